From an optimization exercise on the open Yosys and OpenROAD flow, aimed at small area, a short achievable clock period and few clock cycles per item; shortcuts taken in it are not production practice.
The RTL was checked by simulation tests, not by an equivalence proof against the original design.
Order is by start time. A run may have started before the one above it ended, and the first run may already hold edits.
Not every run is shown, and edits may drop behaviour that the tests do not exercise.

## flow/config.mk

```make
export PLATFORM = sky130hd
export DESIGN_NAME = attn_score_top
export DESIGN_NICKNAME = attn_score_top
export VERILOG_FILES = /design/flow/design.v
export SDC_FILE = /design/flow/constraint.sdc
export NUM_CORES = 4
export LEC_CHECK = 0
export CAP_MARGIN = 20
export CORE_MARGIN = 2
export CORE_UTILIZATION = 40
export SLEW_MARGIN = 20
```

## flow/constraint.sdc

```tcl
create_clock -name core_clock -period 135.0 [get_ports {clk}]
set_input_delay 27.0000 -clock core_clock [delete_from_list [all_inputs] [get_ports {clk}]]
set_output_delay 27.0000 -clock core_clock [all_outputs]
set_load 0.01 [all_outputs]
```

## flow/design.v

```verilog
`default_nettype none
package attn_pkg;
    localparam int MAX_D_MODEL = 8;
    typedef logic [31:0] fp32_t;
    typedef logic [3:0]  seq_idx_t;
    typedef struct packed {
        logic        sign;
        logic [7:0]  expo;
        logic [22:0] frac;
    } fp32_fields_s;
    typedef union packed {
        fp32_t        bits;
        fp32_fields_s f;
    } fp32_word_u;
    localparam fp32_t MASK_WORD = 32'hCE96_7699;
    typedef struct packed {
        fp32_t [MAX_D_MODEL-1:0] query;
        fp32_t [MAX_D_MODEL-1:0] key;
        seq_idx_t                row;
        seq_idx_t                col;
    } qk_pair_s;
    typedef struct packed {
        fp32_t    score;
        seq_idx_t row;
        seq_idx_t col;
    } score_s;
    function automatic fp32_t fp32_mul(fp32_t a, fp32_t b);
        logic [23:0] mant_a;
        logic [23:0] mant_b;
        logic [47:0] mant_p;
        logic [7:0]  exp_r;
        mant_a  = {1'b1, a[22:0]};
        mant_b  = {1'b1, b[22:0]};
        mant_p  = mant_a * mant_b;
        exp_r   = a[30:23] + b[30:23] - 8'd127;
        if (mant_p[47]) begin
            mant_p = mant_p >> 1;
            exp_r  = exp_r + 8'd1;
        end
        fp32_mul = {a[31] ^ b[31], exp_r, mant_p[45:23]};
    endfunction
    function automatic fp32_t fp32_add(fp32_t a, fp32_t b);
        logic        sign_r;
        logic [7:0]  exp_r;
        logic [23:0] mant_a;
        logic [23:0] mant_b;
        logic [24:0] mant_r;
        sign_r  = a[31];
        mant_a  = {1'b1, a[22:0]};
        mant_b  = {1'b1, b[22:0]};
        if (a[30:23] > b[30:23]) begin
            mant_b = mant_b >> (a[30:23] - b[30:23]);
            exp_r  = a[30:23];
        end else begin
            mant_a = mant_a >> (b[30:23] - a[30:23]);
            exp_r  = b[30:23];
        end
        if (a[31] == b[31]) begin
            mant_r = mant_a + mant_b;
            if (mant_r[24]) begin
                mant_r = mant_r >> 1;
                exp_r  = exp_r + 8'd1;
            end
        end else if (mant_a > mant_b) begin
            mant_r = mant_a - mant_b;
        end else begin
            mant_r = mant_b - mant_a;
            sign_r = b[31];
        end
        for (int i = 0; i < 24; i++) begin
            if (!mant_r[23] && (exp_r != 8'd0)) begin
                mant_r = mant_r << 1;
                exp_r  = exp_r - 8'd1;
            end
        end
        if (mant_r == 25'd0) begin
            exp_r = 8'd0;
        end
        fp32_add = {sign_r, exp_r, mant_r[22:0]};
    endfunction
endpackage
`default_nettype wire
`default_nettype none
module score_fifo #(
    parameter int FIFO_DEPTH = 4
) (
    input  logic             clk,
    input  logic             rst_n,
    input  logic             push,
    input  attn_pkg::score_s push_data,
    input  logic             pop,
    output attn_pkg::score_s pop_data,
    output logic             empty
);
    localparam int AW = (FIFO_DEPTH > 1) ? $clog2(FIFO_DEPTH) : 1;
    localparam int CW = $clog2(FIFO_DEPTH + 1);
    logic [39:0] mem [FIFO_DEPTH];
    logic [AW-1:0] wr_ptr;
    logic [AW-1:0] rd_ptr;
    logic [CW-1:0] count;
    logic          full;
    assign empty    = (count == '0);
    assign full     = (count == CW'(FIFO_DEPTH));
    assign pop_data = mem[rd_ptr];
    always_ff @(posedge clk) begin
        if (push) begin
            mem[wr_ptr] <= push_data;
        end
    end
    always_ff @(posedge clk or negedge rst_n) begin
        if (!rst_n) begin
            wr_ptr <= '0;
            rd_ptr <= '0;
            count  <= '0;
        end else begin
            if (push) begin
                wr_ptr <= (wr_ptr == AW'(FIFO_DEPTH - 1)) ? '0 : wr_ptr + 1'b1;
            end
            if (pop) begin
                rd_ptr <= (rd_ptr == AW'(FIFO_DEPTH - 1)) ? '0 : rd_ptr + 1'b1;
            end
            case ({push, pop})
                2'b10:   count <= count + 1'b1;
                2'b01:   count <= count - 1'b1;
                default: count <= count;
            endcase
        end
    end
endmodule
`default_nettype wire
`default_nettype none
module dot_product_unit #(
    parameter int D_MODEL = 4
) (
    input  logic               clk,
    input  logic               rst_n,
    input  attn_pkg::qk_pair_s pair_in,
    input  logic [1:0]         stage_valid,
    output attn_pkg::score_s   sum_out
);
    attn_pkg::fp32_t [D_MODEL-1:0] prod_q;
    attn_pkg::seq_idx_t            row_q;
    attn_pkg::seq_idx_t            col_q;
    attn_pkg::fp32_t               lane_sum;
    always_ff @(posedge clk or negedge rst_n) begin
        if (!rst_n) begin
            prod_q <= '0;
            row_q  <= '0;
            col_q  <= '0;
        end else if (stage_valid[0]) begin
            for (int i = 0; i < D_MODEL; i++) begin
                prod_q[i] <= attn_pkg::fp32_mul(pair_in.query[i], pair_in.key[i]);
            end
            row_q <= pair_in.row;
            col_q <= pair_in.col;
        end
    end
    always_comb begin
        lane_sum = prod_q[0];
        for (int i = 1; i < D_MODEL; i++) begin
            lane_sum = attn_pkg::fp32_add(lane_sum, prod_q[i]);
        end
    end
    always_ff @(posedge clk or negedge rst_n) begin
        if (!rst_n) begin
            sum_out <= '0;
        end else if (stage_valid[1]) begin
            sum_out.score <= lane_sum;
            sum_out.row   <= row_q;
            sum_out.col   <= col_q;
        end
    end
endmodule
`default_nettype wire
`default_nettype none
module score_scale_mask #(
    parameter int D_MODEL = 4
) (
    input  logic             clk,
    input  logic             rst_n,
    input  attn_pkg::score_s sum_in,
    input  logic             causal_en,
    input  logic             load,
    output attn_pkg::score_s score_out
);
    localparam attn_pkg::fp32_t SCALE = (D_MODEL == 4)   ? 32'h3F00_0000 :
                              (D_MODEL == 16)  ? 32'h3E80_0000 :
                              (D_MODEL == 64)  ? 32'h3E00_0000 :
                              (D_MODEL == 256) ? 32'h3D80_0000 : 32'h3F80_0000;
    localparam bit SCALE_EN = (D_MODEL == 4) || (D_MODEL == 16) ||
                              (D_MODEL == 64) || (D_MODEL == 256);
    attn_pkg::fp32_t      scaled;
    logic       masked;
    assign scaled = SCALE_EN ? attn_pkg::fp32_mul(sum_in.score, SCALE) : sum_in.score;
    assign masked = causal_en && (sum_in.col > sum_in.row);
    always_ff @(posedge clk or negedge rst_n) begin
        if (!rst_n) begin
            score_out <= '0;
        end else if (load) begin
            score_out.score <= masked ? attn_pkg::MASK_WORD : scaled;
            score_out.row   <= sum_in.row;
            score_out.col   <= sum_in.col;
        end
    end
endmodule
`default_nettype wire
`default_nettype none
module attn_credit_ctrl #(
    parameter int OUT_CREDITS = 2
) (
    input  logic       clk,
    input  logic       rst_n,
    input  logic       in_valid,
    input  logic       fifo_empty,
    input  logic       out_credit,
    output logic [2:0] stage_valid,
    output logic       fifo_pop,
    output logic       in_credit,
    output logic       out_valid
);
    localparam int CW = $clog2(OUT_CREDITS + 1);
    logic [CW-1:0] credit_cnt;
    assign fifo_pop  = (credit_cnt != '0) && !fifo_empty;
    assign out_valid = fifo_pop;
    always_ff @(posedge clk or negedge rst_n) begin
        if (!rst_n) begin
            stage_valid <= '0;
        end else begin
            stage_valid <= {stage_valid[1:0], in_valid};
        end
    end
    always_ff @(posedge clk or negedge rst_n) begin
        if (!rst_n) begin
            credit_cnt <= CW'(OUT_CREDITS);
            in_credit  <= 1'b0;
        end else begin
            case ({out_credit, fifo_pop})
                2'b10:   credit_cnt <= credit_cnt + 1'b1;
                2'b01:   credit_cnt <= credit_cnt - 1'b1;
                default: credit_cnt <= credit_cnt;
            endcase
            in_credit <= fifo_pop;
        end
    end
endmodule
`default_nettype wire
`default_nettype none
module attn_score_top #(
    parameter int D_MODEL     = 4,
    parameter int FIFO_DEPTH  = 4,
    parameter int OUT_CREDITS = 2
) (
    input  logic               clk,
    input  logic               rst_n,
    input  logic               in_valid,
    input  attn_pkg::qk_pair_s in_pair,
    input  logic               causal_en,
    input  logic               out_credit,
    output logic               in_credit,
    output logic               out_valid,
    output attn_pkg::score_s   out_score
);
    logic [2:0] stage_valid;
    logic       fifo_pop;
    logic       fifo_empty;
    attn_pkg::score_s     dot_sum;
    attn_pkg::score_s     scaled_score;
    attn_credit_ctrl #(
        .OUT_CREDITS (OUT_CREDITS)
    ) i_ctrl (
        .clk         (clk),
        .rst_n       (rst_n),
        .in_valid    (in_valid),
        .fifo_empty  (fifo_empty),
        .out_credit  (out_credit),
        .stage_valid (stage_valid),
        .fifo_pop    (fifo_pop),
        .in_credit   (in_credit),
        .out_valid   (out_valid)
    );
    dot_product_unit #(
        .D_MODEL (D_MODEL)
    ) i_dot (
        .clk         (clk),
        .rst_n       (rst_n),
        .pair_in     (in_pair),
        .stage_valid ({stage_valid[0], in_valid}),
        .sum_out     (dot_sum)
    );
    score_scale_mask #(
        .D_MODEL (D_MODEL)
    ) i_scale (
        .clk       (clk),
        .rst_n     (rst_n),
        .sum_in    (dot_sum),
        .causal_en (causal_en),
        .load      (stage_valid[1]),
        .score_out (scaled_score)
    );
    score_fifo #(
        .FIFO_DEPTH (FIFO_DEPTH)
    ) i_fifo (
        .clk       (clk),
        .rst_n     (rst_n),
        .push      (stage_valid[2]),
        .push_data (scaled_score),
        .pop       (fifo_pop),
        .pop_data  (out_score),
        .empty     (fifo_empty)
    );
endmodule
`default_nettype wire
```

## flow/run.sh

```bash
#!/bin/bash
# synth_recipe.tcl (not shown) runs the flow's synth.tcl, then flattens the netlist and writes it again
# the make line also repeats each setting of config.mk as NAME=value (left out here)
make -C /OpenROAD-flow-scripts/flow DESIGN_CONFIG=/design/flow/config.mk WORK_HOME=/design/flow/orfs CLKGATE_MAP_FILE= SYNTH_SCRIPT=/design/flow/synth_recipe.tcl finish
```

==> results.json, run 1 <==
{
  "outcome": "finished clean",
  "crit_start": "i_dot.prod_q[26]$_DFFE_PN0P_",
  "synth_edf_count": 160,
  "ys_ff_latch": 389,
  "area_growth_pct": 6.72,
  "cts_num_sinks": 389,
  "clockRootBuffer": "clkbuf_16",
  "drt-vias-per-instance": 5.64,
  "ys_top_cells_by_area": "fa_1 23%, ha_1 8.2%, mux2i_1 5.9%",
  "setup_tns_ns": 0,
  "reg2reg_depth": 533,
  "drtIter0Drc": 10600,
  "worst_slew_pin_slew_ns": 1.17,
  "synth_fa_ha_area_share_pct": 30.8,
  "holdPathEnd": "i_fifo.count[2]$_DFFE_PN0P_",
  "first_pass_iters": 8,
  "crit_fanout": 47,
  "critical_path_buf_inv_count": 80,
  "route.detailed.drc": 0,
  "syn_inst": 21200,
  "cpLargestDelayFamily": "compound AO/OA/AOI/OAI gates",
  "synth_mux_area_share_pct": 9.69,
  "drive_gt1_share_pct": 12.4,
  "skew_ns": 0.0744,
  "worstHoldStart": "i_fifo.count[2]$_DFFE_PN0P_",
  "synth_comb_area_leader": "adder cells",
  "filler_cell_count": 43300,
  "htree_num_levels": 2,
  "routed_wl_um": 514000,
  "layout_common_cells": "2650 x inv_1, 2609 x nand2_1, 1944 x fa_1",
  "rsz0062_at_grt": "no",
  "dp_hpwl_um": 401000,
  "fin_nets": 24700,
  "endpoint_kind": "register",
  "grt_pass1_wl_um": 827000,
  "cp-endpoint": "i_dot.sum_out[26]$_DFFE_PN0P_",
  "mappedNetlistArea_um2": 172000,
  "grtUsageTotal_pct": 23.1,
  "numPortBuffers": 310,
  "crit_cells": 533,
  "rows": 240,
  "avgSynthCellArea_um2": 8.11,
  "die_h_um": 660,
  "synth_top_area_share_pct": 22.6,
  "critPathKind": "reg -> reg",
  "critPathMostFrequentCell": "ha_1",
  "cts_tree": "built",
  "layout_commonest_cell": "inv_1",
  "grt_max_degree": 96,
  "ys_seq_area_share_pct": 6.13,
  "synth_xor_area_share_pct": 3.05,
  "synth.distinct_cells": 236,
  "cts_buffer_depth": 3,
  "start_util_pct": 40.2,
  "synth_simple_gate_area_share_pct": 21.3,
  "pin_count": 567,
  "slew_viol_final": 0,
  "clk_latency_ns": 0.73,
  "timing.rr.start": "i_dot.prod_q[26]$_DFFE_PN0P_",
  "r2r_end": "i_dot.sum_out[26]$_DFFE_PN0P_",
  "vias": 151000,
  "yosysTopAreaCell": "fa_1",
  "fmax_mhz": 7.95,
  "start_kind": "register",
  "cts_buffers": 46,
  "slowest_delay_ns": 0.73,
  "max_slew_margin_pct": 20.8,
  "async_flop_share_pct": 58.9,
  "dieArea_um2": 435000,
  "yosysWarnings": 4,
  "grt_pass1_vias": 149000,
  "ctsHoldBuffers": 0,
  "min_path_cells": 1,
  "wl_per_cell_um": 19.1,
  "postRouteAntennaNets": 0,
  "setup_viol": 0,
  "core_um2": 428000,
  "timing.final.crit_share_pct": 93.1,
  "reg2reg_slack_ns": 9.26,
  "min_period_ns": 125.74,
  "antenna_found_initial": 31,
  "critical_path_arrival_ns": 126.30,
  "gp_congestion": 0.938,
  "slowest_stage": "or4b_2",
  "finalHoldViolCount": 0,
  "hold_path_class": "reg -> reg",
  "grt_remaining_overflow": 0,
  "die_w_um": 660,
  "ys.flop_type": "dfrtp_1",
  "required_ns": 135.56,
  "final_util_pct": 42.9,
  "clk_pin_slew_ns": 0.06,
  "synth_compound_area_share_pct": 19.6,
  "drv_cap": 0
}
[stage by stage]
step	worst slack, ns	hold WS (ns)	cell area (um^2)	instances
floorplan	5.35	0.352	172000	21200
global placement	3.11	0.464	181000	26700
detailed placement	2.60	0.463	181000	26700
CTS	1.92	0.473	183000	26800
global route	0.0343	0.492	184000	26800
finish	9.26	0.472	184000	26800
[state kept, by name, indices dropped and copies added, names as in the netlist, 3 cells and up]
register,cells
i_fifo.mem,160
i_dot.prod_q,128
i_dot.sum_out,40
i_scale.score_out,40
i_dot.col_q,4
i_dot.row_q,4
i_ctrl.stage_valid,3
i_fifo.count,3
[metal layers]
metal	share of wire [%]	track usage, %	vias to the layer above
met2	47	39.4	3926
li1	-	-	72100
met3	4.9	2.09	629
met4	2.8	5.55	4
met1	45	31.5	74700
met5	0.0035	0	-
[final cells by class]
| class | count | area, um^2 | share of cell area (%) |
|---|---|---|---|
| diodes | 38 | 95.1 | 0.0518 |
| clock buffers | 50 | 1200 | 0.652 |
| clock inverters | 36 | 392 | 0.213 |
| inverters | 2667 | 10000 | 5.47 |
| multi-input cells | 17000 | 146000 | 79.6 |
| flip-flops and latches | 389 | 10500 | 5.74 |
| well taps | 5687 | 7120 | 3.88 |
| repair buffers | 969 | 8080 | 4.40 |
| repair inverters | 1 | 7.51 | 0.00409 |
[cell families (layout without fill, tap and decap cells)]
logic type | Yosys count | after routing
compound gates | 4587 | 4593
xor+xnor | 546 | 546
fa+ha+maj | 3067 | 3067
buf+inv | 3808 | 3723
flops | 389 | 389
mux | 1512 | 1512
other cells | 0 | 38
simple gates | 7289 | 7290
[Yosys cell counts (all sizes together), types with 56 or more instances]
library cell,n
o21bai,127
mux4,56
a21o,161
o22ai,98
nor2,1653
or4,59
a2111oi,67
a211o,66
buf,288
nor3,442
o211ai,157
nand4,143
mux2i,1046
nand2,2654
o21ai,994
and3,141
a22o,80
a211oi,174
a21oi,1257
nand3,358
inv,2660
edfxtp,160
o31ai,96
xor2,145
o21a,235
and2,1006
clkbuf,838
dfrtp,228
or3,98
mux2,410
ha,1122
o2111ai,70
xnor2,391
fa,1944
or2,99
nor2b,84
nand2b,108
nor4,154
a31oi,213
[timing repair]
| item | in CTS | in global routing |
|---|---|---|
| setup buffers | 0 | 26 |
| endpoints found under the setup margin | 0 | 31 |
| gates resized for setup | 0 | 65 |
| hold endpoints to repair | 0 | 0 |
Testbench counts, summed over its fixed seeds: cycles 2,896, items 1,920.
Power of run 1 is not shown: the default activity estimate is doubtful for this run.
--- run 2: outline of the changes from run 1 ---
flow/design.v: 312 -> 2899 lines; modules unchanged: 0
  score_fifo: edited, 46 -> 36 lines
  fp32_mul_unit: new, 13 lines
  fp32_add_unit: new, 52 lines
  dot_stage_a: new, 15 lines
  dot_stage_b: new, 10 lines
  mant_mul: new, 2593 lines, shown in part
  csa_fa: new, 10 lines
  csa_hai: new, 9 lines
  score_scale_mask: edited, 30 -> 14 lines
  attn_credit_ctrl: edited, 38 -> 25 lines
  attn_score_top: edited, 64 -> 94 lines
  removed: dot_product_unit
  code outside the modules changed too, not shown
==> module score_fifo as of run 2 <==
module score_fifo (
    input  logic             clk,
    input  logic             rst_n,
    input  logic             push,
    input  attn_pkg::score_s push_data,
    input  logic             pop,
    output attn_pkg::score_s pop_data,
    output logic             empty
);
    logic [39:0] mem [4];
    logic [1:0]  wr_ptr;
    logic [1:0]  rd_ptr;
    logic [2:0]  count;
    assign empty    = (count == 3'd0);
    assign pop_data = mem[rd_ptr];
    always_ff @(posedge clk) begin
        if (push) begin
            mem[wr_ptr] <= push_data;
        end
    end
    always_ff @(posedge clk or negedge rst_n) begin
        if (!rst_n) begin
            wr_ptr <= '0;
            rd_ptr <= '0;
            count  <= '0;
        end else begin
            if (push) wr_ptr <= wr_ptr + 2'd1;
            if (pop)  rd_ptr <= rd_ptr + 2'd1;
            case ({push, pop})
                2'b10:   count <= count + 3'd1;
                2'b01:   count <= count - 3'd1;
                default: count <= count;
            endcase
        end
    end
endmodule
==> module fp32_mul_unit as of run 2 <==
module fp32_mul_unit (
    input  logic [31:0] a,
    input  logic [31:0] b,
    output logic [31:0] p
);
    logic [24:0] m;
    logic [24:0] m_n;
    logic [7:0]  e;
    mant_mul i_mant (.fa(a[22:0]), .fb(b[22:0]), .hin(m_n));
    assign m = ~m_n;
    assign e = a[30:23] + b[30:23] + 8'd129 + {7'd0, m[24]};
    assign p = {a[31] ^ b[31], e, m[24] ? m[23:1] : m[22:0]};
endmodule
==> module fp32_add_unit as of run 2 <==
module fp32_add_unit (
    input  logic [31:0] a,
    input  logic [31:0] b,
    output logic [31:0] r
);
    logic [8:0]  dab;
    logic [7:0]  dba;
    logic        e_lt;
    logic        e_eq;
    logic        f_gt;
    logic        a_big;
    logic [31:0] x;
    logic [22:0] yf;
    logic [7:0]  d;
    logic [23:0] ym;
    logic        sub;
    logic [24:0] s;
    logic [23:0] stop;
    logic [23:0] sm;
    logic [4:0]  sh;
    logic [23:0] n;
    logic [7:0]  en;
    assign dab   = {1'b0, a[30:23]} - {1'b0, b[30:23]};
    assign dba   = b[30:23] - a[30:23];
    assign e_lt  = dab[8];
    assign e_eq  = (a[30:23] == b[30:23]);
    assign f_gt  = a[22:0] > b[22:0];
    assign a_big = !e_lt && (!e_eq || f_gt);
    assign x     = a_big ? a : b;
    assign yf    = a_big ? b[22:0] : a[22:0];
    assign d     = e_lt ? dba : dab[7:0];
    assign ym    = (d[7:5] != 3'd0) ? 24'd0 : ({1'b1, yf} >> d[4:0]);
    assign sub   = a[31] ^ b[31];
    assign s     = {1'b0, 1'b1, x[22:0]} + {1'b0, sub ? ~ym : ym} + {24'd0, sub};
    always_comb begin
        stop = '0;
        for (int i = 0; i < 24; i++) begin
            if (x[30:23] == 8'(23 - i)) stop[i] = 1'b1;
        end
    end
    assign sm = s[23:0] | stop;
    always_comb begin
        sh = 5'd0;
        for (int i = 0; i < 24; i++) begin
            if (sm[i]) sh = 5'(23 - i);
        end
    end
    assign n  = s[23:0] << sh;
    assign en = (s[23:0] == 24'd0) ? 8'd0 : x[30:23] - {3'd0, sh};
    assign r = (s[24] && !sub) ? {x[31], x[30:23] + 8'd1, s[23:1]}
                               : {x[31], en, n[22:0]};
endmodule
==> module dot_stage_a as of run 2 <==
module dot_stage_a (
    input  logic [127:0] q,
    input  logic [127:0] k,
    output logic [31:0]  s1,
    output logic [31:0]  p2,
    output logic [31:0]  p3
);
    logic [31:0] p0;
    logic [31:0] p1;
    fp32_mul_unit i_mul0 (.a(q[31:0]),   .b(k[31:0]),   .p(p0));
    fp32_mul_unit i_mul1 (.a(q[63:32]),  .b(k[63:32]),  .p(p1));
    fp32_mul_unit i_mul2 (.a(q[95:64]),  .b(k[95:64]),  .p(p2));
    fp32_mul_unit i_mul3 (.a(q[127:96]), .b(k[127:96]), .p(p3));
    fp32_add_unit i_add1 (.a(p0), .b(p1), .r(s1));
endmodule
==> module dot_stage_b as of run 2 <==
module dot_stage_b (
    input  logic [31:0] s1,
    input  logic [31:0] p2,
    input  logic [31:0] p3,
    output logic [31:0] sum
);
    logic [31:0] s2;
    fp32_add_unit i_add2 (.a(s1), .b(p2), .r(s2));
    fp32_add_unit i_add3 (.a(s2), .b(p3), .r(sum));
endmodule
==> module mant_mul as of run 2, first 110 of 2593 lines <==
module mant_mul (
    input  logic [22:0] fa,
    input  logic [22:0] fb,
    output logic [24:0] hin
);
    logic [22:0] fan;
    logic [22:0] fbn;
    logic pp1;
    logic pp2;
    logic pp3;
    logic pp4;
    logic pp5;
    logic pp6;
    logic pp7;
    logic pp8;
    logic pp9;
    logic pp10;
    logic pp11;
    logic pp12;
    logic pp13;
    logic pp14;
    logic pp15;
    logic pp16;
    logic pp17;
    logic pp18;
    logic pp19;
    logic pp20;
    logic pp21;
    logic pp22;
    logic pp23;
    logic pp24;
    logic pp25;
    logic pp26;
    logic pp27;
    logic pp28;
    logic pp29;
    logic pp30;
    logic pp31;
    logic pp32;
    logic pp33;
    logic pp34;
    logic pp35;
    logic pp36;
    logic pp37;
    logic pp38;
    logic pp39;
    logic pp40;
    logic pp41;
    logic pp42;
    logic pp43;
    logic pp44;
    logic pp45;
    logic pp46;
    logic pp47;
    logic pp48;
    logic pp49;
    logic pp50;
    logic pp51;
    logic pp52;
    logic pp53;
    logic pp54;
    logic pp55;
    logic pp56;
    logic pp57;
    logic pp58;
    logic pp59;
    logic pp60;
    logic pp61;
    logic pp62;
    logic pp63;
    logic pp64;
    logic pp65;
    logic pp66;
    logic pp67;
    logic pp68;
    logic pp69;
    logic pp70;
    logic pp71;
    logic pp72;
    logic pp73;
    logic pp74;
    logic pp75;
    logic pp76;
    logic pp77;
    logic pp78;
    logic pp79;
    logic pp80;
    logic pp81;
    logic pp82;
    logic pp83;
    logic pp84;
    logic pp85;
    logic pp86;
    logic pp87;
    logic pp88;
    logic pp89;
    logic pp90;
    logic pp91;
    logic pp92;
    logic pp93;
    logic pp94;
    logic pp95;
    logic pp96;
    logic pp97;
    logic pp98;
    logic pp99;
    logic pp100;
    logic pp101;
    logic pp102;
    logic pp103;
==> module csa_fa as of run 2 <==
module csa_fa (
    input  logic x,
    input  logic y,
    input  logic z,
    output logic s,
    output logic c
);
    assign s = x ^ y ^ z;
    assign c = (x & y) | (x & z) | (y & z);
endmodule
==> module csa_hai as of run 2 <==
module csa_hai (
    input  logic x,
    input  logic y,
    output logic s,
    output logic c
);
    assign s = ~(x ^ y);
    assign c = x | y;
endmodule
==> module score_scale_mask as of run 2 <==
module score_scale_mask (
    input  logic [31:0]        sum_in,
    input  attn_pkg::seq_idx_t row,
    input  attn_pkg::seq_idx_t col,
    input  logic               causal_en,
    output attn_pkg::score_s   score_out
);
    logic masked;
    assign masked = causal_en && (col > row);
    assign score_out.score = masked ? attn_pkg::MASK_WORD
                                    : {sum_in[31], sum_in[30:23] - 8'd1, sum_in[22:0]};
    assign score_out.row   = row;
    assign score_out.col   = col;
endmodule
==> module attn_credit_ctrl as of run 2 <==
module attn_credit_ctrl (
    input  logic clk,
    input  logic rst_n,
    input  logic fifo_empty,
    input  logic out_credit,
    output logic fifo_pop,
    output logic in_credit,
    output logic out_valid
);
    logic [1:0] credit_cnt;
    assign fifo_pop  = (credit_cnt != 2'd0) && !fifo_empty;
    assign out_valid = fifo_pop;
    assign in_credit = fifo_pop;
    always_ff @(posedge clk or negedge rst_n) begin
        if (!rst_n) begin
            credit_cnt <= 2'd2;
        end else begin
            case ({out_credit, fifo_pop})
                2'b10:   credit_cnt <= credit_cnt + 2'd1;
                2'b01:   credit_cnt <= credit_cnt - 2'd1;
                default: credit_cnt <= credit_cnt;
            endcase
        end
    end
endmodule
==> module attn_score_top as of run 2 <==
module attn_score_top (
    input  logic               clk,
    input  logic               rst_n,
    input  logic               in_valid,
    input  attn_pkg::qk_pair_s in_pair,
    input  logic               causal_en,
    input  logic               out_credit,
    output logic               in_credit,
    output logic               out_valid,
    output attn_pkg::score_s   out_score
);
    logic [127:0]       q_q;
    logic [127:0]       k_q;
    attn_pkg::seq_idx_t row_q;
    attn_pkg::seq_idx_t col_q;
    logic               causal_q;
    logic               valid_q;
    logic [31:0]        s1;
    logic [31:0]        p2;
    logic [31:0]        p3;
    logic [31:0]        s1_q;
    logic [31:0]        p2_q;
    logic [31:0]        p3_q;
    attn_pkg::seq_idx_t row_q2;
    attn_pkg::seq_idx_t col_q2;
    logic               valid_q2;
    logic [31:0]        dot_sum;
    attn_pkg::score_s   score;
    logic               fifo_pop;
    logic               fifo_empty;
    always_ff @(posedge clk) begin
        for (int i = 0; i < 4; i++) begin
            q_q[32*i +: 32] <= in_pair.query[i];
            k_q[32*i +: 32] <= in_pair.key[i];
        end
        row_q    <= in_pair.row;
        col_q    <= in_pair.col;
        causal_q <= causal_en;
    end
    always_ff @(posedge clk or negedge rst_n) begin
        if (!rst_n) begin
            valid_q  <= 1'b0;
            valid_q2 <= 1'b0;
        end else begin
            valid_q  <= in_valid;
            valid_q2 <= valid_q;
        end
    end
    dot_stage_a i_dot_a (
        .q  (q_q),
        .k  (k_q),
        .s1 (s1),
        .p2 (p2),
        .p3 (p3)
    );
    always_ff @(posedge clk) begin
        s1_q   <= s1;
        p2_q   <= p2;
        p3_q   <= p3;
        row_q2 <= row_q;
        col_q2 <= col_q;
    end
    dot_stage_b i_dot_b (
        .s1  (s1_q),
        .p2  (p2_q),
        .p3  (p3_q),
        .sum (dot_sum)
    );
    score_scale_mask i_scale (
        .sum_in    (dot_sum),
        .row       (row_q2),
        .col       (col_q2),
        .causal_en (causal_q),
        .score_out (score)
    );
    score_fifo i_fifo (
        .clk       (clk),
        .rst_n     (rst_n),
        .push      (valid_q2),
        .push_data (score),
        .pop       (fifo_pop),
        .pop_data  (out_score),
        .empty     (fifo_empty)
    );
    attn_credit_ctrl i_ctrl (
        .clk        (clk),
        .rst_n      (rst_n),
        .fifo_empty (fifo_empty),
        .out_credit (out_credit),
        .fifo_pop   (fifo_pop),
        .in_credit  (in_credit),
        .out_valid  (out_valid)
    );
endmodule
--- a/flow/config.mk
+++ b/flow/config.mk
@@ -10,2 +10,4 @@
 export CORE_UTILIZATION = 40
 export SLEW_MARGIN = 20
+export SYNTH_HIERARCHICAL = 1
+export SYNTH_MINIMUM_KEEP_SIZE = 0
==> results.json, run 2 <==
{
  "outcome": "finished clean",
  "antenna_found_initial": 6,
  "min_period_ns": 29.93,
  "slew_viol_final": 0,
  "drtIter0Drc": 7315,
  "busiest_layer": "met2",
  "layout_common_cells": "2551 x nand2_1, 1957 x fa_1, 852 x inv_1",
  "grt_max_degree": 98,
  "synth_common_cells": "2551 x nand2_1, 1957 x fa_1, 852 x inv_1",
  "rows": 182,
  "routed_wl_um": 315000,
  "synth_edf_count": 160,
  "route.detailed.drc": 0,
  "yosysWarnings": 10,
  "grt_pass1_vias": 86400,
  "crit_fanout": 42,
  "synth_top_area_share_pct": 39.5,
  "worst_slew_pin_slew_ns": 1.09,
  "synth.distinct_cells": 117,
  "top_register": "i_fifo.mem",
  "required_ns": 108.00,
  "endpoint_kind": "primary output",
  "finalHoldViolCount": 0,
  "grtUsageMet3_pct": 4.29,
  "setup_tns_ns": 0,
  "critical_path_arrival_ns": 2.93,
  "ys_ff_latch": 540,
  "syn_inst": 10400,
  "postRouteAntennaNets": 0,
  "cts_tree": "built",
  "mappedNetlistArea_um2": 99100,
  "critPathKind": "reg -> out",
  "setup_viol": 0,
  "core_um2": 246000,
  "hold_path_class": "reg -> reg",
  "vias": 79900,
  "start_kind": "register",
  "cts_buffers": 61,
  "area_growth_pct": 8.68,
  "avgSynthCellArea_um2": 9.49,
  "timing.final.crit_share_pct": 22.2,
  "drv_cap": 0,
  "drive_gt1_share_pct": 6.54,
  "grt_remaining_overflow": 0,
  "max_slew_margin_pct": 26.7,
  "grt_pass1_wl_um": 498000,
  "fmax_mhz": 33.4,
  "reg_top3": "i_fifo.mem (160), k_q (128), q_q (128)",
  "start_util_pct": 40.3,
  "ys_top_cells_by_area": "fa_1 40%, nand2_1 9.7%, dfxtp_1 7.5%",
  "clk_pin_slew_ns": 0.06,
  "clockRootBuffer": "clkbuf_16",
  "cts_num_sinks": 540,
  "pin_count": 567,
  "filler_cell_count": 23500,
  "ys.flop_type": "dfxtp_1",
  "async_flop_share_pct": 2.04,
  "die_h_um": 502,
  "multi_input_area_um2": 80800,
  "post_cts_buffers": 0,
  "layout_commonest_cell": "nand2_1",
  "ys_seq_area_share_pct": 12.6,
  "fin_nets": 13500,
  "grtUsageTotal_pct": 25.2,
  "drt-vias-per-instance": 5.79,
  "clk_latency_ns": 0.76,
  "die_w_um": 502,
  "htree_num_levels": 2,
  "yosysTopAreaCell": "fa_1",
  "dieArea_um2": 252000,
  "ctsHoldBuffers": 0,
  "dp_hpwl_um": 226000,
  "yosysMostFrequentCell": "nand2_1",
  "skew_ns": 0.0809,
  "rsz0062_at_grt": "no",
  "largest_reg_flops": 160,
  "first_pass_iters": 6,
  "use_met1_pct": 34.3,
  "numPortBuffers": 310,
  "regArea_um2": 12500,
  "cts_buffer_depth": 3,
  "groute.layer.met2.usage_pct": 40.9,
  "gp_congestion": 0.915,
  "cts-resized-gates": 0,
  "wl_per_cell_um": 22.8
}
==> run 2: cell types whose count changed after synthesis, moves of 311 or more <==
cell     before  now
inv_1      2651  852
nor2_1     1608  314
and2_1      944   51
a21oi_1    1180  354
mux2i_1    1014  321
o21ai_0     871  278
ha_1       1122  541
dfxtp_1       0  369
mux2_2      343   28
nor3_1      395   84
==> run 2: logic make-up (layout without fill, tap and decap cells) <==
group / after synthesis / in the layout / share of synthesized area (%)
adders and majority gates: 2498 / 2498 / 46.4
AOI/OAI and AO/OA: 1538 / 1538 / 11.2
DFF: 540 / 540 / 12.6
other: 0 / 2 / 0
and+or+nand+nor: 3664 / 3664 / 16.0
buffers and inverters: 1486 / 1534 / 6.04
muxes: 431 / 431 / 5.36
xor gates and xnor gates: 284 / 284 / 2.51
==> run 2: per-module statistics from Yosys, one instance, submodules excluded, a selection <==
module / cells / flip-flops and latches
attn_credit_ctrl: 12 / 2
fp32_mul_unit: 76 / 0
csa_hai: 5 / 0
score_fifo: 246 / 167
csa_fa: 1 / 0
fp32_add_unit: 1138 / 0
attn_score_top: 371 / 371
score_scale_mask: 74 / 0
mant_mul: 907 / 0
==> run 2: final cells by class <==
class / instances / share of cell area, %
antenna: 2 / 0.00465
multi-input combinational: 8415 / 75.0
clock inverter: 31 / 0.360
clock buffer: 84 / 1.57
tap: 3312 / 3.85
sequential: 540 / 11.6
timing repair buffer: 558 / 4.61
inverter: 861 / 3.04
==> run 2: path summary, 6_finish.rpt <==
check                                             start                           end  slack [ns]  depth (start not counted)
min in group asynchronous                         rst_n  i_fifo.wr_ptr[0]$_DFFE_PN0P_       26.65                          1
min reg2reg                            col_q[2]$_DFF_P_             col_q2[2]$_DFF_P_        0.33                          0
max in group asynchronous                         rst_n  i_fifo.rd_ptr[1]$_DFFE_PN0P_      108.00                          1
max                        i_fifo.rd_ptr[0]$_DFFE_PN0P_                 out_score[39]      105.07                          3
min                                    col_q[2]$_DFF_P_             col_q2[2]$_DFF_P_        0.33                          0
max reg2reg                            p2_q[21]$_DFF_P_   i_fifo.mem[0][38]$_DFFE_PP_      111.03                         92
==> run 2: metal layers <==
layer / routed length, um / part of all wire [%] / vias to the layer above
li1: - / - / 34500
met2: 147000 / 47 / 4031
met1: 130000 / 41 / 40700
met3: 27500 / 8.7 / 697
met5: 40 / 0.013 / -
met4: 10900 / 3.5 / 6
==> run 2: metrics by stage <==
step	hold WS (ns)	utilization [%]	area [um^2]	cells	setup slack [ns]
after floorplan	0.310	-	99100	10400	106.86
after global placement	0.319	42.9	106000	13700	105.74
after detailed placement	0.315	42.9	106000	13700	105.73
after CTS	0.331	43.8	108000	13800	104.97
after global routing	0.333	43.8	108000	13800	104.89
final	0.327	43.8	108000	13800	105.07
==> run 2: worst max-delay path, cell delays in order, from the launching register on <==
cell and delay (ns):
dfrtp_2 0.34, buf_4 0.66, mux4_1 0.64, clkdlybuf4s50_1 0.58
Testbench counts for the RTL of run 2, summed over its fixed seeds: cycles 1,944, items 1,920.
Power of run 2 is not shown: default switching activity piles up to over one toggle a cycle in this logic, so the estimate is an artifact.
==> inputs of run 3 (changes only) <==
==> flow/design.v (replaced) <==
`default_nettype none
package attn_pkg;
    localparam int MAX_D_MODEL = 8;
    typedef logic [31:0] fp32_t;
    typedef logic [3:0]  seq_idx_t;
    localparam fp32_t MASK_WORD = 32'hCE96_7699;
    typedef struct packed {
        fp32_t [MAX_D_MODEL-1:0] query;
        fp32_t [MAX_D_MODEL-1:0] key;
        seq_idx_t                row;
        seq_idx_t                col;
    } qk_pair_s;
    typedef struct packed {
        fp32_t    score;
        seq_idx_t row;
        seq_idx_t col;
    } score_s;
endpackage
`default_nettype wire
`default_nettype none
module score_fifo (
    input  logic             clk,
    input  logic             rst_n,
    input  logic             push,
    input  attn_pkg::score_s push_data,
    input  logic             pop,
    output attn_pkg::score_s head,
    output logic             avail_next
);
    logic [39:0] mem [3];
    logic [1:0]  wr_ptr;
    logic [1:0]  rd_ptr;
    logic [1:0]  count;
    logic        head_valid;
    logic        head_free;
    logic        take_mem;
    logic        push_mem;
    assign head_free  = !head_valid || pop;
    assign take_mem   = head_free && (count != 2'd0);
    assign push_mem   = push && !(head_free && (count == 2'd0));
    assign avail_next = (head_valid && !pop) || (count != 2'd0) || push;
    always_ff @(posedge clk) begin
        if (head_free && (count != 2'd0 || push)) begin
            head <= (count != 2'd0) ? mem[rd_ptr] : push_data;
        end
        if (push_mem) begin
            mem[wr_ptr] <= push_data;
        end
    end
    always_ff @(posedge clk or negedge rst_n) begin
        if (!rst_n) begin
            wr_ptr     <= '0;
            rd_ptr     <= '0;
            count      <= '0;
            head_valid <= 1'b0;
        end else begin
            head_valid <= avail_next;
            if (push_mem) wr_ptr <= (wr_ptr == 2'd2) ? 2'd0 : wr_ptr + 2'd1;
            if (take_mem) rd_ptr <= (rd_ptr == 2'd2) ? 2'd0 : rd_ptr + 2'd1;
            case ({push_mem, take_mem})
                2'b10:   count <= count + 2'd1;
                2'b01:   count <= count - 2'd1;
                default: count <= count;
            endcase
        end
    end
endmodule
`default_nettype wire
`default_nettype none
module fp32_mul_unit (
    input  logic [31:0] a,
    input  logic [31:0] b,
    output logic [31:0] p
);
    logic [24:0] m;
    logic [24:0] m_n;
    logic [7:0]  e;
    mant_mul i_mant (.fa(a[22:0]), .fb(b[22:0]), .hin(m_n));
    assign m = ~m_n;
    assign e = a[30:23] + b[30:23] + 8'd129 + {7'd0, m[24]};
    assign p = {a[31] ^ b[31], e, m[24] ? m[23:1] : m[22:0]};
endmodule
module fp32_add_unit (
    input  logic [31:0] a,
    input  logic [31:0] b,
    output logic [31:0] r
);
    logic [8:0]  dab;
    logic [7:0]  dba;
    logic        e_lt;
    logic        e_eq;
    logic        f_gt;
    logic        a_big;
    logic [31:0] x;
    logic [22:0] yf;
    logic [7:0]  d;
    logic [23:0] ym;
    logic        sub;
    logic [24:0] s;
    logic [23:0] stop;
    logic [23:0] sm;
    logic [4:0]  sh;
    logic [23:0] n;
    logic [7:0]  en;
    assign dab   = {1'b0, a[30:23]} - {1'b0, b[30:23]};
    assign dba   = b[30:23] - a[30:23];
    assign e_lt  = dab[8];
    assign e_eq  = (a[30:23] == b[30:23]);
    assign f_gt  = a[22:0] > b[22:0];
    assign a_big = !e_lt && (!e_eq || f_gt);
    assign x     = a_big ? a : b;
    assign yf    = a_big ? b[22:0] : a[22:0];
    assign d     = e_lt ? dba : dab[7:0];
    assign ym    = (d[7:5] != 3'd0) ? 24'd0 : ({1'b1, yf} >> d[4:0]);
    assign sub   = a[31] ^ b[31];
    assign s     = {1'b0, 1'b1, x[22:0]} + {1'b0, sub ? ~ym : ym} + {24'd0, sub};
    always_comb begin
        stop = '0;
        for (int i = 0; i < 24; i++) begin
            if (x[30:23] == 8'(23 - i)) stop[i] = 1'b1;
        end
    end
    assign sm = s[23:0] | stop;
    always_comb begin
        sh = 5'd0;
        for (int i = 0; i < 24; i++) begin
            if (sm[i]) sh = 5'(23 - i);
        end
    end
    assign n  = s[23:0] << sh;
    assign en = (s[23:0] == 24'd0) ? 8'd0 : x[30:23] - {3'd0, sh};
    assign r = (s[24] && !sub) ? {x[31], x[30:23] + 8'd1, s[23:1]}
                               : {x[31], en, n[22:0]};
endmodule
module dot_stage_a (
    input  logic [127:0] q,
    input  logic [127:0] k,
    output logic [31:0]  s1,
    output logic [31:0]  p2,
    output logic [31:0]  p3
);
    logic [31:0] p0;
    logic [31:0] p1;
    fp32_mul_unit i_mul0 (.a(q[31:0]),   .b(k[31:0]),   .p(p0));
    fp32_mul_unit i_mul1 (.a(q[63:32]),  .b(k[63:32]),  .p(p1));
    fp32_mul_unit i_mul2 (.a(q[95:64]),  .b(k[95:64]),  .p(p2));
    fp32_mul_unit i_mul3 (.a(q[127:96]), .b(k[127:96]), .p(p3));
    fp32_add_unit i_add1 (.a(p0), .b(p1), .r(s1));
endmodule
module dot_stage_b (
    input  logic [31:0] s1,
    input  logic [31:0] p2,
    input  logic [31:0] p3,
    output logic [31:0] sum
);
    logic [31:0] s2;
    fp32_add_unit i_add2 (.a(s1), .b(p2), .r(s2));
    fp32_add_unit i_add3 (.a(s2), .b(p3), .r(sum));
endmodule
module mant_mul (
    input  logic [22:0] fa,
    input  logic [22:0] fb,
    output logic [24:0] hin
);
    logic one0;
    logic two0;
    logic neg0;
    logic pp1;
    logic pp2;
    logic pp3;
    logic pp4;
    logic pp5;
    logic pp6;
    logic pp7;
    logic pp8;
    logic pp9;
    logic pp10;
    logic pp11;
    logic pp12;
    logic pp13;
    logic pp14;
    logic pp15;
    logic pp16;
    logic pp17;
    logic pp18;
    logic pp19;
    logic pp20;
    logic pp21;
    logic pp22;
    logic pp23;
    logic pp24;
    logic pp25;
    logic ns26;
    logic one1;
    logic two1;
    logic neg1;
    logic pp27;
    logic pp28;
    logic pp29;
    logic pp30;
    logic pp31;
    logic pp32;
    logic pp33;
    logic pp34;
    logic pp35;
    logic pp36;
    logic pp37;
    logic pp38;
    logic pp39;
    logic pp40;
    logic pp41;
    logic pp42;
    logic pp43;
    logic pp44;
    logic pp45;
    logic pp46;
    logic pp47;
    logic pp48;
    logic pp49;
    logic pp50;
    logic pp51;
    logic ns52;
    logic one2;
    logic two2;
    logic neg2;
    logic pp53;
    logic pp54;
    logic pp55;
    logic pp56;
    logic pp57;
    logic pp58;
    logic pp59;
    logic pp60;
    logic pp61;
    logic pp62;
    logic pp63;
    logic pp64;
    logic pp65;
    logic pp66;
    logic pp67;
    logic pp68;
    logic pp69;
    logic pp70;
    logic pp71;
    logic pp72;
    logic pp73;
    logic pp74;
    logic pp75;
    logic pp76;
    logic pp77;
    logic ns78;
    logic one3;
    logic two3;
    logic neg3;
    logic pp79;
    logic pp80;
    logic pp81;
    logic pp82;
    logic pp83;
    logic pp84;
    logic pp85;
    logic pp86;
    logic pp87;
    logic pp88;
    logic pp89;
    logic pp90;
    logic pp91;
    logic pp92;
    logic pp93;
    logic pp94;
    logic pp95;
    logic pp96;
    logic pp97;
    logic pp98;
    logic pp99;
    logic pp100;
    logic pp101;
    logic pp102;
    logic pp103;
    logic ns104;
    logic one4;
    logic two4;
    logic neg4;
    logic pp105;
    logic pp106;
    logic pp107;
    logic pp108;
    logic pp109;
    logic pp110;
    logic pp111;
    logic pp112;
    logic pp113;
    logic pp114;
    logic pp115;
    logic pp116;
    logic pp117;
    logic pp118;
    logic pp119;
    logic pp120;
    logic pp121;
    logic pp122;
    logic pp123;
    logic pp124;
    logic pp125;
    logic pp126;
    logic pp127;
    logic pp128;
    logic pp129;
    logic ns130;
    logic one5;
    logic two5;
    logic neg5;
    logic pp131;
    logic pp132;
    logic pp133;
    logic pp134;
    logic pp135;
    logic pp136;
    logic pp137;
    logic pp138;
    logic pp139;
    logic pp140;
    logic pp141;
    logic pp142;
    logic pp143;
    logic pp144;
    logic pp145;
    logic pp146;
    logic pp147;
    logic pp148;
    logic pp149;
    logic pp150;
    logic pp151;
    logic pp152;
    logic pp153;
    logic pp154;
    logic pp155;
    logic ns156;
    logic one6;
    logic two6;
    logic neg6;
    logic pp157;
    logic pp158;
    logic pp159;
    logic pp160;
    logic pp161;
    logic pp162;
    logic pp163;
    logic pp164;
    logic pp165;
    logic pp166;
    logic pp167;
    logic pp168;
    logic pp169;
    logic pp170;
    logic pp171;
    logic pp172;
    logic pp173;
    logic pp174;
    logic pp175;
    logic pp176;
    logic pp177;
    logic pp178;
    logic pp179;
    logic pp180;
    logic pp181;
    logic ns182;
    logic one7;
    logic two7;
    logic neg7;
    logic pp183;
    logic pp184;
    logic pp185;
    logic pp186;
    logic pp187;
    logic pp188;
    logic pp189;
    logic pp190;
    logic pp191;
    logic pp192;
    logic pp193;
    logic pp194;
    logic pp195;
    logic pp196;
    logic pp197;
    logic pp198;
    logic pp199;
    logic pp200;
    logic pp201;
    logic pp202;
    logic pp203;
    logic pp204;
    logic pp205;
    logic pp206;
    logic pp207;
    logic ns208;
    logic one8;
    logic two8;
    logic neg8;
    logic pp209;
    logic pp210;
    logic pp211;
    logic pp212;
    logic pp213;
    logic pp214;
    logic pp215;
    logic pp216;
    logic pp217;
    logic pp218;
    logic pp219;
    logic pp220;
    logic pp221;
    logic pp222;
    logic pp223;
    logic pp224;
    logic pp225;
    logic pp226;
    logic pp227;
    logic pp228;
    logic pp229;
    logic pp230;
    logic pp231;
    logic pp232;
    logic pp233;
    logic ns234;
    logic one9;
    logic two9;
    logic neg9;
    logic pp235;
    logic pp236;
    logic pp237;
    logic pp238;
    logic pp239;
    logic pp240;
    logic pp241;
    logic pp242;
    logic pp243;
    logic pp244;
    logic pp245;
    logic pp246;
    logic pp247;
    logic pp248;
    logic pp249;
    logic pp250;
    logic pp251;
    logic pp252;
    logic pp253;
    logic pp254;
    logic pp255;
    logic pp256;
    logic pp257;
    logic pp258;
    logic pp259;
    logic ns260;
    logic one10;
    logic two10;
    logic neg10;
    logic pp261;
    logic pp262;
    logic pp263;
    logic pp264;
    logic pp265;
    logic pp266;
    logic pp267;
    logic pp268;
    logic pp269;
    logic pp270;
    logic pp271;
    logic pp272;
    logic pp273;
    logic pp274;
    logic pp275;
    logic pp276;
    logic pp277;
    logic pp278;
    logic pp279;
    logic pp280;
    logic pp281;
    logic pp282;
    logic pp283;
    logic pp284;
    logic pp285;
    logic ns286;
    logic one11;
    logic two11;
    logic neg11;
    logic pp287;
    logic pp288;
    logic pp289;
    logic pp290;
    logic pp291;
    logic pp292;
    logic pp293;
    logic pp294;
    logic pp295;
    logic pp296;
    logic pp297;
    logic pp298;
    logic pp299;
    logic pp300;
    logic pp301;
    logic pp302;
    logic pp303;
    logic pp304;
    logic pp305;
    logic pp306;
    logic pp307;
    logic pp308;
    logic pp309;
    logic pp310;
    logic pp311;
    logic ns312;
    logic s313;
    logic c314;
    logic s315;
    logic c316;
    logic s317;
    logic c318;
    logic s319;
    logic c320;
    logic s321;
    logic c322;
    logic s323;
    logic c324;
    logic s325;
    logic c326;
    logic s327;
    logic c328;
    logic s329;
    logic c330;
    logic s331;
    logic c332;
    logic s333;
    logic c334;
    logic s335;
    logic c336;
    logic s337;
    logic c338;
    logic s339;
    logic c340;
    logic s341;
    logic c342;
    logic s343;
    logic c344;
    logic s345;
    logic c346;
    logic s347;
    logic c348;
    logic s349;
    logic c350;
    logic s351;
    logic c352;
    logic s353;
    logic c354;
    logic s355;
    logic c356;
    logic s357;
    logic c358;
    logic s359;
    logic c360;
    logic s361;
    logic c362;
    logic s363;
    logic c364;
    logic s365;
    logic c366;
    logic s367;
    logic c368;
    logic s369;
    logic c370;
    logic s371;
    logic c372;
    logic s373;
    logic c374;
    logic s375;
    logic c376;
    logic s377;
    logic c378;
    logic s379;
    logic c380;
    logic s381;
    logic c382;
    logic s383;
    logic c384;
    logic s385;
    logic c386;
    logic s387;
    logic c388;
    logic s389;
    logic c390;
    logic s391;
    logic c392;
    logic s393;
    logic c394;
    logic s395;
    logic c396;
    logic s397;
    logic c398;
    logic s399;
    logic c400;
    logic s401;
    logic c402;
    logic s403;
    logic c404;
    logic s405;
    logic c406;
    logic s407;
    logic c408;
    logic s409;
    logic c410;
    logic s411;
    logic c412;
    logic s413;
    logic c414;
    logic s415;
    logic c416;
    logic s417;
    logic c418;
    logic s419;
    logic c420;
    logic s421;
    logic c422;
    logic s423;
    logic c424;
    logic s425;
    logic c426;
    logic s427;
    logic c428;
    logic s429;
    logic c430;
    logic s431;
    logic c432;
    logic s433;
    logic c434;
    logic s435;
    logic c436;
    logic s437;
    logic c438;
    logic s439;
    logic c440;
    logic s441;
    logic c442;
    logic s443;
    logic c444;
    logic s445;
    logic c446;
    logic s447;
    logic c448;
    logic s449;
    logic c450;
    logic s451;
    logic c452;
    logic s453;
    logic c454;
    logic s455;
    logic c456;
    logic s457;
    logic c458;
    logic s459;
    logic c460;
    logic s461;
    logic c462;
    logic s463;
    logic c464;
    logic s465;
    logic c466;
    logic s467;
    logic c468;
    logic s469;
    logic c470;
    logic s471;
    logic c472;
    logic s473;
    logic c474;
    logic s475;
    logic c476;
    logic s477;
    logic c478;
    logic s479;
    logic c480;
    logic s481;
    logic c482;
    logic s483;
    logic c484;
    logic s485;
    logic c486;
    logic s487;
    logic c488;
    logic s489;
    logic c490;
    logic s491;
    logic c492;
    logic s493;
    logic c494;
    logic s495;
    logic c496;
    logic s497;
    logic c498;
    logic s499;
    logic c500;
    logic s501;
    logic c502;
    logic s503;
    logic c504;
    logic s505;
    logic c506;
    logic s507;
    logic c508;
    logic s509;
    logic c510;
    logic s511;
    logic c512;
    logic s513;
    logic c514;
    logic s515;
    logic c516;
    logic s517;
    logic c518;
    logic s519;
    logic c520;
    logic s521;
    logic c522;
    logic s523;
    logic c524;
    logic s525;
    logic c526;
    logic s527;
    logic c528;
    logic s529;
    logic c530;
    logic s531;
    logic c532;
    logic s533;
    logic c534;
    logic s535;
    logic c536;
    logic s537;
    logic c538;
    logic s539;
    logic c540;
    logic s541;
    logic c542;
    logic s543;
    logic c544;
    logic s545;
    logic c546;
    logic s547;
    logic c548;
    logic s549;
    logic c550;
    logic s551;
    logic c552;
    logic s553;
    logic c554;
    logic s555;
    logic c556;
    logic s557;
    logic c558;
    logic s559;
    logic c560;
    logic s561;
    logic c562;
    logic s563;
    logic c564;
    logic s565;
    logic c566;
    logic s567;
    logic c568;
    logic s569;
    logic c570;
    logic s571;
    logic c572;
    logic s573;
    logic c574;
    logic s575;
    logic c576;
    logic s577;
    logic c578;
    logic s579;
    logic c580;
    logic s581;
    logic c582;
    logic s583;
    logic c584;
    logic s585;
    logic c586;
    logic s587;
    logic c588;
    logic s589;
    logic c590;
    logic s591;
    logic c592;
    logic s593;
    logic c594;
    logic s595;
    logic c596;
    logic s597;
    logic c598;
    logic s599;
    logic c600;
    logic s601;
    logic c602;
    logic s603;
    logic c604;
    logic s605;
    logic c606;
    logic s607;
    logic c608;
    logic s609;
    logic c610;
    logic s611;
    logic c612;
    logic s613;
    logic c614;
    logic s615;
    logic c616;
    logic s617;
    logic c618;
    logic s619;
    logic c620;
    logic s621;
    logic c622;
    logic s623;
    logic c624;
    logic s625;
    logic c626;
    logic s627;
    logic c628;
    logic s629;
    logic c630;
    logic s631;
    logic c632;
    logic s633;
    logic c634;
    logic s635;
    logic c636;
    logic s637;
    logic c638;
    logic s639;
    logic c640;
    logic s641;
    logic c642;
    logic s643;
    logic c644;
    logic s645;
    logic c646;
    logic s647;
    logic c648;
    logic s649;
    logic c650;
    logic s651;
    logic c652;
    logic s653;
    logic c654;
    logic s655;
    logic c656;
    logic s657;
    logic c658;
    logic s659;
    logic c660;
    logic s661;
    logic c662;
    logic s663;
    logic c664;
    logic s665;
    logic c666;
    logic s667;
    logic c668;
    logic s669;
    logic c670;
    logic s671;
    logic c672;
    logic s673;
    logic c674;
    logic s675;
    logic c676;
    logic s677;
    logic c678;
    logic s679;
    logic c680;
    logic s681;
    logic c682;
    logic s683;
    logic c684;
    logic s685;
    logic c686;
    logic s687;
    logic c688;
    logic s689;
    logic c690;
    logic s691;
    logic c692;
    logic s693;
    logic c694;
    logic s695;
    logic c696;
    logic s697;
    logic c698;
    logic s699;
    logic c700;
    logic s701;
    logic c702;
    logic s703;
    logic c704;
    logic s705;
    logic c706;
    logic s707;
    logic c708;
    logic s709;
    logic c710;
    logic s711;
    logic c712;
    logic s713;
    logic c714;
    logic s715;
    logic c716;
    logic s717;
    logic c718;
    logic s719;
    logic c720;
    logic s721;
    logic c722;
    logic s723;
    logic c724;
    logic s725;
    logic c726;
    logic s727;
    logic c728;
    logic s729;
    logic c730;
    logic s731;
    logic c732;
    logic s733;
    logic c734;
    logic s735;
    logic c736;
    logic s737;
    logic c738;
    logic s739;
    logic c740;
    logic s741;
    logic c742;
    logic s743;
    logic c744;
    logic s745;
    logic c746;
    logic s747;
    logic c748;
    logic s749;
    logic c750;
    logic s751;
    logic c752;
    logic s753;
    logic c754;
    logic s755;
    logic c756;
    logic s757;
    logic c758;
    logic s759;
    logic c760;
    logic s761;
    logic c762;
    logic s763;
    logic c764;
    logic s765;
    logic c766;
    logic s767;
    logic c768;
    logic s769;
    logic c770;
    logic s771;
    logic c772;
    logic s773;
    logic c774;
    logic s775;
    logic c776;
    logic s777;
    logic c778;
    logic s779;
    logic c780;
    logic s781;
    logic c782;
    logic s783;
    logic c784;
    logic s785;
    logic c786;
    logic s787;
    logic c788;
    logic s789;
    logic c790;
    logic s791;
    logic c792;
    logic s793;
    logic c794;
    logic s795;
    logic c796;
    logic s797;
    logic c798;
    logic s799;
    logic c800;
    logic s801;
    logic c802;
    logic s803;
    logic c804;
    logic s805;
    logic c806;
    logic s807;
    logic c808;
    logic s809;
    logic c810;
    logic s811;
    logic c812;
    logic s813;
    logic c814;
    logic s815;
    logic c816;
    logic s817;
    logic c818;
    logic s819;
    logic c820;
    logic s821;
    logic c822;
    logic s823;
    logic c824;
    logic s825;
    logic c826;
    logic s827;
    logic c828;
    logic s829;
    logic c830;
    logic s831;
    logic c832;
    logic s833;
    logic c834;
    logic s835;
    logic c836;
    logic s837;
    logic c838;
    logic s839;
    logic c840;
    logic s841;
    logic c842;
    logic s843;
    logic c844;
    logic s845;
    logic c846;
    logic s847;
    logic c848;
    logic s849;
    logic c850;
    logic s851;
    logic c852;
    logic s853;
    logic c854;
    logic s855;
    logic c856;
    logic s857;
    logic c858;
    logic s859;
    logic c860;
    logic s861;
    logic c862;
    logic s863;
    logic c864;
    logic s865;
    logic c866;
    logic s867;
    logic c868;
    logic s869;
    logic c870;
    logic s871;
    logic c872;
    logic s873;
    logic c874;
    logic s875;
    logic c876;
    logic s877;
    logic c878;
    logic s879;
    logic c880;
    logic s881;
    logic c882;
    logic s883;
    logic c884;
    logic s885;
    logic c886;
    logic s887;
    logic c888;
    logic s889;
    logic c890;
    logic s891;
    logic c892;
    logic s893;
    logic c894;
    logic s895;
    logic c896;
    logic s897;
    logic c898;
    logic s899;
    logic c900;
    logic s901;
    logic c902;
    logic s903;
    logic c904;
    logic s905;
    logic c906;
    logic s907;
    logic c908;
    logic [47:0] r0;
    logic [47:0] r1;
    assign neg0 = fb[1];
    assign one0 = fb[0] ^ 1'b0;
    assign two0 = (fb[1] & ~fb[0] & ~1'b0) | (~fb[1] & fb[0] & 1'b0);
    assign pp1 = ((fa[0] & one0)) ^ neg0;
    booth_sel u_pp2 (.x1(fa[1]), .x2(fa[0]), .one(one0), .two(two0), .neg(neg0), .p(pp2));
    booth_sel u_pp3 (.x1(fa[2]), .x2(fa[1]), .one(one0), .two(two0), .neg(neg0), .p(pp3));
    booth_sel u_pp4 (.x1(fa[3]), .x2(fa[2]), .one(one0), .two(two0), .neg(neg0), .p(pp4));
    booth_sel u_pp5 (.x1(fa[4]), .x2(fa[3]), .one(one0), .two(two0), .neg(neg0), .p(pp5));
    booth_sel u_pp6 (.x1(fa[5]), .x2(fa[4]), .one(one0), .two(two0), .neg(neg0), .p(pp6));
    booth_sel u_pp7 (.x1(fa[6]), .x2(fa[5]), .one(one0), .two(two0), .neg(neg0), .p(pp7));
    booth_sel u_pp8 (.x1(fa[7]), .x2(fa[6]), .one(one0), .two(two0), .neg(neg0), .p(pp8));
    booth_sel u_pp9 (.x1(fa[8]), .x2(fa[7]), .one(one0), .two(two0), .neg(neg0), .p(pp9));
    booth_sel u_pp10 (.x1(fa[9]), .x2(fa[8]), .one(one0), .two(two0), .neg(neg0), .p(pp10));
    booth_sel u_pp11 (.x1(fa[10]), .x2(fa[9]), .one(one0), .two(two0), .neg(neg0), .p(pp11));
    booth_sel u_pp12 (.x1(fa[11]), .x2(fa[10]), .one(one0), .two(two0), .neg(neg0), .p(pp12));
    booth_sel u_pp13 (.x1(fa[12]), .x2(fa[11]), .one(one0), .two(two0), .neg(neg0), .p(pp13));
    booth_sel u_pp14 (.x1(fa[13]), .x2(fa[12]), .one(one0), .two(two0), .neg(neg0), .p(pp14));
    booth_sel u_pp15 (.x1(fa[14]), .x2(fa[13]), .one(one0), .two(two0), .neg(neg0), .p(pp15));
    booth_sel u_pp16 (.x1(fa[15]), .x2(fa[14]), .one(one0), .two(two0), .neg(neg0), .p(pp16));
    booth_sel u_pp17 (.x1(fa[16]), .x2(fa[15]), .one(one0), .two(two0), .neg(neg0), .p(pp17));
    booth_sel u_pp18 (.x1(fa[17]), .x2(fa[16]), .one(one0), .two(two0), .neg(neg0), .p(pp18));
    booth_sel u_pp19 (.x1(fa[18]), .x2(fa[17]), .one(one0), .two(two0), .neg(neg0), .p(pp19));
    booth_sel u_pp20 (.x1(fa[19]), .x2(fa[18]), .one(one0), .two(two0), .neg(neg0), .p(pp20));
    booth_sel u_pp21 (.x1(fa[20]), .x2(fa[19]), .one(one0), .two(two0), .neg(neg0), .p(pp21));
    booth_sel u_pp22 (.x1(fa[21]), .x2(fa[20]), .one(one0), .two(two0), .neg(neg0), .p(pp22));
    booth_sel u_pp23 (.x1(fa[22]), .x2(fa[21]), .one(one0), .two(two0), .neg(neg0), .p(pp23));
    assign pp24 = (one0 | (fa[22] & two0)) ^ neg0;
    assign pp25 = (two0) ^ neg0;
    assign ns26 = ~neg0;
    assign neg1 = fb[3];
    assign one1 = fb[2] ^ fb[1];
    assign two1 = (fb[3] & ~fb[2] & ~fb[1]) | (~fb[3] & fb[2] & fb[1]);
    assign pp27 = ((fa[0] & one1)) ^ neg1;
    booth_sel u_pp28 (.x1(fa[1]), .x2(fa[0]), .one(one1), .two(two1), .neg(neg1), .p(pp28));
    booth_sel u_pp29 (.x1(fa[2]), .x2(fa[1]), .one(one1), .two(two1), .neg(neg1), .p(pp29));
    booth_sel u_pp30 (.x1(fa[3]), .x2(fa[2]), .one(one1), .two(two1), .neg(neg1), .p(pp30));
    booth_sel u_pp31 (.x1(fa[4]), .x2(fa[3]), .one(one1), .two(two1), .neg(neg1), .p(pp31));
    booth_sel u_pp32 (.x1(fa[5]), .x2(fa[4]), .one(one1), .two(two1), .neg(neg1), .p(pp32));
    booth_sel u_pp33 (.x1(fa[6]), .x2(fa[5]), .one(one1), .two(two1), .neg(neg1), .p(pp33));
    booth_sel u_pp34 (.x1(fa[7]), .x2(fa[6]), .one(one1), .two(two1), .neg(neg1), .p(pp34));
    booth_sel u_pp35 (.x1(fa[8]), .x2(fa[7]), .one(one1), .two(two1), .neg(neg1), .p(pp35));
    booth_sel u_pp36 (.x1(fa[9]), .x2(fa[8]), .one(one1), .two(two1), .neg(neg1), .p(pp36));
    booth_sel u_pp37 (.x1(fa[10]), .x2(fa[9]), .one(one1), .two(two1), .neg(neg1), .p(pp37));
    booth_sel u_pp38 (.x1(fa[11]), .x2(fa[10]), .one(one1), .two(two1), .neg(neg1), .p(pp38));
    booth_sel u_pp39 (.x1(fa[12]), .x2(fa[11]), .one(one1), .two(two1), .neg(neg1), .p(pp39));
    booth_sel u_pp40 (.x1(fa[13]), .x2(fa[12]), .one(one1), .two(two1), .neg(neg1), .p(pp40));
    booth_sel u_pp41 (.x1(fa[14]), .x2(fa[13]), .one(one1), .two(two1), .neg(neg1), .p(pp41));
    booth_sel u_pp42 (.x1(fa[15]), .x2(fa[14]), .one(one1), .two(two1), .neg(neg1), .p(pp42));
    booth_sel u_pp43 (.x1(fa[16]), .x2(fa[15]), .one(one1), .two(two1), .neg(neg1), .p(pp43));
    booth_sel u_pp44 (.x1(fa[17]), .x2(fa[16]), .one(one1), .two(two1), .neg(neg1), .p(pp44));
    booth_sel u_pp45 (.x1(fa[18]), .x2(fa[17]), .one(one1), .two(two1), .neg(neg1), .p(pp45));
    booth_sel u_pp46 (.x1(fa[19]), .x2(fa[18]), .one(one1), .two(two1), .neg(neg1), .p(pp46));
    booth_sel u_pp47 (.x1(fa[20]), .x2(fa[19]), .one(one1), .two(two1), .neg(neg1), .p(pp47));
    booth_sel u_pp48 (.x1(fa[21]), .x2(fa[20]), .one(one1), .two(two1), .neg(neg1), .p(pp48));
    booth_sel u_pp49 (.x1(fa[22]), .x2(fa[21]), .one(one1), .two(two1), .neg(neg1), .p(pp49));
    assign pp50 = (one1 | (fa[22] & two1)) ^ neg1;
    assign pp51 = (two1) ^ neg1;
    assign ns52 = ~neg1;
    assign neg2 = fb[5];
    assign one2 = fb[4] ^ fb[3];
    assign two2 = (fb[5] & ~fb[4] & ~fb[3]) | (~fb[5] & fb[4] & fb[3]);
    assign pp53 = ((fa[0] & one2)) ^ neg2;
    booth_sel u_pp54 (.x1(fa[1]), .x2(fa[0]), .one(one2), .two(two2), .neg(neg2), .p(pp54));
    booth_sel u_pp55 (.x1(fa[2]), .x2(fa[1]), .one(one2), .two(two2), .neg(neg2), .p(pp55));
    booth_sel u_pp56 (.x1(fa[3]), .x2(fa[2]), .one(one2), .two(two2), .neg(neg2), .p(pp56));
    booth_sel u_pp57 (.x1(fa[4]), .x2(fa[3]), .one(one2), .two(two2), .neg(neg2), .p(pp57));
    booth_sel u_pp58 (.x1(fa[5]), .x2(fa[4]), .one(one2), .two(two2), .neg(neg2), .p(pp58));
    booth_sel u_pp59 (.x1(fa[6]), .x2(fa[5]), .one(one2), .two(two2), .neg(neg2), .p(pp59));
    booth_sel u_pp60 (.x1(fa[7]), .x2(fa[6]), .one(one2), .two(two2), .neg(neg2), .p(pp60));
    booth_sel u_pp61 (.x1(fa[8]), .x2(fa[7]), .one(one2), .two(two2), .neg(neg2), .p(pp61));
    booth_sel u_pp62 (.x1(fa[9]), .x2(fa[8]), .one(one2), .two(two2), .neg(neg2), .p(pp62));
    booth_sel u_pp63 (.x1(fa[10]), .x2(fa[9]), .one(one2), .two(two2), .neg(neg2), .p(pp63));
    booth_sel u_pp64 (.x1(fa[11]), .x2(fa[10]), .one(one2), .two(two2), .neg(neg2), .p(pp64));
    booth_sel u_pp65 (.x1(fa[12]), .x2(fa[11]), .one(one2), .two(two2), .neg(neg2), .p(pp65));
    booth_sel u_pp66 (.x1(fa[13]), .x2(fa[12]), .one(one2), .two(two2), .neg(neg2), .p(pp66));
    booth_sel u_pp67 (.x1(fa[14]), .x2(fa[13]), .one(one2), .two(two2), .neg(neg2), .p(pp67));
    booth_sel u_pp68 (.x1(fa[15]), .x2(fa[14]), .one(one2), .two(two2), .neg(neg2), .p(pp68));
    booth_sel u_pp69 (.x1(fa[16]), .x2(fa[15]), .one(one2), .two(two2), .neg(neg2), .p(pp69));
    booth_sel u_pp70 (.x1(fa[17]), .x2(fa[16]), .one(one2), .two(two2), .neg(neg2), .p(pp70));
    booth_sel u_pp71 (.x1(fa[18]), .x2(fa[17]), .one(one2), .two(two2), .neg(neg2), .p(pp71));
    booth_sel u_pp72 (.x1(fa[19]), .x2(fa[18]), .one(one2), .two(two2), .neg(neg2), .p(pp72));
    booth_sel u_pp73 (.x1(fa[20]), .x2(fa[19]), .one(one2), .two(two2), .neg(neg2), .p(pp73));
    booth_sel u_pp74 (.x1(fa[21]), .x2(fa[20]), .one(one2), .two(two2), .neg(neg2), .p(pp74));
    booth_sel u_pp75 (.x1(fa[22]), .x2(fa[21]), .one(one2), .two(two2), .neg(neg2), .p(pp75));
    assign pp76 = (one2 | (fa[22] & two2)) ^ neg2;
    assign pp77 = (two2) ^ neg2;
    assign ns78 = ~neg2;
    assign neg3 = fb[7];
    assign one3 = fb[6] ^ fb[5];
    assign two3 = (fb[7] & ~fb[6] & ~fb[5]) | (~fb[7] & fb[6] & fb[5]);
    assign pp79 = ((fa[0] & one3)) ^ neg3;
    booth_sel u_pp80 (.x1(fa[1]), .x2(fa[0]), .one(one3), .two(two3), .neg(neg3), .p(pp80));
    booth_sel u_pp81 (.x1(fa[2]), .x2(fa[1]), .one(one3), .two(two3), .neg(neg3), .p(pp81));
    booth_sel u_pp82 (.x1(fa[3]), .x2(fa[2]), .one(one3), .two(two3), .neg(neg3), .p(pp82));
    booth_sel u_pp83 (.x1(fa[4]), .x2(fa[3]), .one(one3), .two(two3), .neg(neg3), .p(pp83));
    booth_sel u_pp84 (.x1(fa[5]), .x2(fa[4]), .one(one3), .two(two3), .neg(neg3), .p(pp84));
    booth_sel u_pp85 (.x1(fa[6]), .x2(fa[5]), .one(one3), .two(two3), .neg(neg3), .p(pp85));
    booth_sel u_pp86 (.x1(fa[7]), .x2(fa[6]), .one(one3), .two(two3), .neg(neg3), .p(pp86));
    booth_sel u_pp87 (.x1(fa[8]), .x2(fa[7]), .one(one3), .two(two3), .neg(neg3), .p(pp87));
    booth_sel u_pp88 (.x1(fa[9]), .x2(fa[8]), .one(one3), .two(two3), .neg(neg3), .p(pp88));
    booth_sel u_pp89 (.x1(fa[10]), .x2(fa[9]), .one(one3), .two(two3), .neg(neg3), .p(pp89));
    booth_sel u_pp90 (.x1(fa[11]), .x2(fa[10]), .one(one3), .two(two3), .neg(neg3), .p(pp90));
    booth_sel u_pp91 (.x1(fa[12]), .x2(fa[11]), .one(one3), .two(two3), .neg(neg3), .p(pp91));
    booth_sel u_pp92 (.x1(fa[13]), .x2(fa[12]), .one(one3), .two(two3), .neg(neg3), .p(pp92));
    booth_sel u_pp93 (.x1(fa[14]), .x2(fa[13]), .one(one3), .two(two3), .neg(neg3), .p(pp93));
    booth_sel u_pp94 (.x1(fa[15]), .x2(fa[14]), .one(one3), .two(two3), .neg(neg3), .p(pp94));
    booth_sel u_pp95 (.x1(fa[16]), .x2(fa[15]), .one(one3), .two(two3), .neg(neg3), .p(pp95));
    booth_sel u_pp96 (.x1(fa[17]), .x2(fa[16]), .one(one3), .two(two3), .neg(neg3), .p(pp96));
    booth_sel u_pp97 (.x1(fa[18]), .x2(fa[17]), .one(one3), .two(two3), .neg(neg3), .p(pp97));
    booth_sel u_pp98 (.x1(fa[19]), .x2(fa[18]), .one(one3), .two(two3), .neg(neg3), .p(pp98));
    booth_sel u_pp99 (.x1(fa[20]), .x2(fa[19]), .one(one3), .two(two3), .neg(neg3), .p(pp99));
    booth_sel u_pp100 (.x1(fa[21]), .x2(fa[20]), .one(one3), .two(two3), .neg(neg3), .p(pp100));
    booth_sel u_pp101 (.x1(fa[22]), .x2(fa[21]), .one(one3), .two(two3), .neg(neg3), .p(pp101));
    assign pp102 = (one3 | (fa[22] & two3)) ^ neg3;
    assign pp103 = (two3) ^ neg3;
    assign ns104 = ~neg3;
    assign neg4 = fb[9];
    assign one4 = fb[8] ^ fb[7];
    assign two4 = (fb[9] & ~fb[8] & ~fb[7]) | (~fb[9] & fb[8] & fb[7]);
    assign pp105 = ((fa[0] & one4)) ^ neg4;
    booth_sel u_pp106 (.x1(fa[1]), .x2(fa[0]), .one(one4), .two(two4), .neg(neg4), .p(pp106));
    booth_sel u_pp107 (.x1(fa[2]), .x2(fa[1]), .one(one4), .two(two4), .neg(neg4), .p(pp107));
    booth_sel u_pp108 (.x1(fa[3]), .x2(fa[2]), .one(one4), .two(two4), .neg(neg4), .p(pp108));
    booth_sel u_pp109 (.x1(fa[4]), .x2(fa[3]), .one(one4), .two(two4), .neg(neg4), .p(pp109));
    booth_sel u_pp110 (.x1(fa[5]), .x2(fa[4]), .one(one4), .two(two4), .neg(neg4), .p(pp110));
    booth_sel u_pp111 (.x1(fa[6]), .x2(fa[5]), .one(one4), .two(two4), .neg(neg4), .p(pp111));
    booth_sel u_pp112 (.x1(fa[7]), .x2(fa[6]), .one(one4), .two(two4), .neg(neg4), .p(pp112));
    booth_sel u_pp113 (.x1(fa[8]), .x2(fa[7]), .one(one4), .two(two4), .neg(neg4), .p(pp113));
    booth_sel u_pp114 (.x1(fa[9]), .x2(fa[8]), .one(one4), .two(two4), .neg(neg4), .p(pp114));
    booth_sel u_pp115 (.x1(fa[10]), .x2(fa[9]), .one(one4), .two(two4), .neg(neg4), .p(pp115));
    booth_sel u_pp116 (.x1(fa[11]), .x2(fa[10]), .one(one4), .two(two4), .neg(neg4), .p(pp116));
    booth_sel u_pp117 (.x1(fa[12]), .x2(fa[11]), .one(one4), .two(two4), .neg(neg4), .p(pp117));
    booth_sel u_pp118 (.x1(fa[13]), .x2(fa[12]), .one(one4), .two(two4), .neg(neg4), .p(pp118));
    booth_sel u_pp119 (.x1(fa[14]), .x2(fa[13]), .one(one4), .two(two4), .neg(neg4), .p(pp119));
    booth_sel u_pp120 (.x1(fa[15]), .x2(fa[14]), .one(one4), .two(two4), .neg(neg4), .p(pp120));
    booth_sel u_pp121 (.x1(fa[16]), .x2(fa[15]), .one(one4), .two(two4), .neg(neg4), .p(pp121));
    booth_sel u_pp122 (.x1(fa[17]), .x2(fa[16]), .one(one4), .two(two4), .neg(neg4), .p(pp122));
    booth_sel u_pp123 (.x1(fa[18]), .x2(fa[17]), .one(one4), .two(two4), .neg(neg4), .p(pp123));
    booth_sel u_pp124 (.x1(fa[19]), .x2(fa[18]), .one(one4), .two(two4), .neg(neg4), .p(pp124));
    booth_sel u_pp125 (.x1(fa[20]), .x2(fa[19]), .one(one4), .two(two4), .neg(neg4), .p(pp125));
    booth_sel u_pp126 (.x1(fa[21]), .x2(fa[20]), .one(one4), .two(two4), .neg(neg4), .p(pp126));
    booth_sel u_pp127 (.x1(fa[22]), .x2(fa[21]), .one(one4), .two(two4), .neg(neg4), .p(pp127));
    assign pp128 = (one4 | (fa[22] & two4)) ^ neg4;
    assign pp129 = (two4) ^ neg4;
    assign ns130 = ~neg4;
    assign neg5 = fb[11];
    assign one5 = fb[10] ^ fb[9];
    assign two5 = (fb[11] & ~fb[10] & ~fb[9]) | (~fb[11] & fb[10] & fb[9]);
    assign pp131 = ((fa[0] & one5)) ^ neg5;
    booth_sel u_pp132 (.x1(fa[1]), .x2(fa[0]), .one(one5), .two(two5), .neg(neg5), .p(pp132));
    booth_sel u_pp133 (.x1(fa[2]), .x2(fa[1]), .one(one5), .two(two5), .neg(neg5), .p(pp133));
    booth_sel u_pp134 (.x1(fa[3]), .x2(fa[2]), .one(one5), .two(two5), .neg(neg5), .p(pp134));
    booth_sel u_pp135 (.x1(fa[4]), .x2(fa[3]), .one(one5), .two(two5), .neg(neg5), .p(pp135));
    booth_sel u_pp136 (.x1(fa[5]), .x2(fa[4]), .one(one5), .two(two5), .neg(neg5), .p(pp136));
    booth_sel u_pp137 (.x1(fa[6]), .x2(fa[5]), .one(one5), .two(two5), .neg(neg5), .p(pp137));
    booth_sel u_pp138 (.x1(fa[7]), .x2(fa[6]), .one(one5), .two(two5), .neg(neg5), .p(pp138));
    booth_sel u_pp139 (.x1(fa[8]), .x2(fa[7]), .one(one5), .two(two5), .neg(neg5), .p(pp139));
    booth_sel u_pp140 (.x1(fa[9]), .x2(fa[8]), .one(one5), .two(two5), .neg(neg5), .p(pp140));
    booth_sel u_pp141 (.x1(fa[10]), .x2(fa[9]), .one(one5), .two(two5), .neg(neg5), .p(pp141));
    booth_sel u_pp142 (.x1(fa[11]), .x2(fa[10]), .one(one5), .two(two5), .neg(neg5), .p(pp142));
    booth_sel u_pp143 (.x1(fa[12]), .x2(fa[11]), .one(one5), .two(two5), .neg(neg5), .p(pp143));
    booth_sel u_pp144 (.x1(fa[13]), .x2(fa[12]), .one(one5), .two(two5), .neg(neg5), .p(pp144));
    booth_sel u_pp145 (.x1(fa[14]), .x2(fa[13]), .one(one5), .two(two5), .neg(neg5), .p(pp145));
    booth_sel u_pp146 (.x1(fa[15]), .x2(fa[14]), .one(one5), .two(two5), .neg(neg5), .p(pp146));
    booth_sel u_pp147 (.x1(fa[16]), .x2(fa[15]), .one(one5), .two(two5), .neg(neg5), .p(pp147));
    booth_sel u_pp148 (.x1(fa[17]), .x2(fa[16]), .one(one5), .two(two5), .neg(neg5), .p(pp148));
    booth_sel u_pp149 (.x1(fa[18]), .x2(fa[17]), .one(one5), .two(two5), .neg(neg5), .p(pp149));
    booth_sel u_pp150 (.x1(fa[19]), .x2(fa[18]), .one(one5), .two(two5), .neg(neg5), .p(pp150));
    booth_sel u_pp151 (.x1(fa[20]), .x2(fa[19]), .one(one5), .two(two5), .neg(neg5), .p(pp151));
    booth_sel u_pp152 (.x1(fa[21]), .x2(fa[20]), .one(one5), .two(two5), .neg(neg5), .p(pp152));
    booth_sel u_pp153 (.x1(fa[22]), .x2(fa[21]), .one(one5), .two(two5), .neg(neg5), .p(pp153));
    assign pp154 = (one5 | (fa[22] & two5)) ^ neg5;
    assign pp155 = (two5) ^ neg5;
    assign ns156 = ~neg5;
    assign neg6 = fb[13];
    assign one6 = fb[12] ^ fb[11];
    assign two6 = (fb[13] & ~fb[12] & ~fb[11]) | (~fb[13] & fb[12] & fb[11]);
    assign pp157 = ((fa[0] & one6)) ^ neg6;
    booth_sel u_pp158 (.x1(fa[1]), .x2(fa[0]), .one(one6), .two(two6), .neg(neg6), .p(pp158));
    booth_sel u_pp159 (.x1(fa[2]), .x2(fa[1]), .one(one6), .two(two6), .neg(neg6), .p(pp159));
    booth_sel u_pp160 (.x1(fa[3]), .x2(fa[2]), .one(one6), .two(two6), .neg(neg6), .p(pp160));
    booth_sel u_pp161 (.x1(fa[4]), .x2(fa[3]), .one(one6), .two(two6), .neg(neg6), .p(pp161));
    booth_sel u_pp162 (.x1(fa[5]), .x2(fa[4]), .one(one6), .two(two6), .neg(neg6), .p(pp162));
    booth_sel u_pp163 (.x1(fa[6]), .x2(fa[5]), .one(one6), .two(two6), .neg(neg6), .p(pp163));
    booth_sel u_pp164 (.x1(fa[7]), .x2(fa[6]), .one(one6), .two(two6), .neg(neg6), .p(pp164));
    booth_sel u_pp165 (.x1(fa[8]), .x2(fa[7]), .one(one6), .two(two6), .neg(neg6), .p(pp165));
    booth_sel u_pp166 (.x1(fa[9]), .x2(fa[8]), .one(one6), .two(two6), .neg(neg6), .p(pp166));
    booth_sel u_pp167 (.x1(fa[10]), .x2(fa[9]), .one(one6), .two(two6), .neg(neg6), .p(pp167));
    booth_sel u_pp168 (.x1(fa[11]), .x2(fa[10]), .one(one6), .two(two6), .neg(neg6), .p(pp168));
    booth_sel u_pp169 (.x1(fa[12]), .x2(fa[11]), .one(one6), .two(two6), .neg(neg6), .p(pp169));
    booth_sel u_pp170 (.x1(fa[13]), .x2(fa[12]), .one(one6), .two(two6), .neg(neg6), .p(pp170));
    booth_sel u_pp171 (.x1(fa[14]), .x2(fa[13]), .one(one6), .two(two6), .neg(neg6), .p(pp171));
    booth_sel u_pp172 (.x1(fa[15]), .x2(fa[14]), .one(one6), .two(two6), .neg(neg6), .p(pp172));
    booth_sel u_pp173 (.x1(fa[16]), .x2(fa[15]), .one(one6), .two(two6), .neg(neg6), .p(pp173));
    booth_sel u_pp174 (.x1(fa[17]), .x2(fa[16]), .one(one6), .two(two6), .neg(neg6), .p(pp174));
    booth_sel u_pp175 (.x1(fa[18]), .x2(fa[17]), .one(one6), .two(two6), .neg(neg6), .p(pp175));
    booth_sel u_pp176 (.x1(fa[19]), .x2(fa[18]), .one(one6), .two(two6), .neg(neg6), .p(pp176));
    booth_sel u_pp177 (.x1(fa[20]), .x2(fa[19]), .one(one6), .two(two6), .neg(neg6), .p(pp177));
    booth_sel u_pp178 (.x1(fa[21]), .x2(fa[20]), .one(one6), .two(two6), .neg(neg6), .p(pp178));
    booth_sel u_pp179 (.x1(fa[22]), .x2(fa[21]), .one(one6), .two(two6), .neg(neg6), .p(pp179));
    assign pp180 = (one6 | (fa[22] & two6)) ^ neg6;
    assign pp181 = (two6) ^ neg6;
    assign ns182 = ~neg6;
    assign neg7 = fb[15];
    assign one7 = fb[14] ^ fb[13];
    assign two7 = (fb[15] & ~fb[14] & ~fb[13]) | (~fb[15] & fb[14] & fb[13]);
    assign pp183 = ((fa[0] & one7)) ^ neg7;
    booth_sel u_pp184 (.x1(fa[1]), .x2(fa[0]), .one(one7), .two(two7), .neg(neg7), .p(pp184));
    booth_sel u_pp185 (.x1(fa[2]), .x2(fa[1]), .one(one7), .two(two7), .neg(neg7), .p(pp185));
    booth_sel u_pp186 (.x1(fa[3]), .x2(fa[2]), .one(one7), .two(two7), .neg(neg7), .p(pp186));
    booth_sel u_pp187 (.x1(fa[4]), .x2(fa[3]), .one(one7), .two(two7), .neg(neg7), .p(pp187));
    booth_sel u_pp188 (.x1(fa[5]), .x2(fa[4]), .one(one7), .two(two7), .neg(neg7), .p(pp188));
    booth_sel u_pp189 (.x1(fa[6]), .x2(fa[5]), .one(one7), .two(two7), .neg(neg7), .p(pp189));
    booth_sel u_pp190 (.x1(fa[7]), .x2(fa[6]), .one(one7), .two(two7), .neg(neg7), .p(pp190));
    booth_sel u_pp191 (.x1(fa[8]), .x2(fa[7]), .one(one7), .two(two7), .neg(neg7), .p(pp191));
    booth_sel u_pp192 (.x1(fa[9]), .x2(fa[8]), .one(one7), .two(two7), .neg(neg7), .p(pp192));
    booth_sel u_pp193 (.x1(fa[10]), .x2(fa[9]), .one(one7), .two(two7), .neg(neg7), .p(pp193));
    booth_sel u_pp194 (.x1(fa[11]), .x2(fa[10]), .one(one7), .two(two7), .neg(neg7), .p(pp194));
    booth_sel u_pp195 (.x1(fa[12]), .x2(fa[11]), .one(one7), .two(two7), .neg(neg7), .p(pp195));
    booth_sel u_pp196 (.x1(fa[13]), .x2(fa[12]), .one(one7), .two(two7), .neg(neg7), .p(pp196));
    booth_sel u_pp197 (.x1(fa[14]), .x2(fa[13]), .one(one7), .two(two7), .neg(neg7), .p(pp197));
    booth_sel u_pp198 (.x1(fa[15]), .x2(fa[14]), .one(one7), .two(two7), .neg(neg7), .p(pp198));
    booth_sel u_pp199 (.x1(fa[16]), .x2(fa[15]), .one(one7), .two(two7), .neg(neg7), .p(pp199));
    booth_sel u_pp200 (.x1(fa[17]), .x2(fa[16]), .one(one7), .two(two7), .neg(neg7), .p(pp200));
    booth_sel u_pp201 (.x1(fa[18]), .x2(fa[17]), .one(one7), .two(two7), .neg(neg7), .p(pp201));
    booth_sel u_pp202 (.x1(fa[19]), .x2(fa[18]), .one(one7), .two(two7), .neg(neg7), .p(pp202));
    booth_sel u_pp203 (.x1(fa[20]), .x2(fa[19]), .one(one7), .two(two7), .neg(neg7), .p(pp203));
    booth_sel u_pp204 (.x1(fa[21]), .x2(fa[20]), .one(one7), .two(two7), .neg(neg7), .p(pp204));
    booth_sel u_pp205 (.x1(fa[22]), .x2(fa[21]), .one(one7), .two(two7), .neg(neg7), .p(pp205));
    assign pp206 = (one7 | (fa[22] & two7)) ^ neg7;
    assign pp207 = (two7) ^ neg7;
    assign ns208 = ~neg7;
    assign neg8 = fb[17];
    assign one8 = fb[16] ^ fb[15];
    assign two8 = (fb[17] & ~fb[16] & ~fb[15]) | (~fb[17] & fb[16] & fb[15]);
    assign pp209 = ((fa[0] & one8)) ^ neg8;
    booth_sel u_pp210 (.x1(fa[1]), .x2(fa[0]), .one(one8), .two(two8), .neg(neg8), .p(pp210));
    booth_sel u_pp211 (.x1(fa[2]), .x2(fa[1]), .one(one8), .two(two8), .neg(neg8), .p(pp211));
    booth_sel u_pp212 (.x1(fa[3]), .x2(fa[2]), .one(one8), .two(two8), .neg(neg8), .p(pp212));
    booth_sel u_pp213 (.x1(fa[4]), .x2(fa[3]), .one(one8), .two(two8), .neg(neg8), .p(pp213));
    booth_sel u_pp214 (.x1(fa[5]), .x2(fa[4]), .one(one8), .two(two8), .neg(neg8), .p(pp214));
    booth_sel u_pp215 (.x1(fa[6]), .x2(fa[5]), .one(one8), .two(two8), .neg(neg8), .p(pp215));
    booth_sel u_pp216 (.x1(fa[7]), .x2(fa[6]), .one(one8), .two(two8), .neg(neg8), .p(pp216));
    booth_sel u_pp217 (.x1(fa[8]), .x2(fa[7]), .one(one8), .two(two8), .neg(neg8), .p(pp217));
    booth_sel u_pp218 (.x1(fa[9]), .x2(fa[8]), .one(one8), .two(two8), .neg(neg8), .p(pp218));
    booth_sel u_pp219 (.x1(fa[10]), .x2(fa[9]), .one(one8), .two(two8), .neg(neg8), .p(pp219));
    booth_sel u_pp220 (.x1(fa[11]), .x2(fa[10]), .one(one8), .two(two8), .neg(neg8), .p(pp220));
    booth_sel u_pp221 (.x1(fa[12]), .x2(fa[11]), .one(one8), .two(two8), .neg(neg8), .p(pp221));
    booth_sel u_pp222 (.x1(fa[13]), .x2(fa[12]), .one(one8), .two(two8), .neg(neg8), .p(pp222));
    booth_sel u_pp223 (.x1(fa[14]), .x2(fa[13]), .one(one8), .two(two8), .neg(neg8), .p(pp223));
    booth_sel u_pp224 (.x1(fa[15]), .x2(fa[14]), .one(one8), .two(two8), .neg(neg8), .p(pp224));
    booth_sel u_pp225 (.x1(fa[16]), .x2(fa[15]), .one(one8), .two(two8), .neg(neg8), .p(pp225));
    booth_sel u_pp226 (.x1(fa[17]), .x2(fa[16]), .one(one8), .two(two8), .neg(neg8), .p(pp226));
    booth_sel u_pp227 (.x1(fa[18]), .x2(fa[17]), .one(one8), .two(two8), .neg(neg8), .p(pp227));
    booth_sel u_pp228 (.x1(fa[19]), .x2(fa[18]), .one(one8), .two(two8), .neg(neg8), .p(pp228));
    booth_sel u_pp229 (.x1(fa[20]), .x2(fa[19]), .one(one8), .two(two8), .neg(neg8), .p(pp229));
    booth_sel u_pp230 (.x1(fa[21]), .x2(fa[20]), .one(one8), .two(two8), .neg(neg8), .p(pp230));
    booth_sel u_pp231 (.x1(fa[22]), .x2(fa[21]), .one(one8), .two(two8), .neg(neg8), .p(pp231));
    assign pp232 = (one8 | (fa[22] & two8)) ^ neg8;
    assign pp233 = (two8) ^ neg8;
    assign ns234 = ~neg8;
    assign neg9 = fb[19];
    assign one9 = fb[18] ^ fb[17];
    assign two9 = (fb[19] & ~fb[18] & ~fb[17]) | (~fb[19] & fb[18] & fb[17]);
    assign pp235 = ((fa[0] & one9)) ^ neg9;
    booth_sel u_pp236 (.x1(fa[1]), .x2(fa[0]), .one(one9), .two(two9), .neg(neg9), .p(pp236));
    booth_sel u_pp237 (.x1(fa[2]), .x2(fa[1]), .one(one9), .two(two9), .neg(neg9), .p(pp237));
    booth_sel u_pp238 (.x1(fa[3]), .x2(fa[2]), .one(one9), .two(two9), .neg(neg9), .p(pp238));
    booth_sel u_pp239 (.x1(fa[4]), .x2(fa[3]), .one(one9), .two(two9), .neg(neg9), .p(pp239));
    booth_sel u_pp240 (.x1(fa[5]), .x2(fa[4]), .one(one9), .two(two9), .neg(neg9), .p(pp240));
    booth_sel u_pp241 (.x1(fa[6]), .x2(fa[5]), .one(one9), .two(two9), .neg(neg9), .p(pp241));
    booth_sel u_pp242 (.x1(fa[7]), .x2(fa[6]), .one(one9), .two(two9), .neg(neg9), .p(pp242));
    booth_sel u_pp243 (.x1(fa[8]), .x2(fa[7]), .one(one9), .two(two9), .neg(neg9), .p(pp243));
    booth_sel u_pp244 (.x1(fa[9]), .x2(fa[8]), .one(one9), .two(two9), .neg(neg9), .p(pp244));
    booth_sel u_pp245 (.x1(fa[10]), .x2(fa[9]), .one(one9), .two(two9), .neg(neg9), .p(pp245));
    booth_sel u_pp246 (.x1(fa[11]), .x2(fa[10]), .one(one9), .two(two9), .neg(neg9), .p(pp246));
    booth_sel u_pp247 (.x1(fa[12]), .x2(fa[11]), .one(one9), .two(two9), .neg(neg9), .p(pp247));
    booth_sel u_pp248 (.x1(fa[13]), .x2(fa[12]), .one(one9), .two(two9), .neg(neg9), .p(pp248));
    booth_sel u_pp249 (.x1(fa[14]), .x2(fa[13]), .one(one9), .two(two9), .neg(neg9), .p(pp249));
    booth_sel u_pp250 (.x1(fa[15]), .x2(fa[14]), .one(one9), .two(two9), .neg(neg9), .p(pp250));
    booth_sel u_pp251 (.x1(fa[16]), .x2(fa[15]), .one(one9), .two(two9), .neg(neg9), .p(pp251));
    booth_sel u_pp252 (.x1(fa[17]), .x2(fa[16]), .one(one9), .two(two9), .neg(neg9), .p(pp252));
    booth_sel u_pp253 (.x1(fa[18]), .x2(fa[17]), .one(one9), .two(two9), .neg(neg9), .p(pp253));
    booth_sel u_pp254 (.x1(fa[19]), .x2(fa[18]), .one(one9), .two(two9), .neg(neg9), .p(pp254));
    booth_sel u_pp255 (.x1(fa[20]), .x2(fa[19]), .one(one9), .two(two9), .neg(neg9), .p(pp255));
    booth_sel u_pp256 (.x1(fa[21]), .x2(fa[20]), .one(one9), .two(two9), .neg(neg9), .p(pp256));
    booth_sel u_pp257 (.x1(fa[22]), .x2(fa[21]), .one(one9), .two(two9), .neg(neg9), .p(pp257));
    assign pp258 = (one9 | (fa[22] & two9)) ^ neg9;
    assign pp259 = (two9) ^ neg9;
    assign ns260 = ~neg9;
    assign neg10 = fb[21];
    assign one10 = fb[20] ^ fb[19];
    assign two10 = (fb[21] & ~fb[20] & ~fb[19]) | (~fb[21] & fb[20] & fb[19]);
    assign pp261 = ((fa[0] & one10)) ^ neg10;
    booth_sel u_pp262 (.x1(fa[1]), .x2(fa[0]), .one(one10), .two(two10), .neg(neg10), .p(pp262));
    booth_sel u_pp263 (.x1(fa[2]), .x2(fa[1]), .one(one10), .two(two10), .neg(neg10), .p(pp263));
    booth_sel u_pp264 (.x1(fa[3]), .x2(fa[2]), .one(one10), .two(two10), .neg(neg10), .p(pp264));
    booth_sel u_pp265 (.x1(fa[4]), .x2(fa[3]), .one(one10), .two(two10), .neg(neg10), .p(pp265));
    booth_sel u_pp266 (.x1(fa[5]), .x2(fa[4]), .one(one10), .two(two10), .neg(neg10), .p(pp266));
    booth_sel u_pp267 (.x1(fa[6]), .x2(fa[5]), .one(one10), .two(two10), .neg(neg10), .p(pp267));
    booth_sel u_pp268 (.x1(fa[7]), .x2(fa[6]), .one(one10), .two(two10), .neg(neg10), .p(pp268));
    booth_sel u_pp269 (.x1(fa[8]), .x2(fa[7]), .one(one10), .two(two10), .neg(neg10), .p(pp269));
    booth_sel u_pp270 (.x1(fa[9]), .x2(fa[8]), .one(one10), .two(two10), .neg(neg10), .p(pp270));
    booth_sel u_pp271 (.x1(fa[10]), .x2(fa[9]), .one(one10), .two(two10), .neg(neg10), .p(pp271));
    booth_sel u_pp272 (.x1(fa[11]), .x2(fa[10]), .one(one10), .two(two10), .neg(neg10), .p(pp272));
    booth_sel u_pp273 (.x1(fa[12]), .x2(fa[11]), .one(one10), .two(two10), .neg(neg10), .p(pp273));
    booth_sel u_pp274 (.x1(fa[13]), .x2(fa[12]), .one(one10), .two(two10), .neg(neg10), .p(pp274));
    booth_sel u_pp275 (.x1(fa[14]), .x2(fa[13]), .one(one10), .two(two10), .neg(neg10), .p(pp275));
    booth_sel u_pp276 (.x1(fa[15]), .x2(fa[14]), .one(one10), .two(two10), .neg(neg10), .p(pp276));
    booth_sel u_pp277 (.x1(fa[16]), .x2(fa[15]), .one(one10), .two(two10), .neg(neg10), .p(pp277));
    booth_sel u_pp278 (.x1(fa[17]), .x2(fa[16]), .one(one10), .two(two10), .neg(neg10), .p(pp278));
    booth_sel u_pp279 (.x1(fa[18]), .x2(fa[17]), .one(one10), .two(two10), .neg(neg10), .p(pp279));
    booth_sel u_pp280 (.x1(fa[19]), .x2(fa[18]), .one(one10), .two(two10), .neg(neg10), .p(pp280));
    booth_sel u_pp281 (.x1(fa[20]), .x2(fa[19]), .one(one10), .two(two10), .neg(neg10), .p(pp281));
    booth_sel u_pp282 (.x1(fa[21]), .x2(fa[20]), .one(one10), .two(two10), .neg(neg10), .p(pp282));
    booth_sel u_pp283 (.x1(fa[22]), .x2(fa[21]), .one(one10), .two(two10), .neg(neg10), .p(pp283));
    assign pp284 = (one10 | (fa[22] & two10)) ^ neg10;
    assign pp285 = (two10) ^ neg10;
    assign ns286 = ~neg10;
    assign neg11 = 1'b1;
    assign one11 = fb[22] ^ fb[21];
    assign two11 = (1'b1 & ~fb[22] & ~fb[21]) | (~1'b1 & fb[22] & fb[21]);
    assign pp287 = ((fa[0] & one11)) ^ neg11;
    booth_sel u_pp288 (.x1(fa[1]), .x2(fa[0]), .one(one11), .two(two11), .neg(neg11), .p(pp288));
    booth_sel u_pp289 (.x1(fa[2]), .x2(fa[1]), .one(one11), .two(two11), .neg(neg11), .p(pp289));
    booth_sel u_pp290 (.x1(fa[3]), .x2(fa[2]), .one(one11), .two(two11), .neg(neg11), .p(pp290));
    booth_sel u_pp291 (.x1(fa[4]), .x2(fa[3]), .one(one11), .two(two11), .neg(neg11), .p(pp291));
    booth_sel u_pp292 (.x1(fa[5]), .x2(fa[4]), .one(one11), .two(two11), .neg(neg11), .p(pp292));
    booth_sel u_pp293 (.x1(fa[6]), .x2(fa[5]), .one(one11), .two(two11), .neg(neg11), .p(pp293));
    booth_sel u_pp294 (.x1(fa[7]), .x2(fa[6]), .one(one11), .two(two11), .neg(neg11), .p(pp294));
    booth_sel u_pp295 (.x1(fa[8]), .x2(fa[7]), .one(one11), .two(two11), .neg(neg11), .p(pp295));
    booth_sel u_pp296 (.x1(fa[9]), .x2(fa[8]), .one(one11), .two(two11), .neg(neg11), .p(pp296));
    booth_sel u_pp297 (.x1(fa[10]), .x2(fa[9]), .one(one11), .two(two11), .neg(neg11), .p(pp297));
    booth_sel u_pp298 (.x1(fa[11]), .x2(fa[10]), .one(one11), .two(two11), .neg(neg11), .p(pp298));
    booth_sel u_pp299 (.x1(fa[12]), .x2(fa[11]), .one(one11), .two(two11), .neg(neg11), .p(pp299));
    booth_sel u_pp300 (.x1(fa[13]), .x2(fa[12]), .one(one11), .two(two11), .neg(neg11), .p(pp300));
    booth_sel u_pp301 (.x1(fa[14]), .x2(fa[13]), .one(one11), .two(two11), .neg(neg11), .p(pp301));
    booth_sel u_pp302 (.x1(fa[15]), .x2(fa[14]), .one(one11), .two(two11), .neg(neg11), .p(pp302));
    booth_sel u_pp303 (.x1(fa[16]), .x2(fa[15]), .one(one11), .two(two11), .neg(neg11), .p(pp303));
    booth_sel u_pp304 (.x1(fa[17]), .x2(fa[16]), .one(one11), .two(two11), .neg(neg11), .p(pp304));
    booth_sel u_pp305 (.x1(fa[18]), .x2(fa[17]), .one(one11), .two(two11), .neg(neg11), .p(pp305));
    booth_sel u_pp306 (.x1(fa[19]), .x2(fa[18]), .one(one11), .two(two11), .neg(neg11), .p(pp306));
    booth_sel u_pp307 (.x1(fa[20]), .x2(fa[19]), .one(one11), .two(two11), .neg(neg11), .p(pp307));
    booth_sel u_pp308 (.x1(fa[21]), .x2(fa[20]), .one(one11), .two(two11), .neg(neg11), .p(pp308));
    booth_sel u_pp309 (.x1(fa[22]), .x2(fa[21]), .one(one11), .two(two11), .neg(neg11), .p(pp309));
    assign pp310 = (one11 | (fa[22] & two11)) ^ neg11;
    assign pp311 = (two11) ^ neg11;
    assign ns312 = ~neg11;
    csa_ha u_s313 (.x(ns26), .y(pp50), .s(s313), .c(c314));
    csa_ha u_s315 (.x(pp51), .y(pp75), .s(s315), .c(c316));
    csa_ha u_s317 (.x(pp17), .y(pp41), .s(s317), .c(c318));
    csa_ha u_s319 (.x(pp18), .y(pp42), .s(s319), .c(c320));
    csa_fa u_s321 (.x(pp19), .y(pp43), .z(pp67), .s(s321), .c(c322));
    csa_ha u_s323 (.x(pp91), .y(pp115), .s(s323), .c(c324));
    csa_fa u_s325 (.x(pp20), .y(pp44), .z(pp68), .s(s325), .c(c326));
    csa_ha u_s327 (.x(pp92), .y(pp116), .s(s327), .c(c328));
    csa_fa u_s329 (.x(pp21), .y(pp45), .z(pp69), .s(s329), .c(c330));
    csa_fa u_s331 (.x(pp93), .y(pp117), .z(pp141), .s(s331), .c(c332));
    csa_ha u_s333 (.x(pp165), .y(pp189), .s(s333), .c(c334));
    csa_fa u_s335 (.x(pp22), .y(pp46), .z(pp70), .s(s335), .c(c336));
    csa_fa u_s337 (.x(pp94), .y(pp118), .z(pp142), .s(s337), .c(c338));
    csa_ha u_s339 (.x(pp166), .y(pp190), .s(s339), .c(c340));
    csa_fa u_s341 (.x(pp23), .y(pp47), .z(pp71), .s(s341), .c(c342));
    csa_fa u_s343 (.x(pp95), .y(pp119), .z(pp143), .s(s343), .c(c344));
    csa_fa u_s345 (.x(pp167), .y(pp191), .z(pp215), .s(s345), .c(c346));
    csa_ha u_s347 (.x(pp239), .y(pp263), .s(s347), .c(c348));
    csa_fa u_s349 (.x(pp24), .y(pp48), .z(pp72), .s(s349), .c(c350));
    csa_fa u_s351 (.x(pp96), .y(pp120), .z(pp144), .s(s351), .c(c352));
    csa_fa u_s353 (.x(pp168), .y(pp192), .z(pp216), .s(s353), .c(c354));
    csa_ha u_s355 (.x(pp240), .y(pp264), .s(s355), .c(c356));
    csa_fa u_s357 (.x(pp25), .y(pp49), .z(pp73), .s(s357), .c(c358));
    csa_fa u_s359 (.x(pp97), .y(pp121), .z(pp145), .s(s359), .c(c360));
    csa_fa u_s361 (.x(pp169), .y(pp193), .z(pp217), .s(s361), .c(c362));
    csa_fa u_s363 (.x(pp241), .y(pp265), .z(pp289), .s(s363), .c(c364));
    csa_fa u_s365 (.x(s313), .y(pp74), .z(pp98), .s(s365), .c(c366));
    csa_fa u_s367 (.x(pp122), .y(pp146), .z(pp170), .s(s367), .c(c368));
    csa_fa u_s369 (.x(pp194), .y(pp218), .z(pp242), .s(s369), .c(c370));
    csa_fa u_s371 (.x(pp266), .y(pp290), .z(fa[1]), .s(s371), .c(c372));
    csa_fa u_s373 (.x(s315), .y(pp99), .z(pp123), .s(s373), .c(c374));
    csa_fa u_s375 (.x(pp147), .y(pp171), .z(pp195), .s(s375), .c(c376));
    csa_fa u_s377 (.x(pp219), .y(pp243), .z(pp267), .s(s377), .c(c378));
    csa_fa u_s379 (.x(pp291), .y(fa[2]), .z(1'b1), .s(s379), .c(c380));
    csa_fa u_s381 (.x(ns52), .y(pp76), .z(pp100), .s(s381), .c(c382));
    csa_fa u_s383 (.x(pp124), .y(pp148), .z(pp172), .s(s383), .c(c384));
    csa_fa u_s385 (.x(pp196), .y(pp220), .z(pp244), .s(s385), .c(c386));
    csa_fa u_s387 (.x(pp268), .y(pp292), .z(fa[3]), .s(s387), .c(c388));
    csa_fa u_s389 (.x(pp77), .y(pp101), .z(pp125), .s(s389), .c(c390));
    csa_fa u_s391 (.x(pp149), .y(pp173), .z(pp197), .s(s391), .c(c392));
    csa_fa u_s393 (.x(pp221), .y(pp245), .z(pp269), .s(s393), .c(c394));
    csa_ha u_s395 (.x(pp293), .y(fa[4]), .s(s395), .c(c396));
    csa_fa u_s397 (.x(ns78), .y(pp102), .z(pp126), .s(s397), .c(c398));
    csa_fa u_s399 (.x(pp150), .y(pp174), .z(pp198), .s(s399), .c(c400));
    csa_fa u_s401 (.x(pp222), .y(pp246), .z(pp270), .s(s401), .c(c402));
    csa_fa u_s403 (.x(pp103), .y(pp127), .z(pp151), .s(s403), .c(c404));
    csa_fa u_s405 (.x(pp175), .y(pp199), .z(pp223), .s(s405), .c(c406));
    csa_ha u_s407 (.x(pp247), .y(pp271), .s(s407), .c(c408));
    csa_fa u_s409 (.x(ns104), .y(pp128), .z(pp152), .s(s409), .c(c410));
    csa_fa u_s411 (.x(pp176), .y(pp200), .z(pp224), .s(s411), .c(c412));
    csa_fa u_s413 (.x(pp129), .y(pp153), .z(pp177), .s(s413), .c(c414));
    csa_ha u_s415 (.x(pp201), .y(pp225), .s(s415), .c(c416));
    csa_fa u_s417 (.x(ns130), .y(pp154), .z(pp178), .s(s417), .c(c418));
    csa_ha u_s419 (.x(pp155), .y(pp179), .s(s419), .c(c420));
    csa_ha u_s421 (.x(pp11), .y(pp35), .s(s421), .c(c422));
    csa_ha u_s423 (.x(pp12), .y(pp36), .s(s423), .c(c424));
    csa_fa u_s425 (.x(pp13), .y(pp37), .z(pp61), .s(s425), .c(c426));
    csa_ha u_s427 (.x(pp85), .y(pp109), .s(s427), .c(c428));
    csa_fa u_s429 (.x(pp14), .y(pp38), .z(pp62), .s(s429), .c(c430));
    csa_ha u_s431 (.x(pp86), .y(pp110), .s(s431), .c(c432));
    csa_fa u_s433 (.x(pp15), .y(pp39), .z(pp63), .s(s433), .c(c434));
    csa_fa u_s435 (.x(pp87), .y(pp111), .z(pp135), .s(s435), .c(c436));
    csa_ha u_s437 (.x(pp159), .y(pp183), .s(s437), .c(c438));
    csa_fa u_s439 (.x(pp16), .y(pp40), .z(pp64), .s(s439), .c(c440));
    csa_fa u_s441 (.x(pp88), .y(pp112), .z(pp136), .s(s441), .c(c442));
    csa_ha u_s443 (.x(pp160), .y(pp184), .s(s443), .c(c444));
    csa_fa u_s445 (.x(s317), .y(pp65), .z(pp89), .s(s445), .c(c446));
    csa_fa u_s447 (.x(pp113), .y(pp137), .z(pp161), .s(s447), .c(c448));
    csa_fa u_s449 (.x(pp185), .y(pp209), .z(neg8), .s(s449), .c(c450));
    csa_fa u_s451 (.x(s319), .y(pp66), .z(pp90), .s(s451), .c(c452));
    csa_fa u_s453 (.x(pp114), .y(pp138), .z(pp162), .s(s453), .c(c454));
    csa_fa u_s455 (.x(pp186), .y(pp210), .z(c318), .s(s455), .c(c456));
    csa_fa u_s457 (.x(s321), .y(s323), .z(pp139), .s(s457), .c(c458));
    csa_fa u_s459 (.x(pp163), .y(pp187), .z(pp211), .s(s459), .c(c460));
    csa_fa u_s461 (.x(pp235), .y(neg9), .z(c320), .s(s461), .c(c462));
    csa_fa u_s463 (.x(s325), .y(s327), .z(pp140), .s(s463), .c(c464));
    csa_fa u_s465 (.x(pp164), .y(pp188), .z(pp212), .s(s465), .c(c466));
    csa_fa u_s467 (.x(pp236), .y(c322), .z(c324), .s(s467), .c(c468));
    csa_fa u_s469 (.x(s329), .y(s331), .z(s333), .s(s469), .c(c470));
    csa_fa u_s471 (.x(pp213), .y(pp237), .z(pp261), .s(s471), .c(c472));
    csa_fa u_s473 (.x(neg10), .y(c326), .z(c328), .s(s473), .c(c474));
    csa_fa u_s475 (.x(s335), .y(s337), .z(s339), .s(s475), .c(c476));
    csa_fa u_s477 (.x(pp214), .y(pp238), .z(pp262), .s(s477), .c(c478));
    csa_fa u_s479 (.x(c330), .y(c332), .z(c334), .s(s479), .c(c480));
    csa_fa u_s481 (.x(s341), .y(s343), .z(s345), .s(s481), .c(c482));
    csa_fa u_s483 (.x(s347), .y(pp287), .z(neg11), .s(s483), .c(c484));
    csa_fa u_s485 (.x(c336), .y(c338), .z(c340), .s(s485), .c(c486));
    csa_fa u_s487 (.x(s349), .y(s351), .z(s353), .s(s487), .c(c488));
    csa_fa u_s489 (.x(s355), .y(pp288), .z(c342), .s(s489), .c(c490));
    csa_fa u_s491 (.x(c344), .y(c346), .z(c348), .s(s491), .c(c492));
    csa_fa u_s493 (.x(s357), .y(s359), .z(s361), .s(s493), .c(c494));
    csa_fa u_s495 (.x(s363), .y(fa[0]), .z(c350), .s(s495), .c(c496));
    csa_fa u_s497 (.x(c352), .y(c354), .z(c356), .s(s497), .c(c498));
    csa_fa u_s499 (.x(s365), .y(s367), .z(s369), .s(s499), .c(c500));
    csa_fa u_s501 (.x(s371), .y(1'b1), .z(c358), .s(s501), .c(c502));
    csa_fa u_s503 (.x(c360), .y(c362), .z(c364), .s(s503), .c(c504));
    csa_fa u_s505 (.x(s373), .y(s375), .z(s377), .s(s505), .c(c506));
    csa_fa u_s507 (.x(s379), .y(c314), .z(c366), .s(s507), .c(c508));
    csa_fa u_s509 (.x(c368), .y(c370), .z(c372), .s(s509), .c(c510));
    csa_fa u_s511 (.x(s381), .y(s383), .z(s385), .s(s511), .c(c512));
    csa_fa u_s513 (.x(s387), .y(c316), .z(c374), .s(s513), .c(c514));
    csa_fa u_s515 (.x(c376), .y(c378), .z(c380), .s(s515), .c(c516));
    csa_fa u_s517 (.x(s389), .y(s391), .z(s393), .s(s517), .c(c518));
    csa_fa u_s519 (.x(s395), .y(1'b1), .z(c382), .s(s519), .c(c520));
    csa_fa u_s521 (.x(c384), .y(c386), .z(c388), .s(s521), .c(c522));
    csa_fa u_s523 (.x(s397), .y(s399), .z(s401), .s(s523), .c(c524));
    csa_fa u_s525 (.x(pp294), .y(fa[5]), .z(c390), .s(s525), .c(c526));
    csa_fa u_s527 (.x(c392), .y(c394), .z(c396), .s(s527), .c(c528));
    csa_fa u_s529 (.x(s403), .y(s405), .z(s407), .s(s529), .c(c530));
    csa_fa u_s531 (.x(pp295), .y(fa[6]), .z(1'b1), .s(s531), .c(c532));
    csa_fa u_s533 (.x(c398), .y(c400), .z(c402), .s(s533), .c(c534));
    csa_fa u_s535 (.x(s409), .y(s411), .z(pp248), .s(s535), .c(c536));
    csa_fa u_s537 (.x(pp272), .y(pp296), .z(fa[7]), .s(s537), .c(c538));
    csa_fa u_s539 (.x(c404), .y(c406), .z(c408), .s(s539), .c(c540));
    csa_fa u_s541 (.x(s413), .y(s415), .z(pp249), .s(s541), .c(c542));
    csa_fa u_s543 (.x(pp273), .y(pp297), .z(fa[8]), .s(s543), .c(c544));
    csa_fa u_s545 (.x(1'b1), .y(c410), .z(c412), .s(s545), .c(c546));
    csa_fa u_s547 (.x(s417), .y(pp202), .z(pp226), .s(s547), .c(c548));
    csa_fa u_s549 (.x(pp250), .y(pp274), .z(pp298), .s(s549), .c(c550));
    csa_fa u_s551 (.x(fa[9]), .y(c414), .z(c416), .s(s551), .c(c552));
    csa_fa u_s553 (.x(s419), .y(pp203), .z(pp227), .s(s553), .c(c554));
    csa_fa u_s555 (.x(pp251), .y(pp275), .z(pp299), .s(s555), .c(c556));
    csa_fa u_s557 (.x(fa[10]), .y(1'b1), .z(c418), .s(s557), .c(c558));
    csa_fa u_s559 (.x(ns156), .y(pp180), .z(pp204), .s(s559), .c(c560));
    csa_fa u_s561 (.x(pp228), .y(pp252), .z(pp276), .s(s561), .c(c562));
    csa_fa u_s563 (.x(pp300), .y(fa[11]), .z(c420), .s(s563), .c(c564));
    csa_fa u_s565 (.x(pp181), .y(pp205), .z(pp229), .s(s565), .c(c566));
    csa_fa u_s567 (.x(pp253), .y(pp277), .z(pp301), .s(s567), .c(c568));
    csa_ha u_s569 (.x(fa[12]), .y(1'b1), .s(s569), .c(c570));
    csa_fa u_s571 (.x(ns182), .y(pp206), .z(pp230), .s(s571), .c(c572));
    csa_fa u_s573 (.x(pp254), .y(pp278), .z(pp302), .s(s573), .c(c574));
    csa_fa u_s575 (.x(pp207), .y(pp231), .z(pp255), .s(s575), .c(c576));
    csa_ha u_s577 (.x(pp279), .y(pp303), .s(s577), .c(c578));
    csa_fa u_s579 (.x(ns208), .y(pp232), .z(pp256), .s(s579), .c(c580));
    csa_ha u_s581 (.x(pp233), .y(pp257), .s(s581), .c(c582));
    csa_ha u_s583 (.x(pp7), .y(pp31), .s(s583), .c(c584));
    csa_ha u_s585 (.x(pp8), .y(pp32), .s(s585), .c(c586));
    csa_fa u_s587 (.x(pp9), .y(pp33), .z(pp57), .s(s587), .c(c588));
    csa_ha u_s589 (.x(pp81), .y(pp105), .s(s589), .c(c590));
    csa_fa u_s591 (.x(pp10), .y(pp34), .z(pp58), .s(s591), .c(c592));
    csa_ha u_s593 (.x(pp82), .y(pp106), .s(s593), .c(c594));
    csa_fa u_s595 (.x(s421), .y(pp59), .z(pp83), .s(s595), .c(c596));
    csa_fa u_s597 (.x(pp107), .y(pp131), .z(neg5), .s(s597), .c(c598));
    csa_fa u_s599 (.x(s423), .y(pp60), .z(pp84), .s(s599), .c(c600));
    csa_fa u_s601 (.x(pp108), .y(pp132), .z(c422), .s(s601), .c(c602));
    csa_fa u_s603 (.x(s425), .y(s427), .z(pp133), .s(s603), .c(c604));
    csa_fa u_s605 (.x(pp157), .y(neg6), .z(c424), .s(s605), .c(c606));
    csa_fa u_s607 (.x(s429), .y(s431), .z(pp134), .s(s607), .c(c608));
    csa_fa u_s609 (.x(pp158), .y(c426), .z(c428), .s(s609), .c(c610));
    csa_fa u_s611 (.x(s433), .y(s435), .z(s437), .s(s611), .c(c612));
    csa_fa u_s613 (.x(neg7), .y(c430), .z(c432), .s(s613), .c(c614));
    csa_fa u_s615 (.x(s439), .y(s441), .z(s443), .s(s615), .c(c616));
    csa_fa u_s617 (.x(c434), .y(c436), .z(c438), .s(s617), .c(c618));
    csa_fa u_s619 (.x(s445), .y(s447), .z(s449), .s(s619), .c(c620));
    csa_fa u_s621 (.x(c440), .y(c442), .z(c444), .s(s621), .c(c622));
    csa_fa u_s623 (.x(s451), .y(s453), .z(s455), .s(s623), .c(c624));
    csa_fa u_s625 (.x(c446), .y(c448), .z(c450), .s(s625), .c(c626));
    csa_fa u_s627 (.x(s457), .y(s459), .z(s461), .s(s627), .c(c628));
    csa_fa u_s629 (.x(c452), .y(c454), .z(c456), .s(s629), .c(c630));
    csa_fa u_s631 (.x(s463), .y(s465), .z(s467), .s(s631), .c(c632));
    csa_fa u_s633 (.x(c458), .y(c460), .z(c462), .s(s633), .c(c634));
    csa_fa u_s635 (.x(s469), .y(s471), .z(s473), .s(s635), .c(c636));
    csa_fa u_s637 (.x(c464), .y(c466), .z(c468), .s(s637), .c(c638));
    csa_fa u_s639 (.x(s475), .y(s477), .z(s479), .s(s639), .c(c640));
    csa_fa u_s641 (.x(c470), .y(c472), .z(c474), .s(s641), .c(c642));
    csa_fa u_s643 (.x(s481), .y(s483), .z(s485), .s(s643), .c(c644));
    csa_fa u_s645 (.x(c476), .y(c478), .z(c480), .s(s645), .c(c646));
    csa_fa u_s647 (.x(s487), .y(s489), .z(s491), .s(s647), .c(c648));
    csa_fa u_s649 (.x(c482), .y(c484), .z(c486), .s(s649), .c(c650));
    csa_fa u_s651 (.x(s493), .y(s495), .z(s497), .s(s651), .c(c652));
    csa_fa u_s653 (.x(c488), .y(c490), .z(c492), .s(s653), .c(c654));
    csa_fa u_s655 (.x(s499), .y(s501), .z(s503), .s(s655), .c(c656));
    csa_fa u_s657 (.x(c494), .y(c496), .z(c498), .s(s657), .c(c658));
    csa_fa u_s659 (.x(s505), .y(s507), .z(s509), .s(s659), .c(c660));
    csa_fa u_s661 (.x(c500), .y(c502), .z(c504), .s(s661), .c(c662));
    csa_fa u_s663 (.x(s511), .y(s513), .z(s515), .s(s663), .c(c664));
    csa_fa u_s665 (.x(c506), .y(c508), .z(c510), .s(s665), .c(c666));
    csa_fa u_s667 (.x(s517), .y(s519), .z(s521), .s(s667), .c(c668));
    csa_fa u_s669 (.x(c512), .y(c514), .z(c516), .s(s669), .c(c670));
    csa_fa u_s671 (.x(s523), .y(s525), .z(s527), .s(s671), .c(c672));
    csa_fa u_s673 (.x(c518), .y(c520), .z(c522), .s(s673), .c(c674));
    csa_fa u_s675 (.x(s529), .y(s531), .z(s533), .s(s675), .c(c676));
    csa_fa u_s677 (.x(c524), .y(c526), .z(c528), .s(s677), .c(c678));
    csa_fa u_s679 (.x(s535), .y(s537), .z(s539), .s(s679), .c(c680));
    csa_fa u_s681 (.x(c530), .y(c532), .z(c534), .s(s681), .c(c682));
    csa_fa u_s683 (.x(s541), .y(s543), .z(s545), .s(s683), .c(c684));
    csa_fa u_s685 (.x(c536), .y(c538), .z(c540), .s(s685), .c(c686));
    csa_fa u_s687 (.x(s547), .y(s549), .z(s551), .s(s687), .c(c688));
    csa_fa u_s689 (.x(c542), .y(c544), .z(c546), .s(s689), .c(c690));
    csa_fa u_s691 (.x(s553), .y(s555), .z(s557), .s(s691), .c(c692));
    csa_fa u_s693 (.x(c548), .y(c550), .z(c552), .s(s693), .c(c694));
    csa_fa u_s695 (.x(s559), .y(s561), .z(s563), .s(s695), .c(c696));
    csa_fa u_s697 (.x(c554), .y(c556), .z(c558), .s(s697), .c(c698));
    csa_fa u_s699 (.x(s565), .y(s567), .z(s569), .s(s699), .c(c700));
    csa_fa u_s701 (.x(c560), .y(c562), .z(c564), .s(s701), .c(c702));
    csa_fa u_s703 (.x(s571), .y(s573), .z(fa[13]), .s(s703), .c(c704));
    csa_fa u_s705 (.x(c566), .y(c568), .z(c570), .s(s705), .c(c706));
    csa_fa u_s707 (.x(s575), .y(s577), .z(fa[14]), .s(s707), .c(c708));
    csa_fa u_s709 (.x(1'b1), .y(c572), .z(c574), .s(s709), .c(c710));
    csa_fa u_s711 (.x(s579), .y(pp280), .z(pp304), .s(s711), .c(c712));
    csa_fa u_s713 (.x(fa[15]), .y(c576), .z(c578), .s(s713), .c(c714));
    csa_fa u_s715 (.x(s581), .y(pp281), .z(pp305), .s(s715), .c(c716));
    csa_fa u_s717 (.x(fa[16]), .y(1'b1), .z(c580), .s(s717), .c(c718));
    csa_fa u_s719 (.x(ns234), .y(pp258), .z(pp282), .s(s719), .c(c720));
    csa_fa u_s721 (.x(pp306), .y(fa[17]), .z(c582), .s(s721), .c(c722));
    csa_fa u_s723 (.x(pp259), .y(pp283), .z(pp307), .s(s723), .c(c724));
    csa_ha u_s725 (.x(fa[18]), .y(1'b1), .s(s725), .c(c726));
    csa_fa u_s727 (.x(ns260), .y(pp284), .z(pp308), .s(s727), .c(c728));
    csa_ha u_s729 (.x(pp285), .y(pp309), .s(s729), .c(c730));
    csa_ha u_s731 (.x(pp5), .y(pp29), .s(s731), .c(c732));
    csa_ha u_s733 (.x(pp6), .y(pp30), .s(s733), .c(c734));
    csa_fa u_s735 (.x(s583), .y(pp55), .z(pp79), .s(s735), .c(c736));
    csa_fa u_s737 (.x(s585), .y(pp56), .z(pp80), .s(s737), .c(c738));
    csa_fa u_s739 (.x(s587), .y(s589), .z(neg4), .s(s739), .c(c740));
    csa_fa u_s741 (.x(s591), .y(s593), .z(c588), .s(s741), .c(c742));
    csa_fa u_s743 (.x(s595), .y(s597), .z(c592), .s(s743), .c(c744));
    csa_fa u_s745 (.x(s599), .y(s601), .z(c596), .s(s745), .c(c746));
    csa_fa u_s747 (.x(s603), .y(s605), .z(c600), .s(s747), .c(c748));
    csa_fa u_s749 (.x(s607), .y(s609), .z(c604), .s(s749), .c(c750));
    csa_fa u_s751 (.x(s611), .y(s613), .z(c608), .s(s751), .c(c752));
    csa_fa u_s753 (.x(s615), .y(s617), .z(c612), .s(s753), .c(c754));
    csa_fa u_s755 (.x(s619), .y(s621), .z(c616), .s(s755), .c(c756));
    csa_fa u_s757 (.x(s623), .y(s625), .z(c620), .s(s757), .c(c758));
    csa_fa u_s759 (.x(s627), .y(s629), .z(c624), .s(s759), .c(c760));
    csa_fa u_s761 (.x(s631), .y(s633), .z(c628), .s(s761), .c(c762));
    csa_fa u_s763 (.x(s635), .y(s637), .z(c632), .s(s763), .c(c764));
    csa_fa u_s765 (.x(s639), .y(s641), .z(c636), .s(s765), .c(c766));
    csa_fa u_s767 (.x(s643), .y(s645), .z(c640), .s(s767), .c(c768));
    csa_fa u_s769 (.x(s647), .y(s649), .z(c644), .s(s769), .c(c770));
    csa_fa u_s771 (.x(s651), .y(s653), .z(c648), .s(s771), .c(c772));
    csa_fa u_s773 (.x(s655), .y(s657), .z(c652), .s(s773), .c(c774));
    csa_fa u_s775 (.x(s659), .y(s661), .z(c656), .s(s775), .c(c776));
    csa_fa u_s777 (.x(s663), .y(s665), .z(c660), .s(s777), .c(c778));
    csa_fa u_s779 (.x(s667), .y(s669), .z(c664), .s(s779), .c(c780));
    csa_fa u_s781 (.x(s671), .y(s673), .z(c668), .s(s781), .c(c782));
    csa_fa u_s783 (.x(s675), .y(s677), .z(c672), .s(s783), .c(c784));
    csa_fa u_s785 (.x(s679), .y(s681), .z(c676), .s(s785), .c(c786));
    csa_fa u_s787 (.x(s683), .y(s685), .z(c680), .s(s787), .c(c788));
    csa_fa u_s789 (.x(s687), .y(s689), .z(c684), .s(s789), .c(c790));
    csa_fa u_s791 (.x(s691), .y(s693), .z(c688), .s(s791), .c(c792));
    csa_fa u_s793 (.x(s695), .y(s697), .z(c692), .s(s793), .c(c794));
    csa_fa u_s795 (.x(s699), .y(s701), .z(c696), .s(s795), .c(c796));
    csa_fa u_s797 (.x(s703), .y(s705), .z(c700), .s(s797), .c(c798));
    csa_fa u_s799 (.x(s707), .y(s709), .z(c704), .s(s799), .c(c800));
    csa_fa u_s801 (.x(s711), .y(s713), .z(c708), .s(s801), .c(c802));
    csa_fa u_s803 (.x(s715), .y(s717), .z(c712), .s(s803), .c(c804));
    csa_fa u_s805 (.x(s719), .y(s721), .z(c716), .s(s805), .c(c806));
    csa_fa u_s807 (.x(s723), .y(s725), .z(c720), .s(s807), .c(c808));
    csa_fa u_s809 (.x(s727), .y(fa[19]), .z(c724), .s(s809), .c(c810));
    csa_fa u_s811 (.x(s729), .y(fa[20]), .z(1'b1), .s(s811), .c(c812));
    csa_fa u_s813 (.x(ns286), .y(pp310), .z(fa[21]), .s(s813), .c(c814));
    csa_ha u_s815 (.x(pp311), .y(fa[22]), .s(s815), .c(c816));
    csa_ha u_s817 (.x(pp3), .y(pp27), .s(s817), .c(c818));
    csa_ha u_s819 (.x(pp4), .y(pp28), .s(s819), .c(c820));
    csa_fa u_s821 (.x(s731), .y(pp53), .z(neg2), .s(s821), .c(c822));
    csa_fa u_s823 (.x(s733), .y(pp54), .z(c732), .s(s823), .c(c824));
    csa_fa u_s825 (.x(s735), .y(neg3), .z(c734), .s(s825), .c(c826));
    csa_fa u_s827 (.x(s737), .y(c584), .z(c736), .s(s827), .c(c828));
    csa_fa u_s829 (.x(s739), .y(c586), .z(c738), .s(s829), .c(c830));
    csa_fa u_s831 (.x(s741), .y(c590), .z(c740), .s(s831), .c(c832));
    csa_fa u_s833 (.x(s743), .y(c594), .z(c742), .s(s833), .c(c834));
    csa_fa u_s835 (.x(s745), .y(c598), .z(c744), .s(s835), .c(c836));
    csa_fa u_s837 (.x(s747), .y(c602), .z(c746), .s(s837), .c(c838));
    csa_fa u_s839 (.x(s749), .y(c606), .z(c748), .s(s839), .c(c840));
    csa_fa u_s841 (.x(s751), .y(c610), .z(c750), .s(s841), .c(c842));
    csa_fa u_s843 (.x(s753), .y(c614), .z(c752), .s(s843), .c(c844));
    csa_fa u_s845 (.x(s755), .y(c618), .z(c754), .s(s845), .c(c846));
    csa_fa u_s847 (.x(s757), .y(c622), .z(c756), .s(s847), .c(c848));
    csa_fa u_s849 (.x(s759), .y(c626), .z(c758), .s(s849), .c(c850));
    csa_fa u_s851 (.x(s761), .y(c630), .z(c760), .s(s851), .c(c852));
    csa_fa u_s853 (.x(s763), .y(c634), .z(c762), .s(s853), .c(c854));
    csa_fa u_s855 (.x(s765), .y(c638), .z(c764), .s(s855), .c(c856));
    csa_fa u_s857 (.x(s767), .y(c642), .z(c766), .s(s857), .c(c858));
    csa_fa u_s859 (.x(s769), .y(c646), .z(c768), .s(s859), .c(c860));
    csa_fa u_s861 (.x(s771), .y(c650), .z(c770), .s(s861), .c(c862));
    csa_fa u_s863 (.x(s773), .y(c654), .z(c772), .s(s863), .c(c864));
    csa_fa u_s865 (.x(s775), .y(c658), .z(c774), .s(s865), .c(c866));
    csa_fa u_s867 (.x(s777), .y(c662), .z(c776), .s(s867), .c(c868));
    csa_fa u_s869 (.x(s779), .y(c666), .z(c778), .s(s869), .c(c870));
    csa_fa u_s871 (.x(s781), .y(c670), .z(c780), .s(s871), .c(c872));
    csa_fa u_s873 (.x(s783), .y(c674), .z(c782), .s(s873), .c(c874));
    csa_fa u_s875 (.x(s785), .y(c678), .z(c784), .s(s875), .c(c876));
    csa_fa u_s877 (.x(s787), .y(c682), .z(c786), .s(s877), .c(c878));
    csa_fa u_s879 (.x(s789), .y(c686), .z(c788), .s(s879), .c(c880));
    csa_fa u_s881 (.x(s791), .y(c690), .z(c790), .s(s881), .c(c882));
    csa_fa u_s883 (.x(s793), .y(c694), .z(c792), .s(s883), .c(c884));
    csa_fa u_s885 (.x(s795), .y(c698), .z(c794), .s(s885), .c(c886));
    csa_fa u_s887 (.x(s797), .y(c702), .z(c796), .s(s887), .c(c888));
    csa_fa u_s889 (.x(s799), .y(c706), .z(c798), .s(s889), .c(c890));
    csa_fa u_s891 (.x(s801), .y(c710), .z(c800), .s(s891), .c(c892));
    csa_fa u_s893 (.x(s803), .y(c714), .z(c802), .s(s893), .c(c894));
    csa_fa u_s895 (.x(s805), .y(c718), .z(c804), .s(s895), .c(c896));
    csa_fa u_s897 (.x(s807), .y(c722), .z(c806), .s(s897), .c(c898));
    csa_fa u_s899 (.x(s809), .y(c726), .z(c808), .s(s899), .c(c900));
    csa_fa u_s901 (.x(s811), .y(c728), .z(c810), .s(s901), .c(c902));
    csa_fa u_s903 (.x(s813), .y(c730), .z(c812), .s(s903), .c(c904));
    csa_fa u_s905 (.x(s815), .y(1'b1), .z(c814), .s(s905), .c(c906));
    csa_fa u_s907 (.x(ns312), .y(1'b1), .z(c816), .s(s907), .c(c908));
    assign r0 = {s907, s905, s903, s901, s899, s897, s895, s893, s891, s889, s887, s885, s883, s881, s879, s877, s875, s873, s871, s869, s867, s865, s863, s861, s859, s857, s855, s853, s851, s849, s847, s845, s843, s841, s839, s837, s835, s833, s831, s829, s827, s825, s823, s821, s819, s817, pp2, pp1};
    assign r1 = {c906, c904, c902, c900, c898, c896, c894, c892, c890, c888, c886, c884, c882, c880, c878, c876, c874, c872, c870, c868, c866, c864, c862, c860, c858, c856, c854, c852, c850, c848, c846, c844, c842, c840, c838, c836, c834, c832, c830, c828, c826, c824, c822, c820, c818, neg1, 1'b0, neg0};
    logic [23:0] lo;
    logic [24:0] hi;
    assign lo  = {1'b0, r0[22:0]} + {1'b0, r1[22:0]};
    assign hi  = r0[47:23] + r1[47:23] + {24'd0, lo[23]};
    assign hin = ~hi;
endmodule
module csa_fa (
    input  logic x,
    input  logic y,
    input  logic z,
    output logic s,
    output logic c
);
    assign s = x ^ y ^ z;
    assign c = (x & y) | (x & z) | (y & z);
endmodule
module booth_sel (
    input  logic x1,
    input  logic x2,
    input  logic one,
    input  logic two,
    input  logic neg,
    output logic p
);
    logic t;
    booth_aoi u_aoi (.x1(x1), .x2(x2), .one(one), .two(two), .t(t));
    booth_xnor u_xnor (.t(t), .neg(neg), .p(p));
endmodule
module booth_aoi (
    input  logic x1,
    input  logic x2,
    input  logic one,
    input  logic two,
    output logic t
);
    assign t = ~((x1 & one) | (x2 & two));
endmodule
module booth_xnor (
    input  logic t,
    input  logic neg,
    output logic p
);
    assign p = ~(t ^ neg);
endmodule
module csa_maj (
    input  logic x,
    input  logic y,
    input  logic z,
    output logic c
);
    assign c = (x & y) | (x & z) | (y & z);
endmodule
module csa_ha (
    input  logic x,
    input  logic y,
    output logic s,
    output logic c
);
    assign s = x ^ y;
    assign c = x & y;
endmodule
`default_nettype none
module score_scale_mask (
    input  logic [31:0]        sum_in,
    input  attn_pkg::seq_idx_t row,
    input  attn_pkg::seq_idx_t col,
    input  logic               causal_en,
    output attn_pkg::score_s   score_out
);
    logic masked;
    assign masked = causal_en && (col > row);
    assign score_out.score = masked ? attn_pkg::MASK_WORD
                                    : {sum_in[31], sum_in[30:23] - 8'd1, sum_in[22:0]};
    assign score_out.row   = row;
    assign score_out.col   = col;
endmodule
`default_nettype wire
`default_nettype none
module attn_credit_ctrl (
    input  logic clk,
    input  logic rst_n,
    input  logic avail_next,
    input  logic out_credit,
    output logic send,
    output logic in_credit,
    output logic out_valid
);
    logic [1:0] credit_cnt;
    logic [1:0] credit_next;
    assign out_valid   = send;
    assign in_credit   = send;
    assign credit_next = credit_cnt + {1'b0, out_credit} - {1'b0, send};
    always_ff @(posedge clk or negedge rst_n) begin
        if (!rst_n) begin
            credit_cnt <= 2'd2;
            send       <= 1'b0;
        end else begin
            credit_cnt <= credit_next;
            send       <= avail_next && (credit_next != 2'd0);
        end
    end
endmodule
`default_nettype wire
`default_nettype none
module attn_score_top (
    input  logic               clk,
    input  logic               rst_n,
    input  logic               in_valid,
    input  attn_pkg::qk_pair_s in_pair,
    input  logic               causal_en,
    input  logic               out_credit,
    output logic               in_credit,
    output logic               out_valid,
    output attn_pkg::score_s   out_score
);
    logic [127:0]       q_q;
    logic [127:0]       k_q;
    attn_pkg::seq_idx_t row_q;
    attn_pkg::seq_idx_t col_q;
    logic               causal_q;
    logic               valid_q;
    logic [31:0]        s1;
    logic [31:0]        p2;
    logic [31:0]        p3;
    logic [31:0]        s1_q;
    logic [31:0]        p2_q;
    logic [31:0]        p3_q;
    attn_pkg::seq_idx_t row_q2;
    attn_pkg::seq_idx_t col_q2;
    logic               valid_q2;
    logic [31:0]        dot_sum;
    attn_pkg::score_s   score;
    logic               send;
    logic               avail_next;
    always_ff @(posedge clk) begin
        for (int i = 0; i < 4; i++) begin
            q_q[32*i +: 32] <= in_pair.query[i];
            k_q[32*i +: 32] <= in_pair.key[i];
        end
        row_q    <= in_pair.row;
        col_q    <= in_pair.col;
        causal_q <= causal_en;
    end
    always_ff @(posedge clk or negedge rst_n) begin
        if (!rst_n) begin
            valid_q  <= 1'b0;
            valid_q2 <= 1'b0;
        end else begin
            valid_q  <= in_valid;
            valid_q2 <= valid_q;
        end
    end
    dot_stage_a i_dot_a (
        .q  (q_q),
        .k  (k_q),
        .s1 (s1),
        .p2 (p2),
        .p3 (p3)
    );
    always_ff @(posedge clk) begin
        s1_q   <= s1;
        p2_q   <= p2;
        p3_q   <= p3;
        row_q2 <= row_q;
        col_q2 <= col_q;
    end
    dot_stage_b i_dot_b (
        .s1  (s1_q),
        .p2  (p2_q),
        .p3  (p3_q),
        .sum (dot_sum)
    );
    score_scale_mask i_scale (
        .sum_in    (dot_sum),
        .row       (row_q2),
        .col       (col_q2),
        .causal_en (causal_q),
        .score_out (score)
    );
    score_fifo i_fifo (
        .clk       (clk),
        .rst_n     (rst_n),
        .push      (valid_q2),
        .push_data (score),
        .pop        (send),
        .head       (out_score),
        .avail_next (avail_next)
    );
    attn_credit_ctrl i_ctrl (
        .clk        (clk),
        .rst_n      (rst_n),
        .avail_next (avail_next),
        .out_credit (out_credit),
        .send       (send),
        .in_credit  (in_credit),
        .out_valid  (out_valid)
    );
endmodule
`default_nettype wire
--- a/flow/config.mk
+++ b/flow/config.mk
@@ -8,5 +8,6 @@
 export CAP_MARGIN = 20
 export CORE_MARGIN = 2
-export CORE_UTILIZATION = 40
+export CORE_UTILIZATION = 65
+export PLACE_DENSITY = 0.75
 export SLEW_MARGIN = 20
 export SYNTH_HIERARCHICAL = 1
==> results.json, run 3 <==
{
  "outcome": "finished clean",
  "crit_fanout": 4,
  "start_kind": "register",
  "setup_viol": 0,
  "first_pass_iters": 6,
  "finalHoldViolCount": 0,
  "setup_tns_ns": 0,
  "grtUsageTotal_pct": 39.6,
  "cts_buffer_depth": 3,
  "ys_top_cells_by_area": "fa_1 22%, a22oi_2 14%, xnor2_1 11%",
  "timing.final.crit_share_pct": 21.2,
  "crit_start": "i_ctrl.send$_DFF_PN0_",
  "ys_seq_area_share_pct": 12.9,
  "drtIter0Drc": 8743,
  "clk_pin_slew_ns": 0.06,
  "worst_slew_pin_slew_ns": 1.15,
  "layout_commonest_cell": "xnor2_1",
  "post_cts_buffers": 0,
  "cts_buffers": 58,
  "rows": 141,
  "async_flop_share_pct": 2.22,
  "skew_ns": 0.0262,
  "dpl_cell_area_um2": 104000,
  "ctsHoldBuffers": 0,
  "numPortBuffers": 310,
  "filler_cell_count": 11200,
  "design_area_um2": 106000,
  "rsz0062_at_grt": "no",
  "slowest_stage": "clkdlybuf4s50_1",
  "wl_per_cell_um": 25.2,
  "area_growth_pct": 9.66,
  "yosysTopAreaCell": "fa_1",
  "grt_pass1_vias": 84900,
  "dp_hpwl_um": 217000,
  "clk_latency_ns": 0.70,
  "endpoint_kind": "primary output",
  "reg_top3": "k_q (128), q_q (128), i_fifo.mem (120)",
  "critical_path_buf_inv_count": 1,
  "hold_path_class": "reg -> reg",
  "synth_top_area_share_pct": 22.3,
  "synth.distinct_cells": 124,
  "clockRootBuffer": "clkbuf_16",
  "cpLargestDelayFamily": "buffers and inverters",
  "slowest_delay_ns": 0.55,
  "grt_remaining_overflow": 0,
  "cp-endpoint": "in_credit",
  "ys_ff_latch": 541,
  "yosysMostFrequentCell": "xnor2_1",
  "cts-resized-gates": 0,
  "drt-vias-per-instance": 6.90,
  "cts_tree": "built",
  "synth_common_cells": "1261 x xnor2_1, 1080 x fa_1, 1062 x a22oi_2",
  "dieArea_um2": 152000,
  "fin_nets": 12300,
  "vias": 83200,
  "die_w_um": 390,
  "route.detailed.drc": 0,
  "die_h_um": 390,
  "mappedNetlistArea_um2": 96800,
  "synth_edf_count": 160,
  "core_um2": 148000,
  "drv_cap": 0,
  "pin_count": 567,
  "drive_gt1_share_pct": 18.4,
  "antenna_found_initial": 2,
  "fmax_mhz": 34.9,
  "yosysWarnings": 10,
  "start_util_pct": 65.5,
  "syn_inst": 9584,
  "htree_num_levels": 2,
  "reg2reg_depth": 80,
  "gp_congestion": 1.02,
  "max_slew_margin_pct": 22.8,
  "critical_path_arrival_ns": 1.63,
  "crit_cells": 1,
  "ys.flop_type": "dfxtp_1",
  "grt_max_degree": 68,
  "min_period_ns": 28.63,
  "cts_num_sinks": 541,
  "grt_pass1_wl_um": 479000,
  "path_cells": "clkdlybuf4s50_1",
  "avgSynthCellArea_um2": 10.1,
  "layout_common_cells": "1254 x xnor2_1, 1080 x fa_1, 1062 x a22oi_2",
  "reg2reg_slack_ns": 110.92,
  "critPathKind": "reg -> out",
  "r2r_end": "i_fifo.head[38]$_DFFE_PP_",
  "required_ns": 108.00,
  "timing.rr.start": "s1_q[23]$_DFF_P_",
  "slew_viol_final": 0,
  "postRouteAntennaNets": 0,
  "routed_wl_um": 304000
}
==> run 3: cell count changes in the layout (fill, tap and decap cells not counted), sizes merged, moves of 129 or more <==
cell	before	now
nand2	2557	504
a22oi	12	1137
xnor2	212	1264
fa	1957	1080
inv	868	337
nor2	320	499
a21oi	367	535
conb	0	148
o21ai	294	423
==> run 3: routing by layer <==
metal / routed length (um) / vias up / GRT usage [%]
met5: 0 / - / 0
met4: 13200 / 0 / 16.0
met3: 33400 / 1016 / 8.31
met2: 137000 / 4995 / 61.9
met1: 121000 / 41000 / 53.6
li1: - / 36200 / -
==> run 3: area by class of cell <==
type	instances	area, um^2	share of cell area (%)
antenna	5	12.5	0.0118
clock buffer	68	1530	1.44
clock inverter	38	348	0.328
inverter	339	1270	1.20
multi-input combinational	8530	82700	77.9
sequential	541	12500	11.8
tap	1930	2410	2.28
timing repair buffer	604	5320	5.02
==> run 3: logic make-up (layout without fill, tap and decap cells) <==
logic type | after synthesis | after routing | share of synthesized area (%)
compound gates | 2980 | 2980 | 27.2
xor+xnor | 1448 | 1448 | 13.1
fa+ha+maj | 1706 | 1706 | 30.3
buf+inv | 653 | 1049 | 2.84
flops | 541 | 541 | 12.9
mux | 291 | 291 | 3.40
other cells | 8 | 153 | 0.0310
simple gates | 1957 | 1957 | 10.2
==> run 3: worst min-delay path by stage <==
stage | startpoint | endpoint | cells past startpoint
floorplan | col_q[0]$_DFF_P_ | col_q2[0]$_DFF_P_ | 0
global placement | row_q[1]$_DFF_P_ | row_q2[1]$_DFF_P_ | 0
detailed placement | row_q[0]$_DFF_P_ | row_q2[0]$_DFF_P_ | 0
CTS | row_q[1]$_DFF_P_ | row_q2[1]$_DFF_P_ | 0
global route | row_q[1]$_DFF_P_ | row_q2[1]$_DFF_P_ | 0
finish | row_q[1]$_DFF_P_ | row_q2[1]$_DFF_P_ | 0
==> run 3: through the flow <==
step,hold WS (ns),cells,utilization [%],setup slack [ns]
CTS,0.333,12000,71.8,106.34
finish,0.331,12100,71.8,106.37
detailed placement,0.316,11900,70.5,106.83
global route,0.344,12100,71.8,106.31
floorplan,0.310,9724,-,107.35
global placement,0.316,11900,70.5,106.85
==> run 3: per-module statistics from Yosys, one instance, submodules excluded, excerpt <==
| module | times used | cells |
|---|---|---|
| attn_credit_ctrl | 1 | 11 |
| booth_xnor | 1056 | 1 |
| mant_mul | 4 | 359 |
| csa_fa | 1056 | 1 |
| booth_aoi | 1056 | 1 |
| fp32_mul_unit | 4 | 76 |
| score_scale_mask | 1 | 74 |
| score_fifo | 1 | 373 |
| fp32_add_unit | 3 | 1237 |
| attn_score_top | 1 | 371 |
| csa_ha | 136 | 1 |
Testbench counts for the RTL of run 3, summed over its fixed seeds: cycles 1,944, items 1,920.
Power of run 3 is left out for the same reason.
## Run 4: large edit since run 3, in outline
flow/design.v: 1957 -> 2926 lines; modules unchanged: 10
  fp32_add_unit: edited, 52 -> 21 lines
  fadd_swap: new, 14 lines
  fadd_rshift: new, 3 lines
  fadd_mant: new, 3 lines
  fadd_lzc: new, 17 lines
  fadd_lshift: new, 3 lines
  fadd_out: new, 6 lines
  mant_mul: edited, 1605 -> 2157 lines, shown in part
  booth_xor: new, 7 lines
  booth_ao: new, 9 lines
  bk_add25: new, 172 lines
  bk_carry23: new, 77 lines
  bk_add24: new, 165 lines
  removed: booth_sel, booth_aoi, booth_xnor
==> module fp32_add_unit as of run 4 <==
module fp32_add_unit (
    input  logic [31:0] a,
    input  logic [31:0] b,
    output logic [31:0] r
);
    logic [31:0] x;
    logic [22:0] yf;
    logic [7:0]  d;
    logic [23:0] ym;
    logic        sub;
    logic [24:0] s;
    logic [4:0]  sh;
    logic [23:0] n;
    fadd_swap   u_swap (.a(a), .b(b), .x(x), .yf(yf), .d(d));
    fadd_rshift u_rsh  (.yf(yf), .d(d), .ym(ym));
    assign sub = a[31] ^ b[31];
    fadd_mant   u_mant (.xf(x[22:0]), .ym(ym), .sub(sub), .s(s));
    fadd_lzc    u_lzc  (.s(s[23:0]), .e(x[30:23]), .sh(sh));
    fadd_lshift u_lsh  (.s(s[23:0]), .sh(sh), .n(n));
    fadd_out    u_out  (.x(x), .s(s), .sub(sub), .sh(sh), .n(n), .r(r));
endmodule
==> module fadd_swap as of run 4 <==
module fadd_swap (input logic [31:0] a, input logic [31:0] b, output logic [31:0] x, output logic [22:0] yf, output logic [7:0] d);
    logic [8:0]  dab;
    logic [7:0]  dba;
    logic        e_lt, e_eq, f_gt, a_big;
    assign dab   = {1'b0, a[30:23]} - {1'b0, b[30:23]};
    assign dba   = b[30:23] - a[30:23];
    assign e_lt  = dab[8];
    assign e_eq  = (a[30:23] == b[30:23]);
    assign f_gt  = a[22:0] > b[22:0];
    assign a_big = !e_lt && (!e_eq || f_gt);
    assign x     = a_big ? a : b;
    assign yf    = a_big ? b[22:0] : a[22:0];
    assign d     = e_lt ? dba : dab[7:0];
endmodule
==> module fadd_rshift as of run 4 <==
module fadd_rshift (input logic [22:0] yf, input logic [7:0] d, output logic [23:0] ym);
    assign ym    = (d[7:5] != 3'd0) ? 24'd0 : ({1'b1, yf} >> d[4:0]);
endmodule
==> module fadd_mant as of run 4 <==
module fadd_mant (input logic [22:0] xf, input logic [23:0] ym, input logic sub, output logic [24:0] s);
    bk_add24 u_add (.a({1'b1, xf}), .b(sub ? ~ym : ym), .cin(sub), .s(s[23:0]), .cout(s[24]));
endmodule
==> module fadd_lzc as of run 4 <==
module fadd_lzc (input logic [23:0] s, input logic [7:0] e, output logic [4:0] sh);
    logic [23:0] stop;
    logic [23:0] sm;
    always_comb begin
        stop = '0;
        for (int i = 0; i < 24; i++) begin
            if (e == 8'(23 - i)) stop[i] = 1'b1;
        end
    end
    assign sm = s | stop;
    always_comb begin
        sh = 5'd0;
        for (int i = 0; i < 24; i++) begin
            if (sm[i]) sh = 5'(23 - i);
        end
    end
endmodule
==> module fadd_lshift as of run 4 <==
module fadd_lshift (input logic [23:0] s, input logic [4:0] sh, output logic [23:0] n);
    assign n  = s << sh;
endmodule
==> module fadd_out as of run 4 <==
module fadd_out (input logic [31:0] x, input logic [24:0] s, input logic sub, input logic [4:0] sh, input logic [23:0] n, output logic [31:0] r);
    logic [7:0] en;
    assign en = (s[23:0] == 24'd0) ? 8'd0 : x[30:23] - {3'd0, sh};
    assign r = (s[24] && !sub) ? {x[31], x[30:23] + 8'd1, s[23:1]}
                               : {x[31], en, n[22:0]};
endmodule
==> module mant_mul, changes in run 4, first 108 of 2852 lines <==
@@ -7,33 +7,30 @@
     logic two0;
     logic neg0;
-    logic pp1;
-    logic pp2;
-    logic pp3;
-    logic pp4;
-    logic pp5;
-    logic pp6;
-    logic pp7;
-    logic pp8;
-    logic pp9;
-    logic pp10;
-    logic pp11;
-    logic pp12;
-    logic pp13;
-    logic pp14;
-    logic pp15;
-    logic pp16;
-    logic pp17;
-    logic pp18;
-    logic pp19;
-    logic pp20;
-    logic pp21;
-    logic pp22;
-    logic pp23;
-    logic pp24;
+    logic un1;
+    logic u2;
+    logic u3;
+    logic u4;
+    logic u5;
+    logic u6;
+    logic u7;
+    logic u8;
+    logic u9;
+    logic u10;
+    logic u11;
+    logic u12;
+    logic u13;
+    logic u14;
+    logic u15;
+    logic u16;
+    logic u17;
+    logic u18;
+    logic u19;
+    logic u20;
+    logic u21;
+    logic u22;
+    logic u23;
+    logic u24;
     logic pp25;
-    logic ns26;
-    logic one1;
-    logic two1;
-    logic neg1;
+    logic pp26;
     logic pp27;
     logic pp28;
@@ -59,39 +56,36 @@
     logic pp48;
     logic pp49;
-    logic pp50;
-    logic pp51;
-    logic ns52;
-    logic one2;
-    logic two2;
-    logic neg2;
-    logic pp53;
-    logic pp54;
-    logic pp55;
-    logic pp56;
-    logic pp57;
-    logic pp58;
-    logic pp59;
-    logic pp60;
-    logic pp61;
-    logic pp62;
-    logic pp63;
-    logic pp64;
-    logic pp65;
-    logic pp66;
-    logic pp67;
-    logic pp68;
-    logic pp69;
-    logic pp70;
-    logic pp71;
-    logic pp72;
-    logic pp73;
+    logic one1;
+    logic two1;
+    logic neg1;
+    logic un50;
+    logic u51;
+    logic u52;
+    logic u53;
+    logic u54;
+    logic u55;
+    logic u56;
+    logic u57;
+    logic u58;
+    logic u59;
+    logic u60;
+    logic u61;
+    logic u62;
+    logic u63;
+    logic u64;
+    logic u65;
==> module booth_xor as of run 4 <==
module booth_xor (
    input  logic x,
    input  logic neg,
    output logic u
);
    assign u = x ^ neg;
endmodule
==> module booth_ao as of run 4 <==
module booth_ao (
    input  logic u1,
    input  logic u2,
    input  logic one,
    input  logic two,
    output logic p
);
    assign p = (u1 & one) | (u2 & two);
endmodule
==> module bk_add25 as of run 4 <==
module bk_add25 (
    input  logic [24:0] a,
    input  logic [24:0] b,
    input  logic        cin,
    output logic [24:0] s,
    output logic        cout
);
    logic [25:0] g;
    logic [25:0] p;
    assign g[0] = cin;
    assign p[0] = 1'b0;
    assign g[25:1] = a & b;
    assign p[25:1] = a ^ b;
    logic gg1, pp1;
    assign gg1 = g[1] | (p[1] & g[0]);
    assign pp1 = p[1] & p[0];
    logic gg2, pp2;
    assign gg2 = g[3] | (p[3] & g[2]);
    assign pp2 = p[3] & p[2];
    logic gg3, pp3;
    assign gg3 = g[5] | (p[5] & g[4]);
    assign pp3 = p[5] & p[4];
    logic gg4, pp4;
    assign gg4 = g[7] | (p[7] & g[6]);
    assign pp4 = p[7] & p[6];
    logic gg5, pp5;
    assign gg5 = g[9] | (p[9] & g[8]);
    assign pp5 = p[9] & p[8];
    logic gg6, pp6;
    assign gg6 = g[11] | (p[11] & g[10]);
    assign pp6 = p[11] & p[10];
    logic gg7, pp7;
    assign gg7 = g[13] | (p[13] & g[12]);
    assign pp7 = p[13] & p[12];
    logic gg8, pp8;
    assign gg8 = g[15] | (p[15] & g[14]);
    assign pp8 = p[15] & p[14];
    logic gg9, pp9;
    assign gg9 = g[17] | (p[17] & g[16]);
    assign pp9 = p[17] & p[16];
    logic gg10, pp10;
    assign gg10 = g[19] | (p[19] & g[18]);
    assign pp10 = p[19] & p[18];
    logic gg11, pp11;
    assign gg11 = g[21] | (p[21] & g[20]);
    assign pp11 = p[21] & p[20];
    logic gg12, pp12;
    assign gg12 = g[23] | (p[23] & g[22]);
    assign pp12 = p[23] & p[22];
    logic gg13, pp13;
    assign gg13 = g[25] | (p[25] & g[24]);
    assign pp13 = p[25] & p[24];
    logic gg14, pp14;
    assign gg14 = gg2 | (pp2 & gg1);
    assign pp14 = pp2 & pp1;
    logic gg15, pp15;
    assign gg15 = gg4 | (pp4 & gg3);
    assign pp15 = pp4 & pp3;
    logic gg16, pp16;
    assign gg16 = gg6 | (pp6 & gg5);
    assign pp16 = pp6 & pp5;
    logic gg17, pp17;
    assign gg17 = gg8 | (pp8 & gg7);
    assign pp17 = pp8 & pp7;
    logic gg18, pp18;
    assign gg18 = gg10 | (pp10 & gg9);
    assign pp18 = pp10 & pp9;
    logic gg19, pp19;
    assign gg19 = gg12 | (pp12 & gg11);
    assign pp19 = pp12 & pp11;
    logic gg20, pp20;
    assign gg20 = gg15 | (pp15 & gg14);
    assign pp20 = pp15 & pp14;
    logic gg21, pp21;
    assign gg21 = gg17 | (pp17 & gg16);
    assign pp21 = pp17 & pp16;
    logic gg22, pp22;
    assign gg22 = gg19 | (pp19 & gg18);
    assign pp22 = pp19 & pp18;
    logic gg23, pp23;
    assign gg23 = gg21 | (pp21 & gg20);
    assign pp23 = pp21 & pp20;
    logic gg24, pp24;
    assign gg24 = gg22 | (pp22 & gg23);
    assign pp24 = pp22 & pp23;
    logic gg25, pp25;
    assign gg25 = gg16 | (pp16 & gg20);
    assign pp25 = pp16 & pp20;
    logic gg26, pp26;
    assign gg26 = gg18 | (pp18 & gg23);
    assign pp26 = pp18 & pp23;
    logic gg27, pp27;
    assign gg27 = gg3 | (pp3 & gg14);
    assign pp27 = pp3 & pp14;
    logic gg28, pp28;
    assign gg28 = gg5 | (pp5 & gg20);
    assign pp28 = pp5 & pp20;
    logic gg29, pp29;
    assign gg29 = gg7 | (pp7 & gg25);
    assign pp29 = pp7 & pp25;
    logic gg30, pp30;
    assign gg30 = gg9 | (pp9 & gg23);
    assign pp30 = pp9 & pp23;
    logic gg31, pp31;
    assign gg31 = gg11 | (pp11 & gg26);
    assign pp31 = pp11 & pp26;
    logic gg32, pp32;
    assign gg32 = gg13 | (pp13 & gg24);
    assign pp32 = pp13 & pp24;
    logic gg33, pp33;
    assign gg33 = g[2] | (p[2] & gg1);
    assign pp33 = p[2] & pp1;
    logic gg34, pp34;
    assign gg34 = g[4] | (p[4] & gg14);
    assign pp34 = p[4] & pp14;
    logic gg35, pp35;
    assign gg35 = g[6] | (p[6] & gg27);
    assign pp35 = p[6] & pp27;
    logic gg36, pp36;
    assign gg36 = g[8] | (p[8] & gg20);
    assign pp36 = p[8] & pp20;
    logic gg37, pp37;
    assign gg37 = g[10] | (p[10] & gg28);
    assign pp37 = p[10] & pp28;
    logic gg38, pp38;
    assign gg38 = g[12] | (p[12] & gg25);
    assign pp38 = p[12] & pp25;
    logic gg39, pp39;
    assign gg39 = g[14] | (p[14] & gg29);
    assign pp39 = p[14] & pp29;
    logic gg40, pp40;
    assign gg40 = g[16] | (p[16] & gg23);
    assign pp40 = p[16] & pp23;
    logic gg41, pp41;
    assign gg41 = g[18] | (p[18] & gg30);
    assign pp41 = p[18] & pp30;
    logic gg42, pp42;
    assign gg42 = g[20] | (p[20] & gg26);
    assign pp42 = p[20] & pp26;
    logic gg43, pp43;
    assign gg43 = g[22] | (p[22] & gg31);
    assign pp43 = p[22] & pp31;
    logic gg44, pp44;
    assign gg44 = g[24] | (p[24] & gg24);
    assign pp44 = p[24] & pp24;
    assign s[0] = p[1] ^ g[0];
    assign s[1] = p[2] ^ gg1;
    assign s[2] = p[3] ^ gg33;
    assign s[3] = p[4] ^ gg14;
    assign s[4] = p[5] ^ gg34;
    assign s[5] = p[6] ^ gg27;
    assign s[6] = p[7] ^ gg35;
    assign s[7] = p[8] ^ gg20;
    assign s[8] = p[9] ^ gg36;
    assign s[9] = p[10] ^ gg28;
    assign s[10] = p[11] ^ gg37;
    assign s[11] = p[12] ^ gg25;
    assign s[12] = p[13] ^ gg38;
    assign s[13] = p[14] ^ gg29;
    assign s[14] = p[15] ^ gg39;
    assign s[15] = p[16] ^ gg23;
    assign s[16] = p[17] ^ gg40;
    assign s[17] = p[18] ^ gg30;
    assign s[18] = p[19] ^ gg41;
    assign s[19] = p[20] ^ gg26;
    assign s[20] = p[21] ^ gg42;
    assign s[21] = p[22] ^ gg31;
    assign s[22] = p[23] ^ gg43;
    assign s[23] = p[24] ^ gg24;
    assign s[24] = p[25] ^ gg44;
    assign cout = gg32;
endmodule
==> module bk_carry23 as of run 4 <==
module bk_carry23 (
    input  logic [22:0] a,
    input  logic [22:0] b,
    output logic        cout
);
    logic [22:0] g;
    logic [22:0] p;
    assign g = a & b;
    assign p = a | b;
    logic gg1, pp1;
    assign gg1 = g[1] | (p[1] & g[0]);
    assign pp1 = p[1] & p[0];
    logic gg2, pp2;
    assign gg2 = g[3] | (p[3] & g[2]);
    assign pp2 = p[3] & p[2];
    logic gg3, pp3;
    assign gg3 = g[5] | (p[5] & g[4]);
    assign pp3 = p[5] & p[4];
    logic gg4, pp4;
    assign gg4 = g[7] | (p[7] & g[6]);
    assign pp4 = p[7] & p[6];
    logic gg5, pp5;
    assign gg5 = g[9] | (p[9] & g[8]);
    assign pp5 = p[9] & p[8];
    logic gg6, pp6;
    assign gg6 = g[11] | (p[11] & g[10]);
    assign pp6 = p[11] & p[10];
    logic gg7, pp7;
    assign gg7 = g[13] | (p[13] & g[12]);
    assign pp7 = p[13] & p[12];
    logic gg8, pp8;
    assign gg8 = g[15] | (p[15] & g[14]);
    assign pp8 = p[15] & p[14];
    logic gg9, pp9;
    assign gg9 = g[17] | (p[17] & g[16]);
    assign pp9 = p[17] & p[16];
    logic gg10, pp10;
    assign gg10 = g[19] | (p[19] & g[18]);
    assign pp10 = p[19] & p[18];
    logic gg11, pp11;
    assign gg11 = g[21] | (p[21] & g[20]);
    assign pp11 = p[21] & p[20];
    logic gg12, pp12;
    assign gg12 = gg2 | (pp2 & gg1);
    assign pp12 = pp2 & pp1;
    logic gg13, pp13;
    assign gg13 = gg4 | (pp4 & gg3);
    assign pp13 = pp4 & pp3;
    logic gg14, pp14;
    assign gg14 = gg6 | (pp6 & gg5);
    assign pp14 = pp6 & pp5;
    logic gg15, pp15;
    assign gg15 = gg8 | (pp8 & gg7);
    assign pp15 = pp8 & pp7;
    logic gg16, pp16;
    assign gg16 = gg10 | (pp10 & gg9);
    assign pp16 = pp10 & pp9;
    logic gg17, pp17;
    assign gg17 = g[22] | (p[22] & gg11);
    assign pp17 = p[22] & pp11;
    logic gg18, pp18;
    assign gg18 = gg13 | (pp13 & gg12);
    assign pp18 = pp13 & pp12;
    logic gg19, pp19;
    assign gg19 = gg15 | (pp15 & gg14);
    assign pp19 = pp15 & pp14;
    logic gg20, pp20;
    assign gg20 = gg17 | (pp17 & gg16);
    assign pp20 = pp17 & pp16;
    logic gg21, pp21;
    assign gg21 = gg19 | (pp19 & gg18);
    assign pp21 = pp19 & pp18;
    logic gg22, pp22;
    assign gg22 = gg20 | (pp20 & gg21);
    assign pp22 = pp20 & pp21;
    assign cout = gg22;
endmodule
==> module bk_add24 as of run 4 <==
module bk_add24 (
    input  logic [23:0] a,
    input  logic [23:0] b,
    input  logic        cin,
    output logic [23:0] s,
    output logic        cout
);
    logic [24:0] g;
    logic [24:0] p;
    assign g[0] = cin;
    assign p[0] = 1'b0;
    assign g[24:1] = a & b;
    assign p[24:1] = a ^ b;
    logic gg1, pp1;
    assign gg1 = g[1] | (p[1] & g[0]);
    assign pp1 = p[1] & p[0];
    logic gg2, pp2;
    assign gg2 = g[3] | (p[3] & g[2]);
    assign pp2 = p[3] & p[2];
    logic gg3, pp3;
    assign gg3 = g[5] | (p[5] & g[4]);
    assign pp3 = p[5] & p[4];
    logic gg4, pp4;
    assign gg4 = g[7] | (p[7] & g[6]);
    assign pp4 = p[7] & p[6];
    logic gg5, pp5;
    assign gg5 = g[9] | (p[9] & g[8]);
    assign pp5 = p[9] & p[8];
    logic gg6, pp6;
    assign gg6 = g[11] | (p[11] & g[10]);
    assign pp6 = p[11] & p[10];
    logic gg7, pp7;
    assign gg7 = g[13] | (p[13] & g[12]);
    assign pp7 = p[13] & p[12];
    logic gg8, pp8;
    assign gg8 = g[15] | (p[15] & g[14]);
    assign pp8 = p[15] & p[14];
    logic gg9, pp9;
    assign gg9 = g[17] | (p[17] & g[16]);
    assign pp9 = p[17] & p[16];
    logic gg10, pp10;
    assign gg10 = g[19] | (p[19] & g[18]);
    assign pp10 = p[19] & p[18];
    logic gg11, pp11;
    assign gg11 = g[21] | (p[21] & g[20]);
    assign pp11 = p[21] & p[20];
    logic gg12, pp12;
    assign gg12 = g[23] | (p[23] & g[22]);
    assign pp12 = p[23] & p[22];
    logic gg13, pp13;
    assign gg13 = gg2 | (pp2 & gg1);
    assign pp13 = pp2 & pp1;
    logic gg14, pp14;
    assign gg14 = gg4 | (pp4 & gg3);
    assign pp14 = pp4 & pp3;
    logic gg15, pp15;
    assign gg15 = gg6 | (pp6 & gg5);
    assign pp15 = pp6 & pp5;
    logic gg16, pp16;
    assign gg16 = gg8 | (pp8 & gg7);
    assign pp16 = pp8 & pp7;
    logic gg17, pp17;
    assign gg17 = gg10 | (pp10 & gg9);
    assign pp17 = pp10 & pp9;
    logic gg18, pp18;
    assign gg18 = gg12 | (pp12 & gg11);
    assign pp18 = pp12 & pp11;
    logic gg19, pp19;
    assign gg19 = gg14 | (pp14 & gg13);
    assign pp19 = pp14 & pp13;
    logic gg20, pp20;
    assign gg20 = gg16 | (pp16 & gg15);
    assign pp20 = pp16 & pp15;
    logic gg21, pp21;
    assign gg21 = gg18 | (pp18 & gg17);
    assign pp21 = pp18 & pp17;
    logic gg22, pp22;
    assign gg22 = gg20 | (pp20 & gg19);
    assign pp22 = pp20 & pp19;
    logic gg23, pp23;
    assign gg23 = gg21 | (pp21 & gg22);
    assign pp23 = pp21 & pp22;
    logic gg24, pp24;
    assign gg24 = gg15 | (pp15 & gg19);
    assign pp24 = pp15 & pp19;
    logic gg25, pp25;
    assign gg25 = gg17 | (pp17 & gg22);
    assign pp25 = pp17 & pp22;
    logic gg26, pp26;
    assign gg26 = gg3 | (pp3 & gg13);
    assign pp26 = pp3 & pp13;
    logic gg27, pp27;
    assign gg27 = gg5 | (pp5 & gg19);
    assign pp27 = pp5 & pp19;
    logic gg28, pp28;
    assign gg28 = gg7 | (pp7 & gg24);
    assign pp28 = pp7 & pp24;
    logic gg29, pp29;
    assign gg29 = gg9 | (pp9 & gg22);
    assign pp29 = pp9 & pp22;
    logic gg30, pp30;
    assign gg30 = gg11 | (pp11 & gg25);
    assign pp30 = pp11 & pp25;
    logic gg31, pp31;
    assign gg31 = g[2] | (p[2] & gg1);
    assign pp31 = p[2] & pp1;
    logic gg32, pp32;
    assign gg32 = g[4] | (p[4] & gg13);
    assign pp32 = p[4] & pp13;
    logic gg33, pp33;
    assign gg33 = g[6] | (p[6] & gg26);
    assign pp33 = p[6] & pp26;
    logic gg34, pp34;
    assign gg34 = g[8] | (p[8] & gg19);
    assign pp34 = p[8] & pp19;
    logic gg35, pp35;
    assign gg35 = g[10] | (p[10] & gg27);
    assign pp35 = p[10] & pp27;
    logic gg36, pp36;
    assign gg36 = g[12] | (p[12] & gg24);
    assign pp36 = p[12] & pp24;
    logic gg37, pp37;
    assign gg37 = g[14] | (p[14] & gg28);
    assign pp37 = p[14] & pp28;
    logic gg38, pp38;
    assign gg38 = g[16] | (p[16] & gg22);
    assign pp38 = p[16] & pp22;
    logic gg39, pp39;
    assign gg39 = g[18] | (p[18] & gg29);
    assign pp39 = p[18] & pp29;
    logic gg40, pp40;
    assign gg40 = g[20] | (p[20] & gg25);
    assign pp40 = p[20] & pp25;
    logic gg41, pp41;
    assign gg41 = g[22] | (p[22] & gg30);
    assign pp41 = p[22] & pp30;
    logic gg42, pp42;
    assign gg42 = g[24] | (p[24] & gg23);
    assign pp42 = p[24] & pp23;
    assign s[0] = p[1] ^ g[0];
    assign s[1] = p[2] ^ gg1;
    assign s[2] = p[3] ^ gg31;
    assign s[3] = p[4] ^ gg13;
    assign s[4] = p[5] ^ gg32;
    assign s[5] = p[6] ^ gg26;
    assign s[6] = p[7] ^ gg33;
    assign s[7] = p[8] ^ gg19;
    assign s[8] = p[9] ^ gg34;
    assign s[9] = p[10] ^ gg27;
    assign s[10] = p[11] ^ gg35;
    assign s[11] = p[12] ^ gg24;
    assign s[12] = p[13] ^ gg36;
    assign s[13] = p[14] ^ gg28;
    assign s[14] = p[15] ^ gg37;
    assign s[15] = p[16] ^ gg22;
    assign s[16] = p[17] ^ gg38;
    assign s[17] = p[18] ^ gg29;
    assign s[18] = p[19] ^ gg39;
    assign s[19] = p[20] ^ gg25;
    assign s[20] = p[21] ^ gg40;
    assign s[21] = p[22] ^ gg30;
    assign s[22] = p[23] ^ gg41;
    assign s[23] = p[24] ^ gg23;
    assign cout = gg42;
endmodule
--- a/flow/config.mk
+++ b/flow/config.mk
@@ -8,6 +8,5 @@
 export CAP_MARGIN = 20
 export CORE_MARGIN = 2
-export CORE_UTILIZATION = 65
-export PLACE_DENSITY = 0.75
+export CORE_UTILIZATION = 40
 export SLEW_MARGIN = 20
 export SYNTH_HIERARCHICAL = 1
==> results.json, run 4 <==
{
  "crit_fanout": 4,
  "cts_tree": "built",
  "drt-vias-per-instance": 5.93,
  "gp_congestion": 0.924,
  "cpLargestDelayFamily": "buffers and inverters",
  "finalHoldViolCount": 0,
  "grt_remaining_overflow": 0,
  "core_um2": 222000,
  "reg_top3": "k_q (128), q_q (128), i_fifo.mem (120)",
  "timing.final.crit_share_pct": 21.3,
  "postRouteAntennaNets": 0,
  "clk_pin_slew_ns": 0.06,
  "first_pass_iters": 6,
  "detailroute.wirelength.met2_um": 122000,
  "cts-resized-gates": 0,
  "start_util_pct": 40.3,
  "yosysWarnings": 10,
  "syn_inst": 8500,
  "vias": 71300,
  "fin_nets": 11200,
  "area_growth_pct": 11.5,
  "route.detailed.drc": 0,
  "wl_per_cell_um": 23.1,
  "start_kind": "register",
  "post_cts_buffers": 0,
  "setup_viol": 0,
  "hold_path_class": "reg -> reg",
  "slowest_stage": "clkdlybuf4s50_1",
  "die_w_um": 477,
  "mappedNetlistArea_um2": 89500,
  "r2r_end": "i_fifo.head[38]$_DFFE_PP_",
  "setup_tns_ns": 0,
  "numPortBuffers": 310,
  "drive_gt1_share_pct": 9.82,
  "rsz0062_at_grt": "no",
  "worstHoldStart": "col_q[3]$_DFF_P_",
  "layout_common_cells": "1238 x xor2_1, 1207 x a22o_1, 1160 x fa_1",
  "holdPathEnd": "col_q2[3]$_DFF_P_",
  "htree_num_levels": 3,
  "rows": 173,
  "slowest_delay_ns": 0.58,
  "slew_viol_final": 0,
  "clockRootBuffer": "clkbuf_16",
  "routed_wl_um": 278000,
  "outcome": "finished clean",
  "layout_commonest_cell": "xor2_1",
  "required_ns": 108.00,
  "clk_latency_ns": 0.72,
  "pin_count": 567,
  "timing.rr.start": "s1_q[23]$_DFF_P_",
  "avgSynthCellArea_um2": 10.5,
  "critPathKind": "reg -> out",
  "reg2reg_depth": 75,
  "grt_max_degree": 56,
  "min_path_cells": 0,
  "antenna_found_initial": 3,
  "grt_pass1_vias": 73800,
  "skew_ns": 0.0261,
  "min_period_ns": 28.71,
  "reg2reg_slack_ns": 112.71,
  "cts_num_sinks": 541,
  "ctsHoldBuffers": 0,
  "cts_buffer_depth": 3,
  "die_h_um": 477,
  "cts_buffers": 67,
  "grt_pass1_wl_um": 434000,
  "critical_path_buf_inv_count": 1,
  "routed-wl-met3_um": 21500,
  "endpoint_kind": "primary output",
  "fmax_mhz": 34.8,
  "max_slew_margin_pct": 17.7,
  "highest_layer": "met5",
  "critical_path_arrival_ns": 1.71,
  "drv_cap": 0,
  "drtIter0Drc": 6097,
  "grtUsageTotal_pct": 24.0,
  "worst_slew_pin_slew_ns": 1.23,
  "path_cells": "clkdlybuf4s50_1",
  "dieArea_um2": 228000,
  "crit_start": "i_ctrl.send$_DFF_PN0_",
  "dp_hpwl_um": 210000,
  "drt-met1-wl_um": 126000
}
[run 4: final cells by class]
class / count / area (um^2)
antenna: 2 / 5.00
clock buffer: 87 / 1840
clock inverter: 36 / 531
fill: 21000 / 122000
inverter: 526 / 1970
multi-input combinational: 7264 / 74000
sequential: 541 / 12500
tap: 2975 / 3720
timing repair buffer: 586 / 5230
[run 4: per-layer routing]
metal	vias up	global-route usage, %
met3	467	4.48
met4	2	7.80
met5	-	0
met2	2901	36.7
li1	32000	-
met1	35900	34.0
[run 4: per-stage QoR]
step           std cells  hold WS, ns  setup WS (ns)  utilization (%)  area [um^2]
3_5_place_dp       11900        0.315         106.84             43.8        97300
6_report           12000        0.325         106.29             44.9        99800
3_3_place_gp       11900        0.321         106.87             43.8        97300
5_1_grt            12000        0.331         106.21             44.9        99800
4_1_cts            12000        0.327         106.20             44.9        99700
2_1_floorplan       8552        0.310         107.35                -        89700
[run 4: worst max path at each step]
stage | end | slack (ns) | cells past startpoint
2_1_floorplan | i_ctrl.send$_DFF_PN0_ | 107.35 | 3
3_3_place_gp | i_ctrl.send$_DFF_PN0_ | 106.87 | 4
3_5_place_dp | i_ctrl.send$_DFF_PN0_ | 106.84 | 4
4_1_cts | out_valid | 106.20 | 1
5_1_grt | in_credit | 106.21 | 1
6_report | out_valid | 106.29 | 1
Testbench counts for the RTL of run 4, summed over its fixed seeds: cycles 1,944, items 1,920.
Power of run 4 is left out for the same reason.
==> inputs of run 5 (changes only) <==
--- a/flow/design.v
+++ b/flow/design.v
@@ -103,16 +103,11 @@
 endmodule
 module fadd_swap (input logic [31:0] a, input logic [31:0] b, output logic [31:0] x, output logic [22:0] yf, output logic [7:0] d);
-    logic [8:0]  dab;
-    logic [7:0]  dba;
-    logic        e_lt, e_eq, f_gt, a_big;
-    assign dab   = {1'b0, a[30:23]} - {1'b0, b[30:23]};
-    assign dba   = b[30:23] - a[30:23];
-    assign e_lt  = dab[8];
-    assign e_eq  = (a[30:23] == b[30:23]);
-    assign f_gt  = a[22:0] > b[22:0];
-    assign a_big = !e_lt && (!e_eq || f_gt);
+    logic        a_big;
+    logic [7:0]  ye;
+    assign a_big = a[30:0] > b[30:0];
     assign x     = a_big ? a : b;
     assign yf    = a_big ? b[22:0] : a[22:0];
-    assign d     = e_lt ? dba : dab[7:0];
+    assign ye    = a_big ? b[30:23] : a[30:23];
+    assign d     = x[30:23] - ye;
 endmodule
 module fadd_rshift (input logic [22:0] yf, input logic [7:0] d, output logic [23:0] ym);
==> flow/flow/run.sh (new file) <==
#!/bin/bash
# Standard layout with one change: the input and output port buffers are
# sky130_fd_sc_hd__buf_1 instead of the flow's default buffer cell.
set -euo pipefail
export BUFFER_PORTS_ARGS="-buffer_cell sky130_fd_sc_hd__buf_1"
bash standard.sh > standard_flow.log 2>&1
==> flow/standard.sh (new file) <==
#!/bin/bash
# synth_recipe.tcl (not shown) runs the flow's synth.tcl, then flattens the netlist and writes it again
# the make line also repeats each setting of config.mk as NAME=value (left out here)
make -C /OpenROAD-flow-scripts/flow DESIGN_CONFIG=/design/flow/config.mk WORK_HOME=/design/flow/orfs CLKGATE_MAP_FILE= SYNTH_SCRIPT=/design/flow/synth_recipe.tcl "${@:-finish}"
removed: flow/run.sh
==> results.json, run 5 <==
{
  "cts_buffers": 68,
  "clk_pin_slew_ns": 0.06,
  "crit_fanout": 1,
  "drv_cap": 0,
  "numPortBuffers": 310,
  "rows": 173,
  "start_util_pct": 40.1,
  "syn_inst": 8560,
  "grt_remaining_overflow": 0,
  "hold_path_class": "reg -> reg",
  "worst_slew_pin_slew_ns": 1.22,
  "endpoint_kind": "primary output",
  "die_h_um": 476,
  "clockRootBuffer": "clkbuf_16",
  "critical_path_buf_inv_count": 1,
  "reg2reg_slack_ns": 111.46,
  "min_period_ns": 28.35,
  "design_area_um2": 97300,
  "ctsHoldBuffers": 0,
  "dp.cells": 11900,
  "path_cells": "buf_1",
  "dp_hpwl_um": 208000,
  "vias": 71700,
  "drt-met1-wl_um": 122000,
  "mappedNetlistArea_um2": 88900,
  "stdcell_count": 12100,
  "grtUsageTotal_pct": 24.0,
  "fmax_mhz": 35.3,
  "critPathKind": "reg -> out",
  "holdPathEnd": "col_q2[2]$_DFF_P_",
  "max_slew_margin_pct": 18.5,
  "critical_path_arrival_ns": 1.35,
  "gp_congestion": 0.918,
  "dieArea_um2": 226000,
  "clk_latency_ns": 0.73,
  "route.detailed.drc": 0,
  "layout_common_cells": "1238 x xor2_1, 1207 x a22o_1, 1154 x fa_1",
  "required_ns": 108.00,
  "pin_count": 567,
  "slowest_stage": "edfxtp_1",
  "grt_pass1_wl_um": 429000,
  "postRouteAntennaNets": 0,
  "area_growth_pct": 9.36,
  "finalHoldViolCount": 0,
  "post_cts_buffers": 0,
  "setup_viol": 0,
  "timing.rr.start": "p2_q[30]$_DFF_P_",
  "grt_max_degree": 68,
  "timing.final.crit_share_pct": 21.0,
  "die_w_um": 476,
  "detailroute.wirelength.met2_um": 123000,
  "cts_tree": "built",
  "highest_layer": "met5",
  "rsz0062_at_grt": "no",
  "cpLargestDelayFamily": "flip-flops",
  "outcome": "finished clean",
  "fin_nets": 11200,
  "routed-wl-met3_um": 20300,
  "antenna_found_initial": 4,
  "slew_viol_final": 0,
  "core_um2": 222000,
  "cts_buffer_depth": 3,
  "grt_pass1_vias": 73900,
  "slowest_delay_ns": 0.45,
  "drtIter0Drc": 5777,
  "reg_top3": "k_q (128), q_q (128), i_fifo.mem (120)",
  "cts-resized-gates": 0,
  "reg2reg_depth": 79,
  "r2r_end": "i_fifo.head[38]$_DFFE_PP_",
  "yosysWarnings": 10,
  "dpl_cell_area_um2": 94800,
  "setup_tns_ns": 0,
  "htree_num_levels": 3,
  "worstHoldStart": "col_q[2]$_DFF_P_",
  "avgSynthCellArea_um2": 10.4,
  "layout_commonest_cell": "xor2_1",
  "routed_wl_um": 274000,
  "wl_per_cell_um": 22.7,
  "drt-vias-per-instance": 5.95,
  "first_pass_iters": 6,
  "start_kind": "register",
  "cts_num_sinks": 541,
  "min_path_cells": 0,
  "skew_ns": 0.0692,
  "drive_gt1_share_pct": 8.82
}
run 5: area by class of cell:
type / instances / area (um^2)
diodes: 2 / 5.00
clock buffers: 83 / 1880
clock inverters: 40 / 498
fillers: 21200 / 124000
inverters: 501 / 1880
multi-input cells: 7337 / 73600
flip-flops and latches: 541 / 12500
well taps: 2975 / 3720
repair buffers: 579 / 3200
run 5: worst max-delay path by stage:
stage,startpoint,to,slack [ns],cells after the start
floorplan,out_credit,i_ctrl.send$_DFF_PN0_,107.35,3
global placement,out_credit,i_ctrl.send$_DFF_PN0_,107.25,4
detailed placement,out_credit,i_ctrl.send$_DFF_PN0_,107.24,4
CTS,i_fifo.head[8]$_DFFE_PP_,out_score[8],106.56,1
global route,i_fifo.head[8]$_DFFE_PP_,out_score[8],106.58,1
finish,i_fifo.head[8]$_DFFE_PP_,out_score[8],106.65,1
run 5: layer usage:
metal	vias to the layer above	track usage [%]
li1	32100	-
met1	36200	33.6
met2	2981	37.8
met3	471	3.98
met4	4	7.25
met5	-	0.213
run 5: metrics by stage:
stage               util, %  hold WS, ns  worst slack (ns)
detailed placement     42.8        0.312            107.24
CTS                    43.9        0.328            106.56
finish                 43.9        0.326            106.65
floorplan                 -        0.310            107.35
global route           43.9        0.329            106.58
global placement       42.8        0.318            107.25
Testbench counts for the RTL of run 5, summed over its fixed seeds: cycles 1,944, items 1,920.
Power of run 5 is left out for the same reason.
==> inputs of run 6 (changes only) <==
--- a/flow/config.mk
+++ b/flow/config.mk
@@ -9,4 +9,5 @@
 export CORE_MARGIN = 2
 export CORE_UTILIZATION = 40
+export GPL_TIMING_DRIVEN = 0
 export SLEW_MARGIN = 20
 export SYNTH_HIERARCHICAL = 1
==> results.json, run 6 <==
{
  "outcome": "finished clean",
  "yosysWarnings": 10,
  "fin_nets": 11200,
  "hold_path_class": "reg -> reg",
  "endpoint_kind": "primary output",
  "mappedNetlistArea_um2": 88900,
  "start_util_pct": 40.1,
  "antenna_found_initial": 4,
  "start_kind": "register",
  "die_w_um": 476,
  "drtIter0Drc": 6227,
  "dieArea_um2": 226000,
  "groute.layer.met2.usage_pct": 39.2,
  "first_pass_iters": 8,
  "critical_path_arrival_ns": 1.36,
  "route.detailed.drc": 0,
  "syn_inst": 8560,
  "setup_viol": 0,
  "min_period_ns": 28.36,
  "die_h_um": 476,
  "layout_common_cells": "1247 x xor2_1, 1207 x a22o_1, 1154 x fa_1",
  "grt_pass1_wl_um": 443000,
  "setup_tns_ns": 0,
  "htree_num_levels": 3,
  "cts_num_sinks": 541,
  "worst_slew_pin_slew_ns": 1.24,
  "cts_buffer_depth": 3,
  "wl_per_cell_um": 23.5,
  "timing.final.crit_share_pct": 21.0,
  "multi_input_area_um2": 73600,
  "numPortBuffers": 310,
  "crit_fanout": 4,
  "gp_congestion": 0.939,
  "cts_buffers": 66,
  "grtUsageMet3_pct": 3.93,
  "postRouteAntennaNets": 0,
  "design_area_um2": 97600,
  "finalHoldViolCount": 0,
  "grt_remaining_overflow": 0,
  "required_ns": 108.00,
  "fin_hold_ws_ns": 0.325,
  "skew_ns": 0.0508,
  "clockRootBuffer": "clkbuf_16",
  "cts-resized-gates": 0,
  "drive_gt1_share_pct": 8.29,
  "drv_cap": 0,
  "grtUsageTotal_pct": 24.9,
  "grt_max_degree": 31,
  "clk_pin_slew_ns": 0.06,
  "drt-vias-per-instance": 5.98,
  "slew_viol_final": 0,
  "routed_wl_um": 284000,
  "layout_commonest_cell": "xor2_1",
  "area_growth_pct": 9.74,
  "critPathKind": "reg -> out",
  "grt_pass1_vias": 74400,
  "busiest_layer": "met2",
  "clk_latency_ns": 0.73,
  "avgSynthCellArea_um2": 10.4,
  "rsz0062_at_grt": "no",
  "dp_hpwl_um": 221000,
  "ctsHoldBuffers": 0,
  "dpl_cell_area_um2": 95200,
  "rows": 173,
  "filler_cell_count": 21400,
  "core_um2": 222000,
  "vias": 72200,
  "pin_count": 567,
  "post_cts_buffers": 0,
  "reg_top3": "k_q (128), q_q (128), i_fifo.mem (120)",
  "use_met1_pct": 35.1,
  "max_slew_margin_pct": 17.5,
  "cts_tree": "built",
  "reg2reg_slack_ns": 113.08,
  "regArea_um2": 12500,
  "fmax_mhz": 35.3
}
## run 6: area by class of cell
class                      instances  area share, %
clock inverter                    40          0.510
antenna                            1        0.00256
timing repair buffer             364           2.09
clock buffer                      79           1.84
inverter                         501           1.93
sequential                       541           12.8
tap                             2975           3.81
multi-input combinational       7337           75.4
buffer                           233           1.61
## run 6: final timing paths
| check | from | endpoint | cells past startpoint |
|---|---|---|---|
| max in group asynchronous | rst_n | i_fifo.count[0]$_DFFE_PN0P_ | 1 |
| max | i_ctrl.send$_DFF_PN0_ | out_valid | 2 |
| min | row_q[2]$_DFF_P_ | row_q2[2]$_DFF_P_ | 0 |
| min in group asynchronous | rst_n | valid_q2$_DFF_PN0_ | 1 |
| max reg2reg | p2_q[26]$_DFF_P_ | i_fifo.head[38]$_DFFE_PP_ | 82 |
| min reg2reg | row_q[2]$_DFF_P_ | row_q2[2]$_DFF_P_ | 0 |
## run 6: critical path, cell delays in order, from the launching register on
cell and delay, ns:
dfrtp_1 0.40, buf_4 0.14, buf_1 0.12
## run 6: stage by stage
stage,worst slack [ns],util (%),std cells
after global routing,106.55,44.0,12100
final,106.64,44.0,12100
after CTS,106.55,44.0,12100
after floorplan,107.35,-,8612
after detailed placement,107.24,43.0,11900
after global placement,107.24,42.4,11900
## run 6: per-layer routing
layer	routed length (um)	share of wire [%]
met1	127000	45
met2	127000	45
met3	20600	7.3
met4	8480	3.0
met5	0	0
Power of run 6 is left out for the same reason.
==> inputs of run 7 (changes only) <==
--- a/flow/design.v
+++ b/flow/design.v
@@ -68,16 +68,28 @@
 `default_nettype wire
 `default_nettype none
-module fp32_mul_unit (
+module fp32_mul_exp (
     input  logic [31:0] a,
     input  logic [31:0] b,
+    output logic        s,
+    output logic [4:0]  el,
+    output logic [3:0]  eh
+);
+    assign s  = a[31] ^ b[31];
+    assign el = {1'b0, a[26:23]} + {1'b0, b[26:23]} + 5'd1;
+    assign eh = a[30:27] + b[30:27];
+endmodule
+module fp32_mul_unit (
+    input  logic        s,
+    input  logic [4:0]  el,
+    input  logic [3:0]  eh,
+    input  logic [22:0] fa,
+    input  logic [22:0] fb,
     output logic [31:0] p
 );
     logic [24:0] m;
-    logic [24:0] m_n;
     logic [7:0]  e;
-    mant_mul i_mant (.fa(a[22:0]), .fb(b[22:0]), .hin(m_n));
-    assign m = ~m_n;
-    assign e = a[30:23] + b[30:23] + 8'd129 + {7'd0, m[24]};
-    assign p = {a[31] ^ b[31], e, m[24] ? m[23:1] : m[22:0]};
+    mant_mul i_mant (.fa(fa), .fb(fb), .hi(m));
+    assign e = {(eh + {3'd0, el[4]}) ^ 4'b1000, el[3:0]} + {7'd0, m[24]};
+    assign p = {s, e, m[24] ? m[23:1] : m[22:0]};
 endmodule
 module fp32_add_unit (
@@ -144,16 +156,19 @@
 endmodule
 module dot_stage_a (
-    input  logic [127:0] q,
-    input  logic [127:0] k,
-    output logic [31:0]  s1,
-    output logic [31:0]  p2,
-    output logic [31:0]  p3
+    input  logic [3:0]  sg,
+    input  logic [19:0] el,
+    input  logic [15:0] eh,
+    input  logic [91:0] qf,
+    input  logic [91:0] kf,
+    output logic [31:0] s1,
+    output logic [31:0] p2,
+    output logic [31:0] p3
 );
     logic [31:0] p0;
     logic [31:0] p1;
-    fp32_mul_unit i_mul0 (.a(q[31:0]),   .b(k[31:0]),   .p(p0));
-    fp32_mul_unit i_mul1 (.a(q[63:32]),  .b(k[63:32]),  .p(p1));
-    fp32_mul_unit i_mul2 (.a(q[95:64]),  .b(k[95:64]),  .p(p2));
-    fp32_mul_unit i_mul3 (.a(q[127:96]), .b(k[127:96]), .p(p3));
+    fp32_mul_unit i_mul0 (.s(sg[0]), .el(el[4:0]), .eh(eh[3:0]),   .fa(qf[22:0]),  .fb(kf[22:0]),  .p(p0));
+    fp32_mul_unit i_mul1 (.s(sg[1]), .el(el[9:5]), .eh(eh[7:4]),  .fa(qf[45:23]), .fb(kf[45:23]), .p(p1));
+    fp32_mul_unit i_mul2 (.s(sg[2]), .el(el[14:10]), .eh(eh[11:8]), .fa(qf[68:46]), .fb(kf[68:46]), .p(p2));
+    fp32_mul_unit i_mul3 (.s(sg[3]), .el(el[19:15]), .eh(eh[15:12]), .fa(qf[91:69]), .fb(kf[91:69]), .p(p3));
     fp32_add_unit i_add1 (.a(p0), .b(p1), .r(s1));
 endmodule
@@ -171,5 +186,5 @@
     input  logic [22:0] fa,
     input  logic [22:0] fb,
-    output logic [24:0] hin
+    output logic [24:0] hi
 );
     logic one0;
@@ -2320,8 +2335,6 @@
     assign r1 = {c1182, c1180, c1178, c1176, c1174, c1172, c1170, c1168, c1166, c1164, c1162, c1160, c1158, c1156, c1154, c1152, c1150, c1148, c1146, c1144, c1142, c1140, c1138, c1136, c1134, c1132, c1130, c1128, c1126, c1124, c1122, c1120, c1118, c1116, c1114, c1112, c1110, c1108, c1106, c1104, c1102, c1100, c1098, c1096, c1094, neg1, 1'b0, neg0};
     logic        lc;
-    logic [24:0] hi;
     bk_carry23 u_lo (.a(r0[22:0]), .b(r1[22:0]), .cout(lc));
     bk_add25 u_hi (.a(r0[47:23]), .b(r1[47:23]), .cin(lc), .s(hi), .cout());
-    assign hin = ~hi;
 endmodule
 module csa_fa (
@@ -2836,6 +2849,12 @@
     output attn_pkg::score_s   out_score
 );
-    logic [127:0]       q_q;
-    logic [127:0]       k_q;
+    logic [3:0]         sg_in;
+    logic [19:0]        el_in;
+    logic [15:0]        eh_in;
+    logic [3:0]         sg_q;
+    logic [19:0]        el_q;
+    logic [15:0]        eh_q;
+    logic [91:0]        qf_q;
+    logic [91:0]        kf_q;
     attn_pkg::seq_idx_t row_q;
     attn_pkg::seq_idx_t col_q;
@@ -2855,8 +2874,20 @@
     logic               send;
     logic               avail_next;
+    for (genvar i = 0; i < 4; i++) begin : g_exp
+        fp32_mul_exp i_exp (
+            .a  (in_pair.query[i]),
+            .b  (in_pair.key[i]),
+            .s  (sg_in[i]),
+            .el (el_in[5*i +: 5]),
+            .eh (eh_in[4*i +: 4])
+        );
+    end
     always_ff @(posedge clk) begin
+        sg_q <= sg_in;
+        el_q <= el_in;
+        eh_q <= eh_in;
         for (int i = 0; i < 4; i++) begin
-            q_q[32*i +: 32] <= in_pair.query[i];
-            k_q[32*i +: 32] <= in_pair.key[i];
+            qf_q[23*i +: 23] <= in_pair.query[i][22:0];
+            kf_q[23*i +: 23] <= in_pair.key[i][22:0];
         end
         row_q    <= in_pair.row;
@@ -2874,6 +2905,9 @@
     end
     dot_stage_a i_dot_a (
-        .q  (q_q),
-        .k  (k_q),
+        .sg (sg_q),
+        .el (el_q),
+        .eh (eh_q),
+        .qf (qf_q),
+        .kf (kf_q),
         .s1 (s1),
         .p2 (p2),
--- a/flow/config.mk
+++ b/flow/config.mk
@@ -9,5 +9,4 @@
 export CORE_MARGIN = 2
 export CORE_UTILIZATION = 40
-export GPL_TIMING_DRIVEN = 0
 export SLEW_MARGIN = 20
 export SYNTH_HIERARCHICAL = 1
==> results.json, run 7 <==
{
  "finalHoldViolCount": 0,
  "core_um2": 220000,
  "syn_inst": 8467,
  "worst_slew_pin_slew_ns": 1.27,
  "start_kind": "register",
  "critical_path_arrival_ns": 1.32,
  "crit_fanout": 1,
  "slowest_stage": "edfxtp_1",
  "htree_num_levels": 3,
  "fin_hold_ws_ns": 0.331,
  "avgSynthCellArea_um2": 10.5,
  "grt_remaining_overflow": 0,
  "drive_gt1_share_pct": 10.1,
  "layout_commonest_cell": "xor2_1",
  "slew_viol_final": 0,
  "max_slew_margin_pct": 15.5,
  "detailroute.wirelength.met2_um": 120000,
  "drv_cap": 0,
  "grt_max_degree": 93,
  "wl_per_cell_um": 22.5,
  "clk_latency_ns": 0.75,
  "critPathKind": "reg -> out",
  "min_period_ns": 28.32,
  "timing.final.crit_share_pct": 21.0,
  "first_pass_iters": 6,
  "cpLargestDelayFamily": "flip-flops",
  "filler_cell_count": 21100,
  "grtUsageTotal_pct": 23.6,
  "routed-wl-met3_um": 21100,
  "cts_buffers": 67,
  "skew_ns": 0.0510,
  "ctsHoldBuffers": 0,
  "drt-met1-wl_um": 117000,
  "cts_buffer_depth": 3,
  "clockRootBuffer": "clkbuf_16",
  "largest_reg_flops": 120,
  "cts_tree": "built",
  "cts-resized-gates": 0,
  "numPortBuffers": 310,
  "postRouteAntennaNets": 0,
  "highest_layer": "met5",
  "gp_congestion": 0.933,
  "dieArea_um2": 225000,
  "pin_count": 567,
  "clk_pin_slew_ns": 0.06,
  "start_util_pct": 40.3,
  "slowest_delay_ns": 0.44,
  "endpoint_kind": "primary output",
  "hold_path_class": "reg -> reg",
  "mappedNetlistArea_um2": 88600,
  "post_cts_buffers": 0,
  "dp_hpwl_um": 203000,
  "grt_pass1_wl_um": 422000,
  "outcome": "finished clean",
  "yosysWarnings": 10,
  "setup_tns_ns": 0,
  "design_area_um2": 96700,
  "critical_path_buf_inv_count": 1,
  "fin_nets": 11100,
  "rows": 172,
  "grt_pass1_vias": 73400,
  "layout_common_cells": "1232 x xor2_1, 1207 x a22o_1, 1158 x fa_1",
  "rsz0062_at_grt": "no",
  "reg_top3": "i_fifo.mem (120), kf_q (92), qf_q (92)",
  "antenna_found_initial": 4,
  "setup_viol": 0,
  "routed_wl_um": 268000,
  "route.detailed.drc": 0,
  "fmax_mhz": 35.3,
  "vias": 70800,
  "drt-vias-per-instance": 5.94,
  "dpl_cell_area_um2": 94300,
  "area_growth_pct": 9.14,
  "die_h_um": 475,
  "drtIter0Drc": 5698,
  "top_register": "i_fifo.mem",
  "required_ns": 108.00,
  "cts_num_sinks": 509,
  "path_cells": "buf_1",
  "die_w_um": 475
}
-- run 7: worst paths after layout --
| check | start | endpoint | slack (ns) | cells after the start |
|---|---|---|---|---|
| max | i_fifo.head[9]$_DFFE_PP_ | out_score[9] | 106.68 | 1 |
| min | col_q[2]$_DFF_P_ | col_q2[2]$_DFF_P_ | 0.33 | 0 |
| max reg2reg | p2_q[8]$_DFF_P_ | i_fifo.head[38]$_DFFE_PP_ | 112.87 | 78 |
| min reg2reg | col_q[2]$_DFF_P_ | col_q2[2]$_DFF_P_ | 0.33 | 0 |
| max in group asynchronous | rst_n | i_fifo.wr_ptr[0]$_DFFE_PN0P_ | 108.28 | 1 |
| min in group asynchronous | rst_n | valid_q$_DFF_PN0_ | 26.28 | 1 |
-- run 7: layer usage --
| layer | vias up | track usage (%) |
|---|---|---|
| met3 | 524 | 4.26 |
| met2 | 2912 | 37.1 |
| met1 | 35500 | 32.5 |
| met5 | - | 0 |
| met4 | 2 | 7.96 |
| li1 | 31900 | - |
-- run 7: cell type report --
| type | count | area [um^2] | area share (%) |
|---|---|---|---|
| multi-input combinational | 7349 | 74100 | 76.7 |
| sequential | 509 | 11900 | 12.3 |
| tap | 2958 | 3700 | 3.83 |
| timing repair buffer | 547 | 2990 | 3.09 |
| clock buffer | 81 | 1780 | 1.84 |
| inverter | 431 | 1620 | 1.67 |
| clock inverter | 41 | 599 | 0.620 |
| antenna | 4 | 10.0 | 0.0104 |
-- run 7: through the flow --
step	utilization [%]	setup slack, ns	std cells
after CTS	43.9	106.62	11900
after floorplan	-	107.06	8519
after global routing	44.0	106.60	11900
final	44.0	106.68	11900
after global placement	42.8	106.64	11800
after detailed placement	42.9	106.65	11800
Testbench counts for the RTL of run 7, summed over its fixed seeds: cycles 1,944, items 1,920.
Power of run 7 is left out for the same reason.
==> inputs of run 8 (changes only) <==
--- a/flow/design.v
+++ b/flow/design.v
@@ -114,4 +114,25 @@
     fadd_out    u_out  (.x(x), .s(s), .sub(sub), .sh(sh), .n(n), .r(r));
 endmodule
+module fp32_add_half_unit (
+    input  logic [31:0] a,
+    input  logic [31:0] b,
+    output logic [31:0] r
+);
+    logic [31:0] x;
+    logic [22:0] yf;
+    logic [7:0]  d;
+    logic [23:0] ym;
+    logic        sub;
+    logic [24:0] s;
+    logic [4:0]  sh;
+    logic [23:0] n;
+    fadd_swap   u_swap (.a(a), .b(b), .x(x), .yf(yf), .d(d));
+    fadd_rshift u_rsh  (.yf(yf), .d(d), .ym(ym));
+    assign sub = a[31] ^ b[31];
+    fadd_mant   u_mant (.xf(x[22:0]), .ym(ym), .sub(sub), .s(s));
+    fadd_lzc    u_lzc  (.s(s[23:0]), .e(x[30:23]), .sh(sh));
+    fadd_lshift u_lsh  (.s(s[23:0]), .sh(sh), .n(n));
+    fadd_out_half u_out  (.x(x), .s(s), .sub(sub), .sh(sh), .n(n), .r(r));
+endmodule
 module fadd_swap (input logic [31:0] a, input logic [31:0] b, output logic [31:0] x, output logic [22:0] yf, output logic [7:0] d);
     logic        a_big;
@@ -155,4 +176,10 @@
                                : {x[31], en, n[22:0]};
 endmodule
+module fadd_out_half (input logic [31:0] x, input logic [24:0] s, input logic sub, input logic [4:0] sh, input logic [23:0] n, output logic [31:0] r);
+    logic [7:0] en;
+    assign en = (s[23:0] == 24'd0) ? 8'hFF : x[30:23] + {3'b111, ~sh};
+    assign r = (s[24] && !sub) ? {x[31], x[30:23], s[23:1]}
+                               : {x[31], en, n[22:0]};
+endmodule
 module dot_stage_a (
     input  logic [3:0]  sg,
@@ -181,5 +208,5 @@
     logic [31:0] s2;
     fp32_add_unit i_add2 (.a(s1), .b(p2), .r(s2));
-    fp32_add_unit i_add3 (.a(s2), .b(p3), .r(sum));
+    fp32_add_half_unit i_add3 (.a(s2), .b(p3), .r(sum));
 endmodule
 module mant_mul (
@@ -2806,5 +2833,5 @@
     assign masked = causal_en && (col > row);
     assign score_out.score = masked ? attn_pkg::MASK_WORD
-                                    : {sum_in[31], sum_in[30:23] - 8'd1, sum_in[22:0]};
+                                    : sum_in;
     assign score_out.row   = row;
     assign score_out.col   = col;
==> results.json, run 8 <==
{
  "dieArea_um2": 224000,
  "grt_max_degree": 57,
  "layout_commonest_cell": "xor2_1",
  "yosysWarnings": 10,
  "largest_reg_flops": 120,
  "rsz0062_at_grt": "no",
  "filler_cell_count": 20800,
  "skew_ns": 0.0659,
  "min_period_ns": 28.32,
  "die_h_um": 473,
  "antenna_found_initial": 6,
  "route.detailed.drc": 0,
  "dpl_cell_area_um2": 93900,
  "slowest_stage": "dfrtp_1",
  "htree_num_levels": 3,
  "setup_tns_ns": 0,
  "design_area_um2": 96200,
  "fin_nets": 11100,
  "reg2reg_depth": 79,
  "ctsHoldBuffers": 0,
  "required_ns": 108.00,
  "drv_cap": 0,
  "numPortBuffers": 310,
  "setup_viol": 0,
  "finalHoldViolCount": 0,
  "clockRootBuffer": "clkbuf_16",
  "top_register": "i_fifo.mem",
  "postRouteAntennaNets": 0,
  "grt_pass1_vias": 73500,
  "min_path_cells": 0,
  "grt_remaining_overflow": 0,
  "start_util_pct": 40.2,
  "clk_pin_slew_ns": 0.06,
  "pin_count": 567,
  "regArea_um2": 11900,
  "grt_pass1_wl_um": 424000,
  "worstHoldStart": "col_q[1]$_DFF_P_",
  "critical_path_buf_inv_count": 1,
  "grtUsageTotal_pct": 23.7,
  "die_w_um": 473,
  "multi_input_area_um2": 73700,
  "hold_path_class": "reg -> reg",
  "reg_top3": "i_fifo.mem (120), kf_q (92), qf_q (92)",
  "wl_per_cell_um": 22.7,
  "timing.rr.start": "p2_q[26]$_DFF_P_",
  "cts-resized-gates": 0,
  "first_pass_iters": 6,
  "path_cells": "buf_1",
  "dp_hpwl_um": 207000,
  "final_util_pct": 43.9,
  "timing.final.crit_share_pct": 21.0,
  "crit_fanout": 4,
  "drt-vias-per-instance": 6.01,
  "critPathKind": "reg -> out",
  "cpLargestDelayFamily": "flip-flops",
  "critical_path_arrival_ns": 1.32,
  "mappedNetlistArea_um2": 88200,
  "vias": 71200,
  "drtIter0Drc": 6195,
  "clk_latency_ns": 0.74,
  "cts_num_sinks": 509,
  "fmax_mhz": 35.3,
  "cts_tree": "built",
  "area_growth_pct": 9.09,
  "reg2reg_slack_ns": 112.16,
  "layout_common_cells": "1242 x xor2_1, 1207 x a22o_1, 1158 x fa_1",
  "cts_buffer_depth": 3,
  "rows": 172,
  "outcome": "finished clean",
  "start_kind": "register",
  "routed_wl_um": 269000,
  "avgSynthCellArea_um2": 10.4,
  "endpoint_kind": "primary output",
  "max_slew_margin_pct": 21.5,
  "post_cts_buffers": 0,
  "syn_inst": 8466,
  "holdPathEnd": "col_q2[1]$_DFF_P_",
  "core_um2": 219000,
  "gp_congestion": 0.931,
  "r2r_end": "i_fifo.head[38]$_DFFE_PP_",
  "slowest_delay_ns": 0.41,
  "worst_slew_pin_slew_ns": 1.18,
  "drive_gt1_share_pct": 9.62,
  "slew_viol_final": 0,
  "cts_buffers": 66
}
==> run 8: cell types whose count changed in the layout (fill, tap and decap cells not counted), sizes merged, moves of 13 or more <==
cell / before / now
nand2: 490 / 525
buf: 547 / 578
nand2b: 138 / 153
nor2b: 60 / 39
nor2: 357 / 337
nand3: 111 / 98
o21ai: 249 / 295
inv: 438 / 418
and4: 3 / 19
xnor2: 112 / 98
or2: 31 / 18
a21oi: 264 / 295
mux2: 241 / 214
==> run 8: worst max path at each step <==
stage	from	to	slack [ns]	depth (start not counted)
final	i_ctrl.send$_DFF_PN0_	in_credit	106.68	1
after global routing	i_ctrl.send$_DFF_PN0_	in_credit	106.60	1
after CTS	i_ctrl.send$_DFF_PN0_	in_credit	106.60	1
after detailed placement	in_pair[287]	el_q[4]$_DFF_P_	106.91	7
after global placement	in_pair[287]	el_q[4]$_DFF_P_	106.94	7
after floorplan	in_pair[351]	el_q[14]$_DFF_P_	107.09	6
==> run 8: layer usage <==
metal  global-route usage [%]  share of wire (%)  up-vias
li1                         -                  -    31900
met1                     33.0                 44    35900
met2                     37.7                 45     2891
met3                     3.80                7.2      469
met4                     7.60                3.3        0
met5                        0                  0        -
==> run 8: stage by stage <==
stage | instances | hold WS (ns) | setup slack (ns)
6_report | 11900 | 0.336 | 106.68
5_1_grt | 11900 | 0.349 | 106.60
4_1_cts | 11800 | 0.341 | 106.60
3_5_place_dp | 11700 | 0.312 | 106.91
3_3_place_gp | 11700 | 0.318 | 106.94
2_1_floorplan | 8518 | 0.310 | 107.09
==> run 8: layout make-up <==
cell class / instances / area share [%]
multi-input cells: 7358 / 76.7
flip-flops and latches: 509 / 12.3
well taps: 2871 / 3.74
repair buffers: 578 / 3.34
clock buffers: 85 / 1.87
inverters: 414 / 1.62
clock inverters: 35 / 0.433
diodes: 1 / 0.00260
Testbench counts for the RTL of run 8, summed over its fixed seeds: cycles 1,944, items 1,920.
Power of run 8 is left out for the same reason.
==> inputs of run 9 (changes only) <==
--- a/flow/config.mk
+++ b/flow/config.mk
@@ -9,4 +9,6 @@
 export CORE_MARGIN = 2
 export CORE_UTILIZATION = 40
+export CTS_CLUSTER_DIAMETER = 150
+export CTS_CLUSTER_SIZE = 20
 export SLEW_MARGIN = 20
 export SYNTH_HIERARCHICAL = 1
==> results.json, run 9 <==
{
  "outcome": "finished clean",
  "numPortBuffers": 310,
  "max_slew_margin_pct": 20.8,
  "setup_ws_ns": 106.73,
  "avgSynthCellArea_um2": 10.4,
  "r2r_end": "i_fifo.head[38]$_DFFE_PP_",
  "path_cells": "buf_1",
  "reg2reg_depth": 79,
  "critical_path_arrival_ns": 1.27,
  "dp.cells": 11700,
  "hold_path_class": "reg -> reg",
  "finalHoldViolCount": 0,
  "start_util_pct": 40.2,
  "grt_pass1_wl_um": 423000,
  "start_kind": "register",
  "cts_tree": "built",
  "dp_hpwl_um": 207000,
  "slowest_stage": "dfrtp_1",
  "grtUsageTotal_pct": 23.6,
  "reg_top3": "i_fifo.mem (120), kf_q (92), qf_q (92)",
  "area_growth_pct": 7.89,
  "skew_ns": 0.0581,
  "fin_hold_ws_ns": 0.343,
  "reg2reg_slack_ns": 112.24,
  "worstHoldStart": "row_q[0]$_DFF_P_",
  "pin_count": 567,
  "timing.rr.start": "p2_q[26]$_DFF_P_",
  "setup_tns_ns": 0,
  "routed_wl_um": 268000,
  "dieArea_um2": 224000,
  "ctsHoldBuffers": 0,
  "timing.final.crit_share_pct": 20.9,
  "clk_pin_slew_ns": 0.08,
  "crit_fanout": 4,
  "cts-resized-gates": 0,
  "rsz0062_at_grt": "no",
  "min_path_cells": 0,
  "grt_max_degree": 57,
  "antenna_found_initial": 6,
  "stdcell_count": 11800,
  "htree_num_levels": 2,
  "postRouteAntennaNets": 0,
  "setup_viol": 0,
  "endpoint_kind": "primary output",
  "rows": 172,
  "grt_remaining_overflow": 0,
  "vias": 71000,
  "cts_buffers": 36,
  "required_ns": 108.00,
  "gp_congestion": 0.931,
  "drive_gt1_share_pct": 9.08,
  "critPathKind": "reg -> out",
  "first_pass_iters": 6,
  "holdPathEnd": "row_q2[0]$_DFF_P_",
  "grt_pass1_vias": 73300,
  "layout_common_cells": "1242 x xor2_1, 1207 x a22o_1, 1158 x fa_1",
  "drt-vias-per-instance": 6.02,
  "cts_num_sinks": 509,
  "clk_latency_ns": 0.69,
  "worst_slew_pin_slew_ns": 1.19,
  "route.detailed.drc": 0,
  "fmax_mhz": 35.4,
  "largest_reg_flops": 120,
  "syn_inst": 8466,
  "drtIter0Drc": 5920,
  "layout_commonest_cell": "xor2_1",
  "clockRootBuffer": "clkbuf_16",
  "fin_nets": 11100,
  "slowest_delay_ns": 0.41,
  "mappedNetlistArea_um2": 88200,
  "min_period_ns": 28.27,
  "cts_buffer_depth": 3,
  "die_h_um": 473,
  "pre_cts_ws_ns": 106.91,
  "post_cts_buffers": 0,
  "core_um2": 219000,
  "top_register": "i_fifo.mem",
  "wl_per_cell_um": 22.7,
  "critical_path_buf_inv_count": 1,
  "die_w_um": 473,
  "yosysWarnings": 10,
  "drv_cap": 0,
  "slew_viol_final": 0,
  "cpLargestDelayFamily": "flip-flops"
}
-- run 9: metal layers --
layer / up-vias / track usage [%] / wire (um)
li1: 31800 / - / -
met3: 452 / 3.20 / 19200
met4: 0 / 7.34 / 8830
met1: 35700 / 33.1 / 118000
met5: - / 0 / 0
met2: 2957 / 37.7 / 122000
-- run 9: area by class of cell --
class,count,area [um^2]
sequential,509,11900
timing repair buffer,578,3210
multi-input combinational,7358,73700
tap,2871,3590
clock buffer,47,962
clock inverter,13,198
inverter,414,1550
fill,20900,124000
antenna,1,2.50
-- run 9: worst max-delay path by stage --
stage / from / end / depth (start not counted)
2_1_floorplan: in_pair[351] / el_q[14]$_DFF_P_ / 6
3_3_place_gp: in_pair[287] / el_q[4]$_DFF_P_ / 7
3_5_place_dp: in_pair[287] / el_q[4]$_DFF_P_ / 7
4_1_cts: i_ctrl.send$_DFF_PN0_ / in_credit / 1
5_1_grt: i_ctrl.send$_DFF_PN0_ / in_credit / 1
6_report: i_ctrl.send$_DFF_PN0_ / in_credit / 1
-- run 9: stage by stage --
stage          cell area, um^2  utilization (%)
2_1_floorplan            88400                -
3_3_place_gp             93900             42.8
3_5_place_dp             93900             42.8
4_1_cts                  95100             43.3
5_1_grt                  95100             43.4
6_report                 95100             43.4
Power of run 9 is left out for the same reason.
==> inputs of run 10 (changes only) <==
--- a/flow/config.mk
+++ b/flow/config.mk
@@ -6,10 +6,8 @@
 export NUM_CORES = 4
 export LEC_CHECK = 0
-export CAP_MARGIN = 20
+export CAP_MARGIN = 10
 export CORE_MARGIN = 2
 export CORE_UTILIZATION = 40
-export CTS_CLUSTER_DIAMETER = 150
-export CTS_CLUSTER_SIZE = 20
-export SLEW_MARGIN = 20
+export SLEW_MARGIN = 10
 export SYNTH_HIERARCHICAL = 1
 export SYNTH_MINIMUM_KEEP_SIZE = 0
==> results.json, run 10 <==
{
  "ctsHoldBuffers": 0,
  "largest_reg_flops": 120,
  "clk_latency_ns": 0.74,
  "htree_num_levels": 3,
  "crit_fanout": 4,
  "setup_tns_ns": 0,
  "endpoint_kind": "primary output",
  "worst_slew_pin_slew_ns": 1.24,
  "reg_top3": "i_fifo.mem (120), kf_q (92), qf_q (92)",
  "vias": 71200,
  "numPortBuffers": 310,
  "slowest_delay_ns": 0.41,
  "setup_viol": 0,
  "dp_hpwl_um": 207000,
  "rows": 172,
  "timing.rr.start": "p2_q[26]$_DFF_P_",
  "drtIter0Drc": 6124,
  "crit_start": "i_ctrl.send$_DFF_PN0_",
  "grt_pass1_vias": 73500,
  "die_h_um": 473,
  "dp.cells": 11700,
  "fmax_mhz": 35.3,
  "syn_inst": 8466,
  "r2r_end": "i_fifo.head[38]$_DFFE_PP_",
  "slew_viol_final": 0,
  "area_growth_pct": 9.02,
  "post_cts_buffers": 0,
  "routed_wl_um": 269000,
  "min_period_ns": 28.32,
  "filler_cell_count": 20800,
  "max_slew_margin_pct": 17.3,
  "cp-endpoint": "in_credit",
  "start_util_pct": 40.2,
  "design_area_um2": 96100,
  "stdcell_count": 11900,
  "drt-vias-per-instance": 6.01,
  "finalHoldViolCount": 0,
  "layout_commonest_cell": "xor2_1",
  "die_w_um": 473,
  "dpl_cell_area_um2": 93900,
  "clk_pin_slew_ns": 0.06,
  "dieArea_um2": 224000,
  "hold_path_class": "reg -> reg",
  "top_register": "i_fifo.mem",
  "path_cells": "buf_1",
  "mappedNetlistArea_um2": 88200,
  "skew_ns": 0.0634,
  "first_pass_iters": 6,
  "reg2reg_depth": 79,
  "cpLargestDelayFamily": "flip-flops",
  "grt_remaining_overflow": 0,
  "clockRootBuffer": "clkbuf_16",
  "rsz0062_at_grt": "no",
  "reg2reg_slack_ns": 112.22,
  "critPathKind": "reg -> out",
  "route.detailed.drc": 0,
  "antenna_found_initial": 6,
  "grt_max_degree": 57,
  "cts_num_sinks": 509,
  "core_um2": 219000,
  "wl_per_cell_um": 22.7,
  "yosysWarnings": 10,
  "start_kind": "register",
  "crit_cells": 1,
  "pin_count": 567,
  "grtUsageTotal_pct": 23.7,
  "cts_buffers": 66,
  "slowest_stage": "dfrtp_1",
  "drv_cap": 0,
  "grt_pass1_wl_um": 424000,
  "required_ns": 108.00,
  "fin_nets": 11100,
  "cts_tree": "built",
  "layout_common_cells": "1242 x xor2_1, 1207 x a22o_1, 1158 x fa_1",
  "outcome": "finished clean",
  "postRouteAntennaNets": 0,
  "cts_buffer_depth": 3,
  "critical_path_arrival_ns": 1.32,
  "gp_congestion": 0.931,
  "drive_gt1_share_pct": 9.59,
  "timing.final.crit_share_pct": 21.0,
  "cts-resized-gates": 0,
  "avgSynthCellArea_um2": 10.4,
  "final_util_pct": 43.8,
  "critical_path_buf_inv_count": 1
}
[run 10: cell type report]
type / instances / area [um^2] / share of cell area [%]
multi-input cells: 7358 / 73700 / 76.7
well taps: 2871 / 3590 / 3.74
repair buffers: 576 / 3160 / 3.29
diodes: 2 / 5.00 / 0.00521
clock buffers: 85 / 1790 / 1.87
clock inverters: 35 / 417 / 0.433
flip-flops and latches: 509 / 11900 / 12.3
inverters: 414 / 1550 / 1.62
[run 10: worst min-delay path by stage]
| stage | start | endpoint | slack [ns] | depth (start not counted) |
|---|---|---|---|---|
| global placement | col_q[3]$_DFF_P_ | col_q2[3]$_DFF_P_ | 0.32 | 0 |
| floorplan | col_q[0]$_DFF_P_ | col_q2[0]$_DFF_P_ | 0.31 | 0 |
| CTS | col_q[1]$_DFF_P_ | col_q2[1]$_DFF_P_ | 0.34 | 0 |
| finish | col_q[3]$_DFF_P_ | col_q2[3]$_DFF_P_ | 0.34 | 0 |
| detailed placement | col_q[1]$_DFF_P_ | col_q2[1]$_DFF_P_ | 0.31 | 0 |
| global route | col_q[3]$_DFF_P_ | col_q2[3]$_DFF_P_ | 0.35 | 0 |
[run 10: metal layers]
metal	global-route usage, %	wire [um]	up-vias
li1	-	-	31900
met1	33.0	118000	35900
met2	37.7	122000	2997
met3	3.80	19800	456
met4	7.60	8740	0
met5	0	0	-
[run 10: per-stage QoR]
step                      hold slack (ns)  setup slack (ns)
after floorplan                     0.310            107.09
after global placement              0.318            106.94
after detailed placement            0.312            106.91
after CTS                           0.341            106.60
after global routing                0.349            106.60
final                               0.336            106.68
Power of run 10 is left out for the same reason.
==> inputs of run 11 (changes only) <==
--- a/flow/config.mk
+++ b/flow/config.mk
@@ -9,4 +9,6 @@
 export CORE_MARGIN = 2
 export CORE_UTILIZATION = 40
+export CTS_CLUSTER_DIAMETER = 150
+export CTS_CLUSTER_SIZE = 20
 export SLEW_MARGIN = 10
 export SYNTH_HIERARCHICAL = 1
==> results.json, run 11 <==
{
  "syn_inst": 8466,
  "largest_reg_flops": 120,
  "design_area_um2": 95100,
  "clk_latency_ns": 0.69,
  "critical_path_buf_inv_count": 1,
  "post_cts_buffers": 0,
  "slew_viol_final": 0,
  "skew_ns": 0.0577,
  "slowest_delay_ns": 0.41,
  "worst_slew_pin_slew_ns": 1.24,
  "yosysWarnings": 10,
  "start_util_pct": 40.2,
  "cts_buffer_depth": 3,
  "die_h_um": 473,
  "grt_pass1_vias": 73300,
  "required_ns": 108.00,
  "reg_top3": "i_fifo.mem (120), kf_q (92), qf_q (92)",
  "endpoint_kind": "primary output",
  "area_growth_pct": 7.83,
  "critical_path_arrival_ns": 1.27,
  "cts-resized-gates": 0,
  "routed_wl_um": 268000,
  "route.detailed.drc": 0,
  "dieArea_um2": 224000,
  "die_w_um": 473,
  "worstHoldStart": "row_q[0]$_DFF_P_",
  "avgSynthCellArea_um2": 10.4,
  "antenna_found_initial": 6,
  "wl_per_cell_um": 22.7,
  "gp_congestion": 0.931,
  "dpl_cell_area_um2": 93900,
  "min_period_ns": 28.27,
  "cpLargestDelayFamily": "flip-flops",
  "finalHoldViolCount": 0,
  "filler_cell_count": 20900,
  "setup_viol": 0,
  "path_cells": "buf_1",
  "fmax_mhz": 35.4,
  "setup_tns_ns": 0,
  "slowest_stage": "dfrtp_1",
  "htree_num_levels": 2,
  "pin_count": 567,
  "clk_pin_slew_ns": 0.08,
  "grt_max_degree": 57,
  "rsz0062_at_grt": "no",
  "rows": 172,
  "dp_hpwl_um": 207000,
  "timing.final.crit_share_pct": 20.9,
  "first_pass_iters": 5,
  "ctsHoldBuffers": 0,
  "grt_remaining_overflow": 0,
  "layout_commonest_cell": "xor2_1",
  "crit_start": "i_ctrl.send$_DFF_PN0_",
  "cts_buffers": 36,
  "critPathKind": "reg -> out",
  "crit_fanout": 4,
  "core_um2": 219000,
  "numPortBuffers": 310,
  "drt-vias-per-instance": 6.04,
  "fin_hold_ws_ns": 0.343,
  "outcome": "finished clean",
  "cts_tree": "built",
  "clockRootBuffer": "clkbuf_16",
  "drv_cap": 0,
  "max_slew_margin_pct": 17.5,
  "vias": 71200,
  "drtIter0Drc": 6049,
  "layout_common_cells": "1242 x xor2_1, 1207 x a22o_1, 1158 x fa_1",
  "fin_nets": 11100,
  "start_kind": "register",
  "timing.rr.start": "p2_q[26]$_DFF_P_",
  "postRouteAntennaNets": 0,
  "hold_path_class": "reg -> reg",
  "top_register": "i_fifo.mem",
  "grt_pass1_wl_um": 423000,
  "cts_num_sinks": 509,
  "grtUsageTotal_pct": 23.6,
  "drive_gt1_share_pct": 9.05,
  "mappedNetlistArea_um2": 88200
}
run 11: final timing paths:
check / depth (start not counted) / slack, ns / to
worst max-delay path: 1 / 106.73 / in_credit
worst min-delay path: 0 / 0.34 / row_q2[0]$_DFF_P_
worst max register to register: 79 / 112.18 / i_fifo.head[38]$_DFFE_PP_
worst min register to register: 0 / 0.34 / row_q2[0]$_DFF_P_
max in group asynchronous: 1 / 108.15 / i_fifo.rd_ptr[1]$_DFFE_PN0P_
min in group asynchronous: 1 / 26.34 / i_fifo.rd_ptr[0]$_DFFE_PN0P_
run 11: per-layer routing:
| metal | track usage (%) | vias to the layer above | part of all wire [%] |
|---|---|---|---|
| met5 | 0 | - | 0 |
| li1 | - | 31800 | - |
| met1 | 33.1 | 35800 | 44 |
| met2 | 37.7 | 3085 | 45 |
| met4 | 7.34 | 0 | 3.3 |
| met3 | 3.20 | 433 | 7.4 |
run 11: layout make-up:
cell class	count	area, um^2	share of cell area, %
clock buffers	47	962	1.01
inverters	414	1550	1.63
diodes	1	2.50	0.00263
flip-flops and latches	509	11900	12.5
clock inverters	13	198	0.208
multi-input cells	7358	73700	77.6
repair buffers	576	3160	3.32
well taps	2871	3590	3.78
run 11: metrics by stage:
stage	setup WS [ns]	std cells	util, %
floorplan	107.09	8518	-
global placement	106.94	11700	42.8
detailed placement	106.91	11700	42.8
CTS	106.62	11800	43.3
global route	106.65	11800	43.3
finish	106.73	11800	43.3
Power of run 11 is left out for the same reason.
==> inputs of run 12 (changes only) <==
--- a/flow/config.mk
+++ b/flow/config.mk
@@ -6,10 +6,11 @@
 export NUM_CORES = 4
 export LEC_CHECK = 0
-export CAP_MARGIN = 10
+export CAP_MARGIN = 20
 export CORE_MARGIN = 2
 export CORE_UTILIZATION = 40
 export CTS_CLUSTER_DIAMETER = 150
 export CTS_CLUSTER_SIZE = 20
-export SLEW_MARGIN = 10
+export PLACE_DENSITY = 0.72
+export SLEW_MARGIN = 20
 export SYNTH_HIERARCHICAL = 1
 export SYNTH_MINIMUM_KEEP_SIZE = 0
==> results.json, run 12 <==
{
  "numPortBuffers": 310,
  "setup_ws_ns": 106.76,
  "vias": 72200,
  "pin_count": 567,
  "drv_cap": 0,
  "dpl_cell_area_um2": 93800,
  "start_kind": "register",
  "fmax_mhz": 35.4,
  "gp_congestion": 0.953,
  "rows": 172,
  "rsz0062_at_grt": "no",
  "grt_pass1_wl_um": 422000,
  "routed_wl_um": 269000,
  "critical_path_buf_inv_count": 1,
  "crit_fanout": 4,
  "endpoint_kind": "primary output",
  "min_period_ns": 28.24,
  "die_w_um": 473,
  "drt-vias-per-instance": 6.12,
  "route.detailed.drc": 0,
  "clk_latency_ns": 0.66,
  "drtIter0Drc": 7344,
  "avgSynthCellArea_um2": 10.4,
  "dp_hpwl_um": 203000,
  "grt_pass1_vias": 74700,
  "slowest_stage": "dfrtp_1",
  "timing.final.crit_share_pct": 20.9,
  "fin_nets": 11100,
  "largest_reg_flops": 120,
  "htree_num_levels": 2,
  "required_ns": 108.00,
  "first_pass_iters": 6,
  "reg_top3": "i_fifo.mem (120), kf_q (92), qf_q (92)",
  "layout_common_cells": "1242 x xor2_1, 1207 x a22o_1, 1158 x fa_1",
  "path_cells": "buf_1",
  "grtUsageTotal_pct": 23.5,
  "cts_tree": "built",
  "max_slew_margin_pct": 20.1,
  "postRouteAntennaNets": 0,
  "grt_remaining_overflow": 0,
  "hold_path_class": "reg -> reg",
  "slowest_delay_ns": 0.41,
  "design_area_um2": 95100,
  "yosysWarnings": 10,
  "start_util_pct": 40.2,
  "syn_inst": 8466,
  "drive_gt1_share_pct": 8.93,
  "dieArea_um2": 224000,
  "final_util_pct": 43.4,
  "critPathKind": "reg -> out",
  "cts-resized-gates": 0,
  "clk_pin_slew_ns": 0.08,
  "top_register": "i_fifo.mem",
  "setup_viol": 0,
  "layout_commonest_cell": "xor2_1",
  "setup_tns_ns": 0,
  "core_um2": 219000,
  "outcome": "finished clean",
  "critical_path_arrival_ns": 1.24,
  "cts_num_sinks": 509,
  "clockRootBuffer": "clkbuf_16",
  "post_cts_buffers": 0,
  "cts_buffers": 37,
  "cts_buffer_depth": 3,
  "wl_per_cell_um": 22.8,
  "worst_slew_pin_slew_ns": 1.20,
  "die_h_um": 473,
  "pre_cts_ws_ns": 106.30,
  "slew_viol_final": 0,
  "skew_ns": 0.0260,
  "area_growth_pct": 7.85,
  "antenna_found_initial": 5,
  "finalHoldViolCount": 0,
  "cpLargestDelayFamily": "flip-flops",
  "grt_max_degree": 56,
  "ctsHoldBuffers": 0,
  "mappedNetlistArea_um2": 88200
}
==> run 12: worst paths after layout <==
| path | slack (ns) | to | start | depth (start not counted) |
|---|---|---|---|---|
| worst min register to register | 0.34 | col_q2[2]$_DFF_P_ | col_q[2]$_DFF_P_ | 0 |
| worst max register to register | 112.14 | i_fifo.head[35]$_DFFE_PP_ | p2_q[26]$_DFF_P_ | 78 |
| min in group asynchronous | 26.34 | i_fifo.wr_ptr[0]$_DFFE_PN0P_ | rst_n | 1 |
| worst max-delay path | 106.76 | out_valid | i_ctrl.send$_DFF_PN0_ | 1 |
| worst min-delay path | 0.34 | col_q2[2]$_DFF_P_ | col_q[2]$_DFF_P_ | 0 |
| max in group asynchronous | 108.20 | i_fifo.rd_ptr[1]$_DFFE_PN0P_ | rst_n | 1 |
==> run 12: cell type report <==
| class | count | area (um^2) |
|---|---|---|
| fill | 20800 | 124000 |
| inverter | 414 | 1550 |
| clock inverter | 15 | 219 |
| multi-input combinational | 7358 | 73700 |
| sequential | 509 | 11900 |
| timing repair buffer | 570 | 3160 |
| antenna | 3 | 7.51 |
| tap | 2871 | 3590 |
| clock buffer | 47 | 983 |
==> run 12: stage by stage <==
stage	hold WS [ns]	std cells
final	0.336	11800
after global routing	0.348	11800
after CTS	0.338	11800
after detailed placement	0.312	11700
after global placement	0.317	11700
after floorplan	0.310	8518
==> run 12: routing by layer <==
metal | GRT usage, % | vias to the layer above | share of wire, %
met4 | 9.40 | 0 | 4.3
met2 | 37.1 | 3872 | 45
li1 | - | 31800 | -
met3 | 4.30 | 672 | 9.2
met1 | 31.8 | 35800 | 42
met5 | 0 | - | 0
Power of run 12 is left out for the same reason.

-- static timing again, ports no longer ideal --
The flow's constraints put no driver on any port. The routed layouts listed below were extracted and timed again, unchanged, in two steps. Step 1 sets driving cells, clkbuf_16 on the clock port and buf_2 on the other inputs (assumed; they add their load-dependent delay and slew). Step 2 also shifts input and output timing later by t, the mid clock arrival at the registers, as if the neighbouring blocks saw the same clock. a / b / c = ideal ports / drivers / drivers and shift; a / b = the first two.
run | shift t [ns] | setup slack, ns | worst setup path after step 2 | clock arrival spread, ns
run 1 | 0.804 | 9.255 / 9.255 / 9.255 | register to register | 0.075 / 0.075
run 2 | 0.805 | 105.072 / 104.982 / 105.787 | register to output | 0.081 / 0.081
run 3 | 0.782 | 106.370 / 106.281 / 106.798 | input to register | 0.031 / 0.032
run 4 | 0.797 | 106.294 / 106.203 / 106.797 | input to register | 0.034 / 0.033
run 5 | 0.781 | 106.649 / 106.566 / 107.224 | input to register | 0.070 / 0.070
run 6 | 0.785 | 106.644 / 106.558 / 107.228 | input to register | 0.054 / 0.055
run 7 | 0.815 | 106.677 / 106.587 / 106.611 | input to register | 0.061 / 0.061
run 8 | 0.801 | 106.683 / 106.599 / 106.865 | input to register | 0.079 / 0.079
run 9 | 0.752 | 106.729 / 106.644 / 106.874 | input to register | 0.065 / 0.064
run 10 | 0.799 | 106.683 / 106.599 / 106.866 | input to register | 0.078 / 0.077
run 11 | 0.750 | 106.728 / 106.644 / 106.875 | input to register | 0.061 / 0.061
run 12 | 0.738 | 106.763 / 106.677 / 106.370 | input to register | 0.027 / 0.028
After both steps setup and hold are still met in every run listed. The setup slack of run 12, which loses most, moves by -0.086 ns with the drivers and by -0.393 ns with both steps.
